This design comes from an exercise in tuning for small area, a short achievable clock period and few clock cycles on the open sky130 flow, not from production work.
Only simulation tests tie the RTL to the original design; equivalence was not proved.
The runs stand in the order in which they began. Some may have run side by side, so a run need not build on the results above it, and the first need not be the original design.
The series may have gaps, and a smaller design here may also do less where the tests do not look.

**design/flow/design.v**
```verilog
package cpu_pkg;
	typedef logic [7:0] word_t;	 
	typedef logic [7:0] addr_t;	 
	typedef enum logic [7:0] {
		op_nop = 8'h00,
		op_ldx = 8'h01, op_lix = 8'h02, op_stx = 8'h03,	 
		op_ldy = 8'h09, op_liy = 8'h0a, op_sty = 8'h0b,	 
		op_ldz = 8'h11, op_liz = 8'h12, op_stz = 8'h13,	 
		op_inz = 8'h15, op_dez = 8'h16, op_clz = 8'h17,	 
		op_lda = 8'h19, op_lia = 8'h1a, op_sta = 8'h1b,	 
		op_cla = 8'h1c,					 
		op_adx = 8'h21, op_ady = 8'h22, op_adz = 8'h23,	 
		op_add = 8'h24, op_adi = 8'h25,			 
		op_sux = 8'h26, op_suy = 8'h27, op_suz = 8'h28,	 
		op_sub = 8'h29, op_sui = 8'h2a,			 
		op_lsl = 8'h36, op_lsr = 8'h37,			 
		op_rol = 8'h38, op_ror = 8'h39,			 
		op_jmp = 8'h41, op_jzs = 8'h42, op_jzc = 8'h43,	 
		op_jcs = 8'h44, op_jcc = 8'h45,
		op_jsr = 8'h46, op_rsr = 8'h47,			 
		op_txa = 8'h51, op_tax = 8'h52,			 
		op_tya = 8'h53, op_tay = 8'h54,
		op_tza = 8'h55, op_taz = 8'h56,
		op_cmp = 8'h61, op_cmi = 8'h62,			 
		op_cpx = 8'h63, op_cpy = 8'h64, op_cpz = 8'h65,
		op_clc = 8'h66,
		op_clo = 8'h81, op_otx = 8'h82, op_oty = 8'h83,	 
		op_otz = 8'h84, op_ota = 8'h85,
		op_hlt = 8'hff
	} opcode_e;
	typedef enum logic [2:0] {
		st_idle,	 
		st_decode,	 
		st_data_wait,	 
		st_update,	 
		st_halted	 
	} exec_state_e;
	typedef enum logic [1:0] {
		req_load,
		req_exec,
		req_fetch
	} req_id_e;
endpackage
`timescale 1ns/1ps
module program_memory #(
	parameter int MEM_DEPTH = 256
) (
	input  logic            clk,
	input  logic            we,
	input  cpu_pkg::addr_t  addr,
	input  cpu_pkg::word_t  wdata,
	output cpu_pkg::word_t  rdata
);
	cpu_pkg::word_t mem [0:MEM_DEPTH-1];	 
	always_ff @(posedge clk) begin
		if (we) begin
			mem[addr] <= wdata;	 
		end
		rdata <= mem[addr];	 
	end
endmodule
`timescale 1ns/1ps
module mem_arbiter (
	input  logic            clk,
	input  logic            rst,
	input  logic            load_req,
	input  cpu_pkg::addr_t  load_addr,
	input  cpu_pkg::word_t  load_data,
	input  logic            exec_req,
	input  logic            exec_we,
	input  cpu_pkg::addr_t  exec_addr,
	input  cpu_pkg::word_t  exec_wdata,
	input  logic            fetch_req,
	input  cpu_pkg::addr_t  fetch_addr,
	output logic            mem_we,
	output cpu_pkg::addr_t  mem_addr,
	output cpu_pkg::word_t  mem_wdata,
	input  cpu_pkg::word_t  mem_rdata,
	output logic            exec_gnt,
	output logic            fetch_gnt,
	output logic            exec_rvalid,
	output logic            fetch_rvalid,
	output cpu_pkg::word_t  rdata
);
	cpu_pkg::req_id_e sel;		 
	logic    sel_read;	 
	cpu_pkg::req_id_e owner_q;	 
	logic    pend_q;	 
	always_comb begin
		if (load_req) begin
			sel = cpu_pkg::req_load;	 
		end else if (exec_req) begin
			sel = cpu_pkg::req_exec;
		end else begin
			sel = cpu_pkg::req_fetch;	 
		end
	end
	always_comb begin
		case (sel)
			cpu_pkg::req_load: begin
				mem_we    = 1'b1;	 
				mem_addr  = load_addr;
				mem_wdata = load_data;
			end
			cpu_pkg::req_exec: begin
				mem_we    = exec_we;
				mem_addr  = exec_addr;
				mem_wdata = exec_wdata;
			end
			default: begin
				mem_we    = 1'b0;	 
				mem_addr  = fetch_addr;
				mem_wdata = exec_wdata;
			end
		endcase
	end
	assign exec_gnt  = (sel == cpu_pkg::req_exec);
	assign fetch_gnt = (sel == cpu_pkg::req_fetch) && fetch_req;
	assign sel_read  = fetch_gnt || (exec_gnt && !exec_we);
	always_ff @(posedge clk) begin
		if (rst) begin
			pend_q  <= 1'b0;
			owner_q <= cpu_pkg::req_fetch;
		end else begin
			pend_q  <= sel_read;
			owner_q <= sel;	 
		end
	end
	assign exec_rvalid  = pend_q && (owner_q == cpu_pkg::req_exec);
	assign fetch_rvalid = pend_q && (owner_q == cpu_pkg::req_fetch);
	assign rdata        = mem_rdata;	 
endmodule
`timescale 1ns/1ps
module fetch_unit (
	input  logic              clk,
	input  logic              rst,
	input  logic              run,
	output logic              req,
	output cpu_pkg::addr_t    addr,
	input  logic              gnt,
	input  logic              rvalid,
	input  cpu_pkg::word_t    rdata,
	output logic              instr_valid,
	output cpu_pkg::opcode_e  opcode,
	output cpu_pkg::word_t    operand,
	input  logic              done,
	input  logic              redirect,
	input  logic              call,
	input  logic              ret,
	input  cpu_pkg::addr_t    target
);
	typedef enum logic [2:0] {
		fs_stop,	 
		fs_op,		 
		fs_op_wait,
		fs_arg,		 
		fs_arg_wait,
		fs_busy		 
	} fetch_state_e;
	fetch_state_e state_q;
	cpu_pkg::addr_t        pc_q;
	cpu_pkg::addr_t        ret_addr_q;	 
	logic         instr_valid_q;
	cpu_pkg::opcode_e      opcode_q;
	cpu_pkg::word_t        operand_q;
	function automatic logic two_byte(cpu_pkg::opcode_e op);
		case (op)
			cpu_pkg::op_ldx, cpu_pkg::op_lix, cpu_pkg::op_stx, cpu_pkg::op_ldy, cpu_pkg::op_liy, cpu_pkg::op_sty,
			cpu_pkg::op_ldz, cpu_pkg::op_liz, cpu_pkg::op_stz, cpu_pkg::op_lda, cpu_pkg::op_lia, cpu_pkg::op_sta,
			cpu_pkg::op_add, cpu_pkg::op_adi, cpu_pkg::op_sub, cpu_pkg::op_sui, cpu_pkg::op_cmp, cpu_pkg::op_cmi,
			cpu_pkg::op_jmp, cpu_pkg::op_jzs, cpu_pkg::op_jzc, cpu_pkg::op_jcs, cpu_pkg::op_jcc, cpu_pkg::op_jsr: two_byte = 1'b1;
			default: two_byte = 1'b0;
		endcase
	endfunction
	assign req         = (state_q == fs_op) || (state_q == fs_arg);
	assign addr        = pc_q;
	assign instr_valid = instr_valid_q;
	assign opcode      = opcode_q;
	assign operand     = operand_q;
	always_ff @(posedge clk) begin
		if (rst) begin
			state_q       <= fs_stop;
			pc_q          <= '0;
			ret_addr_q    <= '0;
			instr_valid_q <= 1'b0;
		end else begin
			instr_valid_q <= 1'b0;
			case (state_q)
				fs_stop: begin
					if (run) begin
						state_q <= fs_op;
					end
				end
				fs_op, fs_arg: begin
					if (gnt) begin
						pc_q    <= pc_q + 8'd1;	 
						state_q <= (state_q == fs_op) ? fs_op_wait : fs_arg_wait;
					end
				end
				fs_op_wait: begin
					if (rvalid && two_byte(cpu_pkg::opcode_e'(rdata))) begin
						state_q <= fs_arg;
					end else if (rvalid) begin
						instr_valid_q <= 1'b1;
						state_q       <= fs_busy;
					end
				end
				fs_arg_wait: begin
					if (rvalid) begin
						instr_valid_q <= 1'b1;
						state_q       <= fs_busy;
					end
				end
				fs_busy: begin
					if (done) begin
						if (ret) begin
							pc_q <= ret_addr_q;
						end else if (redirect) begin
							pc_q <= target;	 
						end
						if (call) begin
							ret_addr_q <= pc_q;	 
						end
						state_q <= run ? fs_op : fs_stop;
					end
				end
				default: state_q <= fs_stop;
			endcase
		end
	end
	always_ff @(posedge clk) begin
		if (state_q == fs_op_wait && rvalid) begin
			opcode_q  <= cpu_pkg::opcode_e'(rdata);
			operand_q <= '0;	 
		end
		if (state_q == fs_arg_wait && rvalid) begin
			operand_q <= rdata;
		end
	end
endmodule
`timescale 1ns/1ps
module exec_unit (
	input  logic              clk,
	input  logic              rst,
	input  logic              instr_valid,
	input  cpu_pkg::opcode_e  opcode,
	input  cpu_pkg::word_t    operand,
	output logic              done,
	output logic              redirect,
	output logic              call,
	output logic              ret,
	output cpu_pkg::addr_t    target,
	output logic              req,
	output logic              we,
	output cpu_pkg::addr_t    addr,
	output cpu_pkg::word_t    wdata,
	input  logic              gnt,
	input  logic              rvalid,
	input  cpu_pkg::word_t    rdata,
	output cpu_pkg::word_t    port_out,
	output logic              port_strobe,
	output logic              halted
);
	localparam int CF = 1;	 
	localparam int ZF = 0;	 
	cpu_pkg::exec_state_e state_q;
	cpu_pkg::opcode_e     op_q;
	cpu_pkg::word_t       arg_q;
	cpu_pkg::word_t       mem_q;	 
	cpu_pkg::word_t       x_q, y_q, z_q, acc_q;
	logic [1:0]  flags_q;
	logic        req_q, done_q, strobe_q;
	cpu_pkg::word_t       port_q;
	logic        mem_op, store_op, take;
	cpu_pkg::word_t       src;	 
	cpu_pkg::word_t       alu_res;
	logic        alu_c;
	logic [8:0]  sum9, diff9;
	always_comb begin
		mem_op   = 1'b0;
		store_op = 1'b0;
		case (op_q)
			cpu_pkg::op_ldx, cpu_pkg::op_ldy, cpu_pkg::op_ldz, cpu_pkg::op_lda, cpu_pkg::op_add, cpu_pkg::op_sub, cpu_pkg::op_cmp: mem_op = 1'b1;
			cpu_pkg::op_stx, cpu_pkg::op_sty, cpu_pkg::op_stz, cpu_pkg::op_sta: begin
				mem_op   = 1'b1;
				store_op = 1'b1;
			end
			default: ;
		endcase
	end
	always_comb begin
		case (op_q)
			cpu_pkg::op_adx, cpu_pkg::op_sux, cpu_pkg::op_cpx, cpu_pkg::op_txa, cpu_pkg::op_otx, cpu_pkg::op_stx: src = x_q;
			cpu_pkg::op_ady, cpu_pkg::op_suy, cpu_pkg::op_cpy, cpu_pkg::op_tya, cpu_pkg::op_oty, cpu_pkg::op_sty: src = y_q;
			cpu_pkg::op_adz, cpu_pkg::op_suz, cpu_pkg::op_cpz, cpu_pkg::op_tza, cpu_pkg::op_otz, cpu_pkg::op_stz: src = z_q;
			cpu_pkg::op_tax, cpu_pkg::op_tay, cpu_pkg::op_taz, cpu_pkg::op_ota, cpu_pkg::op_sta: src = acc_q;
			cpu_pkg::op_ldx, cpu_pkg::op_ldy, cpu_pkg::op_ldz, cpu_pkg::op_lda, cpu_pkg::op_add, cpu_pkg::op_sub, cpu_pkg::op_cmp: src = mem_q;
			default: src = arg_q;	 
		endcase
	end
	assign sum9  = {1'b0, acc_q} + {1'b0, src};
	assign diff9 = {1'b0, acc_q} - {1'b0, src};	 
	always_comb begin
		{alu_c, alu_res} = sum9;
		case (op_q)
			cpu_pkg::op_sux, cpu_pkg::op_suy, cpu_pkg::op_suz, cpu_pkg::op_sub, cpu_pkg::op_sui: {alu_c, alu_res} = diff9;
			cpu_pkg::op_lsl: {alu_c, alu_res} = {acc_q, 1'b0};
			cpu_pkg::op_rol: {alu_c, alu_res} = {acc_q, flags_q[CF]};
			cpu_pkg::op_lsr: {alu_res, alu_c} = {1'b0, acc_q};
			cpu_pkg::op_ror: {alu_res, alu_c} = {flags_q[CF], acc_q};
			default: ;
		endcase
	end
	always_comb begin
		case (op_q)
			cpu_pkg::op_jmp, cpu_pkg::op_jsr: take = 1'b1;
			cpu_pkg::op_jzs: take = flags_q[ZF];
			cpu_pkg::op_jzc: take = !flags_q[ZF];
			cpu_pkg::op_jcs: take = flags_q[CF];
			cpu_pkg::op_jcc: take = !flags_q[CF];
			default: take = 1'b0;
		endcase
	end
	assign req         = req_q;
	assign we          = store_op;
	assign addr        = arg_q;	 
	assign wdata       = src;
	assign done        = done_q;
	assign redirect    = done_q && take;
	assign call        = done_q && (op_q == cpu_pkg::op_jsr);
	assign ret         = done_q && (op_q == cpu_pkg::op_rsr);
	assign target      = arg_q;
	assign port_out    = port_q;
	assign port_strobe = strobe_q;
	assign halted      = (state_q == cpu_pkg::st_halted);
	always_ff @(posedge clk) begin
		if (rst) begin
			state_q  <= cpu_pkg::st_idle;
			req_q    <= 1'b0;
			done_q   <= 1'b0;
			strobe_q <= 1'b0;
			port_q   <= '0;
			flags_q  <= '0;
			x_q      <= '0;
			y_q      <= '0;
			z_q      <= '0;
			acc_q    <= '0;
		end else begin
			done_q   <= 1'b0;
			strobe_q <= 1'b0;
			case (state_q)
				cpu_pkg::st_idle: begin
					if (instr_valid) begin
						state_q <= cpu_pkg::st_decode;
					end
				end
				cpu_pkg::st_decode: begin
					if (op_q == cpu_pkg::op_hlt) begin
						state_q <= cpu_pkg::st_halted;	 
					end else if (mem_op) begin
						req_q   <= 1'b1;
						state_q <= cpu_pkg::st_data_wait;
					end else begin
						state_q <= cpu_pkg::st_update;
					end
				end
				cpu_pkg::st_data_wait: begin
					if (gnt) begin
						req_q <= 1'b0;
					end
					if ((gnt && store_op) || rvalid) begin
						state_q <= cpu_pkg::st_update;	 
					end
				end
				cpu_pkg::st_update: begin
					done_q  <= 1'b1;
					state_q <= cpu_pkg::st_idle;
					case (op_q)
						cpu_pkg::op_ldx, cpu_pkg::op_lix, cpu_pkg::op_tax: x_q <= src;
						cpu_pkg::op_ldy, cpu_pkg::op_liy, cpu_pkg::op_tay: y_q <= src;
						cpu_pkg::op_ldz, cpu_pkg::op_liz, cpu_pkg::op_taz: z_q <= src;
						cpu_pkg::op_inz: z_q <= z_q + 8'd1;
						cpu_pkg::op_dez: z_q <= z_q - 8'd1;
						cpu_pkg::op_clz: z_q <= '0;
						cpu_pkg::op_lda, cpu_pkg::op_lia, cpu_pkg::op_txa, cpu_pkg::op_tya, cpu_pkg::op_tza: acc_q <= src;
						cpu_pkg::op_cla: begin
							acc_q   <= '0;
							flags_q <= '0;
						end
						cpu_pkg::op_adx, cpu_pkg::op_ady, cpu_pkg::op_adz, cpu_pkg::op_add, cpu_pkg::op_adi,
						cpu_pkg::op_sux, cpu_pkg::op_suy, cpu_pkg::op_suz, cpu_pkg::op_sub, cpu_pkg::op_sui,
						cpu_pkg::op_lsl, cpu_pkg::op_lsr, cpu_pkg::op_rol, cpu_pkg::op_ror: begin
							acc_q       <= alu_res;
							flags_q[CF] <= alu_c;
							flags_q[ZF] <= (alu_res == '0);
						end
						cpu_pkg::op_cmp, cpu_pkg::op_cmi, cpu_pkg::op_cpx, cpu_pkg::op_cpy, cpu_pkg::op_cpz: begin
							flags_q[CF] <= (src >= acc_q);	 
							flags_q[ZF] <= (src == acc_q);
						end
						cpu_pkg::op_clc: flags_q[CF] <= 1'b0;
						cpu_pkg::op_clo: begin
							port_q   <= '0;
							strobe_q <= 1'b1;
						end
						cpu_pkg::op_otx, cpu_pkg::op_oty, cpu_pkg::op_otz, cpu_pkg::op_ota: begin
							port_q   <= src;
							strobe_q <= 1'b1;
						end
						default: ;	 
					endcase
				end
				cpu_pkg::st_halted: ;	 
				default: state_q <= cpu_pkg::st_idle;
			endcase
		end
	end
	always_ff @(posedge clk) begin
		if (state_q == cpu_pkg::st_idle && instr_valid) begin
			op_q  <= opcode;
			arg_q <= operand;
		end
		if (rvalid) begin
			mem_q <= rdata;
		end
	end
endmodule
`timescale 1ns/1ps
module cpu_top #(
	parameter int MEM_DEPTH = 256
) (
	input  logic            clk,
	input  logic            rst,
	input  logic            run,
	input  logic            load_we,
	input  cpu_pkg::addr_t  load_addr,
	input  cpu_pkg::word_t  load_data,
	output cpu_pkg::word_t  port_out,
	output logic            port_strobe,
	output logic            halted
);
	logic    fetch_req, fetch_gnt, fetch_rvalid;
	cpu_pkg::addr_t   fetch_addr;
	logic    exec_req, exec_we, exec_gnt, exec_rvalid;
	cpu_pkg::addr_t   exec_addr;
	cpu_pkg::word_t   exec_wdata;
	logic    mem_we;
	cpu_pkg::addr_t   mem_addr;
	cpu_pkg::word_t   mem_wdata, mem_rdata;
	cpu_pkg::word_t   rdata;	 
	logic    instr_valid, done, redirect, call, ret;
	cpu_pkg::opcode_e opcode;
	cpu_pkg::word_t   operand;
	cpu_pkg::addr_t   target;
	program_memory #(
		.MEM_DEPTH(MEM_DEPTH)
	) i_mem (
		.clk(clk), .we(mem_we), .addr(mem_addr), .wdata(mem_wdata), .rdata(mem_rdata)
	);
	mem_arbiter i_arb (
		.clk(clk), .rst(rst),
		.load_req(load_we), .load_addr(load_addr), .load_data(load_data),
		.exec_req(exec_req), .exec_we(exec_we), .exec_addr(exec_addr),
		.exec_wdata(exec_wdata),
		.fetch_req(fetch_req), .fetch_addr(fetch_addr),
		.mem_we(mem_we), .mem_addr(mem_addr), .mem_wdata(mem_wdata), .mem_rdata(mem_rdata),
		.exec_gnt(exec_gnt), .fetch_gnt(fetch_gnt),
		.exec_rvalid(exec_rvalid), .fetch_rvalid(fetch_rvalid), .rdata(rdata)
	);
	fetch_unit i_fetch (
		.clk(clk), .rst(rst), .run(run),
		.req(fetch_req), .addr(fetch_addr), .gnt(fetch_gnt), .rvalid(fetch_rvalid),
		.rdata(rdata),
		.instr_valid(instr_valid), .opcode(opcode), .operand(operand),
		.done(done), .redirect(redirect), .call(call), .ret(ret), .target(target)
	);
	exec_unit i_exec (
		.clk(clk), .rst(rst),
		.instr_valid(instr_valid), .opcode(opcode), .operand(operand),
		.done(done), .redirect(redirect), .call(call), .ret(ret), .target(target),
		.req(exec_req), .we(exec_we), .addr(exec_addr), .wdata(exec_wdata),
		.gnt(exec_gnt), .rvalid(exec_rvalid), .rdata(rdata),
		.port_out(port_out), .port_strobe(port_strobe), .halted(halted)
	);
endmodule
```
**design/flow/run.sh**
```bash
#!/bin/bash
# synth_recipe.tcl (not shown) runs the flow's synth.tcl, then flattens the netlist and writes it again
# the make line also repeats each setting of config.mk as NAME=value (left out here)
make -C /OpenROAD-flow-scripts/flow DESIGN_CONFIG=/design/flow/config.mk WORK_HOME=/design/flow/orfs CLKGATE_MAP_FILE= SYNTH_SCRIPT=/design/flow/synth_recipe.tcl finish
```
**design/flow/config.mk**
```make
export PLATFORM = sky130hd
export DESIGN_NAME = cpu_top
export DESIGN_NICKNAME = cpu_top
export VERILOG_FILES = /design/flow/design.v
export SDC_FILE = /design/flow/constraint.sdc
export NUM_CORES = 4
export LEC_CHECK = 0
export CAP_MARGIN = 20
export CORE_MARGIN = 2
export CORE_UTILIZATION = 40
export SLEW_MARGIN = 20
```
**design/flow/constraint.sdc**
```tcl
create_clock -name core_clock -period 10.0 [get_ports {clk}]
set_input_delay 2.0000 -clock core_clock [delete_from_list [all_inputs] [get_ports {clk}]]
set_output_delay 2.0000 -clock core_clock [all_outputs]
set_load 0.01 [all_outputs]
```
==> impl_summary.log, run 1 <==
[metrics] # rows: between 150 and 200
[metrics] post-cts repair resize count: 0
[metrics] Worst EP arrival: ~7000 ps
[metrics] post-synthesis async set-or-reset flop share: 0%
[metrics] total CTS buffers: about 220
[metrics] worst skew pair latency: 860 ps
[metrics] simple-gate share of the synthesized area: around 15%
[metrics] synth-to-layout area growth: 11.5%
[metrics] clock input transition at the sequential cells of the worst setup and hold paths: about 60 ps
[metrics] Iter 0 DRT Violations: ~6100
[metrics] via count: approximately 55000
[metrics] Synth Flop Type: sky130_fd_sc_hd__edfxtp_1
[metrics] first-pass GRT wire length: 362000 um
[metrics] total gr overflow: 0
[metrics] # placed instances: 9080
[metrics] quantity of hold-fixing buffers added after cts: 0
[metrics] dominant combinational cell family by area after synthesis: simple AND/OR/NAND/NOR gates
[metrics] endpoint required time on the critical path: 10690 ps
[metrics] commonest non-fill, non-tap cells in the layout: sky130_fd_sc_hd__edfxtp_1 (2088), sky130_fd_sc_hd__nand2_1 (1508), sky130_fd_sc_hd__nand3_1 (954)
[metrics] Tmin final: a little over 6000 ps
[metrics] dominant cell type by area after synthesis: sky130_fd_sc_hd__edfxtp_1
[metrics] multiplexer area fraction after synthesis: 4.91%
[metrics] unrepaired setup endpoints after global routing: false
[metrics] f_max: roughly 160 MHz
[metrics] aggregate global-route resource usage: between 20% and 30%
[metrics] total die area: 0.223 mm2
[metrics] adder-cell share of the synthesized area: less than 1%
[metrics] Root Buffer: sky130_fd_sc_hd__clkbuf_16
[metrics] Synthesized Nets: about 6500
[metrics] final setup skew: ~43 ps
[metrics] clock tree from TritonCTS: done
[metrics] IO Pins: 30
[metrics] final non-filler cell area: approximately 0.098 mm2
[metrics] most area-consuming cells after synthesis: sky130_fd_sc_hd__edfxtp_1 (71%), sky130_fd_sc_hd__nand2_1 (6.5%), sky130_fd_sc_hd__nand3_1 (5.4%)
[metrics] H-tree depth reported by CTS: 4
[metrics] number of nets in the final layout: about 6500
[metrics] Routability Congestion: 0.842
[metrics] placeable core region: around 0.22 mm2
[metrics] non-filler cells in the finished layout: between 9000 and 10000
[metrics] number of distinct library cells after synthesis: 74
[metrics] initial antenna violation count: 8
[metrics] largest net degree at the start of global routing: between 200 and 250
[metrics] starting density of the core: 40.1%
[metrics] chip width: about 470 um
[metrics] vias in the first global route: roughly 52000
[metrics] remaining antenna violation count after routing: 0
[metrics] transition time at the pin with the least slew margin: approximately 1300 ps
[metrics] outcome: no timing/DRC/antenna violations
[metrics] number of buffers on the longest clock path: 3
[metrics] most common cell after layout, fill and taps aside: sky130_fd_sc_hd__edfxtp_1
[metrics] drt drc: 0
[metrics] Post-Route WL: 246000 um
[metrics] sequential element share of the synthesized area: approximately three quarters
[metrics] critical path endpoint category: flop
[metrics] max capacitance violation total: 0
[metrics] class of the tightest hold or removal check: flop to flop
[metrics] fraction of layout cells with a size suffix above 1: 9.05%
[metrics] placed wire-length estimate: approximately 140000 um
[metrics] port buffer count: 29
[metrics] post-DR wirelength/cell: 26.0 um
[metrics] cell area after synthesis: ~0.088 mm2
[metrics] first-pass iteration count of the detailed router: 8
[metrics] number of hold violations in the final report: 0
[metrics] worst slew margin relative to its limit: approximately 15%
[metrics] synthesized-area fraction occupied by ao, oa, aoi and oai cells: under 10%
[metrics] part of the cycle the worst path needs: about three fifths
[metrics] number of sinks on the clock net: around 2200
[metrics] post-route core utilization: between 40% and 50%
[metrics] flops & latches, synth: around 2200
[metrics] Post-Synthesis Cells: around 6500
[metrics] kind of launch point of the worst setup path: input port
[metrics] count of flip-flops with a built-in enable after synthesis: ~2100
[metrics] Setup Crit Path Kind: input port to flop
[metrics] DP Area: around 0.091 mm2
[metrics] xor and xnor fraction of the mapped netlist area: less than 1%
[metrics] post-CTS repair timing setup buffer count: 0
[metrics] y dimension of the die: 473 um
[metrics] count of pins over their slew limit: 0
[metrics] warnings from Yosys: 4
[metrics] share of the synthesized area in the top cell type: between 70% and 80%
[metrics] crit-path max FO: roughly 60
[metrics] # setup viols final: 0
[metrics] fill cell count: between 15000 and 20000
[metrics] syn_area_per_cell: roughly 14 um2
[metrics] Vias per Instance: approximately 5.8
==> final timing paths <==
kind / slack (ps) / to / from / cells past startpoint
setup / recovery: 3860 / i_mem.rdata[0]$_DFF_P_ / load_we / 10
hold / removal: 420 / i_exec.op_q[3]$_DFFE_PP_ / i_fetch.opcode_q[3]$_DFFE_PP_ / 0
setup reg to reg: 3870 / i_exec.acc_q[5]$_SDFFE_PP0P_ / i_exec.op_q[1]$_DFFE_PP_ / 17
hold reg to reg: 420 / i_exec.op_q[3]$_DFFE_PP_ / i_fetch.opcode_q[3]$_DFFE_PP_ / 0
==> cells in the mapped netlist, types with 12 or more instances <==
cell type,instances
sky130_fd_sc_hd__and3_1,27
sky130_fd_sc_hd__buf_4,19
sky130_fd_sc_hd__o21ai_0,78
sky130_fd_sc_hd__nand4_1,71
sky130_fd_sc_hd__inv_1,26
sky130_fd_sc_hd__a21o_1,13
sky130_fd_sc_hd__buf_1,58
sky130_fd_sc_hd__nor3_1,47
sky130_fd_sc_hd__mux2_2,12
sky130_fd_sc_hd__a41oi_1,23
sky130_fd_sc_hd__nand2_1,1524
sky130_fd_sc_hd__a32oi_1,33
sky130_fd_sc_hd__a22oi_1,65
sky130_fd_sc_hd__o21a_1,12
sky130_fd_sc_hd__dfxtp_1,79
sky130_fd_sc_hd__mux4_2,137
sky130_fd_sc_hd__mux2i_1,109
sky130_fd_sc_hd__nor4_1,22
sky130_fd_sc_hd__ha_1,25
sky130_fd_sc_hd__nand3b_1,15
sky130_fd_sc_hd__nand3_1,954
sky130_fd_sc_hd__nor2_1,361
sky130_fd_sc_hd__edfxtp_1,2088
sky130_fd_sc_hd__a21oi_1,87
sky130_fd_sc_hd__a31oi_1,28
sky130_fd_sc_hd__clkbuf_1,194
sky130_fd_sc_hd__a22o_1,14
sky130_fd_sc_hd__buf_2,148
sky130_fd_sc_hd__a211oi_1,15
sky130_fd_sc_hd__nor2b_1,18
==> cells by family (layout without fill, tap and decap cells) <==
family,Yosys count,in the layout
flops,2167,2167
compound gates,481,481
xor+xnor,13,13
fa+ha+maj,28,28
simple gates,3099,3099
other cells,0,3
buf+inv,449,562
mux,258,258
==> area by class of cell <==
type / instances / area, um2 / area share (%)
Tap cell: 2871 / 3590 / 3.67
Inverter: 29 / 109 / 0.111
Clock buffer: 283 / 5740 / 5.85
Multi-Input combinational cell: 3879 / 21900 / 22.4
Antenna cell: 3 / 7.51 / 0.00766
Sequential cell: 2167 / 64300 / 65.6
Clock inverter: 114 / 892 / 0.910
Timing Repair Buffer: 136 / 1490 / 1.52
==> per-layer routing <==
metal / track usage (%) / vias to the layer above / share of wire, %
met5: 0 / - / 0.022
met4: 7.12 / 8 / 3.2
met2: 34.0 / 2583 / 47
met3: 3.88 / 418 / 8.7
met1: 30.8 / 27800 / 41
li1: - / 24100 / -
==> state kept, by name, indices dropped and copies added, names as in the netlist, 3 cells and up <==
register / flops
i_fetch.state_q: 3
i_exec.y_q: 8
i_exec.arg_q: 8
i_fetch.opcode_q: 8
i_fetch.operand_q: 8
i_mem.rdata: 8
i_exec.z_q: 8
i_exec.x_q: 8
i_fetch.pc_q: 8
i_exec.acc_q: 8
i_exec.port_q: 8
i_mem.mem: 2048
i_exec.op_q: 8
i_fetch.ret_addr_q: 8
i_exec.mem_q: 8
i_exec.state_q: 3
==> per-stage QoR <==
| stage | setup slack [ps] | setup TNS, ps | hold WS (ps) |
|---|---|---|---|
| final | 3860 | 0 | 417 |
| after global routing | 3500 | 0 | 422 |
| after CTS | 3890 | 0 | 408 |
| after detailed placement | 2980 | 0 | 405 |
| after global placement | 3010 | 0 | 403 |
| after floorplan | -294 | -526480 | 400 |
==> worst max-delay path, stage by stage <==
cell                       delay, ps
sky130_fd_sc_hd__buf_2           510
sky130_fd_sc_hd__o21a_4          650
sky130_fd_sc_hd__buf_4           530
sky130_fd_sc_hd__buf_12          380
sky130_fd_sc_hd__mux4_2          590
sky130_fd_sc_hd__mux4_2          520
sky130_fd_sc_hd__a211o_1         320
sky130_fd_sc_hd__a311oi_1        730
sky130_fd_sc_hd__and2_1          360
sky130_fd_sc_hd__o211ai_1        120
Testbench counts, summed over its fixed seeds: cycles 202,171.
Power of run 1 is not shown: the default activity estimate is doubtful for this run.
==> run 2: changes to the inputs <==
==> design/flow/design.v (replaced) <==
package cpu_pkg;
	localparam logic [7:0] OP_NOP = 8'h00;
	localparam logic [7:0] OP_LDX = 8'h01, OP_LIX = 8'h02, OP_STX = 8'h03;
	localparam logic [7:0] OP_LDY = 8'h09, OP_LIY = 8'h0a, OP_STY = 8'h0b;
	localparam logic [7:0] OP_LDZ = 8'h11, OP_LIZ = 8'h12, OP_STZ = 8'h13;
	localparam logic [7:0] OP_INZ = 8'h15, OP_DEZ = 8'h16, OP_CLZ = 8'h17;
	localparam logic [7:0] OP_LDA = 8'h19, OP_LIA = 8'h1a, OP_STA = 8'h1b;
	localparam logic [7:0] OP_CLA = 8'h1c;
	localparam logic [7:0] OP_ADX = 8'h21, OP_ADY = 8'h22, OP_ADZ = 8'h23;
	localparam logic [7:0] OP_ADD = 8'h24, OP_ADI = 8'h25;
	localparam logic [7:0] OP_SUX = 8'h26, OP_SUY = 8'h27, OP_SUZ = 8'h28;
	localparam logic [7:0] OP_SUB = 8'h29, OP_SUI = 8'h2a;
	localparam logic [7:0] OP_LSL = 8'h36, OP_LSR = 8'h37, OP_ROL = 8'h38, OP_ROR = 8'h39;
	localparam logic [7:0] OP_JMP = 8'h41, OP_JZS = 8'h42, OP_JZC = 8'h43;
	localparam logic [7:0] OP_JCS = 8'h44, OP_JCC = 8'h45, OP_JSR = 8'h46, OP_RSR = 8'h47;
	localparam logic [7:0] OP_TXA = 8'h51, OP_TAX = 8'h52, OP_TYA = 8'h53;
	localparam logic [7:0] OP_TAY = 8'h54, OP_TZA = 8'h55, OP_TAZ = 8'h56;
	localparam logic [7:0] OP_CMP = 8'h61, OP_CMI = 8'h62;
	localparam logic [7:0] OP_CPX = 8'h63, OP_CPY = 8'h64, OP_CPZ = 8'h65, OP_CLC = 8'h66;
	localparam logic [7:0] OP_CLO = 8'h81, OP_OTX = 8'h82, OP_OTY = 8'h83;
	localparam logic [7:0] OP_OTZ = 8'h84, OP_OTA = 8'h85;
	localparam logic [7:0] OP_HLT = 8'hff;
endpackage
`timescale 1ns/1ps
module program_memory (
	input  logic       clk,
	input  logic       we,
	input  logic [7:0] waddr,
	input  logic [7:0] wdata,
	input  logic [6:0] fe_idx,	 
	input  logic [6:0] fo_idx,	 
	output logic [7:0] fe_data,
	output logic [7:0] fo_data,
	input  logic [7:0] daddr,	 
	output logic [7:0] ddata
);
	logic [7:0] ev [0:127];
	logic [7:0] od [0:127];
	always_ff @(posedge clk) begin
		if (we && !waddr[0]) ev[waddr[7:1]] <= wdata;
		if (we && waddr[0])  od[waddr[7:1]] <= wdata;
	end
	assign fe_data = ev[fe_idx];
	assign fo_data = od[fo_idx];
	assign ddata   = daddr[0] ? od[daddr[7:1]] : ev[daddr[7:1]];
endmodule
`timescale 1ns/1ps
module cpu_top #(
	parameter int MEM_DEPTH = 256
) (
	input  logic       clk,
	input  logic       rst,
	input  logic       run,
	input  logic       load_we,
	input  logic [7:0] load_addr,
	input  logic [7:0] load_data,
	output logic [7:0] port_out,
	output logic       port_strobe,
	output logic       halted
);
	function automatic logic two_byte(input logic [7:0] op);
		case (op)
			cpu_pkg::OP_LDX, cpu_pkg::OP_LIX, cpu_pkg::OP_STX, cpu_pkg::OP_LDY, cpu_pkg::OP_LIY, cpu_pkg::OP_STY,
			cpu_pkg::OP_LDZ, cpu_pkg::OP_LIZ, cpu_pkg::OP_STZ, cpu_pkg::OP_LDA, cpu_pkg::OP_LIA, cpu_pkg::OP_STA,
			cpu_pkg::OP_ADD, cpu_pkg::OP_ADI, cpu_pkg::OP_SUB, cpu_pkg::OP_SUI, cpu_pkg::OP_CMP, cpu_pkg::OP_CMI,
			cpu_pkg::OP_JMP, cpu_pkg::OP_JZS, cpu_pkg::OP_JZC, cpu_pkg::OP_JCS, cpu_pkg::OP_JCC, cpu_pkg::OP_JSR: two_byte = 1'b1;
			default: two_byte = 1'b0;
		endcase
	endfunction
	function automatic logic flag_writer(input logic [7:0] op);
		case (op)
			cpu_pkg::OP_CLA, cpu_pkg::OP_ADX, cpu_pkg::OP_ADY, cpu_pkg::OP_ADZ, cpu_pkg::OP_ADD, cpu_pkg::OP_ADI,
			cpu_pkg::OP_SUX, cpu_pkg::OP_SUY, cpu_pkg::OP_SUZ, cpu_pkg::OP_SUB, cpu_pkg::OP_SUI,
			cpu_pkg::OP_LSL, cpu_pkg::OP_LSR, cpu_pkg::OP_ROL, cpu_pkg::OP_ROR,
			cpu_pkg::OP_CMP, cpu_pkg::OP_CMI, cpu_pkg::OP_CPX, cpu_pkg::OP_CPY, cpu_pkg::OP_CPZ, cpu_pkg::OP_CLC: flag_writer = 1'b1;
			default: flag_writer = 1'b0;
		endcase
	endfunction
	function automatic logic is_store(input logic [7:0] op);
		is_store = (op == cpu_pkg::OP_STX) || (op == cpu_pkg::OP_STY) || (op == cpu_pkg::OP_STZ) || (op == cpu_pkg::OP_STA);
	endfunction
	function automatic logic is_cond(input logic [7:0] op);
		is_cond = (op == cpu_pkg::OP_JZS) || (op == cpu_pkg::OP_JZC) || (op == cpu_pkg::OP_JCS) || (op == cpu_pkg::OP_JCC);
	endfunction
	function automatic logic cond_true(input logic [7:0] op, input logic c, input logic z);
		case (op)
			cpu_pkg::OP_JZS:  cond_true = z;
			cpu_pkg::OP_JZC:  cond_true = !z;
			cpu_pkg::OP_JCS:  cond_true = c;
			cpu_pkg::OP_JCC:  cond_true = !c;
			default: cond_true = 1'b0;
		endcase
	endfunction
	logic       started_q, halted_q;
	logic [7:0] pc_q;		 
	logic [6:0] ie_q;		 
	logic [7:0] r_q;		 
	logic       d_valid, d_pend;
	logic [7:0] d_op, d_arg, d_pc, d_rold;
	logic [6:0] d_ie;
	logic       e_valid;
	logic [7:0] e_op, e_arg, e_src;
	logic [7:0] x_q, y_q, z_q, a_q;
	logic       c_q, zf_q;
	logic [7:0] port_q;
	logic       strobe_q;
	logic       mem_we;
	logic [7:0] mem_waddr, mem_wdata;
	logic [7:0] fe, fo, dd;
	program_memory i_mem (
		.clk(clk), .we(mem_we), .waddr(mem_waddr), .wdata(mem_wdata),
		.fe_idx(ie_q), .fo_idx(pc_q[7:1]), .fe_data(fe), .fo_data(fo),
		.daddr(d_arg), .ddata(dd)
	);
	logic       e_go, e_st;
	logic [7:0] nx, ny, nz, na;
	logic       nc, nzf;
	logic       sub;
	logic [8:0] sum;
	logic       zero;
	assign e_go = e_valid && !halted_q;
	assign e_st = e_go && is_store(e_op);
	assign sub  = (e_op == cpu_pkg::OP_SUX) || (e_op == cpu_pkg::OP_SUY) || (e_op == cpu_pkg::OP_SUZ) || (e_op == cpu_pkg::OP_SUB) ||
	              (e_op == cpu_pkg::OP_SUI) || (e_op == cpu_pkg::OP_CMP) || (e_op == cpu_pkg::OP_CMI) || (e_op == cpu_pkg::OP_CPX) ||
	              (e_op == cpu_pkg::OP_CPY) || (e_op == cpu_pkg::OP_CPZ);
	assign sum  = {1'b0, a_q} + {1'b0, sub ? ~e_src : e_src} + {8'd0, sub};
	assign zero = (sum[7:0] == 8'd0);
	always_comb begin
		nx  = x_q;
		ny  = y_q;
		nz  = z_q;
		na  = a_q;
		nc  = c_q;
		nzf = zf_q;
		if (e_go) begin
			case (e_op)
				cpu_pkg::OP_LDX, cpu_pkg::OP_LIX, cpu_pkg::OP_TAX: nx = e_src;
				cpu_pkg::OP_LDY, cpu_pkg::OP_LIY, cpu_pkg::OP_TAY: ny = e_src;
				cpu_pkg::OP_LDZ, cpu_pkg::OP_LIZ, cpu_pkg::OP_TAZ: nz = e_src;
				cpu_pkg::OP_INZ: nz = z_q + 8'd1;
				cpu_pkg::OP_DEZ: nz = z_q - 8'd1;
				cpu_pkg::OP_CLZ: nz = 8'd0;
				cpu_pkg::OP_LDA, cpu_pkg::OP_LIA, cpu_pkg::OP_TXA, cpu_pkg::OP_TYA, cpu_pkg::OP_TZA: na = e_src;
				cpu_pkg::OP_CLA: begin
					na  = 8'd0;
					nc  = 1'b0;
					nzf = 1'b0;
				end
				cpu_pkg::OP_ADX, cpu_pkg::OP_ADY, cpu_pkg::OP_ADZ, cpu_pkg::OP_ADD, cpu_pkg::OP_ADI: begin
					na  = sum[7:0];
					nc  = sum[8];
					nzf = zero;
				end
				cpu_pkg::OP_SUX, cpu_pkg::OP_SUY, cpu_pkg::OP_SUZ, cpu_pkg::OP_SUB, cpu_pkg::OP_SUI: begin
					na  = sum[7:0];
					nc  = !sum[8];	 
					nzf = zero;
				end
				cpu_pkg::OP_CMP, cpu_pkg::OP_CMI, cpu_pkg::OP_CPX, cpu_pkg::OP_CPY, cpu_pkg::OP_CPZ: begin
					nc  = !sum[8] || zero;	 
					nzf = zero;
				end
				cpu_pkg::OP_LSL: begin
					na  = {a_q[6:0], 1'b0};
					nc  = a_q[7];
					nzf = (a_q[6:0] == 7'd0);
				end
				cpu_pkg::OP_LSR: begin
					na  = {1'b0, a_q[7:1]};
					nc  = a_q[0];
					nzf = (a_q[7:1] == 7'd0);
				end
				cpu_pkg::OP_ROL: begin
					na  = {a_q[6:0], c_q};
					nc  = a_q[7];
					nzf = (a_q[6:0] == 7'd0) && !c_q;
				end
				cpu_pkg::OP_ROR: begin
					na  = {c_q, a_q[7:1]};
					nc  = a_q[0];
					nzf = (a_q[7:1] == 7'd0) && !c_q;
				end
				cpu_pkg::OP_CLC: nc = 1'b0;
				default: ;
			endcase
		end
	end
	assign mem_we    = load_we || e_st;
	assign mem_waddr = load_we ? load_addr : e_arg;
	assign mem_wdata = load_we ? load_data : e_src;
	logic [7:0] d_data, d_src;
	logic [6:0] d_arg_ie;
	logic       d_br_taken, haz_d;
	assign d_data   = (e_st && e_arg == d_arg) ? e_src : dd;	 
	assign d_arg_ie = d_arg[7:1] + {6'd0, d_arg[0]};
	assign d_br_taken = d_valid && d_pend && cond_true(d_op, nc, nzf);
	assign haz_d    = e_st && d_valid && (e_arg[0] ? (e_arg[7:1] == d_pc[7:1]) : (e_arg[7:1] == d_ie));
	always_comb begin
		case (d_op)
			cpu_pkg::OP_ADX, cpu_pkg::OP_SUX, cpu_pkg::OP_CPX, cpu_pkg::OP_TXA, cpu_pkg::OP_OTX, cpu_pkg::OP_STX: d_src = nx;
			cpu_pkg::OP_ADY, cpu_pkg::OP_SUY, cpu_pkg::OP_CPY, cpu_pkg::OP_TYA, cpu_pkg::OP_OTY, cpu_pkg::OP_STY: d_src = ny;
			cpu_pkg::OP_ADZ, cpu_pkg::OP_SUZ, cpu_pkg::OP_CPZ, cpu_pkg::OP_TZA, cpu_pkg::OP_OTZ, cpu_pkg::OP_STZ: d_src = nz;
			cpu_pkg::OP_TAX, cpu_pkg::OP_TAY, cpu_pkg::OP_TAZ, cpu_pkg::OP_OTA, cpu_pkg::OP_STA: d_src = na;
			cpu_pkg::OP_LDX, cpu_pkg::OP_LDY, cpu_pkg::OP_LDZ, cpu_pkg::OP_LDA, cpu_pkg::OP_ADD, cpu_pkg::OP_SUB, cpu_pkg::OP_CMP: d_src = d_data;
			cpu_pkg::OP_CLO: d_src = 8'd0;
			default: d_src = d_arg;	 
		endcase
	end
	logic       go, haz_f, d_fw, f_cond, f_taken;
	logic [7:0] op_f, arg_f, pc_p1, pc_p2;
	logic [6:0] arg_ie, r_ie;
	assign go     = started_q || run;
	assign op_f   = pc_q[0] ? fo : fe;
	assign arg_f  = pc_q[0] ? fe : fo;
	assign pc_p1  = pc_q + 8'd1;
	assign pc_p2  = pc_q + 8'd2;
	assign arg_ie = arg_f[7:1] + {6'd0, arg_f[0]};
	assign r_ie   = r_q[7:1] + {6'd0, r_q[0]};
	assign haz_f  = e_st && (e_arg[0] ? (e_arg[7:1] == pc_q[7:1]) : (e_arg[7:1] == ie_q));
	assign d_fw   = d_valid && flag_writer(d_op);
	assign f_cond = is_cond(op_f);
	assign f_taken = f_cond && !d_fw && cond_true(op_f, nc, nzf);
	always_ff @(posedge clk) begin
		if (rst) begin
			started_q <= 1'b0;
			pc_q      <= 8'd0;
			ie_q      <= 7'd0;
			r_q       <= 8'd0;
			d_valid   <= 1'b0;
			d_pend    <= 1'b0;
			e_valid   <= 1'b0;
		end else begin
			started_q <= started_q || run;
			if (haz_d) begin
				pc_q    <= d_pc;	 
				ie_q    <= d_ie;
				r_q     <= d_rold;
				d_valid <= 1'b0;
			end else if (d_br_taken) begin
				pc_q    <= d_arg;
				ie_q    <= d_arg_ie;
				d_valid <= 1'b0;
			end else if (haz_f || !go) begin
				d_valid <= 1'b0;
			end else begin
				d_valid <= 1'b1;
				d_pend  <= f_cond && d_fw;
				if (op_f == cpu_pkg::OP_JMP || op_f == cpu_pkg::OP_JSR || f_taken) begin
					pc_q <= arg_f;
					ie_q <= arg_ie;
				end else if (op_f == cpu_pkg::OP_RSR) begin
					pc_q <= r_q;
					ie_q <= r_ie;
				end else if (two_byte(op_f)) begin
					pc_q <= pc_p2;
					ie_q <= ie_q + 7'd1;
				end else begin
					pc_q <= pc_p1;
					ie_q <= pc_q[7:1] + 7'd1;
				end
				if (op_f == cpu_pkg::OP_JSR) begin
					r_q <= pc_p2;
				end
			end
			e_valid <= d_valid && !haz_d;
		end
	end
	always_ff @(posedge clk) begin
		if (!(haz_d || d_br_taken || haz_f || !go)) begin
			d_op   <= op_f;
			d_arg  <= arg_f;
			d_pc   <= pc_q;
			d_ie   <= ie_q;
			d_rold <= r_q;
		end
		e_op  <= d_op;
		e_arg <= d_arg;
		e_src <= d_src;
	end
	always_ff @(posedge clk) begin
		if (rst) begin
			x_q      <= 8'd0;
			y_q      <= 8'd0;
			z_q      <= 8'd0;
			a_q      <= 8'd0;
			c_q      <= 1'b0;
			zf_q     <= 1'b0;
			port_q   <= 8'd0;
			strobe_q <= 1'b0;
			halted_q <= 1'b0;
		end else begin
			x_q      <= nx;
			y_q      <= ny;
			z_q      <= nz;
			a_q      <= na;
			c_q      <= nc;
			zf_q     <= nzf;
			strobe_q <= 1'b0;
			if (e_go) begin
				case (e_op)
					cpu_pkg::OP_CLO, cpu_pkg::OP_OTX, cpu_pkg::OP_OTY, cpu_pkg::OP_OTZ, cpu_pkg::OP_OTA: begin
						port_q   <= e_src;
						strobe_q <= 1'b1;
					end
					cpu_pkg::OP_HLT: halted_q <= 1'b1;
					default: ;
				endcase
			end
		end
	end
	assign port_out    = port_q;
	assign port_strobe = strobe_q;
	assign halted      = halted_q;
endmodule
==> run 2 against run 1 <==
  * Routed wire length rose by 46%
  * Clock skew rose by 36 ps
  * Sequential share of layout area fell by 11 points
  * Final cell count rose by 2.5%
  * Still clean on timing, DRC and antenna
  * Register-to-register slack got worse by 750 ps
  * Global-route usage rose by 4.5 points
  * Die area rose by 21%
  * First-iteration DRC count rose by 65%
  * Setup slack got worse by 740 ps
  * Cell area rose by 21%
  * Hold slack improved by 52 ps
  * Core utilization barely moved
==> impl_summary.log, run 2 <==
[metrics] outcome: no timing/DRC/antenna violations
[metrics] unrepaired setup endpoints after global routing: false
[metrics] top cell types by occurrence after synthesis: sky130_fd_sc_hd__edfxtp_1 (2095), sky130_fd_sc_hd__mux4_2 (1051), sky130_fd_sc_hd__nor2_1 (437), sky130_fd_sc_hd__mux2i_1 (291), sky130_fd_sc_hd__nand2_1 (228)
[metrics] Synthesized Nets: 6026 (-7.9%)
[metrics] cell area after synthesis: 0.106 mm2 (+21%)
[metrics] number of sinks on the clock net: 2203 (+1.7%)
[metrics] Routability Congestion: 0.962 (+14%)
[metrics] number of nets in the final layout: 6032 (-6.9%)
[metrics] Iter 0 DRT Violations: 10100 (+65%)
[metrics] Endpoint, Worst Hold: started_q$_SDFF_PP0_
[metrics] first-pass iteration count of the detailed router: 8 (unchanged)
[metrics] clock input transition at the sequential cells of the worst setup and hold paths: 70 ps (about the same)
[metrics] port buffer count: 29 (unchanged)
[metrics] number of hold violations in the final report: 0 (unchanged)
[metrics] quantity of hold-fixing buffers added after cts: 0 (unchanged)
[metrics] placeable core region: 0.265 mm2 (+21%)
[metrics] y dimension of the die: 520 um (+9.9%)
[metrics] clock tree from TritonCTS: done
[metrics] # rows: 189 (+9.9%)
[metrics] Worst EP arrival: 7630 ps (+800 ps)
[metrics] first-pass GRT wire length: 500000 um (+38%)
[metrics] crit-path max FO: 32 (-46%)
[metrics] fraction of layout cells with a size suffix above 1: 29.2% (+20 points)
[metrics] largest net degree at the start of global routing: 221 (-0.90%)
[metrics] transition time at the pin with the least slew margin: 1210 ps (-70.5 ps)
[metrics] Tmin final: 6880 ps (+739 ps)
[metrics] initial antenna violation count: 9 (+1)
[metrics] endpoint required time on the critical path: 10750 ps (+60 ps)
[metrics] final setup skew: 79.7 ps (+36.4 ps)
[metrics] placed wire-length estimate: 239000 um (+72%)
[metrics] starting density of the core: 40.2% (+0.049 points)
[metrics] post-CTS repair timing setup buffer count: 0 (unchanged)
[metrics] critical path endpoint category: flop
[metrics] via count: 63900 (+17%)
[metrics] most common cell after layout, fill and taps aside: sky130_fd_sc_hd__edfxtp_1
[metrics] vias in the first global route: 62700 (+20%)
[metrics] # setup viols final: 0 (unchanged)
[metrics] Post-Synthesis Cells: 5981 (-7.9%)
[metrics] worst slew margin relative to its limit: 19.2% (+4.4 points)
[metrics] launch point of the worst hold path: started_q$_SDFF_PP0_
[metrics] Min-Delay Path Depth: 2 (+2)
[metrics] sequential element share of the synthesized area: 61.2% (-12 points)
[metrics] aggregate global-route resource usage: 26.2% (+4.5 points)
[metrics] post-cts repair resize count: 0 (unchanged)
[metrics] accumulated negative setup slack: 0 ps (unchanged)
[metrics] IO Pins: 30 (unchanged)
[metrics] post-synthesis async set-or-reset flop share: 0% (unchanged)
[metrics] Vias per Instance: 6.58 (+14%)
[metrics] H-tree depth reported by CTS: 4 (unchanged)
[metrics] flops & latches, synth: 2203 (+1.7%)
[metrics] most area-consuming cells after synthesis: sky130_fd_sc_hd__edfxtp_1 (59%), sky130_fd_sc_hd__mux4_2 (22%), sky130_fd_sc_hd__mux2i_1 (2.7%)
[metrics] total gr overflow: 0 (unchanged)
[metrics] R2R Setup Slk: 3120 ps (-750 ps)
[metrics] worst-case reg-to-reg path depth: 18 (+1)
[metrics] dominant cell type by area after synthesis: sky130_fd_sc_hd__edfxtp_1
[metrics] synth-to-layout area growth: 11.5% (about the same)
[metrics] Post-Route WL: 359000 um (+46%)
[metrics] number of distinct library cells after synthesis: 114 (+54%)
[metrics] Root Buffer: sky130_fd_sc_hd__clkbuf_16
[metrics] commonest non-fill, non-tap cells in the layout: sky130_fd_sc_hd__edfxtp_1 (2095), sky130_fd_sc_hd__mux4_2 (1051), sky130_fd_sc_hd__nor2_1 (393)
[metrics] Synth Flop Type: sky130_fd_sc_hd__edfxtp_1
[metrics] kind of launch point of the worst setup path: flop
[metrics] chip width: 520 um (+9.9%)
[metrics] worst skew pair latency: 940 ps (+80 ps)
[metrics] f_max: 145 MHz (-11%)
[metrics] count of pins over their slew limit: 0 (unchanged)
[metrics] number of buffers on the longest clock path: 3 (unchanged)
[metrics] share of the synthesized area in the top cell type: 59.1% (-12 points)
[metrics] beginning of the worst register-to-register path: e_op[6]$_DFF_P_
[metrics] post-DR wirelength/cell: 36.9 um (+42%)
[metrics] syn_area_per_cell: 17.8 um2 (+31%)
[metrics] remaining antenna violation count after routing: 0 (unchanged)
[metrics] max capacitance violation total: 0 (unchanged)
[metrics] total die area: 0.270 mm2 (+21%)
[metrics] drt drc: 0 (unchanged)
[metrics] warnings from Yosys: 2 (-2)
[metrics] Setup Crit Path Kind: flop to flop
[metrics] total CTS buffers: 229 (+6.5%)
[metrics] class of the tightest hold or removal check: flop to flop
[metrics] count of flip-flops with a built-in enable after synthesis: 2095 (+0.34%)
[metrics] dominant cell by count in the synthesized netlist: sky130_fd_sc_hd__edfxtp_1
[metrics] part of the cycle the worst path needs: 68.8% (+7.4 points)
-- run 2: logic make-up after synthesis --
family	Yosys count	share of synthesized area, %
xor gates and xnor gates	68	0.567
muxes	1453	26.3
DFF	2203	61.2
buffers and inverters	497	2.42
adders and majority gates	25	0.308
and+or+nand+nor	1057	4.63
AOI/OAI and AO/OA	678	4.55
-- run 2: final cells by class --
type	instances	area, um2
inverters	47	176
clock buffers	282	6000
fillers	22700	146000
flip-flops and latches	2203	65100
well taps	3533	4420
clock inverters	147	1770
repair buffers	225	1990
multi-input cells	3281	39100
diodes	1	2.50
-- run 2: critical path, stage by stage, from the launching register on --
cell and delay [ps]:
sky130_fd_sc_hd__dfxtp_1 420, sky130_fd_sc_hd__or4b_1 640, sky130_fd_sc_hd__or3_4 470, sky130_fd_sc_hd__nand3_1 350
sky130_fd_sc_hd__xor2_1 180, sky130_fd_sc_hd__fa_1 430, sky130_fd_sc_hd__a211oi_1 390, sky130_fd_sc_hd__nor2_1 140
sky130_fd_sc_hd__o21a_1 190, sky130_fd_sc_hd__nor2_1 120, sky130_fd_sc_hd__xnor2_1 140, sky130_fd_sc_hd__o41ai_2 580
sky130_fd_sc_hd__a2111oi_0 270, sky130_fd_sc_hd__a2111o_2 570, sky130_fd_sc_hd__nor3_4 790, sky130_fd_sc_hd__buf_4 540
sky130_fd_sc_hd__a21boi_0 240, sky130_fd_sc_hd__a211o_1 120, sky130_fd_sc_hd__a221oi_1 80
-- run 2: worst max-delay path by stage --
| stage | slack (ps) | cells past startpoint | endpoint | startpoint |
|---|---|---|---|---|
| after floorplan | 40 | 2 | i_mem.ev[0][0]$_DFFE_PP_ | load_we |
| after global placement | 3300 | 18 | flop | e_op[6]$_DFF_P_ |
| after detailed placement | 3210 | 15 | flop | flop |
| after CTS | 3160 | 15 | flop | flop |
| after global routing | 2610 | 18 | flop | e_op[5]$_DFF_P_ |
| final | 3120 | 18 | flop | e_op[6]$_DFF_P_ |
-- run 2: per-stage QoR --
stage	utilization, %	hold WS, ps	area, um2	std cells	worst slack [ps]
after floorplan	-	346	106000	5981	40.1
after global placement	41.7	461	111000	9279	3300
after detailed placement	41.8	459	111000	9286	3210
after CTS	44.7	475	118000	9715	3160
after global routing	44.8	519	119000	9719	2610
final	44.8	469	119000	9719	3120
-- run 2: routing by layer --
metal | up-vias | wire [um] | GRT usage, %
met5 | - | 83 | 0
met4 | 8 | 19700 | 12.5
met3 | 761 | 37800 | 5.81
met2 | 4117 | 164000 | 40.0
met1 | 33900 | 137000 | 35.8
li1 | 25200 | - | -
Testbench counts for the RTL of run 2, summed over its fixed seeds: cycles 29,954.
Power of run 2 is not shown: the default activity estimate is doubtful for this run.
==> run 3: changes to the inputs <==
--- a/design/flow/design.v
+++ b/design/flow/design.v
@@ -95,11 +95,14 @@
 	logic [7:0] pc_q;		 
 	logic [6:0] ie_q;		 
 	logic [7:0] r_q;		 
-	logic       d_valid, d_pend;
+	logic       d_valid, d_fw;
+	logic       d_pz, d_pc_, d_ppol;	 
 	logic [7:0] d_op, d_arg, d_pc, d_rold;
 	logic [6:0] d_ie;
-	logic       e_valid;
-	logic [7:0] e_op, e_arg, e_src;
+	logic       e_st, e_wx, e_wy, e_wz, e_wa, e_inz, e_dez, e_clz;
+	logic       e_add, e_sub, e_cmp, e_lsl, e_lsr, e_rol, e_ror, e_cla, e_clc;
+	logic       e_out, e_hlt;
+	logic [7:0] e_arg, e_src;
 	logic [7:0] x_q, y_q, z_q, a_q;
 	logic       c_q, zf_q;
 	logic [7:0] port_q;
@@ -112,89 +115,69 @@
 		.fe_idx(ie_q), .fo_idx(pc_q[7:1]), .fe_data(fe), .fo_data(fo),
 		.daddr(d_arg), .ddata(dd)
 	);
-	logic       e_go, e_st;
 	logic [7:0] nx, ny, nz, na;
 	logic       nc, nzf;
-	logic       sub;
+	logic       inv;
+	logic [7:0] alu_b, alu_t, alu_k;
 	logic [8:0] sum;
 	logic       zero;
-	assign e_go = e_valid && !halted_q;
-	assign e_st = e_go && is_store(e_op);
-	assign sub  = (e_op == cpu_pkg::OP_SUX) || (e_op == cpu_pkg::OP_SUY) || (e_op == cpu_pkg::OP_SUZ) || (e_op == cpu_pkg::OP_SUB) ||
-	              (e_op == cpu_pkg::OP_SUI) || (e_op == cpu_pkg::OP_CMP) || (e_op == cpu_pkg::OP_CMI) || (e_op == cpu_pkg::OP_CPX) ||
-	              (e_op == cpu_pkg::OP_CPY) || (e_op == cpu_pkg::OP_CPZ);
-	assign sum  = {1'b0, a_q} + {1'b0, sub ? ~e_src : e_src} + {8'd0, sub};
-	assign zero = (sum[7:0] == 8'd0);
+	assign inv   = e_sub || e_cmp;
+	assign alu_b = inv ? ~e_src : e_src;
+	assign sum   = {1'b0, a_q} + {1'b0, alu_b} + {8'd0, inv};
+	assign alu_t = a_q ^ alu_b;
+	assign alu_k = {a_q[6:0] | alu_b[6:0], inv};
+	assign zero  = (alu_t == alu_k);
+	assign nx = e_wx ? e_src : x_q;
+	assign ny = e_wy ? e_src : y_q;
+	always_comb begin
+		nz = z_q;
+		if (e_wz)  nz = e_src;
+		if (e_inz) nz = z_q + 8'd1;
+		if (e_dez) nz = z_q - 8'd1;
+		if (e_clz) nz = 8'd0;
+	end
 	always_comb begin
-		nx  = x_q;
-		ny  = y_q;
-		nz  = z_q;
 		na  = a_q;
 		nc  = c_q;
 		nzf = zf_q;
-		if (e_go) begin
-			case (e_op)
-				cpu_pkg::OP_LDX, cpu_pkg::OP_LIX, cpu_pkg::OP_TAX: nx = e_src;
-				cpu_pkg::OP_LDY, cpu_pkg::OP_LIY, cpu_pkg::OP_TAY: ny = e_src;
-				cpu_pkg::OP_LDZ, cpu_pkg::OP_LIZ, cpu_pkg::OP_TAZ: nz = e_src;
-				cpu_pkg::OP_INZ: nz = z_q + 8'd1;
-				cpu_pkg::OP_DEZ: nz = z_q - 8'd1;
-				cpu_pkg::OP_CLZ: nz = 8'd0;
-				cpu_pkg::OP_LDA, cpu_pkg::OP_LIA, cpu_pkg::OP_TXA, cpu_pkg::OP_TYA, cpu_pkg::OP_TZA: na = e_src;
-				cpu_pkg::OP_CLA: begin
-					na  = 8'd0;
-					nc  = 1'b0;
-					nzf = 1'b0;
-				end
-				cpu_pkg::OP_ADX, cpu_pkg::OP_ADY, cpu_pkg::OP_ADZ, cpu_pkg::OP_ADD, cpu_pkg::OP_ADI: begin
-					na  = sum[7:0];
-					nc  = sum[8];
-					nzf = zero;
-				end
-				cpu_pkg::OP_SUX, cpu_pkg::OP_SUY, cpu_pkg::OP_SUZ, cpu_pkg::OP_SUB, cpu_pkg::OP_SUI: begin
-					na  = sum[7:0];
-					nc  = !sum[8];	 
-					nzf = zero;
-				end
-				cpu_pkg::OP_CMP, cpu_pkg::OP_CMI, cpu_pkg::OP_CPX, cpu_pkg::OP_CPY, cpu_pkg::OP_CPZ: begin
-					nc  = !sum[8] || zero;	 
-					nzf = zero;
-				end
-				cpu_pkg::OP_LSL: begin
-					na  = {a_q[6:0], 1'b0};
-					nc  = a_q[7];
-					nzf = (a_q[6:0] == 7'd0);
-				end
-				cpu_pkg::OP_LSR: begin
-					na  = {1'b0, a_q[7:1]};
-					nc  = a_q[0];
-					nzf = (a_q[7:1] == 7'd0);
-				end
-				cpu_pkg::OP_ROL: begin
-					na  = {a_q[6:0], c_q};
-					nc  = a_q[7];
-					nzf = (a_q[6:0] == 7'd0) && !c_q;
-				end
-				cpu_pkg::OP_ROR: begin
-					na  = {c_q, a_q[7:1]};
-					nc  = a_q[0];
-					nzf = (a_q[7:1] == 7'd0) && !c_q;
-				end
-				cpu_pkg::OP_CLC: nc = 1'b0;
-				default: ;
-			endcase
+		if (e_wa) na = e_src;
+		if (e_add || e_sub) na = sum[7:0];
+		if (e_add) nc = sum[8];
+		if (e_sub) nc = !sum[8];
+		if (e_add || e_sub || e_cmp) nzf = zero;
+		if (e_cmp) nc = !sum[8] || zero;	 
+		if (e_lsl) {nc, na} = {a_q, 1'b0};
+		if (e_rol) {nc, na} = {a_q, c_q};
+		if (e_lsr) {na, nc} = {1'b0, a_q};
+		if (e_ror) {na, nc} = {c_q, a_q};
+		if (e_lsl || e_rol) nzf = (a_q[6:0] == 7'd0) && !(e_rol && c_q);
+		if (e_lsr || e_ror) nzf = (a_q[7:1] == 7'd0) && !(e_ror && c_q);
+		if (e_cla) begin
+			na  = 8'd0;
+			nc  = 1'b0;
+			nzf = 1'b0;
 		end
+		if (e_clc) nc = 1'b0;
 	end
-	assign mem_we    = load_we || e_st;
-	assign mem_waddr = load_we ? load_addr : e_arg;
-	assign mem_wdata = load_we ? load_data : e_src;
+	logic       lw_q;
+	logic [7:0] la_q, ld_q;
+	always_ff @(posedge clk) begin
+		if (rst) lw_q <= 1'b0;
+		else     lw_q <= load_we;
+		la_q <= load_addr;
+		ld_q <= load_data;
+	end
+	assign mem_we    = lw_q || e_st;
+	assign mem_waddr = lw_q ? la_q : e_arg;
+	assign mem_wdata = lw_q ? ld_q : e_src;
 	logic [7:0] d_data, d_src;
 	logic [6:0] d_arg_ie;
-	logic       d_br_taken, haz_d;
+	logic       d_br_taken, haz_d, e_next;
 	assign d_data   = (e_st && e_arg == d_arg) ? e_src : dd;	 
 	assign d_arg_ie = d_arg[7:1] + {6'd0, d_arg[0]};
-	assign d_br_taken = d_valid && d_pend && cond_true(d_op, nc, nzf);
+	assign d_br_taken = (d_pz && (nzf == d_ppol)) || (d_pc_ && (nc == d_ppol));
 	assign haz_d    = e_st && d_valid && (e_arg[0] ? (e_arg[7:1] == d_pc[7:1]) : (e_arg[7:1] == d_ie));
+	assign e_next   = d_valid && !haz_d && !halted_q && !e_hlt;
 	always_comb begin
 		case (d_op)
 			cpu_pkg::OP_ADX, cpu_pkg::OP_SUX, cpu_pkg::OP_CPX, cpu_pkg::OP_TXA, cpu_pkg::OP_OTX, cpu_pkg::OP_STX: d_src = nx;
@@ -206,7 +189,7 @@
 			default: d_src = d_arg;	 
 		endcase
 	end
-	logic       go, haz_f, d_fw, f_cond, f_taken;
+	logic       go, haz_f, f_cond, f_taken, f_jump, f_rsr, f_two, f_jsr;
 	logic [7:0] op_f, arg_f, pc_p1, pc_p2;
 	logic [6:0] arg_ie, r_ie;
 	assign go     = started_q || run;
@@ -216,10 +199,13 @@
 	assign pc_p2  = pc_q + 8'd2;
 	assign arg_ie = arg_f[7:1] + {6'd0, arg_f[0]};
 	assign r_ie   = r_q[7:1] + {6'd0, r_q[0]};
-	assign haz_f  = e_st && (e_arg[0] ? (e_arg[7:1] == pc_q[7:1]) : (e_arg[7:1] == ie_q));
-	assign d_fw   = d_valid && flag_writer(d_op);
+	assign haz_f  = mem_we && (mem_waddr[0] ? (mem_waddr[7:1] == pc_q[7:1]) : (mem_waddr[7:1] == ie_q));
 	assign f_cond = is_cond(op_f);
+	assign f_jsr  = (op_f == cpu_pkg::OP_JSR);
+	assign f_rsr  = (op_f == cpu_pkg::OP_RSR);
+	assign f_two  = two_byte(op_f);
 	assign f_taken = f_cond && !d_fw && cond_true(op_f, nc, nzf);
+	assign f_jump = (op_f == cpu_pkg::OP_JMP) || f_jsr || f_taken;
 	always_ff @(posedge clk) begin
 		if (rst) begin
 			started_q <= 1'b0;
@@ -227,10 +213,14 @@
 			ie_q      <= 7'd0;
 			r_q       <= 8'd0;
 			d_valid   <= 1'b0;
-			d_pend    <= 1'b0;
-			e_valid   <= 1'b0;
+			d_fw      <= 1'b0;
+			d_pz      <= 1'b0;
+			d_pc_     <= 1'b0;
 		end else begin
 			started_q <= started_q || run;
+			d_pz  <= 1'b0;
+			d_pc_ <= 1'b0;
+			d_fw  <= 1'b0;
 			if (haz_d) begin
 				pc_q    <= d_pc;	 
 				ie_q    <= d_ie;
@@ -244,41 +234,72 @@
 				d_valid <= 1'b0;
 			end else begin
 				d_valid <= 1'b1;
-				d_pend  <= f_cond && d_fw;
-				if (op_f == cpu_pkg::OP_JMP || op_f == cpu_pkg::OP_JSR || f_taken) begin
+				d_fw    <= flag_writer(op_f);
+				d_pz    <= d_fw && (op_f == cpu_pkg::OP_JZS || op_f == cpu_pkg::OP_JZC);
+				d_pc_   <= d_fw && (op_f == cpu_pkg::OP_JCS || op_f == cpu_pkg::OP_JCC);
+				if (f_jump) begin
 					pc_q <= arg_f;
 					ie_q <= arg_ie;
-				end else if (op_f == cpu_pkg::OP_RSR) begin
+				end else if (f_rsr) begin
 					pc_q <= r_q;
 					ie_q <= r_ie;
-				end else if (two_byte(op_f)) begin
+				end else if (f_two) begin
 					pc_q <= pc_p2;
 					ie_q <= ie_q + 7'd1;
 				end else begin
 					pc_q <= pc_p1;
 					ie_q <= pc_q[7:1] + 7'd1;
 				end
-				if (op_f == cpu_pkg::OP_JSR) begin
+				if (f_jsr) begin
 					r_q <= pc_p2;
 				end
 			end
-			e_valid <= d_valid && !haz_d;
 		end
 	end
 	always_ff @(posedge clk) begin
-		if (!(haz_d || d_br_taken || haz_f || !go)) begin
-			d_op   <= op_f;
-			d_arg  <= arg_f;
-			d_pc   <= pc_q;
-			d_ie   <= ie_q;
-			d_rold <= r_q;
-		end
-		e_op  <= d_op;
+		d_op   <= op_f;	 
+		d_arg  <= arg_f;
+		d_pc   <= pc_q;
+		d_ie   <= ie_q;
+		d_rold <= r_q;
+		d_ppol <= !op_f[0];	 
 		e_arg <= d_arg;
 		e_src <= d_src;
 	end
 	always_ff @(posedge clk) begin
 		if (rst) begin
+			{e_st, e_wx, e_wy, e_wz, e_wa, e_inz, e_dez, e_clz} <= '0;
+			{e_add, e_sub, e_cmp, e_lsl, e_lsr, e_rol, e_ror, e_cla, e_clc} <= '0;
+			{e_out, e_hlt} <= '0;
+		end else begin
+			e_st  <= e_next && is_store(d_op);
+			e_wx  <= e_next && (d_op == cpu_pkg::OP_LDX || d_op == cpu_pkg::OP_LIX || d_op == cpu_pkg::OP_TAX);
+			e_wy  <= e_next && (d_op == cpu_pkg::OP_LDY || d_op == cpu_pkg::OP_LIY || d_op == cpu_pkg::OP_TAY);
+			e_wz  <= e_next && (d_op == cpu_pkg::OP_LDZ || d_op == cpu_pkg::OP_LIZ || d_op == cpu_pkg::OP_TAZ);
+			e_wa  <= e_next && (d_op == cpu_pkg::OP_LDA || d_op == cpu_pkg::OP_LIA || d_op == cpu_pkg::OP_TXA ||
+			                    d_op == cpu_pkg::OP_TYA || d_op == cpu_pkg::OP_TZA);
+			e_inz <= e_next && (d_op == cpu_pkg::OP_INZ);
+			e_dez <= e_next && (d_op == cpu_pkg::OP_DEZ);
+			e_clz <= e_next && (d_op == cpu_pkg::OP_CLZ);
+			e_add <= e_next && (d_op == cpu_pkg::OP_ADX || d_op == cpu_pkg::OP_ADY || d_op == cpu_pkg::OP_ADZ ||
+			                    d_op == cpu_pkg::OP_ADD || d_op == cpu_pkg::OP_ADI);
+			e_sub <= e_next && (d_op == cpu_pkg::OP_SUX || d_op == cpu_pkg::OP_SUY || d_op == cpu_pkg::OP_SUZ ||
+			                    d_op == cpu_pkg::OP_SUB || d_op == cpu_pkg::OP_SUI);
+			e_cmp <= e_next && (d_op == cpu_pkg::OP_CMP || d_op == cpu_pkg::OP_CMI || d_op == cpu_pkg::OP_CPX ||
+			                    d_op == cpu_pkg::OP_CPY || d_op == cpu_pkg::OP_CPZ);
+			e_lsl <= e_next && (d_op == cpu_pkg::OP_LSL);
+			e_lsr <= e_next && (d_op == cpu_pkg::OP_LSR);
+			e_rol <= e_next && (d_op == cpu_pkg::OP_ROL);
+			e_ror <= e_next && (d_op == cpu_pkg::OP_ROR);
+			e_cla <= e_next && (d_op == cpu_pkg::OP_CLA);
+			e_clc <= e_next && (d_op == cpu_pkg::OP_CLC);
+			e_out <= e_next && (d_op == cpu_pkg::OP_CLO || d_op == cpu_pkg::OP_OTX || d_op == cpu_pkg::OP_OTY ||
+			                    d_op == cpu_pkg::OP_OTZ || d_op == cpu_pkg::OP_OTA);
+			e_hlt <= e_next && (d_op == cpu_pkg::OP_HLT);
+		end
+	end
+	always_ff @(posedge clk) begin
+		if (rst) begin
 			x_q      <= 8'd0;
 			y_q      <= 8'd0;
 			z_q      <= 8'd0;
@@ -295,17 +316,9 @@
 			a_q      <= na;
 			c_q      <= nc;
 			zf_q     <= nzf;
-			strobe_q <= 1'b0;
-			if (e_go) begin
-				case (e_op)
-					cpu_pkg::OP_CLO, cpu_pkg::OP_OTX, cpu_pkg::OP_OTY, cpu_pkg::OP_OTZ, cpu_pkg::OP_OTA: begin
-						port_q   <= e_src;
-						strobe_q <= 1'b1;
-					end
-					cpu_pkg::OP_HLT: halted_q <= 1'b1;
-					default: ;
-				endcase
-			end
+			strobe_q <= e_out;
+			if (e_out) port_q <= e_src;
+			if (e_hlt) halted_q <= 1'b1;
 		end
 	end
 	assign port_out    = port_q;
==> run 3 against run 2 <==
  * Register-to-register slack improved by 160 ps
  * Largest cell class unchanged
  * Cell area fell by 0.96%
  * Core utilization fell by 0.076 points
  * Setup slack improved by 160 ps
  * Critical path depth fell by 5
  * Hold slack got worse by 42 ps
  * Routed wire length fell by 6.8%
  * Via count fell by 3.2%
  * Sequential share of layout area rose by 0.59 points
  * Final cell count fell by 2.3%
==> impl_summary.log, run 3 <==
[metrics] f_max: 149 MHz (+2.3%)
[metrics] IO Pins: 30 (unchanged)
[metrics] Post-Synthesis Cells: 5836 (-2.4%)
[metrics] flops & latches, synth: 2226 (+1.0%)
[metrics] port buffer count: 29 (unchanged)
[metrics] endpoint required time on the critical path: 10700 ps (-50 ps)
[metrics] via count: 61900 (-3.2%)
[metrics] largest net degree at the start of global routing: 162 (-27%)
[metrics] crit path buf inv count: 1 (unchanged)
[metrics] top cell types by occurrence after synthesis: sky130_fd_sc_hd__edfxtp_1 (2056), sky130_fd_sc_hd__mux4_2 (1126), sky130_fd_sc_hd__nor2_1 (427), sky130_fd_sc_hd__mux2i_1 (278), sky130_fd_sc_hd__nand2_1 (220)
[metrics] worst slew margin relative to its limit: 19.3% (+0.14 points)
[metrics] # rows: 188 (-0.53%)
[metrics] worst skew pair latency: 890 ps (-50 ps)
[metrics] placeable core region: 0.263 mm2 (-0.80%)
[metrics] post-CTS repair timing setup buffer count: 0 (unchanged)
[metrics] DP Area: 0.110 mm2 (-0.63%)
[metrics] cell area after synthesis: 0.106 mm2 (-0.47%)
[metrics] fill cell count: 22400 (-1.4%)
[metrics] crit-path max FO: 43 (+34%)
[metrics] vias in the first global route: 60500 (-3.6%)
[metrics] unrepaired setup endpoints after global routing: false
[metrics] Worst EP arrival: 7420 ps (-210 ps)
[metrics] final setup skew: 24.1 ps (-55.6 ps)
[metrics] kind of launch point of the worst setup path: flop
[metrics] launch point of the worst hold path: r_q[7]$_SDFFE_PP0P_
[metrics] non-filler cells in the finished layout: 9494 (-2.3%)
[metrics] share of the synthesized area in the top cell type: 58.3% (-0.83 points)
[metrics] critical path endpoint category: flop
[metrics] post-synthesis async set-or-reset flop share: 0% (unchanged)
[metrics] starting density of the core: 40.3% (+0.13 points)
[metrics] aggregate global-route resource usage: 24.4% (-1.8 points)
[metrics] cell with the most instances on the worst path: sky130_fd_sc_hd__mux4_2
[metrics] sequential element share of the synthesized area: 61.5% (+0.35 points)
[metrics] total die area: 0.269 mm2 (-0.47%)
[metrics] clock input transition at the sequential cells of the worst setup and hold paths: 60 ps (about the same)
[metrics] synth-to-layout area growth: 10.9%
[metrics] dominant cell by count in the synthesized netlist: sky130_fd_sc_hd__edfxtp_1
[metrics] CP peak stage delay: 920 ps (+130 ps)
[metrics] Routability Congestion: 0.930 (-3.3%)
[metrics] fraction of layout cells with a size suffix above 1: 29.9% (+0.71 points)
[metrics] count of pins over their slew limit: 0 (unchanged)
[metrics] Setup Crit Path Kind: flop to flop
[metrics] chip width: 518 um (-0.23%)
[metrics] initial antenna violation count: 18 (+9)
[metrics] number of hold violations in the final report: 0 (unchanged)
[metrics] most area-consuming cells after synthesis: sky130_fd_sc_hd__edfxtp_1 (58%), sky130_fd_sc_hd__mux4_2 (24%), sky130_fd_sc_hd__dfxtp_1 (3.2%)
[metrics] total gr overflow: 0 (unchanged)
[metrics] number of buffers on the longest clock path: 3 (unchanged)
[metrics] number of nets in the final layout: 5832 (-3.3%)
[metrics] accumulated negative setup slack: 0 ps (unchanged)
[metrics] cell chain of the critical path: buf_4 -> mux4_2 -> mux4_2 -> mux4_2 -> mux2i_1 -> and2_1 -> mux2_1 -> nand2_1 -> o32a_1 -> o21ai_4 -> mux2_2 -> a21o_1 -> o32ai_1
[metrics] remaining antenna violation count after routing: 0 (unchanged)
[metrics] number of sinks on the clock net: 2226 (+1.0%)
[metrics] Synth Flop Type: sky130_fd_sc_hd__edfxtp_1
[metrics] dominant cell type by area after synthesis: sky130_fd_sc_hd__edfxtp_1
[metrics] first-pass iteration count of the detailed router: 8 (unchanged)
[metrics] y dimension of the die: 518 um (-0.23%)
[metrics] clock tree from TritonCTS: done
[metrics] max capacitance violation total: 0 (unchanged)
[metrics] Post-Route WL: 334000 um (-6.8%)
[metrics] # setup viols final: 0 (unchanged)
[metrics] commonest non-fill, non-tap cells in the layout: sky130_fd_sc_hd__edfxtp_1 (2056), sky130_fd_sc_hd__mux4_2 (1126), sky130_fd_sc_hd__nor2_1 (396)
[metrics] # placed instances: 9078 (-2.2%)
[metrics] Tmin final: 6720 ps (-157 ps)
[metrics] syn_area_per_cell: 18.1 um2 (+2.0%)
[metrics] post-cts repair resize count: 0 (unchanged)
[metrics] transition time at the pin with the least slew margin: 1210 ps (-2.10 ps)
[metrics] H-tree depth reported by CTS: 4 (unchanged)
[metrics] first-pass GRT wire length: 470000 um (-6.0%)
[metrics] total CTS buffers: 216 (-5.7%)
[metrics] drt drc: 0 (unchanged)
[metrics] final non-filler cell area: 0.117 mm2 (-0.96%)
[metrics] library cell contributing the largest single delay on the critical path: sky130_fd_sc_hd__dfxtp_4
[metrics] top cell family by delay on the critical path: multiplexers
[metrics] part of the cycle the worst path needs: 67.2% (-1.6 points)
[metrics] warnings from Yosys: 2 (unchanged)
[metrics] Iter 0 DRT Violations: 9192 (-9.0%)
[metrics] quantity of hold-fixing buffers added after cts: 0 (unchanged)
[metrics] Vias per Instance: 6.52 (-0.88%)
[metrics] count of flip-flops with a built-in enable after synthesis: 2056 (-1.9%)
[metrics] placed wire-length estimate: 214000 um (-10%)
[metrics] outcome: no timing/DRC/antenna violations
[metrics] number of distinct library cells after synthesis: 93 (-18%)
[metrics] most common cell after layout, fill and taps aside: sky130_fd_sc_hd__edfxtp_1
[metrics] post-DR wirelength/cell: 35.2 um (-4.6%)
[metrics] class of the tightest hold or removal check: flop to flop
[metrics] Synthesized Nets: 5881 (-2.4%)
[metrics] Root Buffer: sky130_fd_sc_hd__clkbuf_16
run 3: cell types whose count changed after synthesis, moves of 17 or more:
| cell | previous run | this run |
|---|---|---|
| sky130_fd_sc_hd__buf_4 | 59 | 33 |
| sky130_fd_sc_hd__dfxtp_1 | 108 | 170 |
| sky130_fd_sc_hd__edfxtp_1 | 2095 | 2056 |
| sky130_fd_sc_hd__buf_2 | 61 | 78 |
| sky130_fd_sc_hd__a22oi_1 | 142 | 56 |
| sky130_fd_sc_hd__o22ai_1 | 63 | 37 |
| sky130_fd_sc_hd__o211ai_1 | 14 | 32 |
| sky130_fd_sc_hd__a22o_1 | 12 | 29 |
| sky130_fd_sc_hd__mux4_2 | 1051 | 1126 |
| sky130_fd_sc_hd__buf_1 | 63 | 112 |
| sky130_fd_sc_hd__buf_6 | 37 | 18 |
run 3: path summary, 6_finish.rpt:
kind / end / cells after the start / slack, ps
worst max register to register: flop / 13 / 3280
worst min-delay path: d_rold[7]$_DFF_P_ / 0 / 430
worst max-delay path: flop / 13 / 3280
worst min register to register: d_rold[7]$_DFF_P_ / 0 / 430
run 3: routing by layer:
metal	global-route usage, %	share of wire [%]	vias up
met5	0	0.016	-
met4	8.88	4.2	10
met3	5.55	11	583
met2	36.5	45	3973
met1	35.1	40	33000
li1	-	-	24300
run 3: logic make-up after synthesis:
family	Yosys count	synth area share (%)
compound gates	526	3.54
xor+xnor	85	0.703
fa+ha+maj	25	0.303
buf+inv	505	2.14
flops	2226	61.5
mux	1496	27.6
simple gates	973	4.20
run 3: final cells by class:
cell class | count | area [um2] | area share (%)
antenna | 4 | 10.0 | 0.00852
clock inverter | 157 | 1680 | 1.43
inverter | 59 | 221 | 0.189
sequential | 2226 | 65200 | 55.5
timing repair buffer | 179 | 1630 | 1.39
clock buffer | 249 | 5610 | 4.78
tap | 3515 | 4400 | 3.75
multi-input combinational | 3105 | 38700 | 32.9
run 3: stage by stage:
stage          hold slack [ps]  util, %  setup slack, ps
6_report                   427     44.7             3280
5_1_grt                    430     44.7             2990
4_1_cts                    423     44.6             3270
3_5_place_dp               414     41.9             3330
3_3_place_gp               409     41.8             3280
2_1_floorplan              329        -             5340
run 3: worst register-to-register path, cell delays in order, from the launching register on:
cell	delay [ps]
sky130_fd_sc_hd__dfxtp_4	920
sky130_fd_sc_hd__buf_4	870
sky130_fd_sc_hd__mux4_2	610
sky130_fd_sc_hd__mux4_2	560
sky130_fd_sc_hd__mux4_2	480
sky130_fd_sc_hd__mux2i_1	790
sky130_fd_sc_hd__and2_1	280
sky130_fd_sc_hd__mux2_1	160
sky130_fd_sc_hd__nand2_1	70
sky130_fd_sc_hd__o32a_1	370
sky130_fd_sc_hd__o21ai_4	590
sky130_fd_sc_hd__mux2_2	420
sky130_fd_sc_hd__a21o_1	170
sky130_fd_sc_hd__o32ai_1	250
Testbench counts for the RTL of run 3, summed over its fixed seeds: cycles 29,957.
Power of run 3 is not shown: the default activity estimate is doubtful for this run.
==> run 4: changes to the inputs <==
--- a/design/flow/config.mk
+++ b/design/flow/config.mk
@@ -5,7 +5,9 @@
 export SDC_FILE = /design/flow/constraint.sdc
 export NUM_CORES = 4
 export LEC_CHECK = 0
+export ABC_AREA = 1
 export CAP_MARGIN = 20
 export CORE_MARGIN = 2
 export CORE_UTILIZATION = 40
+export SETUP_SLACK_MARGIN = 5
 export SLEW_MARGIN = 20
==> run 4 against run 3 <==
  * Final cell count up 64%
  * Sequential cell count unchanged
  * Count of clock-buffer cells in the layout up 59
  * Routed wire length up 34%
  * Core utilization down 0.18 points
  * Clock skew up 41 ps
  * Register-to-register slack better by 1600 ps
  * Die area up 4.9%
  * Critical path type unchanged
  * Non-clock buffer count up 104
  * First-iteration DRC count up 79%
  * Global-route usage up 6.0 points
==> impl_summary.log, run 4 <==
[metrics] # setup viols final: 0 (unchanged)
[metrics] worst slew margin relative to its limit: 16.9% (-2.4 points)
[metrics] post-DR wirelength/cell: 28.8 um (-18%)
[metrics] Worst EP arrival: 5830 ps (-1590 ps)
[metrics] drt drc: 0 (unchanged)
[metrics] unrepaired setup endpoints after global routing: false
[metrics] initial antenna violation count: 12 (-6)
[metrics] crit-path max FO: 79 (+84%)
[metrics] Iter 0 DRT Violations: 16500 (+79%)
[metrics] Synthesized Nets: 12200 (+110%)
[metrics] first-pass iteration count of the detailed router: 7 (-1)
[metrics] number of distinct library cells after synthesis: 58 (-38%)
[metrics] chip width: 531 um (+2.4%)
[metrics] cell area after synthesis: 0.111 mm2 (+4.9%)
[metrics] first-pass GRT wire length: 634000 um (+35%)
[metrics] clock input transition at the sequential cells of the worst setup and hold paths: 70 ps (about the same)
[metrics] f_max: 193 MHz (+30%)
[metrics] worst skew pair latency: 970 ps (+80 ps)
[metrics] Synth Flop Type: sky130_fd_sc_hd__edfxtp_1
[metrics] Setup Crit Path Kind: flop to flop
[metrics] dominant cell type by area after synthesis: sky130_fd_sc_hd__edfxtp_1
[metrics] outcome: no timing/DRC/antenna violations
[metrics] DP Area: 0.114 mm2 (+3.3%)
[metrics] number of sinks on the clock net: 2226 (unchanged)
[metrics] # placed instances: 15100 (+66%)
[metrics] cell chain of the critical path: buf_12 -> buf_4 -> o221ai_1 -> nand3_1 -> nand3_1 -> a32o_1 -> o21ai_0 -> o31ai_1 -> a2111o_1
[metrics] remaining antenna violation count after routing: 0 (unchanged)
[metrics] transition time at the pin with the least slew margin: 1240 ps (+36.0 ps)
[metrics] max capacitance violation total: 0 (unchanged)
[metrics] count of flip-flops with a built-in enable after synthesis: 2056 (unchanged)
[metrics] accumulated negative setup slack: 0 ps (unchanged)
[metrics] y dimension of the die: 531 um (+2.4%)
[metrics] library cell contributing the largest single delay on the critical path: sky130_fd_sc_hd__o21ai_0
[metrics] top cell types by occurrence after synthesis: sky130_fd_sc_hd__nand2_1 (2717), sky130_fd_sc_hd__edfxtp_1 (2056), sky130_fd_sc_hd__nand3_1 (2039), sky130_fd_sc_hd__nor2_1 (1359), sky130_fd_sc_hd__o21ai_0 (1327)
[metrics] fraction of layout cells with a size suffix above 1: 6.35% (-24 points)
[metrics] largest net degree at the start of global routing: 228 (+41%)
[metrics] H-tree depth reported by CTS: 4 (unchanged)
[metrics] # rows: 193 (+2.7%)
[metrics] quantity of hold-fixing buffers added after cts: 0 (unchanged)
[metrics] clock tree from TritonCTS: done
[metrics] number of nets in the final layout: 11800 (+100%)
[metrics] post-synthesis async set-or-reset flop share: 0% (unchanged)
[metrics] total gr overflow: 0 (unchanged)
[metrics] syn_area_per_cell: 9.16 um2 (-50%)
[metrics] placeable core region: 0.276 mm2 (+5.2%)
[metrics] part of the cycle the worst path needs: 51.7% (-16 points)
[metrics] endpoint required time on the critical path: 10660 ps (-40 ps)
[metrics] sequential element share of the synthesized area: 58.6% (-2.9 points)
[metrics] Vias per Instance: 6.33 (-2.8%)
[metrics] cell with the most instances on the worst path: sky130_fd_sc_hd__nand3_1
[metrics] IO Pins: 30 (unchanged)
[metrics] Post-Synthesis Cells: 12100 (+110%)
[metrics] non-filler cells in the finished layout: 15600 (+64%)
[metrics] vias in the first global route: 91500 (+51%)
[metrics] R2R Setup Slk: 4830 ps (+1550 ps)
[metrics] tightest hold margin: 385 ps (-42.5 ps)
[metrics] total die area: 0.282 mm2 (+4.9%)
[metrics] final non-filler cell area: 0.123 mm2 (+4.8%)
[metrics] fill cell count: 25700 (+15%)
[metrics] Root Buffer: sky130_fd_sc_hd__clkbuf_16
[metrics] share of the synthesized area in the top cell type: 55.6% (-2.8 points)
[metrics] via count: 98800 (+60%)
[metrics] count of pins over their slew limit: 0 (unchanged)
[metrics] placed wire-length estimate: 259000 um (+21%)
[metrics] commonest non-fill, non-tap cells in the layout: sky130_fd_sc_hd__nand2_1 (2712), sky130_fd_sc_hd__edfxtp_1 (2056), sky130_fd_sc_hd__nand3_1 (2030)
[metrics] Post-Route WL: 449000 um (+34%)
[metrics] kind of launch point of the worst setup path: flop
[metrics] Tmin final: 5170 ps (-1550 ps)
[metrics] final setup skew: 65.1 ps (+41.0 ps)
[metrics] number of buffers on the longest clock path: 4 (+1)
[metrics] number of hold violations in the final report: 0 (unchanged)
[metrics] most area-consuming cells after synthesis: sky130_fd_sc_hd__edfxtp_1 (56%), sky130_fd_sc_hd__nand3_1 (9.2%), sky130_fd_sc_hd__nand2_1 (9.2%)
[metrics] critical path endpoint category: flop
[metrics] dominant cell by count in the synthesized netlist: sky130_fd_sc_hd__nand2_1
[metrics] warnings from Yosys: 2 (unchanged)
[metrics] starting density of the core: 40.2% (-0.11 points)
[metrics] total CTS buffers: 238 (+10%)
[metrics] synth-to-layout area growth: 10.8%
[metrics] Routability Congestion: 0.981 (+5.5%)
[metrics] flops & latches, synth: 2226 (unchanged)
[metrics] aggregate global-route resource usage: 30.4% (+6.0 points)
[metrics] port buffer count: 29 (unchanged)
[metrics] class of the tightest hold or removal check: flop to flop
[metrics] most common cell after layout, fill and taps aside: sky130_fd_sc_hd__nand2_1
[metrics] CP peak stage delay: 850 ps (-70 ps)
-- run 4: changes by cell type after synthesis, sizes merged, moves of 160 or more --
cell    previous run  this run
nand2            220      2730
nand3             63      2040
o21ai             67      1343
mux4            1126         0
nor2             429      1364
clkbuf           204       524
a21oi             90       369
mux2i            280         5
inv               57       291
o22ai             37       268
buf              242       427
o221ai            10       170
-- run 4: stage by stage --
stage	utilization [%]	setup WS, ps
after floorplan	-	4560
after global placement	41.0	4090
after detailed placement	41.1	4140
after CTS	44.2	4990
after global routing	44.5	5000
final	44.5	4830
-- run 4: what timing repair did --
action / 4_1_cts / 5_1_grt
setup buffers: 16 / 23
pin swaps: 1 / 1
gates resized for setup: 61 / 69
endpoints found under the setup margin: 48 / 61
cloned: 11 / 10
-- run 4: layout make-up --
class	instances	area (um2)	area share [%]
Tap cell	3705	4640	3.77
Clock inverter	117	1300	1.06
Timing Repair Buffer	283	3620	2.94
Clock buffer	308	6350	5.16
Multi-Input combinational cell	8664	40700	33.1
Sequential cell	2226	65200	53.0
Inverter	295	1240	1.01
Antenna cell	2	5.00	0.00407
Timing Repair inverter	3	28.8	0.0234
-- run 4: logic make-up after synthesis --
| group | synth area share [%] |
|---|---|
| multiplexers | 0.0450 |
| flip-flops | 58.6 |
| adder cells (fa/ha/maj) | 0.288 |
| AO/OA/AOI/OAI | 11.9 |
| buffers and inverters | 5.08 |
| XOR/XNOR | 0.410 |
| AND/OR/NAND/NOR | 23.6 |
-- run 4: worst paths after layout --
check | cells after the start | endpoint | start
setup reg to reg | 9 | e_src[5]$_DFFE_PP_ | d_arg[3]$_DFF_P_
setup / recovery | 9 | e_src[5]$_DFFE_PP_ | d_arg[3]$_DFF_P_
hold / removal | 0 | d_ie[3]$_DFF_P_ | ie_q[3]$_SDFFE_PP0N_
hold reg to reg | 0 | d_ie[3]$_DFF_P_ | ie_q[3]$_SDFFE_PP0N_
-- run 4: worst max-delay path: cells and delay by family (launching register included) --
family	cells	cell delay, ps
compound gates	5	2380
buf+inv	2	1250
flops	1	580
simple gates	2	610
-- run 4: metal layers --
layer	part of all wire (%)	up-vias	track usage, %
li1	-	42100	-
met1	37	47700	40.3
met4	7.0	10	18.7
met2	43	7496	45.3
met5	0.015	-	0.103
met3	13	1500	6.88
Power of run 4 is not shown: the default activity estimate is doubtful for this run.
==> run 5: changes to the inputs <==
--- a/design/flow/design.v
+++ b/design/flow/design.v
@@ -79,6 +79,23 @@
 	function automatic logic is_store(input logic [7:0] op);
 		is_store = (op == cpu_pkg::OP_STX) || (op == cpu_pkg::OP_STY) || (op == cpu_pkg::OP_STZ) || (op == cpu_pkg::OP_STA);
 	endfunction
+	function automatic logic jump_or_read(input logic [7:0] op);
+		case (op)
+			cpu_pkg::OP_LDX, cpu_pkg::OP_LDY, cpu_pkg::OP_LDZ, cpu_pkg::OP_LDA,
+			cpu_pkg::OP_ADD, cpu_pkg::OP_SUB, cpu_pkg::OP_CMP,
+			cpu_pkg::OP_JMP, cpu_pkg::OP_JZS, cpu_pkg::OP_JZC, cpu_pkg::OP_JCS, cpu_pkg::OP_JCC, cpu_pkg::OP_JSR: jump_or_read = 1'b1;
+			default: jump_or_read = 1'b0;
+		endcase
+	endfunction
+	function automatic logic [6:0] even_word(input logic [7:0] a);
+		even_word[0] = a[1] ^ (&a[0:0]);
+		even_word[1] = a[2] ^ (&a[1:0]);
+		even_word[2] = a[3] ^ (&a[2:0]);
+		even_word[3] = a[4] ^ (&a[3:0]);
+		even_word[4] = a[5] ^ (&a[4:0]);
+		even_word[5] = a[6] ^ (&a[5:0]);
+		even_word[6] = a[7] ^ (&a[6:0]);
+	endfunction
 	function automatic logic is_cond(input logic [7:0] op);
 		is_cond = (op == cpu_pkg::OP_JZS) || (op == cpu_pkg::OP_JZC) || (op == cpu_pkg::OP_JCS) || (op == cpu_pkg::OP_JCC);
 	endfunction
@@ -95,13 +112,13 @@
 	logic [7:0] pc_q;		 
 	logic [6:0] ie_q;		 
 	logic [7:0] r_q;		 
-	logic       d_valid, d_fw;
+	logic       d_valid, d_fw, d_stale;	 
 	logic       d_pz, d_pc_, d_ppol;	 
 	logic [7:0] d_op, d_arg, d_pc, d_rold;
 	logic [6:0] d_ie;
 	logic       e_st, e_wx, e_wy, e_wz, e_wa, e_inz, e_dez, e_clz;
 	logic       e_add, e_sub, e_cmp, e_lsl, e_lsr, e_rol, e_ror, e_cla, e_clc;
-	logic       e_out, e_hlt;
+	logic       e_out;
 	logic [7:0] e_arg, e_src;
 	logic [7:0] x_q, y_q, z_q, a_q;
 	logic       c_q, zf_q;
@@ -172,12 +189,18 @@
 	assign mem_wdata = lw_q ? ld_q : e_src;
 	logic [7:0] d_data, d_src;
 	logic [6:0] d_arg_ie;
-	logic       d_br_taken, haz_d, e_next;
+	logic       d_br_taken, haz_d, e_next, d_hit, d_hit_op, d_hit_arg, d_late;
+	logic [7:0] d_argv;
 	assign d_data   = (e_st && e_arg == d_arg) ? e_src : dd;	 
 	assign d_arg_ie = d_arg[7:1] + {6'd0, d_arg[0]};
 	assign d_br_taken = (d_pz && (nzf == d_ppol)) || (d_pc_ && (nc == d_ppol));
-	assign haz_d    = e_st && d_valid && (e_arg[0] ? (e_arg[7:1] == d_pc[7:1]) : (e_arg[7:1] == d_ie));
-	assign e_next   = d_valid && !haz_d && !halted_q && !e_hlt;
+	assign d_hit    = e_st && d_valid && (e_arg[0] ? (e_arg[7:1] == d_pc[7:1]) : (e_arg[7:1] == d_ie));
+	assign d_hit_op = d_hit && (e_arg[0] == d_pc[0]);
+	assign d_hit_arg = d_hit && (e_arg[0] != d_pc[0]);
+	assign d_late   = jump_or_read(d_op);
+	assign haz_d    = d_hit_op || ((d_hit_arg || d_stale) && d_late);
+	assign d_argv   = d_hit_arg ? e_src : d_arg;	 
+	assign e_next   = d_valid && !haz_d && !halted_q;
 	always_comb begin
 		case (d_op)
 			cpu_pkg::OP_ADX, cpu_pkg::OP_SUX, cpu_pkg::OP_CPX, cpu_pkg::OP_TXA, cpu_pkg::OP_OTX, cpu_pkg::OP_STX: d_src = nx;
@@ -186,10 +209,10 @@
 			cpu_pkg::OP_TAX, cpu_pkg::OP_TAY, cpu_pkg::OP_TAZ, cpu_pkg::OP_OTA, cpu_pkg::OP_STA: d_src = na;
 			cpu_pkg::OP_LDX, cpu_pkg::OP_LDY, cpu_pkg::OP_LDZ, cpu_pkg::OP_LDA, cpu_pkg::OP_ADD, cpu_pkg::OP_SUB, cpu_pkg::OP_CMP: d_src = d_data;
 			cpu_pkg::OP_CLO: d_src = 8'd0;
-			default: d_src = d_arg;	 
+			default: d_src = d_argv;	 
 		endcase
 	end
-	logic       go, haz_f, f_cond, f_taken, f_jump, f_rsr, f_two, f_jsr;
+	logic       go, haz_f, f_hit, f_hit_arg, f_cond, f_taken, f_jump, f_rsr, f_two, f_jsr;
 	logic [7:0] op_f, arg_f, pc_p1, pc_p2;
 	logic [6:0] arg_ie, r_ie;
 	assign go     = started_q || run;
@@ -197,9 +220,11 @@
 	assign arg_f  = pc_q[0] ? fe : fo;
 	assign pc_p1  = pc_q + 8'd1;
 	assign pc_p2  = pc_q + 8'd2;
-	assign arg_ie = arg_f[7:1] + {6'd0, arg_f[0]};
+	assign arg_ie = even_word(arg_f);
 	assign r_ie   = r_q[7:1] + {6'd0, r_q[0]};
-	assign haz_f  = mem_we && (mem_waddr[0] ? (mem_waddr[7:1] == pc_q[7:1]) : (mem_waddr[7:1] == ie_q));
+	assign f_hit  = mem_we && (mem_waddr[0] ? (mem_waddr[7:1] == pc_q[7:1]) : (mem_waddr[7:1] == ie_q));
+	assign haz_f  = f_hit && (mem_waddr[0] == pc_q[0]);	 
+	assign f_hit_arg = f_hit && (mem_waddr[0] != pc_q[0]);
 	assign f_cond = is_cond(op_f);
 	assign f_jsr  = (op_f == cpu_pkg::OP_JSR);
 	assign f_rsr  = (op_f == cpu_pkg::OP_RSR);
@@ -213,6 +238,7 @@
 			ie_q      <= 7'd0;
 			r_q       <= 8'd0;
 			d_valid   <= 1'b0;
+			d_stale   <= 1'b0;
 			d_fw      <= 1'b0;
 			d_pz      <= 1'b0;
 			d_pc_     <= 1'b0;
@@ -221,6 +247,7 @@
 			d_pz  <= 1'b0;
 			d_pc_ <= 1'b0;
 			d_fw  <= 1'b0;
+			d_stale <= 1'b0;
 			if (haz_d) begin
 				pc_q    <= d_pc;	 
 				ie_q    <= d_ie;
@@ -234,6 +261,7 @@
 				d_valid <= 1'b0;
 			end else begin
 				d_valid <= 1'b1;
+				d_stale <= f_hit_arg;
 				d_fw    <= flag_writer(op_f);
 				d_pz    <= d_fw && (op_f == cpu_pkg::OP_JZS || op_f == cpu_pkg::OP_JZC);
 				d_pc_   <= d_fw && (op_f == cpu_pkg::OP_JCS || op_f == cpu_pkg::OP_JCC);
@@ -258,19 +286,19 @@
 	end
 	always_ff @(posedge clk) begin
 		d_op   <= op_f;	 
-		d_arg  <= arg_f;
+		d_arg  <= f_hit_arg ? mem_wdata : arg_f;
 		d_pc   <= pc_q;
 		d_ie   <= ie_q;
 		d_rold <= r_q;
 		d_ppol <= !op_f[0];	 
-		e_arg <= d_arg;
+		e_arg <= d_argv;
 		e_src <= d_src;
 	end
 	always_ff @(posedge clk) begin
 		if (rst) begin
 			{e_st, e_wx, e_wy, e_wz, e_wa, e_inz, e_dez, e_clz} <= '0;
 			{e_add, e_sub, e_cmp, e_lsl, e_lsr, e_rol, e_ror, e_cla, e_clc} <= '0;
-			{e_out, e_hlt} <= '0;
+			e_out <= 1'b0;
 		end else begin
 			e_st  <= e_next && is_store(d_op);
 			e_wx  <= e_next && (d_op == cpu_pkg::OP_LDX || d_op == cpu_pkg::OP_LIX || d_op == cpu_pkg::OP_TAX);
@@ -295,7 +323,6 @@
 			e_clc <= e_next && (d_op == cpu_pkg::OP_CLC);
 			e_out <= e_next && (d_op == cpu_pkg::OP_CLO || d_op == cpu_pkg::OP_OTX || d_op == cpu_pkg::OP_OTY ||
 			                    d_op == cpu_pkg::OP_OTZ || d_op == cpu_pkg::OP_OTA);
-			e_hlt <= e_next && (d_op == cpu_pkg::OP_HLT);
 		end
 	end
 	always_ff @(posedge clk) begin
@@ -318,7 +345,7 @@
 			zf_q     <= nzf;
 			strobe_q <= e_out;
 			if (e_out) port_q <= e_src;
-			if (e_hlt) halted_q <= 1'b1;
+			if (e_next && d_op == cpu_pkg::OP_HLT) halted_q <= 1'b1;	 
 		end
 	end
 	assign port_out    = port_q;
==> design/flow/flow/run.sh (new file) <==
#!/bin/bash
export SETUP_SLACK_MARGIN=6
bash standard.sh > standard.log 2>&1
==> design/flow/standard.sh (new file) <==
#!/bin/bash
# synth_recipe.tcl (not shown) runs the flow's synth.tcl, then flattens the netlist and writes it again
# the make line also repeats each setting of config.mk as NAME=value (left out here)
make -C /OpenROAD-flow-scripts/flow DESIGN_CONFIG=/design/flow/config.mk WORK_HOME=/design/flow/orfs CLKGATE_MAP_FILE= SYNTH_SCRIPT=/design/flow/synth_recipe.tcl "${@:-finish}"
--- a/design/flow/config.mk
+++ b/design/flow/config.mk
@@ -9,5 +9,5 @@
 export CAP_MARGIN = 20
 export CORE_MARGIN = 2
 export CORE_UTILIZATION = 40
-export SETUP_SLACK_MARGIN = 5
 export SLEW_MARGIN = 20
+export TNS_END_PERCENT = 20
removed: design/flow/run.sh
==> run 5 against run 4 <==
  * Still clean on timing, DRC and antenna
  * Hold slack gained 5.7 ps
  * Final cell count grew 1.6%
  * Fmax grew 19%
  * Global-route usage grew 1.9 points
  * Sequential share of layout area shrank 2.2 points
  * Setup slack gained 810 ps
  * Critical endpoint is now e_src[7]$_DFFE_PP_
  * Largest cell class unchanged
==> impl_summary.log, run 5 <==
[metrics] outcome: no timing/DRC/antenna violations
[metrics] IO Pins: 30 (unchanged)
[metrics] Multi-input gate area: 0.0423 mm2 (+3.9%)
[metrics] share of the synthesized area in the top cell type: 55.7% (+0.14 points)
[metrics] max capacitance violation total: 0 (unchanged)
[metrics] # setup viols final: 0 (unchanged)
[metrics] number of nets in the final layout: 12000 (+2.1%)
[metrics] placeable core region: 0.276 mm2 (-0.17%)
[metrics] commonest non-fill, non-tap cells in the layout: sky130_fd_sc_hd__nand2_1 (2724), sky130_fd_sc_hd__edfxtp_1 (2056), sky130_fd_sc_hd__nand3_1 (1959)
[metrics] dominant cell type by area after synthesis: sky130_fd_sc_hd__edfxtp_1
[metrics] met3 layer wire length in the routed design: 69000 um (+17%)
[metrics] y dimension of the die: 530 um (-0.13%)
[metrics] Synthesized Nets: 12200 (+0.38%)
[metrics] final setup skew: 78.3 ps (+13.3 ps)
[metrics] synth-to-layout area growth: 15.9%
[metrics] starting density of the core: 40.2% (about the same)
[metrics] Synth Flop Type: sky130_fd_sc_hd__edfxtp_1
[metrics] kind of launch point of the worst setup path: flop
[metrics] post-DR wirelength/cell: 30.6 um (+6.3%)
[metrics] endpoint required time on the critical path: 10790 ps (+130 ps)
[metrics] aggregate global-route resource usage: 32.3% (+1.9 points)
[metrics] M1 WL: 172000 um (+4.0%)
[metrics] Setup Crit Path Kind: flop to flop
[metrics] transition time at the pin with the least slew margin: 1270 ps (+24.2 ps)
[metrics] top cell family by delay on the critical path: compound AO/OA/AOI/OAI gates
[metrics] first-pass GRT wire length: 665000 um (+5.0%)
[metrics] flops & latches, synth: 2226 (unchanged)
[metrics] via count: 103000 (+3.8%)
[metrics] worst-case reg-to-reg path depth: 12 (+3)
[metrics] CP peak stage delay: 570 ps (-280 ps)
[metrics] fill cell count: 25100 (-2.2%)
[metrics] crit path buf inv count: 3 (+1)
[metrics] WL met2: 209000 um (+8.3%)
[metrics] number of buffers on the longest clock path: 4 (unchanged)
[metrics] simple-gate share of the synthesized area: 23.8% (+0.22 points)
[metrics] post-synthesis async set-or-reset flop share: 0% (unchanged)
[metrics] drt drc: 0 (unchanged)
[metrics] Top Metal Used: met5
[metrics] warnings from Yosys: 2 (unchanged)
[metrics] vias in the first global route: 94300 (+3.1%)
[metrics] count of pins over their slew limit: 0 (unchanged)
[metrics] Root Buffer: sky130_fd_sc_hd__clkbuf_16
[metrics] multiplexer area fraction after synthesis: 0.0181% (-0.027 points)
[metrics] library cell contributing the largest single delay on the critical path: sky130_fd_sc_hd__a31oi_1
[metrics] syn_area_per_cell: 9.10 um2 (-0.63%)
[metrics] class of the tightest hold or removal check: flop to flop
[metrics] clock input transition at the sequential cells of the worst setup and hold paths: 70 ps (about the same)
[metrics] Min-Delay Path Depth: 0 (unchanged)
[metrics] initial antenna violation count: 15 (+3)
[metrics] chip width: 530 um (-0.13%)
[metrics] Iter 0 DRT Violations: 17800 (+8.0%)
[metrics] count of flip-flops with a built-in enable after synthesis: 2056 (unchanged)
[metrics] f_max: 229 MHz (+19%)
[metrics] part of the cycle the worst path needs: 43.6% (-8.1 points)
[metrics] adder-cell share of the synthesized area: 0.300% (+0.012 points)
[metrics] first-pass iteration count of the detailed router: 12 (+5)
[metrics] area occupied by registers: 0.0652 mm2 (about the same)
[metrics] total die area: 0.281 mm2 (-0.26%)
[metrics] number of hold violations in the final report: 0 (unchanged)
[metrics] Worst EP arrival: 5150 ps (-680 ps)
[metrics] placed wire-length estimate: 258000 um (-0.30%)
[metrics] worst slew margin relative to its limit: 15.3% (-1.6 points)
[metrics] most area-consuming cells after synthesis: sky130_fd_sc_hd__edfxtp_1 (56%), sky130_fd_sc_hd__nand2_1 (9.4%), sky130_fd_sc_hd__nand3_1 (9.2%)
[metrics] H-tree depth reported by CTS: 4 (unchanged)
[metrics] Post-Route WL: 485000 um (+8.0%)
[metrics] synthesized-area fraction occupied by ao, oa, aoi and oai cells: 11.9% (-0.014 points)
[metrics] most common cell after layout, fill and taps aside: sky130_fd_sc_hd__nand2_1
[metrics] cell chain of the critical path: inv_16 -> buf_8 -> buf_6 -> o21ai_0 -> o22ai_1 -> a21oi_1 -> a31oi_1 -> a221o_1 -> o21ai_0 -> o32ai_2 -> nand2_1 -> a31oi_1
[metrics] largest net degree at the start of global routing: 188 (-18%)
[metrics] quantity of hold-fixing buffers added after cts: 0 (unchanged)
[metrics] unrepaired setup endpoints after global routing: true
[metrics] Vias per Instance: 6.47 (+2.1%)
[metrics] port buffer count: 29 (unchanged)
[metrics] fraction of layout cells with a size suffix above 1: 10.1% (+3.7 points)
[metrics] dominant cell by count in the synthesized netlist: sky130_fd_sc_hd__nand2_1
[metrics] xor and xnor fraction of the mapped netlist area: 0.435% (+0.025 points)
[metrics] total gr overflow: 0 (unchanged)
[metrics] count of cell instances traversed by the critical path: 12 (+3)
[metrics] remaining antenna violation count after routing: 0 (unchanged)
[metrics] crit-path max FO: 65 (-18%)
[metrics] sequential element share of the synthesized area: 58.8% (+0.15 points)
[metrics] cell area after synthesis: 0.111 mm2 (-0.26%)
[metrics] # rows: 193 (unchanged)
[metrics] Post-Synthesis Cells: 12200 (+0.37%)
[metrics] worst skew pair latency: 950 ps (-20 ps)
[metrics] number of sinks on the clock net: 2226 (unchanged)
[metrics] Tmin final: 4360 ps (-811 ps)
[metrics] dominant combinational cell family by area after synthesis: simple AND/OR/NAND/NOR gates
[metrics] top cell types by occurrence after synthesis: sky130_fd_sc_hd__nand2_1 (2781), sky130_fd_sc_hd__edfxtp_1 (2056), sky130_fd_sc_hd__nand3_1 (2041), sky130_fd_sc_hd__nor2_1 (1354), sky130_fd_sc_hd__o21ai_0 (1262)
[metrics] Routability Congestion: 0.989 (+0.77%)
[metrics] clock tree from TritonCTS: done
[metrics] total CTS buffers: 239 (+0.42%)
[metrics] accumulated negative setup slack: 0 ps (unchanged)
[metrics] critical path endpoint category: flop
[metrics] number of distinct library cells after synthesis: 59 (+1.7%)
[run 5: what timing repair did]
item / 4_1_cts / 5_1_grt
setup buffers: 70 / 66
pin swaps: 16 / 42
cloned: 68 / 54
resized for setup: 299 / 371
endpoints found under the setup margin: 722 / 1684
[run 5: final timing paths]
kind | to | startpoint | slack [ps]
worst max-delay path | e_src[7]$_DFFE_PP_ | d_arg[1]$_DFF_P_ | 5640
worst min-delay path | d_pc[5]$_DFF_P_ | pc_q[5]$_SDFFE_PP0N_ | 390
worst max register to register | e_src[7]$_DFFE_PP_ | d_arg[1]$_DFF_P_ | 5640
worst min register to register | d_pc[5]$_DFF_P_ | pc_q[5]$_SDFFE_PP0N_ | 390
[run 5: final cells by class]
type                    instances  area share, %
multi-input cells            8712           32.9
inverters                     295           1.06
repair inverters               15          0.164
flip-flops and latches       2226           50.7
well taps                    3705           3.61
repair buffers                464           5.54
clock inverters               138           1.03
clock buffers                 295           4.90
diodes                          6         0.0117
[run 5: worst register-to-register path, delay by kind of cell, from the launching register on]
kind	cells	cell delay, ps
compound gates	8	2350
flops	1	470
simple gates	1	130
buf+inv	3	1260
[run 5: through the flow]
stage                     instances  area (um2)  worst slack [ps]  util [%]  hold slack, ps
after floorplan               12200      111000              4520         -             352
after global placement        15200      114000              4210      41.2             380
after detailed placement      15200      114000              4170      41.2             383
after CTS                     15700      125000              5750      45.4             389
after global routing          15900      128000              5720      46.5             396
final                         15900      128000              5640      46.6             391
[run 5: cells by family after synthesis]
logic type / after synthesis
AOI/OAI and AO/OA: 2338
xor gates and xnor gates: 55
adders and majority gates: 26
buffers and inverters: 1246
DFF: 2226
muxes: 2
and+or+nand+nor: 6288
[run 5: metal layers]
layer / GRT usage [%] / vias up
met2: 47.9 / 8656
met3: 8.26 / 1871
li1: - / 42700
met5: 0 / -
met4: 21.2 / 16
met1: 41.7 / 49300
Testbench counts for the RTL of run 5, summed over its fixed seeds: cycles 29,414.
Power of run 5 is not shown: the default activity estimate is doubtful for this run.
==> run 6: changes to the inputs <==
--- a/design/flow/config.mk
+++ b/design/flow/config.mk
@@ -8,6 +8,6 @@
 export ABC_AREA = 1
 export CAP_MARGIN = 20
 export CORE_MARGIN = 2
-export CORE_UTILIZATION = 40
+export CORE_UTILIZATION = 55
 export SLEW_MARGIN = 20
 export TNS_END_PERCENT = 20
==> run 6 against run 5 <==
  * Critical path depth stayed put
  * Sequential cell count stayed put
  * Cell area is 0.92% lower
  * First-iteration DRC count is 1.2% higher
  * Fmax is 2.7% lower
  * Hold slack better by 10 ps
  * Area after synthesis stayed put
  * Via count is 0.19% lower
  * Clock skew is 34 ps lower
  * Core utilization is 17 points higher
  * Register-to-register slack worse by 120 ps
  * Non-clock buffer count is 23 higher
  * Critical path type unchanged
  * Largest cell class unchanged
==> impl_summary.log, run 6 <==
[metrics] Post-Synthesis Cells: 12200 (unchanged)
[metrics] outcome: no timing/DRC/antenna violations
[metrics] final setup skew: 44.5 ps (-33.9 ps)
[metrics] number of sinks on the clock net: 2226 (unchanged)
[metrics] unrepaired setup endpoints after global routing: true
[metrics] number of buffers on the longest clock path: 3 (-1)
[metrics] max capacitance violation total: 0 (unchanged)
[metrics] vias in the first global route: 93200 (-1.2%)
[metrics] fraction of layout cells with a size suffix above 1: 9.60% (-0.48 points)
[metrics] initial antenna violation count: 16 (+1)
[metrics] commonest non-fill, non-tap cells in the layout: sky130_fd_sc_hd__nand2_1 (2718), sky130_fd_sc_hd__edfxtp_1 (2056), sky130_fd_sc_hd__nand3_1 (1961)
[metrics] most common cell after layout, fill and taps aside: sky130_fd_sc_hd__nand2_1
[metrics] number of distinct library cells after synthesis: 59 (unchanged)
[metrics] Synth Flop Type: sky130_fd_sc_hd__edfxtp_1
[metrics] Tmin final: 4480 ps (+123 ps)
[metrics] crit-path max FO: 136 (+110%)
[metrics] count of flip-flops with a built-in enable after synthesis: 2056 (unchanged)
[metrics] Routability Congestion: 0.980 (-0.83%)
[metrics] Vias per Instance: 6.90 (+6.7%)
[metrics] Worst EP arrival: 5190 ps (+40 ps)
[metrics] # rows: 164 (-15%)
[metrics] number of hold violations in the final report: 0 (unchanged)
[metrics] critical path endpoint category: flop
[metrics] cell area after synthesis: 0.111 mm2 (unchanged)
[metrics] part of the cycle the worst path needs: 44.8% (+1.2 points)
[metrics] IO Pins: 30 (unchanged)
[metrics] dominant cell by count in the synthesized netlist: sky130_fd_sc_hd__nand2_1
[metrics] syn_area_per_cell: 9.10 um2 (unchanged)
[metrics] port buffer count: 29 (unchanged)
[metrics] synth-to-layout area growth: 14.9%
[metrics] f_max: 223 MHz (-2.7%)
[metrics] chip width: 453 um (-15%)
[metrics] sequential element share of the synthesized area: 58.8% (unchanged)
[metrics] post-DR wirelength/cell: 32.0 um (+4.6%)
[metrics] Iter 0 DRT Violations: 18000 (+1.2%)
[metrics] total gr overflow: 0 (unchanged)
[metrics] via count: 102000 (-0.19%)
[metrics] post-synthesis async set-or-reset flop share: 0% (unchanged)
[metrics] # setup viols final: 0 (unchanged)
[metrics] Synthesized Nets: 12200 (unchanged)
[metrics] clock tree from TritonCTS: done
[metrics] quantity of hold-fixing buffers added after cts: 0 (unchanged)
[metrics] remaining antenna violation count after routing: 0 (unchanged)
[metrics] worst slew margin relative to its limit: 10.7% (-4.6 points)
[metrics] first-pass iteration count of the detailed router: 9 (-3)
[metrics] most area-consuming cells after synthesis: sky130_fd_sc_hd__edfxtp_1 (56%), sky130_fd_sc_hd__nand2_1 (9.4%), sky130_fd_sc_hd__nand3_1 (9.2%)
[metrics] worst skew pair latency: 920 ps (-30 ps)
[metrics] y dimension of the die: 453 um (-15%)
[metrics] Root Buffer: sky130_fd_sc_hd__clkbuf_16
[metrics] flops & latches, synth: 2226 (unchanged)
[metrics] placeable core region: 0.200 mm2 (-28%)
[metrics] first-pass GRT wire length: 653000 um (-1.8%)
[metrics] count of pins over their slew limit: 0 (unchanged)
[metrics] dominant cell type by area after synthesis: sky130_fd_sc_hd__edfxtp_1
[metrics] clock input transition at the sequential cells of the worst setup and hold paths: 70 ps (about the same)
[metrics] Setup Crit Path Kind: flop to flop
[metrics] Post-Route WL: 475000 um (-2.2%)
[metrics] transition time at the pin with the least slew margin: 1340 ps (+73.2 ps)
[metrics] endpoint required time on the critical path: 10710 ps (-80 ps)
[metrics] warnings from Yosys: 2 (unchanged)
[metrics] total CTS buffers: 235 (-1.7%)
[metrics] starting density of the core: 55.4% (+15 points)
[metrics] top cell types by occurrence after synthesis: sky130_fd_sc_hd__nand2_1 (2781), sky130_fd_sc_hd__edfxtp_1 (2056), sky130_fd_sc_hd__nand3_1 (2041), sky130_fd_sc_hd__nor2_1 (1354), sky130_fd_sc_hd__o21ai_0 (1262)
[metrics] accumulated negative setup slack: 0 ps (unchanged)
[metrics] kind of launch point of the worst setup path: flop
[metrics] aggregate global-route resource usage: 43.8% (+12 points)
[metrics] class of the tightest hold or removal check: flop to flop
[metrics] largest net degree at the start of global routing: 202 (+7.4%)
[metrics] placed wire-length estimate: 251000 um (-2.6%)
[metrics] fill cell count: 16100 (-36%)
[metrics] H-tree depth reported by CTS: 4 (unchanged)
[metrics] total die area: 0.205 mm2 (-27%)
[metrics] drt drc: 0 (unchanged)
[metrics] share of the synthesized area in the top cell type: 55.7% (unchanged)
[metrics] number of nets in the final layout: 12000 (+0.16%)
==> run 6: changes by cell type in the layout (fill, tap and decap cells not counted), moves of 7 or more <==
cell / delta
sky130_fd_sc_hd__nand3_2: -16
sky130_fd_sc_hd__clkbuf_1: +12
sky130_fd_sc_hd__nor2_2: -57
sky130_fd_sc_hd__buf_6: -8
sky130_fd_sc_hd__bufinv_16: -9
sky130_fd_sc_hd__buf_12: +17
sky130_fd_sc_hd__clkbuf_16: +13
sky130_fd_sc_hd__nor2_4: -27
sky130_fd_sc_hd__nand3_4: +14
sky130_fd_sc_hd__nor2_1: +84
sky130_fd_sc_hd__buf_16: -7
sky130_fd_sc_hd__o21ai_0: -7
sky130_fd_sc_hd__a21oi_2: +7
==> run 6: area by class of cell <==
cell class / count / area (um2) / share of cell area [%]
diodes: 6 / 15.0 / 0.0118
clock buffers: 306 / 6380 / 5.01
clock inverters: 132 / 1100 / 0.863
inverters: 295 / 1340 / 1.05
multi-input cells: 8713 / 42100 / 33.1
flip-flops and latches: 2226 / 65200 / 51.2
well taps: 2656 / 3320 / 2.61
repair buffers: 487 / 7660 / 6.01
repair inverters: 14 / 164 / 0.129
==> run 6: timing repair <==
action,4_1_cts,5_1_grt
setup endpoints to repair,463,1008
setup buffers,73,75
gates cloned,66,62
gates resized for setup,318,277
pin swaps,19,52
==> run 6: final timing paths <==
| kind | cells after the start | slack, ps | endpoint | from |
|---|---|---|---|---|
| worst max-delay path | 12 | 5520 | e_src[0]$_DFFE_PP_ | d_arg[1]$_DFF_P_ |
| worst min-delay path | 0 | 400 | d_pc[4]$_DFF_P_ | pc_q[4]$_SDFFE_PP0N_ |
| worst max register to register | 12 | 5520 | e_src[0]$_DFFE_PP_ | d_arg[1]$_DFF_P_ |
| worst min register to register | 0 | 400 | d_pc[4]$_DFF_P_ | pc_q[4]$_SDFFE_PP0N_ |
==> run 6: stage by stage <==
stage / std cells / worst slack (ps) / utilization (%) / hold WS (ps) / cell area, um2
floorplan: 12200 / 4520 / - / 352 / 111000
global placement: 14100 / 3750 / 56.2 / 392 / 112000
detailed placement: 14100 / 3820 / 56.3 / 386 / 113000
CTS: 14700 / 5850 / 62.0 / 404 / 124000
global route: 14800 / 5750 / 63.6 / 418 / 127000
finish: 14800 / 5520 / 63.6 / 401 / 127000
==> run 6: cells by family after synthesis <==
logic type      count (synthesis)  synth area share (%)
mux                             2                0.0181
simple gates                 6288                  23.8
compound gates               2338                  11.9
buf+inv                      1246                  4.72
fa+ha+maj                      26                 0.300
flops                        2226                  58.8
xor+xnor                       55                 0.435
==> run 6: per-layer routing <==
metal	wire length (um)	GRT usage, %
met2	200000	63.5
met5	115	0
met4	37400	29.5
met3	73000	11.3
met1	165000	58.0
==> run 6: critical path: stages, from the launching register on <==
cell and delay [ps]:
sky130_fd_sc_hd__dfxtp_4 620, sky130_fd_sc_hd__buf_4 240, sky130_fd_sc_hd__buf_4 130, sky130_fd_sc_hd__buf_12 410
sky130_fd_sc_hd__o21ai_0 180, sky130_fd_sc_hd__o21ai_0 280, sky130_fd_sc_hd__o211ai_1 180, sky130_fd_sc_hd__nand3_1 240
sky130_fd_sc_hd__nand3_1 370, sky130_fd_sc_hd__nand3_1 510, sky130_fd_sc_hd__a32o_1 470, sky130_fd_sc_hd__nand2_1 210
sky130_fd_sc_hd__a21oi_1 240
Power of run 6 is not shown: the default activity estimate is doubtful for this run.
==> run 7: changes to the inputs <==
--- a/design/flow/design.v
+++ b/design/flow/design.v
@@ -31,7 +31,9 @@
 	input  logic [6:0] fo_idx,	 
 	output logic [7:0] fe_data,
 	output logic [7:0] fo_data,
-	input  logic [7:0] daddr,	 
+	input  logic [6:0] de_idx,	 
+	input  logic [6:0] do_idx,	 
+	input  logic       d_odd,	 
 	output logic [7:0] ddata
 );
 	logic [7:0] ev [0:127];
@@ -42,7 +44,7 @@
 	end
 	assign fe_data = ev[fe_idx];
 	assign fo_data = od[fo_idx];
-	assign ddata   = daddr[0] ? od[daddr[7:1]] : ev[daddr[7:1]];
+	assign ddata   = d_odd ? od[do_idx] : ev[de_idx];
 endmodule
 `timescale 1ns/1ps
 module cpu_top #(
@@ -115,6 +117,8 @@
 	logic       d_valid, d_fw, d_stale;	 
 	logic       d_pz, d_pc_, d_ppol;	 
 	logic [7:0] d_op, d_arg, d_pc, d_rold;
+	logic [6:0] d_ei, d_oi;		 
+	logic [7:0] f_arg;		 
 	logic [6:0] d_ie;
 	logic       e_st, e_wx, e_wy, e_wz, e_wa, e_inz, e_dez, e_clz;
 	logic       e_add, e_sub, e_cmp, e_lsl, e_lsr, e_rol, e_ror, e_cla, e_clc;
@@ -130,7 +134,7 @@
 	program_memory i_mem (
 		.clk(clk), .we(mem_we), .waddr(mem_waddr), .wdata(mem_wdata),
 		.fe_idx(ie_q), .fo_idx(pc_q[7:1]), .fe_data(fe), .fo_data(fo),
-		.daddr(d_arg), .ddata(dd)
+		.de_idx(d_ei), .do_idx(d_oi), .d_odd(d_arg[0]), .ddata(dd)
 	);
 	logic [7:0] nx, ny, nz, na;
 	logic       nc, nzf;
@@ -177,15 +181,13 @@
 		if (e_clc) nc = 1'b0;
 	end
 	logic       lw_q;
-	logic [7:0] la_q, ld_q;
+	logic [7:0] ld_q;
 	always_ff @(posedge clk) begin
-		if (rst) lw_q <= 1'b0;
-		else     lw_q <= load_we;
-		la_q <= load_addr;
+		lw_q <= load_we;
 		ld_q <= load_data;
 	end
-	assign mem_we    = lw_q || e_st;
-	assign mem_waddr = lw_q ? la_q : e_arg;
+	assign mem_we    = e_st;
+	assign mem_waddr = e_arg;
 	assign mem_wdata = lw_q ? ld_q : e_src;
 	logic [7:0] d_data, d_src;
 	logic [6:0] d_arg_ie;
@@ -212,6 +214,39 @@
 			default: d_src = d_argv;	 
 		endcase
 	end
+	logic       e_alu, c_e, z_e, d_early, d_zero, dc, dz;
+	logic [7:0] a_e, o_e, b_e;
+	logic [8:0] sum_d;
+	logic       k_ox, k_oy, k_oz, k_inv, k_add, k_sub, k_cmp;
+	logic       k_lsl, k_lsr, k_rol, k_ror, k_cla, k_clc, k_mem;
+	assign e_alu = e_add || e_sub || e_cmp || e_lsl || e_lsr || e_rol || e_ror;
+	assign a_e   = e_cla ? 8'd0 : (e_wa ? e_src : a_q);
+	assign c_e   = !(e_cla || e_clc) && c_q;
+	assign z_e   = !e_cla && zf_q;
+	assign d_early = !e_alu && !e_inz && !e_dez && !d_hit_arg && !k_mem;
+	assign o_e   = ({8{k_ox}} & nx) | ({8{k_oy}} & ny) |
+	               ({8{k_oz}} & (e_clz ? 8'd0 : (e_wz ? e_src : z_q))) |
+	               ({8{!(k_ox || k_oy || k_oz)}} & d_arg);
+	assign b_e    = k_inv ? ~o_e : o_e;
+	assign sum_d  = {1'b0, a_e} + {1'b0, b_e} + {8'd0, k_inv};
+	assign d_zero = ((a_e ^ b_e) == {a_e[6:0] | b_e[6:0], k_inv});
+	always_comb begin
+		dc = c_e;
+		dz = z_e;
+		if (k_add) dc = sum_d[8];
+		if (k_sub) dc = !sum_d[8];
+		if (k_cmp) dc = !sum_d[8] || d_zero;
+		if (k_add || k_sub || k_cmp) dz = d_zero;
+		if (k_lsl || k_rol) dc = a_e[7];
+		if (k_lsr || k_ror) dc = a_e[0];
+		if (k_lsl || k_rol) dz = (a_e[6:0] == 7'd0) && !(k_rol && c_e);
+		if (k_lsr || k_ror) dz = (a_e[7:1] == 7'd0) && !(k_ror && c_e);
+		if (k_cla) begin
+			dc = 1'b0;
+			dz = 1'b0;
+		end
+		if (k_clc) dc = 1'b0;
+	end
 	logic       go, haz_f, f_hit, f_hit_arg, f_cond, f_taken, f_jump, f_rsr, f_two, f_jsr;
 	logic [7:0] op_f, arg_f, pc_p1, pc_p2;
 	logic [6:0] arg_ie, r_ie;
@@ -221,6 +256,7 @@
 	assign pc_p1  = pc_q + 8'd1;
 	assign pc_p2  = pc_q + 8'd2;
 	assign arg_ie = even_word(arg_f);
+	assign f_arg  = f_hit_arg ? mem_wdata : arg_f;
 	assign r_ie   = r_q[7:1] + {6'd0, r_q[0]};
 	assign f_hit  = mem_we && (mem_waddr[0] ? (mem_waddr[7:1] == pc_q[7:1]) : (mem_waddr[7:1] == ie_q));
 	assign haz_f  = f_hit && (mem_waddr[0] == pc_q[0]);	 
@@ -229,7 +265,7 @@
 	assign f_jsr  = (op_f == cpu_pkg::OP_JSR);
 	assign f_rsr  = (op_f == cpu_pkg::OP_RSR);
 	assign f_two  = two_byte(op_f);
-	assign f_taken = f_cond && !d_fw && cond_true(op_f, nc, nzf);
+	assign f_taken = f_cond && (!d_fw || d_early) && cond_true(op_f, d_fw ? dc : nc, d_fw ? dz : nzf);
 	assign f_jump = (op_f == cpu_pkg::OP_JMP) || f_jsr || f_taken;
 	always_ff @(posedge clk) begin
 		if (rst) begin
@@ -263,8 +299,8 @@
 				d_valid <= 1'b1;
 				d_stale <= f_hit_arg;
 				d_fw    <= flag_writer(op_f);
-				d_pz    <= d_fw && (op_f == cpu_pkg::OP_JZS || op_f == cpu_pkg::OP_JZC);
-				d_pc_   <= d_fw && (op_f == cpu_pkg::OP_JCS || op_f == cpu_pkg::OP_JCC);
+				d_pz    <= d_fw && !d_early && (op_f == cpu_pkg::OP_JZS || op_f == cpu_pkg::OP_JZC);
+				d_pc_   <= d_fw && !d_early && (op_f == cpu_pkg::OP_JCS || op_f == cpu_pkg::OP_JCC);
 				if (f_jump) begin
 					pc_q <= arg_f;
 					ie_q <= arg_ie;
@@ -286,12 +322,30 @@
 	end
 	always_ff @(posedge clk) begin
 		d_op   <= op_f;	 
-		d_arg  <= f_hit_arg ? mem_wdata : arg_f;
+		k_ox   <= (op_f == cpu_pkg::OP_ADX) || (op_f == cpu_pkg::OP_SUX) || (op_f == cpu_pkg::OP_CPX);
+		k_oy   <= (op_f == cpu_pkg::OP_ADY) || (op_f == cpu_pkg::OP_SUY) || (op_f == cpu_pkg::OP_CPY);
+		k_oz   <= (op_f == cpu_pkg::OP_ADZ) || (op_f == cpu_pkg::OP_SUZ) || (op_f == cpu_pkg::OP_CPZ);
+		k_inv  <= (op_f == cpu_pkg::OP_SUX) || (op_f == cpu_pkg::OP_SUY) || (op_f == cpu_pkg::OP_SUZ) ||
+		          (op_f == cpu_pkg::OP_SUI) || (op_f == cpu_pkg::OP_CMI) || (op_f == cpu_pkg::OP_CPX) ||
+		          (op_f == cpu_pkg::OP_CPY) || (op_f == cpu_pkg::OP_CPZ);
+		k_add  <= (op_f == cpu_pkg::OP_ADX) || (op_f == cpu_pkg::OP_ADY) || (op_f == cpu_pkg::OP_ADZ) || (op_f == cpu_pkg::OP_ADI);
+		k_sub  <= (op_f == cpu_pkg::OP_SUX) || (op_f == cpu_pkg::OP_SUY) || (op_f == cpu_pkg::OP_SUZ) || (op_f == cpu_pkg::OP_SUI);
+		k_cmp  <= (op_f == cpu_pkg::OP_CMI) || (op_f == cpu_pkg::OP_CPX) || (op_f == cpu_pkg::OP_CPY) || (op_f == cpu_pkg::OP_CPZ);
+		k_lsl  <= (op_f == cpu_pkg::OP_LSL);
+		k_lsr  <= (op_f == cpu_pkg::OP_LSR);
+		k_rol  <= (op_f == cpu_pkg::OP_ROL);
+		k_ror  <= (op_f == cpu_pkg::OP_ROR);
+		k_cla  <= (op_f == cpu_pkg::OP_CLA);
+		k_clc  <= (op_f == cpu_pkg::OP_CLC);
+		k_mem  <= (op_f == cpu_pkg::OP_ADD) || (op_f == cpu_pkg::OP_SUB) || (op_f == cpu_pkg::OP_CMP);
+		d_arg  <= f_arg;
+		if (!f_arg[0]) d_ei <= f_arg[7:1];
+		if (f_arg[0])  d_oi <= f_arg[7:1];
 		d_pc   <= pc_q;
 		d_ie   <= ie_q;
 		d_rold <= r_q;
 		d_ppol <= !op_f[0];	 
-		e_arg <= d_argv;
+		e_arg <= load_we ? load_addr : d_argv;
 		e_src <= d_src;
 	end
 	always_ff @(posedge clk) begin
@@ -300,7 +354,7 @@
 			{e_add, e_sub, e_cmp, e_lsl, e_lsr, e_rol, e_ror, e_cla, e_clc} <= '0;
 			e_out <= 1'b0;
 		end else begin
-			e_st  <= e_next && is_store(d_op);
+			e_st  <= load_we || (e_next && is_store(d_op));
 			e_wx  <= e_next && (d_op == cpu_pkg::OP_LDX || d_op == cpu_pkg::OP_LIX || d_op == cpu_pkg::OP_TAX);
 			e_wy  <= e_next && (d_op == cpu_pkg::OP_LDY || d_op == cpu_pkg::OP_LIY || d_op == cpu_pkg::OP_TAY);
 			e_wz  <= e_next && (d_op == cpu_pkg::OP_LDZ || d_op == cpu_pkg::OP_LIZ || d_op == cpu_pkg::OP_TAZ);
--- a/design/flow/config.mk
+++ b/design/flow/config.mk
@@ -8,6 +8,6 @@
 export ABC_AREA = 1
 export CAP_MARGIN = 20
 export CORE_MARGIN = 2
-export CORE_UTILIZATION = 55
+export CORE_UTILIZATION = 40
 export SLEW_MARGIN = 20
 export TNS_END_PERCENT = 20
==> run 7 against run 6 <==
  * Sequential share of layout area fell by 2.0 points
  * Die area rose by 41%
  * Fmax rose by 5.2%
  * Non-clock buffer count rose by 92
  * Core utilization fell by 16 points
  * Count of clock-buffer cells in the layout fell by 20
  * Hold slack got worse by 17 ps
  * Critical path depth did not move
  * Cell area rose by 5.4%
  * Area after synthesis rose by 2.5%
  * Routed wire length rose by 1.0%
  * Largest cell class unchanged
==> impl_summary.log, run 7 <==
[metrics] Min-Delay Path Depth: 0 (unchanged)
[metrics] accumulated negative setup slack: 0 ps (unchanged)
[metrics] f_max: 235 MHz (+5.2%)
[metrics] aggregate global-route resource usage: 30.8% (-13 points)
[metrics] total CTS buffers: 241 (+2.6%)
[metrics] cell chain of the critical path: inv_16 -> buf_16 -> o21ai_0 -> o22ai_1 -> o21ai_0 -> o22ai_1 -> nand2_1 -> a21oi_1 -> o311ai_4 -> nand2_1 -> a21oi_1 -> nand4_1
[metrics] Tmin final: 4260 ps (-222 ps)
[metrics] R2R Setup Slk: 5740 ps (+220 ps)
[metrics] flops & latches, synth: 2260 (+1.5%)
[metrics] Setup Crit Path Kind: flop to flop
[metrics] Synthesized Nets: 12700 (+4.1%)
[metrics] Root Buffer: sky130_fd_sc_hd__clkbuf_16
[metrics] syn_area_per_cell: 8.97 um2 (-1.4%)
[metrics] initial antenna violation count: 20 (+4)
[metrics] Post-Route WL: 480000 um (+1.0%)
[metrics] tightest hold margin: 383 ps (-17.5 ps)
[metrics] worst slew margin relative to its limit: 11.8% (+1.1 points)
[metrics] number of nets in the final layout: 12600 (+4.9%)
[metrics] crit-path max FO: 138 (+1.5%)
[metrics] library cell contributing the largest single delay on the critical path: sky130_fd_sc_hd__o311ai_4
[metrics] max capacitance violation total: 0 (unchanged)
[metrics] commonest non-fill, non-tap cells in the layout: sky130_fd_sc_hd__nand2_1 (2763), sky130_fd_sc_hd__edfxtp_1 (2070), sky130_fd_sc_hd__nand3_1 (1872)
[metrics] share of the synthesized area in the top cell type: 54.7% (-0.99 points)
[metrics] top cell types by occurrence after synthesis: sky130_fd_sc_hd__nand2_1 (2876), sky130_fd_sc_hd__edfxtp_1 (2070), sky130_fd_sc_hd__nand3_1 (1989), sky130_fd_sc_hd__nor2_1 (1707), sky130_fd_sc_hd__o21ai_0 (1420)
[metrics] clock tree from TritonCTS: done
[metrics] worst skew pair latency: 950 ps (+30 ps)
[metrics] number of hold violations in the final report: 0 (unchanged)
[metrics] worst-case reg-to-reg path depth: 12 (unchanged)
[metrics] # rows: 195 (+19%)
[metrics] post-DR wirelength/cell: 29.1 um (-9.1%)
[metrics] via count: 104000 (+1.4%)
[metrics] drt drc: 0 (unchanged)
[metrics] chip width: 537 um (+19%)
[metrics] part of the cycle the worst path needs: 42.6% (-2.2 points)
[metrics] fraction of layout cells with a size suffix above 1: 11.3% (+1.7 points)
[metrics] Crit Reg-Reg Endpoint: e_src[7]$_DFFE_PP_
[metrics] Post-Synthesis Cells: 12700 (+4.0%)
[metrics] outcome: no timing/DRC/antenna violations
[metrics] kind of launch point of the worst setup path: flop
[metrics] Synth Flop Type: sky130_fd_sc_hd__edfxtp_1
[metrics] # placed instances: 15700 (+11%)
[metrics] first-pass GRT wire length: 654000 um (+0.11%)
[metrics] count of flip-flops with a built-in enable after synthesis: 2070 (+0.68%)
[metrics] total gr overflow: 0 (unchanged)
[metrics] placeable core region: 0.282 mm2 (+41%)
[metrics] # setup viols final: 0 (unchanged)
[metrics] port buffer count: 29 (unchanged)
[metrics] unrepaired setup endpoints after global routing: true
[metrics] warnings from Yosys: 2 (unchanged)
[metrics] transition time at the pin with the least slew margin: 1320 ps (-16.1 ps)
[metrics] IO Pins: 30 (unchanged)
[metrics] y dimension of the die: 537 um (+19%)
[metrics] placed wire-length estimate: 255000 um (+1.5%)
[metrics] synth-to-layout area growth: 18.1%
[metrics] most common cell after layout, fill and taps aside: sky130_fd_sc_hd__nand2_1
[metrics] Routability Congestion: 0.957 (-2.4%)
[metrics] number of sinks on the clock net: 2260 (+1.5%)
[metrics] crit path buf inv count: 2 (-1)
[metrics] Endpoint, Worst Hold: d_pc[7]$_DFF_P_
[metrics] cell area after synthesis: 0.114 mm2 (+2.5%)
[metrics] count of pins over their slew limit: 0 (unchanged)
[metrics] setup ws final: 5740 ps (+222 ps)
[metrics] non-filler cells in the finished layout: 16500 (+11%)
[metrics] CP peak stage delay: 570 ps (-50 ps)
[metrics] clock input transition at the sequential cells of the worst setup and hold paths: 70 ps (about the same)
[metrics] class of the tightest hold or removal check: flop to flop
[metrics] Iter 0 DRT Violations: 17900 (-0.86%)
[metrics] critical path endpoint category: flop
[metrics] number of distinct library cells after synthesis: 61 (+3.4%)
[metrics] sequential element share of the synthesized area: 58.1% (-0.72 points)
[metrics] worst setup slack after placement: 3900 ps (+83.5 ps)
[metrics] remaining antenna violation count after routing: 0 (unchanged)
[metrics] top cell family by delay on the critical path: compound AO/OA/AOI/OAI gates
[metrics] dominant cell by count in the synthesized netlist: sky130_fd_sc_hd__nand2_1
[metrics] vias in the first global route: 92500 (-0.79%)
[metrics] Worst EP arrival: 4900 ps (-290 ps)
[metrics] endpoint required time on the critical path: 10640 ps (-70 ps)
[metrics] H-tree depth reported by CTS: 4 (unchanged)
[metrics] final setup skew: 74.8 ps (+30.4 ps)
[metrics] dominant cell type by area after synthesis: sky130_fd_sc_hd__edfxtp_1
[metrics] post-synthesis async set-or-reset flop share: 0% (unchanged)
[metrics] largest net degree at the start of global routing: 199 (-1.5%)
[metrics] launch point of the worst hold path: pc_q[7]$_SDFFE_PP0N_
[metrics] number of buffers on the longest clock path: 4 (+1)
[metrics] Vias per Instance: 6.29 (-8.8%)
[metrics] most area-consuming cells after synthesis: sky130_fd_sc_hd__edfxtp_1 (55%), sky130_fd_sc_hd__nand2_1 (9.5%), sky130_fd_sc_hd__nand3_1 (8.8%)
[metrics] count of cell instances traversed by the critical path: 12 (unchanged)
[metrics] starting density of the core: 40.2% (-15 points)
[metrics] total die area: 0.288 mm2 (+41%)
[metrics] first-pass iteration count of the detailed router: 8 (-1)
-- run 7: changes by cell type in the layout (fill, tap and decap cells not counted), moves of 40 or more --
cell / before / now
sky130_fd_sc_hd__nor2_2: 67 / 27
sky130_fd_sc_hd__o221ai_1: 177 / 63
sky130_fd_sc_hd__o211ai_1: 100 / 22
sky130_fd_sc_hd__o22ai_1: 262 / 565
sky130_fd_sc_hd__o21ai_0: 1242 / 1387
sky130_fd_sc_hd__buf_4: 202 / 278
sky130_fd_sc_hd__a21oi_1: 358 / 90
sky130_fd_sc_hd__nand3_1: 1961 / 1872
sky130_fd_sc_hd__nor2_1: 1275 / 1676
sky130_fd_sc_hd__nor3_1: 26 / 81
sky130_fd_sc_hd__inv_1: 256 / 207
sky130_fd_sc_hd__o21ai_1: 77 / 23
sky130_fd_sc_hd__nand2_1: 2718 / 2763
-- run 7: repair_timing --
action,4_1_cts,5_1_grt
cloned,76,81
endpoints found under the setup margin,123,72
hold buffers,0,0
resized for setup,368,438
pin swaps,20,117
setup buffers,84,94
-- run 7: cell families (layout without fill, tap and decap cells) --
family	count (synthesis)	count (layout)	synth area share (%)
simple gates	6751	6755	24.8
compound gates	2313	2313	11.4
flops	2260	2260	58.1
buf+inv	1232	1299	4.74
xor+xnor	70	70	0.540
fa+ha+maj	40	40	0.447
mux	2	2	0.0176
other cells	0	8	0
-- run 7: metal layers --
metal / vias to the layer above / share of wire (%) / track usage [%] / wire length (um)
met5: - / 0.021 / 0.0658 / 103
met4: 14 / 6.2 / 16.5 / 29500
met3: 1413 / 14 / 7.19 / 69400
met2: 8302 / 43 / 45.7 / 204000
met1: 49500 / 37 / 41.6 / 176000
li1: 44500 / - / - / -
-- run 7: metrics by stage --
| step | area, um2 | utilization [%] |
|---|---|---|
| floorplan | 114000 | - |
| global placement | 117000 | 41.3 |
| detailed placement | 117000 | 41.3 |
| CTS | 130000 | 45.9 |
| global route | 134000 | 47.5 |
| finish | 134000 | 47.5 |
-- run 7: how the worst max path moves through the flow --
stage	startpoint	endpoint	slack, ps
3_5_place_dp	flop	flop	3900
4_1_cts	flop	e_src[5]$_DFFE_PP_	5920
5_1_grt	flop	flop	5900
6_report	flop	e_src[7]$_DFFE_PP_	5740
3_3_place_gp	flop	flop	3960
2_1_floorplan	lw_q$_DFF_P_	i_mem.ev[0][2]$_DFFE_PP_	4740
-- run 7: layout make-up --
| type | instances | area, um2 |
|---|---|---|
| well taps | 3743 | 4680 |
| fillers | 25800 | 148000 |
| inverters | 252 | 1190 |
| clock inverters | 153 | 2030 |
| repair buffers | 579 | 8580 |
| multi-input cells | 9180 | 44800 |
| diodes | 8 | 20.0 |
| repair inverters | 29 | 478 |
| clock buffers | 286 | 6380 |
| flip-flops and latches | 2260 | 66000 |
Testbench counts for the RTL of run 7, summed over its fixed seeds: cycles 28,389.
Power of run 7 is not shown: the default activity estimate is doubtful for this run.
==> run 8: changes to the inputs <==
--- a/design/flow/config.mk
+++ b/design/flow/config.mk
@@ -9,5 +9,7 @@
 export CAP_MARGIN = 20
 export CORE_MARGIN = 2
 export CORE_UTILIZATION = 40
+export CTS_CLUSTER_DIAMETER = 80
+export CTS_CLUSTER_SIZE = 20
 export SLEW_MARGIN = 20
 export TNS_END_PERCENT = 20
==> run 8 against run 7 <==
  * Non-clock buffer count is 70 lower
  * Global-route usage is 0.15 points lower
  * Still clean on timing, DRC and antenna
  * Area after synthesis stayed put
  * Critical path type unchanged
==> impl_summary.log, run 8 <==
[metrics] Setup Crit Path Kind: flop to flop
[metrics] quantity of hold-fixing buffers added after cts: 0 (unchanged)
[metrics] number of sinks on the clock net: 2260 (unchanged)
[metrics] worst skew pair latency: 900 ps (-50 ps)
[metrics] chip width: 537 um (unchanged)
[metrics] aggregate global-route resource usage: 30.6% (-0.15 points)
[metrics] Iter 0 DRT Violations: 16600 (-7.1%)
[metrics] worst slew margin relative to its limit: 11.3% (-0.51 points)
[metrics] post-DR wirelength/cell: 28.9 um (-0.49%)
[metrics] # rows: 195 (unchanged)
[metrics] tightest hold margin: 381 ps (-2.17 ps)
[metrics] vias in the first global route: 91400 (-1.1%)
[metrics] remaining antenna violation count after routing: 0 (unchanged)
[metrics] syn_area_per_cell: 8.97 um2 (unchanged)
[metrics] cell area after synthesis: 0.114 mm2 (unchanged)
[metrics] DP Area: 0.117 mm2 (unchanged)
[metrics] outcome: no timing/DRC/antenna violations
[metrics] Routability Congestion: 0.957 (unchanged)
[metrics] final setup skew: 58.3 ps (-16.5 ps)
[metrics] port buffer count: 29 (unchanged)
[metrics] y dimension of the die: 537 um (unchanged)
[metrics] largest net degree at the start of global routing: 199 (unchanged)
[metrics] via count: 102000 (-1.7%)
[metrics] Tmin final: 4170 ps (-92.5 ps)
[metrics] number of distinct library cells after synthesis: 61 (unchanged)
[metrics] part of the cycle the worst path needs: 41.7% (-0.92 points)
[metrics] Worst EP arrival: 4880 ps (-20 ps)
[metrics] max capacitance violation total: 0 (unchanged)
[metrics] endpoint required time on the critical path: 10720 ps (+80 ps)
[metrics] total CTS buffers: 151 (-37%)
[metrics] most common cell after layout, fill and taps aside: sky130_fd_sc_hd__nand2_1
[metrics] drt drc: 0 (unchanged)
[metrics] total gr overflow: 0 (unchanged)
[metrics] Synth Flop Type: sky130_fd_sc_hd__edfxtp_1
[metrics] post-synthesis async set-or-reset flop share: 0% (unchanged)
[metrics] sequential element share of the synthesized area: 58.1% (unchanged)
[metrics] final non-filler cell area: 0.128 mm2 (-4.5%)
[metrics] # setup viols final: 0 (unchanged)
[metrics] first-pass GRT wire length: 650000 um (-0.53%)
[metrics] count of flip-flops with a built-in enable after synthesis: 2070 (unchanged)
[metrics] dominant cell type by area after synthesis: sky130_fd_sc_hd__edfxtp_1
[metrics] total die area: 0.288 mm2 (unchanged)
[metrics] warnings from Yosys: 2 (unchanged)
[metrics] unrepaired setup endpoints after global routing: true
[metrics] crit-path max FO: 74 (-46%)
[metrics] accumulated negative setup slack: 0 ps (unchanged)
[metrics] transition time at the pin with the least slew margin: 1330 ps (+7.61 ps)
[metrics] initial antenna violation count: 13 (-35%)
[metrics] starting density of the core: 40.2% (unchanged)
[metrics] number of buffers on the longest clock path: 4 (unchanged)
[metrics] Post-Synthesis Cells: 12700 (unchanged)
[metrics] kind of launch point of the worst setup path: flop
[metrics] count of pins over their slew limit: 0 (unchanged)
[metrics] critical path endpoint category: flop
[metrics] most area-consuming cells after synthesis: sky130_fd_sc_hd__edfxtp_1 (55%), sky130_fd_sc_hd__nand2_1 (9.5%), sky130_fd_sc_hd__nand3_1 (8.8%)
[metrics] number of nets in the final layout: 12400 (-1.3%)
[metrics] clock tree from TritonCTS: done
[metrics] first-pass iteration count of the detailed router: 9 (+1)
[metrics] number of hold violations in the final report: 0 (unchanged)
[metrics] share of the synthesized area in the top cell type: 54.7% (unchanged)
[metrics] H-tree depth reported by CTS: 4 (unchanged)
[metrics] fraction of layout cells with a size suffix above 1: 8.71% (-2.6 points)
[metrics] commonest non-fill, non-tap cells in the layout: sky130_fd_sc_hd__nand2_1 (2807), sky130_fd_sc_hd__edfxtp_1 (2070), sky130_fd_sc_hd__nand3_1 (1909)
[metrics] top cell types by occurrence after synthesis: sky130_fd_sc_hd__nand2_1 (2876), sky130_fd_sc_hd__edfxtp_1 (2070), sky130_fd_sc_hd__nand3_1 (1989), sky130_fd_sc_hd__nor2_1 (1707), sky130_fd_sc_hd__o21ai_0 (1420)
[metrics] Post-Route WL: 469000 um (-2.2%)
[metrics] flops & latches, synth: 2260 (unchanged)
[metrics] fill cell count: 26500 (+2.6%)
[metrics] IO Pins: 30 (unchanged)
[metrics] clock input transition at the sequential cells of the worst setup and hold paths: 90 ps (+20 ps)
[metrics] synth-to-layout area growth: 12.8%
[metrics] f_max: 240 MHz (+2.2%)
[metrics] Vias per Instance: 6.29 (about the same)
[metrics] Synthesized Nets: 12700 (unchanged)
[metrics] placeable core region: 0.282 mm2 (unchanged)
[metrics] class of the tightest hold or removal check: flop to flop
[metrics] Root Buffer: sky130_fd_sc_hd__clkbuf_16
[metrics] dominant cell by count in the synthesized netlist: sky130_fd_sc_hd__nand2_1
[metrics] placed wire-length estimate: 255000 um (unchanged)
==> run 8: cells by family (layout without fill, tap and decap cells) <==
family          after synthesis  after routing  synth area share [%]
simple gates               6751           6754                  24.8
compound gates             2313           2313                  11.4
flops                      2260           2260                  58.1
buf+inv                    1232           1013                  4.74
xor+xnor                     70             70                 0.540
fa+ha+maj                    40             40                 0.447
mux                           2              2                0.0176
other cells                   0              4                     0
==> run 8: timing repair <==
item                       4_1_cts  5_1_grt
cloned                          72       50
pin swaps                       23       60
gates resized for setup        343      271
setup buffers                   76       66
setup endpoints to repair      124       58
==> run 8: critical path: stages, from the launching register on <==
cell                        delay [ps]
sky130_fd_sc_hd__dfxtp_4           440
sky130_fd_sc_hd__inv_16            300
sky130_fd_sc_hd__buf_8             350
sky130_fd_sc_hd__buf_8             390
sky130_fd_sc_hd__o21ai_0           160
sky130_fd_sc_hd__o22ai_1           290
sky130_fd_sc_hd__o21ai_0           180
sky130_fd_sc_hd__o22ai_1           330
sky130_fd_sc_hd__o21ai_0           160
sky130_fd_sc_hd__o221ai_1          320
sky130_fd_sc_hd__nand3_1           410
sky130_fd_sc_hd__nand2_2           340
sky130_fd_sc_hd__a21oi_1           110
sky130_fd_sc_hd__o2111ai_1          80
==> run 8: routing by layer <==
layer / global-route usage [%] / wire length, um
met1: 41.5 / 175000
met3: 7.02 / 64500
met2: 45.3 / 201000
met4: 16.7 / 28800
met5: 0 / 69
==> run 8: stage by stage <==
step,std cells,worst slack (ps),util (%)
2_1_floorplan,12700,4740,-
3_3_place_gp,15700,3960,41.3
3_5_place_dp,15700,3900,41.3
4_1_cts,16100,5920,44.4
5_1_grt,16200,5850,45.4
6_report,16200,5830,45.4
==> run 8: final timing paths <==
| path | endpoint | slack [ps] | cells after the start | start |
|---|---|---|---|---|
| setup / recovery | e_src[1]$_DFFE_PP_ | 5830 | 13 | flop |
| hold / removal | d_rold[6]$_DFF_P_ | 380 | 0 | r_q[6]$_SDFFE_PP0P_ |
| setup reg to reg | e_src[1]$_DFFE_PP_ | 5830 | 13 | flop |
| hold reg to reg | d_rold[6]$_DFF_P_ | 380 | 0 | r_q[6]$_SDFFE_PP0P_ |
==> run 8: final cells by class <==
cell class,count,area [um2],area share (%)
Inverter,252,1210,0.942
Sequential cell,2260,66000,51.5
Clock buffer,179,3970,3.10
Antenna cell,4,10.0,0.00781
Tap cell,3743,4680,3.66
Clock inverter,43,478,0.373
Multi-Input combinational cell,9179,44000,34.4
Timing Repair inverter,30,459,0.358
Timing Repair Buffer,509,7230,5.64
Power of run 8 is not shown: the default activity estimate is doubtful for this run.
==> run 9: changes to the inputs <==
--- a/design/flow/config.mk
+++ b/design/flow/config.mk
@@ -12,4 +12,4 @@
 export CTS_CLUSTER_DIAMETER = 80
 export CTS_CLUSTER_SIZE = 20
 export SLEW_MARGIN = 20
-export TNS_END_PERCENT = 20
+export TNS_END_PERCENT = 5
==> run 9 against run 8 <==
  * Still clean on timing, DRC and antenna
  * Hold slack worse by 2.5 ps
  * Non-clock buffer count up 25
  * Critical path depth unchanged
  * Sequential cell count unchanged
  * Critical path type unchanged
==> impl_summary.log, run 9 <==
[metrics] outcome: no timing/DRC/antenna violations
[metrics] worst setup slack after placement: 3900 ps (unchanged)
[metrics] class of the tightest hold or removal check: flop to flop
[metrics] placeable core region: 0.282 mm2 (unchanged)
[metrics] first-pass GRT wire length: 650000 um (about the same)
[metrics] clock tree from TritonCTS: done
[metrics] total die area: 0.288 mm2 (unchanged)
[metrics] number of nets in the final layout: 12500 (+0.18%)
[metrics] f_max: 237 MHz (-1.3%)
[metrics] total CTS buffers: 151 (unchanged)
[metrics] initial antenna violation count: 15 (+2)
[metrics] first-pass iteration count of the detailed router: 10 (+1)
[metrics] warnings from Yosys: 2 (unchanged)
[metrics] accumulated negative setup slack: 0 ps (unchanged)
[metrics] # rows: 195 (unchanged)
[metrics] most area-consuming cells after synthesis: sky130_fd_sc_hd__edfxtp_1 (55%), sky130_fd_sc_hd__nand2_1 (9.5%), sky130_fd_sc_hd__nand3_1 (8.8%)
[metrics] dominant cell by count in the synthesized netlist: sky130_fd_sc_hd__nand2_1
[metrics] H-tree depth reported by CTS: 4 (unchanged)
[metrics] via count: 102000 (-0.25%)
[metrics] share of the synthesized area in the top cell type: 54.7% (unchanged)
[metrics] transition time at the pin with the least slew margin: 1320 ps (-6.82 ps)
[metrics] Worst EP arrival: 4950 ps (+70 ps)
[metrics] fraction of layout cells with a size suffix above 1: 9.08% (+0.38 points)
[metrics] most common cell after layout, fill and taps aside: sky130_fd_sc_hd__nand2_1
[metrics] worst skew pair latency: 900 ps (about the same)
[metrics] part of the cycle the worst path needs: 42.2% (+0.57 points)
[metrics] number of sinks on the clock net: 2260 (unchanged)
[metrics] Synth Flop Type: sky130_fd_sc_hd__edfxtp_1
[metrics] number of distinct library cells after synthesis: 61 (unchanged)
[metrics] number of buffers on the longest clock path: 4 (unchanged)
[metrics] dominant cell type by area after synthesis: sky130_fd_sc_hd__edfxtp_1
[metrics] post-DR wirelength/cell: 28.9 um (-0.11%)
[metrics] kind of launch point of the worst setup path: flop
[metrics] cell with the most instances on the worst path: sky130_fd_sc_hd__o21ai_0
[metrics] post-synthesis async set-or-reset flop share: 0% (unchanged)
[metrics] final setup skew: 56.2 ps (-2.07 ps)
[metrics] remaining antenna violation count after routing: 0 (unchanged)
[metrics] number of hold violations in the final report: 0 (unchanged)
[metrics] total gr overflow: 0 (unchanged)
[metrics] setup ws final: 5780 ps (-57.0 ps)
[metrics] crit path buf inv count: 3 (unchanged)
[metrics] sequential element share of the synthesized area: 58.1% (unchanged)
[metrics] commonest non-fill, non-tap cells in the layout: sky130_fd_sc_hd__nand2_1 (2802), sky130_fd_sc_hd__edfxtp_1 (2070), sky130_fd_sc_hd__nand3_1 (1894)
[metrics] top cell types by occurrence after synthesis: sky130_fd_sc_hd__nand2_1 (2876), sky130_fd_sc_hd__edfxtp_1 (2070), sky130_fd_sc_hd__nand3_1 (1989), sky130_fd_sc_hd__nor2_1 (1707), sky130_fd_sc_hd__o21ai_0 (1420)
[metrics] chip width: 537 um (unchanged)
[metrics] clock input transition at the sequential cells of the worst setup and hold paths: 90 ps (about the same)
[metrics] max capacitance violation total: 0 (unchanged)
[metrics] flops & latches, synth: 2260 (unchanged)
[metrics] cell area after synthesis: 0.114 mm2 (unchanged)
[metrics] library cell contributing the largest single delay on the critical path: sky130_fd_sc_hd__o32ai_2
[metrics] aggregate global-route resource usage: 30.6% (about the same)
[metrics] # setup viols final: 0 (unchanged)
[metrics] unrepaired setup endpoints after global routing: true
[metrics] Post-Route WL: 469000 um (about the same)
[metrics] placed wire-length estimate: 255000 um (unchanged)
[metrics] crit-path max FO: 99 (+34%)
[metrics] Vias per Instance: 6.27 (-0.37%)
[metrics] vias in the first global route: 91400 (-0.071%)
[metrics] count of flip-flops with a built-in enable after synthesis: 2070 (unchanged)
[metrics] Tmin final: 4220 ps (+57.0 ps)
[metrics] Post-Synthesis Cells: 12700 (unchanged)
[metrics] cell chain of the critical path: inv_16 -> clkbuf_8 -> buf_12 -> o21ai_0 -> o22ai_1 -> nor2_1 -> o32ai_2 -> o21ai_0 -> o221ai_1 -> o311ai_4 -> nand2_1 -> a21oi_1 -> nand4_1
[metrics] synth-to-layout area growth: 13.2%
[metrics] Routability Congestion: 0.957 (unchanged)
[metrics] Root Buffer: sky130_fd_sc_hd__clkbuf_16
[metrics] port buffer count: 29 (unchanged)
[metrics] Setup Crit Path Kind: flop to flop
[metrics] top cell family by delay on the critical path: compound AO/OA/AOI/OAI gates
[metrics] count of cell instances traversed by the critical path: 13 (unchanged)
[metrics] worst slew margin relative to its limit: 11.8% (+0.45 points)
[metrics] worst-case reg-to-reg path depth: 13 (unchanged)
[metrics] CP peak stage delay: 520 ps (+80 ps)
[metrics] endpoint required time on the critical path: 10730 ps (about the same)
[metrics] largest net degree at the start of global routing: 199 (unchanged)
[metrics] drt drc: 0 (unchanged)
[metrics] Iter 0 DRT Violations: 16500 (-0.38%)
[metrics] count of pins over their slew limit: 0 (unchanged)
[metrics] Min-Delay Path Depth: 0 (unchanged)
[metrics] Synthesized Nets: 12700 (unchanged)
[metrics] syn_area_per_cell: 8.97 um2 (unchanged)
[metrics] y dimension of the die: 537 um (unchanged)
[metrics] critical path endpoint category: flop
[metrics] IO Pins: 30 (unchanged)
[metrics] starting density of the core: 40.2% (unchanged)
-- run 9: changes by cell type in the layout (fill, tap and decap cells not counted), moves of 4 or more --
cell	previous run	this run
sky130_fd_sc_hd__nand3_1	1909	1894
sky130_fd_sc_hd__buf_4	258	272
sky130_fd_sc_hd__nand3_4	29	41
sky130_fd_sc_hd__buf_6	29	39
sky130_fd_sc_hd__buf_8	21	14
sky130_fd_sc_hd__o21ai_0	1395	1388
sky130_fd_sc_hd__buf_12	48	54
sky130_fd_sc_hd__bufbuf_16	18	12
sky130_fd_sc_hd__clkbuf_16	183	189
sky130_fd_sc_hd__nand2_1	2807	2802
sky130_fd_sc_hd__ha_1	38	34
sky130_fd_sc_hd__nand2_2	59	63
sky130_fd_sc_hd__o21ai_2	10	14
-- run 9: final timing paths --
kind,start,end,slack (ps)
worst max-delay path,flop,e_src[7]$_DFFE_PP_,5780
worst min register to register,r_q[6]$_SDFFE_PP0P_,d_rold[6]$_DFF_P_,380
worst max register to register,flop,e_src[7]$_DFFE_PP_,5780
worst min-delay path,r_q[6]$_SDFFE_PP0P_,d_rold[6]$_DFF_P_,380
-- run 9: through the flow --
step | utilization [%] | hold slack (ps) | cells | area (um2)
after floorplan | - | 346 | 12700 | 114000
after global placement | 41.3 | 354 | 15700 | 117000
after detailed placement | 41.3 | 366 | 15700 | 117000
after CTS | 44.4 | 380 | 16100 | 125000
after global routing | 45.6 | 391 | 16200 | 129000
final | 45.6 | 378 | 16200 | 129000
-- run 9: routing by layer --
metal	global-route usage, %	vias to the layer above	share of wire (%)
met1	41.4	48600	37
met3	7.21	1231	14
met4	16.7	12	6.1
met2	45.2	7758	43
li1	-	44100	-
met5	0	-	0.021
-- run 9: kinds of logic after synthesis --
family          count (synthesis)  synth area share, %
mux                             2               0.0176
buf+inv                      1232                 4.74
fa+ha+maj                      40                0.447
compound gates               2313                 11.4
xor+xnor                       70                0.540
flops                        2260                 58.1
simple gates                 6751                 24.8
-- run 9: final cells by class --
class / instances / area [um2]
clock buffers: 179 / 3970
clock inverters: 43 / 478
flip-flops and latches: 2260 / 66000
inverters: 252 / 1190
repair inverters: 27 / 438
repair buffers: 534 / 7480
multi-input cells: 9180 / 44300
diodes: 2 / 5.00
fillers: 26400 / 154000
well taps: 3743 / 4680
-- run 9: timing repair --
| action | CTS | global route |
|---|---|---|
| setup buffers | 72 | 89 |
| pin swaps | 23 | 83 |
| endpoints found under the hold margin | 0 | 0 |
| hold buffers | 0 | 0 |
| gates resized for setup | 328 | 327 |
| setup endpoints to repair | 124 | 73 |
| gates cloned | 72 | 56 |
-- run 9: worst register-to-register path: stages (launching register included) --
cell and delay (ps):
sky130_fd_sc_hd__dfxtp_4 410, sky130_fd_sc_hd__inv_16 250, sky130_fd_sc_hd__clkbuf_8 540, sky130_fd_sc_hd__buf_12 390
sky130_fd_sc_hd__o21ai_0 160, sky130_fd_sc_hd__o22ai_1 260, sky130_fd_sc_hd__nor2_1 90, sky130_fd_sc_hd__o32ai_2 520
sky130_fd_sc_hd__o21ai_0 150, sky130_fd_sc_hd__o221ai_1 390, sky130_fd_sc_hd__o311ai_4 280, sky130_fd_sc_hd__nand2_1 390
sky130_fd_sc_hd__a21oi_1 160, sky130_fd_sc_hd__nand4_1 100
Power of run 9 is not shown: the default activity estimate is doubtful for this run.

[port drivers added, routing unchanged]
How much do the figures lean on ideal ports? The routed layouts below were timed once more, with nothing changed but the port constraints.
Step 1: set_driving_cell puts a clkbuf_16 on clk and a buf_2 on each other input, an assumption about the parent block.
Step 2, shift: input delay + t, output delay - t, t = (earliest + latest rising clock arrival at the registers) / 2. This alone moves slack from input paths to output paths.
Three values: no drivers, after step 1, after step 2; two values: the first two.
| run | shift t [ns] | setup slack, ns | hold slack, ns | latest minus earliest clock arrival (ns) | pins driven straight from the clock port |
|---|---|---|---|---|---|
| run 1 | 0.926 | 3.859 / 3.868 / 2.992 | 0.417 / 0.417 / 0.417 | 0.047 / 0.047 | 1 |
| run 2 | 0.993 | 3.120 / 3.120 / 3.120 | 0.469 / 0.469 / 0.469 | 0.080 / 0.080 | 1 |
| run 3 | 0.968 | 3.277 / 3.277 / 3.277 | 0.427 / 0.427 / 0.427 | 0.031 / 0.031 | 1 |
| run 4 | 1.026 | 4.831 / 4.831 / 4.831 | 0.385 / 0.385 / 0.385 | 0.083 / 0.082 | 1 |
| run 5 | 1.021 | 5.642 / 5.642 / 5.642 | 0.391 / 0.391 / 0.391 | 0.080 / 0.080 | 1 |
| run 6 | 0.993 | 5.519 / 5.519 / 5.519 | 0.401 / 0.401 / 0.401 | 0.045 / 0.044 | 1 |
| run 7 | 1.007 | 5.741 / 5.741 / 5.741 | 0.383 / 0.383 / 0.383 | 0.080 / 0.080 | 1 |
| run 8 | 0.964 | 5.833 / 5.833 / 5.833 | 0.381 / 0.381 / 0.381 | 0.062 / 0.062 | 1 |
| run 9 | 0.963 | 5.776 / 5.776 / 5.776 | 0.378 / 0.378 / 0.378 | 0.061 / 0.061 | 1 |
After both steps setup and hold are still met in every run listed. The setup slack of run 1, which loses most, moves by +0.009 ns with the drivers and by -0.867 ns with both steps.
